Context: an optimization exercise on an open-source flow, tuned for small area. The choices shown serve that exercise and are no tape-out recipe.
RTL that was checked went through simulation tests only; none was proved equivalent to the original.
The runs stand in the order in which they began. Some may have run side by side, so a run need not build on the results above it, and the first need not be the original design.
The series may have gaps, and a smaller design here may also do less where the tests do not look.
The RTL of runs 2 and 5 was laid out without a check of its function.
Power and IR drop assume default switching activity.

--- design/flow/run.sh ---
#!/bin/bash
# synth_recipe.tcl (not shown) runs the flow's synth.tcl, then flattens the netlist and writes it again
# the make line also repeats each setting of config.mk as NAME=value (left out here)
make -C /OpenROAD-flow-scripts/flow DESIGN_CONFIG=/design/flow/config.mk WORK_HOME=/design/flow/orfs CLKGATE_MAP_FILE= SYNTH_SCRIPT=/design/flow/synth_recipe.tcl finish
--- design/flow/config.mk ---
export PLATFORM = sky130hd
export DESIGN_NAME = dma_rd_top
export DESIGN_NICKNAME = dma_rd_top
export VERILOG_FILES = /design/flow/design.v
export SDC_FILE = /design/flow/constraint.sdc
export NUM_CORES = 4
export LEC_CHECK = 0
export CAP_MARGIN = 20
export CORE_MARGIN = 2
export CORE_UTILIZATION = 40
export SLEW_MARGIN = 20
--- design/flow/constraint.sdc ---
create_clock -name core_clock -period 7.2 [get_ports {clk}]
set_input_delay 1.4400 -clock core_clock [delete_from_list [all_inputs] [get_ports {clk}]]
set_output_delay 1.4400 -clock core_clock [all_outputs]
set_load 0.01 [all_outputs]
--- design/flow/design.v ---
module mrd_req_gen #(
  parameter int unsigned CNT_W = 16
) (
  input  logic             clk,
  input  logic             rst_n,
  input  logic             init_i,       
  input  logic [CNT_W-1:0] pkt_total_i,  
  input  logic             mrd_work_i,   
  output logic             req_o,
  output logic [CNT_W-1:0] req_cnt_o
);
  logic [CNT_W-1:0] req_cnt;
  logic             more_left;
  assign more_left = (req_cnt < pkt_total_i);       
  assign req_o     = mrd_work_i & more_left;        
  always_ff @(posedge clk or negedge rst_n) begin
    if (!rst_n) begin
      req_cnt <= '0;
    end else if (init_i) begin
      req_cnt <= '0;
    end else if (req_o) begin
      req_cnt <= req_cnt + 1'b1;
    end
  end
  assign req_cnt_o = req_cnt;
endmodule
module mrd_throttle #(
  parameter int unsigned CPL_LIMIT = 8,
  parameter int unsigned LEN_W     = 11,
  parameter int unsigned CNT_W     = 16,
  parameter int unsigned DW_W      = 32
) (
  input  logic             clk,
  input  logic             rst_n,
  input  logic             init_i,
  input  logic             start_i,       
  input  logic [LEN_W-1:0] len_dw_i,      
  input  logic             rcb_128_i,     
  input  logic             metering_i,    
  input  logic [CNT_W-1:0] req_cnt_i,     
  input  logic [DW_W-1:0]  cpl_dw_i,      
  input  logic             malformed_i,
  input  logic             data_err_i,
  output logic             mrd_work_o,    
  output logic [CNT_W-1:0] hwm_cnt_o,
  output logic [DW_W-1:0]  hwm_dw_o,
  output logic             cpl_found_o
);
  localparam logic [DW_W-1:0] HWM_DW_RST = '1;
  logic [CNT_W-1:0] hwm_cnt;      
  logic [DW_W-1:0]  hwm_dw;       
  logic             found_q;
  logic             cpl_found;
  logic             mrd_work;
  logic [CNT_W-1:0] burst_cnt;
  always_comb begin
    if (len_dw_i == LEN_W'(1)) begin
      burst_cnt = CNT_W'(CPL_LIMIT);
    end else if (!rcb_128_i) begin             
      if (len_dw_i <= LEN_W'(16))
        burst_cnt = CNT_W'(CPL_LIMIT / 2);
      else if (len_dw_i <= LEN_W'(64))
        burst_cnt = CNT_W'(CPL_LIMIT / 4);
      else
        burst_cnt = CNT_W'(CPL_LIMIT / 8);
    end else begin                             
      if (len_dw_i <= LEN_W'(32))
        burst_cnt = CNT_W'(CPL_LIMIT / 2);
      else if (len_dw_i <= LEN_W'(128))
        burst_cnt = CNT_W'(CPL_LIMIT / 4);
      else
        burst_cnt = CNT_W'(CPL_LIMIT / 8);
    end
  end
  always_ff @(posedge clk or negedge rst_n) begin
    if (!rst_n) begin
      found_q <= 1'b0;
    end else if (init_i) begin
      found_q <= 1'b0;
    end else begin
      found_q <= (req_cnt_i == CNT_W'(hwm_cnt + 1'b1)) && (cpl_dw_i >= hwm_dw);
    end
  end
  assign cpl_found = found_q & ~mrd_work;   
  always_ff @(posedge clk or negedge rst_n) begin
    if (!rst_n) begin
      hwm_cnt <= '0;
      hwm_dw  <= HWM_DW_RST;
    end else if (init_i) begin
      hwm_cnt <= '0;
      hwm_dw  <= HWM_DW_RST;
    end else if (start_i) begin
      if (hwm_cnt == '0) begin
        hwm_cnt <= burst_cnt;                          
        hwm_dw  <= DW_W'(len_dw_i);
      end else if (malformed_i || data_err_i) begin
        hwm_cnt <= '0;                                 
        hwm_dw  <= HWM_DW_RST;
      end else if (cpl_found) begin
        hwm_cnt <= hwm_cnt + 1'b1;                     
        hwm_dw  <= hwm_dw + DW_W'(len_dw_i);
      end
    end
  end
  assign mrd_work = metering_i ? (start_i & (hwm_cnt >= req_cnt_i)) : start_i;
  assign mrd_work_o  = mrd_work;
  assign hwm_cnt_o   = hwm_cnt;
  assign hwm_dw_o    = hwm_dw;
  assign cpl_found_o = cpl_found;
endmodule
module cpl_tracker #(
  parameter int unsigned LEN_W = 11,
  parameter int unsigned CNT_W = 16,
  parameter int unsigned DW_W  = 32
) (
  input  logic             clk,
  input  logic             rst_n,
  input  logic             init_i,
  input  logic [LEN_W-1:0] len_dw_i,       
  input  logic [CNT_W-1:0] pkt_total_i,    
  input  logic             cpl_valid_i,    
  input  logic [LEN_W-1:0] cpl_len_dw_i,   
  input  logic             cpl_poisoned_i, 
  output logic [DW_W-1:0]  cpl_dw_o,       
  output logic             malformed_o,    
  output logic             data_err_o,     
  output logic             err_o,          
  output logic             done_o          
);
  logic [DW_W-1:0] cpl_dw;
  logic [DW_W-1:0] cpl_dw_nxt;
  logic [DW_W-1:0] dw_expected;
  logic            bad_len;
  logic            poison;
  logic            malformed_q;
  logic            data_err_q;
  logic            err_q;
  logic            done_q;
  assign bad_len = cpl_valid_i &
                   ((cpl_len_dw_i == '0) || (cpl_len_dw_i > len_dw_i));
  assign poison  = cpl_valid_i & cpl_poisoned_i;
  assign dw_expected = DW_W'(pkt_total_i) * DW_W'(len_dw_i);
  assign cpl_dw_nxt  = cpl_dw + DW_W'(cpl_len_dw_i);
  always_ff @(posedge clk or negedge rst_n) begin
    if (!rst_n) begin
      cpl_dw      <= '0;
      malformed_q <= 1'b0;
      data_err_q  <= 1'b0;
      err_q       <= 1'b0;
      done_q      <= 1'b0;
    end else if (init_i) begin
      cpl_dw      <= '0;
      malformed_q <= 1'b0;
      data_err_q  <= 1'b0;
      err_q       <= 1'b0;
      done_q      <= 1'b0;
    end else begin
      malformed_q <= bad_len;                      
      data_err_q  <= poison;
      err_q       <= err_q | bad_len | poison;     
      if (cpl_valid_i) begin
        cpl_dw <= cpl_dw_nxt;
        if (cpl_dw_nxt == dw_expected) begin
          done_q <= 1'b1;                          
        end
      end
    end
  end
  assign cpl_dw_o    = cpl_dw;
  assign malformed_o = malformed_q;
  assign data_err_o  = data_err_q;
  assign err_o       = err_q;
  assign done_o      = done_q;
endmodule
module dma_rd_top (
  input  logic        clk,
  input  logic        rst_n,
  input  logic        init_i,
  input  logic        start_i,
  input  logic [10:0] cfg_len_dw_i,      
  input  logic [15:0] cfg_pkt_total_i,   
  input  logic        cfg_rcb_128_i,     
  input  logic        cfg_metering_i,    
  input  logic        cpl_valid_i,       
  input  logic [10:0] cpl_len_dw_i,      
  input  logic        cpl_poisoned_i,    
  output logic        req_o,
  output logic [15:0] req_cnt_o,
  output logic [31:0] cpl_dw_o,
  output logic [15:0] hwm_cnt_o,
  output logic        done_o,
  output logic        err_o
);
  localparam int unsigned CPL_LIMIT = 8;    
  localparam int unsigned LEN_W     = 11;   
  localparam int unsigned CNT_W     = 16;   
  localparam int unsigned DW_W      = 32;   
  logic             mrd_work;
  logic [CNT_W-1:0] req_cnt;
  logic [DW_W-1:0]  cpl_dw;
  logic             malformed;
  logic             data_err;
  mrd_req_gen #(
    .CNT_W (CNT_W)
  ) u_req_gen (
    .clk         (clk),
    .rst_n       (rst_n),
    .init_i      (init_i),
    .pkt_total_i (cfg_pkt_total_i),
    .mrd_work_i  (mrd_work),
    .req_o       (req_o),
    .req_cnt_o   (req_cnt)
  );
  mrd_throttle #(
    .CPL_LIMIT (CPL_LIMIT),
    .LEN_W     (LEN_W),
    .CNT_W     (CNT_W),
    .DW_W      (DW_W)
  ) u_throttle (
    .clk         (clk),
    .rst_n       (rst_n),
    .init_i      (init_i),
    .start_i     (start_i),
    .len_dw_i    (cfg_len_dw_i),
    .rcb_128_i   (cfg_rcb_128_i),
    .metering_i  (cfg_metering_i),
    .req_cnt_i   (req_cnt),
    .cpl_dw_i    (cpl_dw),
    .malformed_i (malformed),
    .data_err_i  (data_err),
    .mrd_work_o  (mrd_work),
    .hwm_cnt_o   (hwm_cnt_o),
    .hwm_dw_o    (),             
    .cpl_found_o ()
  );
  cpl_tracker #(
    .LEN_W (LEN_W),
    .CNT_W (CNT_W),
    .DW_W  (DW_W)
  ) u_cpl_tracker (
    .clk            (clk),
    .rst_n          (rst_n),
    .init_i         (init_i),
    .len_dw_i       (cfg_len_dw_i),
    .pkt_total_i    (cfg_pkt_total_i),
    .cpl_valid_i    (cpl_valid_i),
    .cpl_len_dw_i   (cpl_len_dw_i),
    .cpl_poisoned_i (cpl_poisoned_i),
    .cpl_dw_o       (cpl_dw),
    .malformed_o    (malformed),
    .data_err_o     (data_err),
    .err_o          (err_o),
    .done_o         (done_o)
  );
  assign req_cnt_o = req_cnt;
  assign cpl_dw_o  = cpl_dw;
endmodule
==> results of run 1 <==
## metal layers
layer  part of all wire (%)  GRT usage, %  up-vias
met5                      0             0        -
met4                    1.6          6.13        0
met3                    6.8          3.65       49
met2                     45          38.9      412
met1                     46          35.4     6436
li1                       -             -     6258
## power groups by stage
stage                     sequential (mW)  combinational [mW]  clock (mW)
final                               0.707                4.33       0.511
after global routing                0.714                4.81       0.543
after CTS                           0.706                4.26       0.521
after detailed placement            0.716                4.22           0
after global placement              0.715                4.17           0
after floorplan                     0.695                2.90           0
## final timing paths
kind / start / endpoint / slack [ns]
max reg2reg: u_req_gen.req_cnt[9] / u_throttle.hwm_dw[28] / 3.20
max in group asynchronous: rst_n / u_req_gen.req_cnt[4] / 4.88
min: u_throttle.hwm_dw[31] / u_throttle.hwm_dw[31] / 0.51
min reg2reg: u_throttle.hwm_dw[31] / u_throttle.hwm_dw[31] / 0.51
max: cfg_len_dw_i[10] / u_cpl_tracker.done_q / 0.26
min in group asynchronous: rst_n / u_cpl_tracker.cpl_dw[25] / 1.02
## flip-flops by register name (all words and copies together), names as in the netlist
register and flops:
u_cpl_tracker.cpl_dw 32, u_throttle.hwm_dw 32, u_req_gen.req_cnt 16, u_throttle.hwm_cnt 16, u_cpl_tracker.data_err_q 1, u_cpl_tracker.done_q 1, u_cpl_tracker.err_q 1, u_cpl_tracker.malformed_q 1
u_throttle.found_q 1
## layout by cell type (no fill, tap or decap), types with 12 or more instances in the layout
cell and count:
a211o_1 12, a211oi_1 13, a21o_1 26, a21oi_1 88
and2_1 17, and3_1 28, buf_4 118, clkdlybuf4s50_1 106
dfrtp_1 69, dfstp_2 32, fa_1 126, ha_1 164
inv_1 201, nand2_1 166, nand2b_1 23, nand3_1 38
nand4_1 39, nor2_1 184, nor3_1 22, o21a_1 13
o21ai_0 75, xnor2_1 98, xor2_1 36
## kinds of logic after synthesis
logic type / count (synthesis) / synth area share [%]
buffers and inverters: 280 / 7.37
multiplexers: 13 / 0.916
AND/OR/NAND/NOR: 573 / 18.6
AO/OA/AOI/OAI: 341 / 15.5
adder cells (fa/ha/maj): 291 / 31.7
XOR/XNOR: 135 / 8.22
flip-flops: 101 / 17.7
## final cells by class
type,count,area (um2),area share (%)
diodes,2,5.00,0.0289
multi-input cells,1353,10900,62.8
inverters,210,788,4.55
well taps,461,577,3.33
repair buffers,239,2200,12.7
flip-flops and latches,101,2570,14.8
clock buffers,13,282,1.62
clock inverters,3,22.5,0.130
## stage by stage
step | power, mW | setup slack (ns) | utilization, % | setup TNS [ns]
final | 5.55 | 0.260 | 48.6 | 0
after global routing | 6.06 | -0.0104 | 48.6 | -0.0104
after CTS | 5.49 | 0.154 | 48.5 | 0
after detailed placement | 4.93 | -0.215 | 47.6 | -0.215
after global placement | 4.88 | -0.206 | 47.6 | -0.206
after floorplan | 3.60 | 0.250 | - | 0
## timing repair
| action | 4_1_cts | 5_1_grt |
|---|---|---|
| setup endpoints to repair | 0 | 1 |
| resized for setup | 0 | 15 |
| setup buffers | 0 | 1 |
## critical path, stage by stage
cell             delay [ns]
clkdlybuf4s50_1        0.51
buf_12                 0.15
nand2_1                0.08
fa_1                   0.51
fa_1                   0.53
fa_1                   0.54
fa_1                   0.52
fa_1                   0.55
inv_1                  0.05
ha_1                   0.32
a211oi_2               0.28
o21ai_0                0.14
o21bai_1               0.18
xnor2_1                0.22
xnor2_1                0.13
a2111oi_4              0.33
nand4_1                0.18
nor4_2                 0.19
o2111ai_1              0.16
o32ai_2                0.20
==> metrics.csv, run 1 <==
stage,metric,value,unit
run_status,outcome,no timing/DRC/antenna violations,
global_routing,Congestion Overflow GR,0,
floorplanning,Core ar.,35700,um2
floorplanning,die area,37700,um2
logic_synthesis,post-synth cell types,77,
routing,mean routed wirelength per cell,19.4,um
place,Placement Cell Area,17000,um2
timing,worst hold slack,0.507,ns
timing,worst slew pin tran,0.957,ns
clocking,"Reg clk slew, reported paths",0.08,ns
global_routing,initial antenna violation count,2,
finish,Fill cells,3460,
setup_path,CP required,7.48,ns
place,detailed placer's ending HPWL,37600,um
logic_synthesis,"Seq/Total Area, Yosys",17.7,%
logic_synthesis,fraction of registers with async set/reset,100,%
power_and_ir_drop,P_leak,8.14,nW
global_routing,GRT Util Overall,24.6,%
setup_path,crit start category,input port,
power_and_ir_drop,Logic pwr share,78.1,%
routing,initial drt markers,1004,
clocking,clk buf depth,2,
floorplanning,Initial Utilization,40.6,%
logic_synthesis,top cell type's share of synthesized area,17.6,%
floorplanning,Vert. Die Dim,194,um
clocking,worst skew pair latency,0.36,ns
power_and_ir_drop,Reg power frac,12.7,%
setup_path,Crit Path Max Fanout,7,
finish,fin area,17300,um2
logic_synthesis,post-synth top area cell,fa_1,
logic_synthesis,most numerous cell in the Yosys netlist,inv_1,
setup_path,FF-to-FF path depth,11,
min_path,WHS Path Cells,1,
timing,Max Transition Viols Final,0,
place,routability cong.,0.938,
timing,post-layout minimum cycle time,6.94,ns
clocking,CTS root buf,clkbuf_16,
logic_synthesis,dominant synthesized flop cell,dfrtp_1,
clocking,H-tree depth reported by CTS,3,
logic_synthesis,Post-synth EDFFs,0,
min_path,min-delay worst type,reg2reg,
clocking,cts hold-fix bufs,0,
setup_path,CP Capture Type,register,
routing,# DRC,0,
logic_synthesis,Synth Instances,1734,
global_routing,largest net degree at the start of global routing,70,
finish,nets@finish,2251,
power_and_ir_drop,worst vdd ir,246,uV
floorplanning,Rows,69,
routing,post-detailed-route count of antenna-violating nets,0,
timing,f_max,0.144,GHz
logic_synthesis,Area contributors post-synth,"fa_1 (18%), ha_1 (14%), dfrtp_1 (12%)",
timing,Tcrit/Tclk final,96.4,%
timing,relative slew slack,36.2,%
timing,Layout Skew,0.0167,ns
place,dpl cells,2363,
power_and_ir_drop,Pint,2.99,mW
job,max cap viols,0,
power_and_ir_drop,P_sw,2.56,mW
timing,Final Hold Viols,0,
power_and_ir_drop,Switching Share,46.1,%
routing,vias per inst,5.52,
routing,DR pass1 iterations,8,
logic_synthesis,Synth Register Bits,101,
power_and_ir_drop,clock share of power,9.2,%
logic_synthesis,YS warnings,3,
floorplanning,io pins,113,
floorplanning,Die X,194,um
routing,Total Wirelength,46200,um
logic_synthesis,"top cells by count, synth","inv_1 (201), nor2_1 (187), nand2_1 (166), ha_1 (164), fa_1 (127)",
place,IO buf count,112,
power_and_ir_drop,pwr/cell area,320,nW/um2
routing,via count,13200,
finish,share of cells above drive strength 1,11.0,%
setup_path,"Arr. time, crit path",7.22,ns
setup_path,CP Class,in2reg,
global_routing,first-pass GRT wire length,73200,um
clocking,CTS tree,done,
logic_synthesis,Netlist Area Pre-Place,14500,um2
finish,fin cells,2382,
clocking,number of clock sinks,101,
timing,Final setup viols,0,
clocking,number of CTS-inserted buffers,9,
finish,area grow syn2layout,19.7,%
logic_synthesis,Avg Inst Size Synth,8.35,um2
global_routing,number of global-route vias before repair,13100,
==> run 2, diff against run 1 <==
==> design/flow/design.v (replaced) <==
module mrd_req_gen #(
  parameter int unsigned CNT_W = 16
) (
  input  logic             clk,
  input  logic             rst_n,
  input  logic             init_i,       
  input  logic [CNT_W-1:0] pkt_total_i,  
  input  logic             mrd_work_i,   
  output logic             req_o,
  output logic [CNT_W-1:0] req_cnt_o
);
  logic [CNT_W-1:0] req_cnt;
  logic [CNT_W-1:0] req_cnt_nxt;
  logic [CNT_W:0]   lt;                  
  logic [CNT_W:0]   pre;                 
  logic             more_left;
  always_comb begin
    lt[0]  = 1'b0;
    pre[0] = 1'b1;
    for (int i = 0; i < CNT_W; i++) begin
      lt[i+1]  = (~req_cnt[i] & pkt_total_i[i]) | (~(req_cnt[i] ^ pkt_total_i[i]) & lt[i]);
      pre[i+1] = pre[i] & req_cnt[i];
    end
  end
  assign more_left = lt[CNT_W];                     
  assign req_o     = mrd_work_i & more_left;
  always_comb begin
    for (int i = 0; i < CNT_W; i++)
      req_cnt_nxt[i] = ~init_i & (req_cnt[i] ^ (req_o & pre[i]));
  end
  always_ff @(posedge clk or negedge rst_n) begin
    if (!rst_n) req_cnt <= '0;
    else        req_cnt <= req_cnt_nxt;
  end
  assign req_cnt_o = req_cnt;
endmodule
module mrd_throttle #(
  parameter int unsigned CPL_LIMIT = 8,
  parameter int unsigned LEN_W     = 11,
  parameter int unsigned CNT_W     = 16,
  parameter int unsigned DW_W      = 32,
  parameter int unsigned HW_W      = 27
) (
  input  logic             clk,
  input  logic             rst_n,
  input  logic             init_i,
  input  logic             start_i,       
  input  logic [LEN_W-1:0] len_dw_i,      
  input  logic             rcb_128_i,     
  input  logic             metering_i,    
  input  logic [CNT_W-1:0] req_cnt_i,     
  input  logic [DW_W-1:0]  cpl_dw_i,      
  input  logic             bad_i,         
  output logic             mrd_work_o,    
  output logic [CNT_W-1:0] hwm_cnt_o
);
  logic [CNT_W-1:0] hwm_cnt;
  logic [CNT_W-1:0] hwm_cnt_nxt;
  logic             hwm_fin;              
  logic [HW_W-1:0]  hwm_lo;               
  logic [HW_W-1:0]  hwm_lo_nxt;
  logic             found_q;
  logic [3:0]       burst_cnt;
  always_comb begin
    if (len_dw_i == LEN_W'(1))
      burst_cnt = 4'(CPL_LIMIT);
    else if (!rcb_128_i) begin
      if (len_dw_i <= LEN_W'(16))      burst_cnt = 4'(CPL_LIMIT / 2);
      else if (len_dw_i <= LEN_W'(64)) burst_cnt = 4'(CPL_LIMIT / 4);
      else                             burst_cnt = 4'(CPL_LIMIT / 8);
    end else begin
      if (len_dw_i <= LEN_W'(32))       burst_cnt = 4'(CPL_LIMIT / 2);
      else if (len_dw_i <= LEN_W'(128)) burst_cnt = 4'(CPL_LIMIT / 4);
      else                              burst_cnt = 4'(CPL_LIMIT / 8);
    end
  end
  logic [CNT_W:0]   ge;                   
  logic [CNT_W:0]   hpre;                 
  logic [CNT_W-1:0] hinc;                 
  always_comb begin
    ge[0]   = 1'b1;
    hpre[0] = 1'b1;
    for (int i = 0; i < CNT_W; i++) begin
      ge[i+1]   = (hwm_cnt[i] & ~req_cnt_i[i]) | (~(hwm_cnt[i] ^ req_cnt_i[i]) & ge[i]);
      hpre[i+1] = hpre[i] & hwm_cnt[i];
      hinc[i]   = hwm_cnt[i] ^ hpre[i];
    end
  end
  logic [HW_W:0] dge;
  always_comb begin
    dge[0] = 1'b1;
    for (int i = 0; i < HW_W; i++)
      dge[i+1] = (cpl_dw_i[i] & ~hwm_lo[i]) | (~(cpl_dw_i[i] ^ hwm_lo[i]) & dge[i]);
  end
  logic dw_reached;
  assign dw_reached = hwm_fin ? ((|cpl_dw_i[DW_W-1:HW_W]) | dge[HW_W]) : (&cpl_dw_i);
  always_ff @(posedge clk) begin
    found_q <= (req_cnt_i == hinc) & dw_reached;
  end
  logic mrd_work, cpl_found, zero, load, clr, step;
  assign mrd_work  = start_i & (~metering_i | ge[CNT_W]);
  assign cpl_found = found_q & ~mrd_work;
  assign zero      = ~|hwm_cnt;
  assign load      = start_i & zero;
  assign clr       = start_i & ~zero & bad_i;
  assign step      = start_i & ~zero & ~bad_i & cpl_found;
  always_comb begin
    if (init_i | clr)  hwm_cnt_nxt = '0;
    else if (load)     hwm_cnt_nxt = CNT_W'(burst_cnt);
    else if (step)     hwm_cnt_nxt = hinc;
    else               hwm_cnt_nxt = hwm_cnt;
  end
  logic [LEN_W-1:0] addend;
  logic [LEN_W:0]   c;
  logic [HW_W-1:0]  sum;
  logic [HW_W:0]    lpre;
  assign addend = len_dw_i & {LEN_W{step}};
  always_comb begin
    c[0] = 1'b0;
    for (int i = 0; i < LEN_W; i++) begin
      sum[i] = hwm_lo[i] ^ addend[i] ^ c[i];
      c[i+1] = (hwm_lo[i] & addend[i]) | (c[i] & (hwm_lo[i] ^ addend[i]));
    end
    lpre[LEN_W] = 1'b1;
    for (int i = LEN_W; i < HW_W; i++) begin
      sum[i]    = hwm_lo[i] ^ (c[LEN_W] & lpre[i]);
      lpre[i+1] = lpre[i] & hwm_lo[i];
    end
  end
  assign hwm_lo_nxt = load ? HW_W'(len_dw_i) : sum;
  always_ff @(posedge clk or negedge rst_n) begin
    if (!rst_n) begin
      hwm_cnt <= '0;
      hwm_fin <= 1'b0;
    end else begin
      hwm_cnt <= hwm_cnt_nxt;
      hwm_fin <= ~init_i & ~clr & (load | hwm_fin);
    end
  end
  always_ff @(posedge clk) begin
    hwm_lo <= hwm_lo_nxt;
  end
  assign mrd_work_o = mrd_work;
  assign hwm_cnt_o  = hwm_cnt;
endmodule
module cpl_tracker #(
  parameter int unsigned LEN_W = 11,
  parameter int unsigned CNT_W = 16,
  parameter int unsigned DW_W  = 32
) (
  input  logic             clk,
  input  logic             rst_n,
  input  logic             init_i,
  input  logic [LEN_W-1:0] len_dw_i,       
  input  logic [CNT_W-1:0] pkt_total_i,    
  input  logic             cpl_valid_i,    
  input  logic [LEN_W-1:0] cpl_len_dw_i,   
  input  logic             cpl_poisoned_i, 
  output logic [DW_W-1:0]  cpl_dw_o,       
  output logic             bad_o,          
  output logic             err_o,          
  output logic             done_o          
);
  logic [DW_W-1:0] cpl_dw;
  logic [DW_W-1:0] sum;
  logic            bad_len;
  logic            poison;
  logic            bad_q;
  logic            err_q;
  logic            done_q;
  logic            hit;
  logic [LEN_W:0] gt;                     
  always_comb begin
    gt[0] = 1'b0;
    for (int i = 0; i < LEN_W; i++)
      gt[i+1] = (cpl_len_dw_i[i] & ~len_dw_i[i]) | (~(cpl_len_dw_i[i] ^ len_dw_i[i]) & gt[i]);
  end
  assign bad_len = cpl_valid_i & (~|cpl_len_dw_i | gt[LEN_W]);
  assign poison  = cpl_valid_i & cpl_poisoned_i;
  logic [LEN_W-1:0] addend;
  logic [LEN_W:0]   c;
  logic [DW_W:0]    pre;
  assign addend = cpl_len_dw_i & {LEN_W{cpl_valid_i}};
  always_comb begin
    c[0] = 1'b0;
    for (int i = 0; i < LEN_W; i++) begin
      sum[i] = cpl_dw[i] ^ addend[i] ^ c[i];
      c[i+1] = (cpl_dw[i] & addend[i]) | (c[i] & (cpl_dw[i] ^ addend[i]));
    end
    pre[LEN_W] = 1'b1;
    for (int i = LEN_W; i < DW_W; i++) begin
      sum[i]   = cpl_dw[i] ^ (c[LEN_W] & pre[i]);
      pre[i+1] = pre[i] & cpl_dw[i];
    end
  end
  pl_eq u_pl_eq (
    .p  (pkt_total_i),
    .l  (len_dw_i),
    .s  (sum),
    .eq (hit)
  );
  always_ff @(posedge clk) begin
    bad_q <= bad_len | poison;
  end
  always_ff @(posedge clk or negedge rst_n) begin
    if (!rst_n) begin
      cpl_dw <= '0;
      err_q  <= 1'b0;
      done_q <= 1'b0;
    end else begin
      cpl_dw <= sum & {DW_W{~init_i}};
      err_q  <= ~init_i & (err_q | bad_len | poison);
      done_q <= ~init_i & (done_q | (cpl_valid_i & hit));
    end
  end
  assign cpl_dw_o = cpl_dw;
  assign bad_o    = bad_q;
  assign err_o    = err_q;
  assign done_o   = done_q;
endmodule
module pl_eq (input [15:0] p, input [10:0] l, input [31:0] s, output eq);
  wire pp1 = ~(p[0] & l[0]);
  wire pp2 = ~(p[0] & l[1]);
  wire pp3 = ~(p[0] & l[2]);
  wire pp4 = ~(p[0] & l[3]);
  wire pp5 = ~(p[0] & l[4]);
  wire pp6 = ~(p[0] & l[5]);
  wire pp7 = ~(p[0] & l[6]);
  wire pp8 = ~(p[0] & l[7]);
  wire pp9 = ~(p[0] & l[8]);
  wire pp10 = ~(p[0] & l[9]);
  wire pp11 = ~(p[0] & l[10]);
  wire pp12 = ~(p[1] & l[0]);
  wire pp13 = ~(p[1] & l[1]);
  wire pp14 = ~(p[1] & l[2]);
  wire pp15 = ~(p[1] & l[3]);
  wire pp16 = ~(p[1] & l[4]);
  wire pp17 = ~(p[1] & l[5]);
  wire pp18 = ~(p[1] & l[6]);
  wire pp19 = ~(p[1] & l[7]);
  wire pp20 = ~(p[1] & l[8]);
  wire pp21 = ~(p[1] & l[9]);
  wire pp22 = ~(p[1] & l[10]);
  wire pp23 = ~(p[2] & l[0]);
  wire pp24 = ~(p[2] & l[1]);
  wire pp25 = ~(p[2] & l[2]);
  wire pp26 = ~(p[2] & l[3]);
  wire pp27 = ~(p[2] & l[4]);
  wire pp28 = ~(p[2] & l[5]);
  wire pp29 = ~(p[2] & l[6]);
  wire pp30 = ~(p[2] & l[7]);
  wire pp31 = ~(p[2] & l[8]);
  wire pp32 = ~(p[2] & l[9]);
  wire pp33 = ~(p[2] & l[10]);
  wire pp34 = ~(p[3] & l[0]);
  wire pp35 = ~(p[3] & l[1]);
  wire pp36 = ~(p[3] & l[2]);
  wire pp37 = ~(p[3] & l[3]);
  wire pp38 = ~(p[3] & l[4]);
  wire pp39 = ~(p[3] & l[5]);
  wire pp40 = ~(p[3] & l[6]);
  wire pp41 = ~(p[3] & l[7]);
  wire pp42 = ~(p[3] & l[8]);
  wire pp43 = ~(p[3] & l[9]);
  wire pp44 = ~(p[3] & l[10]);
  wire pp45 = ~(p[4] & l[0]);
  wire pp46 = ~(p[4] & l[1]);
  wire pp47 = ~(p[4] & l[2]);
  wire pp48 = ~(p[4] & l[3]);
  wire pp49 = ~(p[4] & l[4]);
  wire pp50 = ~(p[4] & l[5]);
  wire pp51 = ~(p[4] & l[6]);
  wire pp52 = ~(p[4] & l[7]);
  wire pp53 = ~(p[4] & l[8]);
  wire pp54 = ~(p[4] & l[9]);
  wire pp55 = ~(p[4] & l[10]);
  wire pp56 = ~(p[5] & l[0]);
  wire pp57 = ~(p[5] & l[1]);
  wire pp58 = ~(p[5] & l[2]);
  wire pp59 = ~(p[5] & l[3]);
  wire pp60 = ~(p[5] & l[4]);
  wire pp61 = ~(p[5] & l[5]);
  wire pp62 = ~(p[5] & l[6]);
  wire pp63 = ~(p[5] & l[7]);
  wire pp64 = ~(p[5] & l[8]);
  wire pp65 = ~(p[5] & l[9]);
  wire pp66 = ~(p[5] & l[10]);
  wire pp67 = ~(p[6] & l[0]);
  wire pp68 = ~(p[6] & l[1]);
  wire pp69 = ~(p[6] & l[2]);
  wire pp70 = ~(p[6] & l[3]);
  wire pp71 = ~(p[6] & l[4]);
  wire pp72 = ~(p[6] & l[5]);
  wire pp73 = ~(p[6] & l[6]);
  wire pp74 = ~(p[6] & l[7]);
  wire pp75 = ~(p[6] & l[8]);
  wire pp76 = ~(p[6] & l[9]);
  wire pp77 = ~(p[6] & l[10]);
  wire pp78 = ~(p[7] & l[0]);
  wire pp79 = ~(p[7] & l[1]);
  wire pp80 = ~(p[7] & l[2]);
  wire pp81 = ~(p[7] & l[3]);
  wire pp82 = ~(p[7] & l[4]);
  wire pp83 = ~(p[7] & l[5]);
  wire pp84 = ~(p[7] & l[6]);
  wire pp85 = ~(p[7] & l[7]);
  wire pp86 = ~(p[7] & l[8]);
  wire pp87 = ~(p[7] & l[9]);
  wire pp88 = ~(p[7] & l[10]);
  wire pp89 = ~(p[8] & l[0]);
  wire pp90 = ~(p[8] & l[1]);
  wire pp91 = ~(p[8] & l[2]);
  wire pp92 = ~(p[8] & l[3]);
  wire pp93 = ~(p[8] & l[4]);
  wire pp94 = ~(p[8] & l[5]);
  wire pp95 = ~(p[8] & l[6]);
  wire pp96 = ~(p[8] & l[7]);
  wire pp97 = ~(p[8] & l[8]);
  wire pp98 = ~(p[8] & l[9]);
  wire pp99 = ~(p[8] & l[10]);
  wire pp100 = ~(p[9] & l[0]);
  wire pp101 = ~(p[9] & l[1]);
  wire pp102 = ~(p[9] & l[2]);
  wire pp103 = ~(p[9] & l[3]);
  wire pp104 = ~(p[9] & l[4]);
  wire pp105 = ~(p[9] & l[5]);
  wire pp106 = ~(p[9] & l[6]);
  wire pp107 = ~(p[9] & l[7]);
  wire pp108 = ~(p[9] & l[8]);
  wire pp109 = ~(p[9] & l[9]);
  wire pp110 = ~(p[9] & l[10]);
  wire pp111 = ~(p[10] & l[0]);
  wire pp112 = ~(p[10] & l[1]);
  wire pp113 = ~(p[10] & l[2]);
  wire pp114 = ~(p[10] & l[3]);
  wire pp115 = ~(p[10] & l[4]);
  wire pp116 = ~(p[10] & l[5]);
  wire pp117 = ~(p[10] & l[6]);
  wire pp118 = ~(p[10] & l[7]);
  wire pp119 = ~(p[10] & l[8]);
  wire pp120 = ~(p[10] & l[9]);
  wire pp121 = ~(p[10] & l[10]);
  wire pp122 = ~(p[11] & l[0]);
  wire pp123 = ~(p[11] & l[1]);
  wire pp124 = ~(p[11] & l[2]);
  wire pp125 = ~(p[11] & l[3]);
  wire pp126 = ~(p[11] & l[4]);
  wire pp127 = ~(p[11] & l[5]);
  wire pp128 = ~(p[11] & l[6]);
  wire pp129 = ~(p[11] & l[7]);
  wire pp130 = ~(p[11] & l[8]);
  wire pp131 = ~(p[11] & l[9]);
  wire pp132 = ~(p[11] & l[10]);
  wire pp133 = ~(p[12] & l[0]);
  wire pp134 = ~(p[12] & l[1]);
  wire pp135 = ~(p[12] & l[2]);
  wire pp136 = ~(p[12] & l[3]);
  wire pp137 = ~(p[12] & l[4]);
  wire pp138 = ~(p[12] & l[5]);
  wire pp139 = ~(p[12] & l[6]);
  wire pp140 = ~(p[12] & l[7]);
  wire pp141 = ~(p[12] & l[8]);
  wire pp142 = ~(p[12] & l[9]);
  wire pp143 = ~(p[12] & l[10]);
  wire pp144 = ~(p[13] & l[0]);
  wire pp145 = ~(p[13] & l[1]);
  wire pp146 = ~(p[13] & l[2]);
  wire pp147 = ~(p[13] & l[3]);
  wire pp148 = ~(p[13] & l[4]);
  wire pp149 = ~(p[13] & l[5]);
  wire pp150 = ~(p[13] & l[6]);
  wire pp151 = ~(p[13] & l[7]);
  wire pp152 = ~(p[13] & l[8]);
  wire pp153 = ~(p[13] & l[9]);
  wire pp154 = ~(p[13] & l[10]);
  wire pp155 = ~(p[14] & l[0]);
  wire pp156 = ~(p[14] & l[1]);
  wire pp157 = ~(p[14] & l[2]);
  wire pp158 = ~(p[14] & l[3]);
  wire pp159 = ~(p[14] & l[4]);
  wire pp160 = ~(p[14] & l[5]);
  wire pp161 = ~(p[14] & l[6]);
  wire pp162 = ~(p[14] & l[7]);
  wire pp163 = ~(p[14] & l[8]);
  wire pp164 = ~(p[14] & l[9]);
  wire pp165 = ~(p[14] & l[10]);
  wire pp166 = ~(p[15] & l[0]);
  wire pp167 = ~(p[15] & l[1]);
  wire pp168 = ~(p[15] & l[2]);
  wire pp169 = ~(p[15] & l[3]);
  wire pp170 = ~(p[15] & l[4]);
  wire pp171 = ~(p[15] & l[5]);
  wire pp172 = ~(p[15] & l[6]);
  wire pp173 = ~(p[15] & l[7]);
  wire pp174 = ~(p[15] & l[8]);
  wire pp175 = ~(p[15] & l[9]);
  wire pp176 = ~(p[15] & l[10]);
  wire s177 = ~(pp10 ^ pp20);
  wire c178 = pp10 | pp20;
  wire s179 = pp11 ^ pp21 ^ pp31;
  wire c180 = (pp11 & pp21) | (pp31 & (pp11 ^ pp21));
  wire s181 = ~(pp41 ^ pp51);
  wire c182 = pp41 | pp51;
  wire s183 = pp22 ^ pp32 ^ pp42;
  wire c184 = (pp22 & pp32) | (pp42 & (pp22 ^ pp32));
  wire s185 = pp52 ^ pp62 ^ pp72;
  wire c186 = (pp52 & pp62) | (pp72 & (pp52 ^ pp62));
  wire s187 = pp33 ^ pp43 ^ pp53;
  wire c188 = (pp33 & pp43) | (pp53 & (pp33 ^ pp43));
  wire s189 = pp63 ^ pp73 ^ pp83;
  wire c190 = (pp63 & pp73) | (pp83 & (pp63 ^ pp73));
  wire s191 = pp44 ^ pp54 ^ pp64;
  wire c192 = (pp44 & pp54) | (pp64 & (pp44 ^ pp54));
  wire s193 = pp74 ^ pp84 ^ pp94;
  wire c194 = (pp74 & pp84) | (pp94 & (pp74 ^ pp84));
  wire s195 = pp55 ^ pp65 ^ pp75;
  wire c196 = (pp55 & pp65) | (pp75 & (pp55 ^ pp65));
  wire s197 = pp85 ^ pp95 ^ pp105;
  wire c198 = (pp85 & pp95) | (pp105 & (pp85 ^ pp95));
  wire s199 = pp66 ^ pp76 ^ pp86;
  wire c200 = (pp66 & pp76) | (pp86 & (pp66 ^ pp76));
  wire s201 = pp96 ^ pp106 ^ pp116;
  wire c202 = (pp96 & pp106) | (pp116 & (pp96 ^ pp106));
  wire s203 = pp77 ^ pp87 ^ pp97;
  wire c204 = (pp77 & pp87) | (pp97 & (pp77 ^ pp87));
  wire s205 = ~(pp107 ^ pp117);
  wire c206 = pp107 | pp117;
  wire s207 = pp88 ^ pp98 ^ pp108;
  wire c208 = (pp88 & pp98) | (pp108 & (pp88 ^ pp98));
  wire s209 = ~(pp7 ^ pp17);
  wire c210 = pp7 | pp17;
  wire s211 = pp8 ^ pp18 ^ pp28;
  wire c212 = (pp8 & pp18) | (pp28 & (pp8 ^ pp18));
  wire s213 = ~(pp38 ^ pp48);
  wire c214 = pp38 | pp48;
  wire s215 = pp9 ^ pp19 ^ pp29;
  wire c216 = (pp9 & pp19) | (pp29 & (pp9 ^ pp19));
  wire s217 = pp39 ^ pp49 ^ pp59;
  wire c218 = (pp39 & pp49) | (pp59 & (pp39 ^ pp49));
  wire s219 = ~(pp69 ^ pp79);
  wire c220 = pp69 | pp79;
  wire s221 = s177 ^ pp30 ^ pp40;
  wire c222 = (s177 & pp30) | (pp40 & (s177 ^ pp30));
  wire s223 = pp50 ^ pp60 ^ pp70;
  wire c224 = (pp50 & pp60) | (pp70 & (pp50 ^ pp60));
  wire s225 = pp80 ^ pp90 ^ pp100;
  wire c226 = (pp80 & pp90) | (pp100 & (pp80 ^ pp90));
  wire s227 = c178 ^ s179 ^ s181;
  wire c228 = (c178 & s179) | (s181 & (c178 ^ s179));
  wire s229 = pp61 ^ pp71 ^ pp81;
  wire c230 = (pp61 & pp71) | (pp81 & (pp61 ^ pp71));
  wire s231 = pp91 ^ pp101 ^ pp111;
  wire c232 = (pp91 & pp101) | (pp111 & (pp91 ^ pp101));
  wire s233 = c180 ^ c182 ^ s183;
  wire c234 = (c180 & c182) | (s183 & (c180 ^ c182));
  wire s235 = s185 ^ pp82 ^ pp92;
  wire c236 = (s185 & pp82) | (pp92 & (s185 ^ pp82));
  wire s237 = pp102 ^ pp112 ^ pp122;
  wire c238 = (pp102 & pp112) | (pp122 & (pp102 ^ pp112));
  wire s239 = c184 ^ c186 ^ s187;
  wire c240 = (c184 & c186) | (s187 & (c184 ^ c186));
  wire s241 = s189 ^ pp93 ^ pp103;
  wire c242 = (s189 & pp93) | (pp103 & (s189 ^ pp93));
  wire s243 = pp113 ^ pp123 ^ pp133;
  wire c244 = (pp113 & pp123) | (pp133 & (pp113 ^ pp123));
  wire s245 = c188 ^ c190 ^ s191;
  wire c246 = (c188 & c190) | (s191 & (c188 ^ c190));
  wire s247 = s193 ^ pp104 ^ pp114;
  wire c248 = (s193 & pp104) | (pp114 & (s193 ^ pp104));
  wire s249 = pp124 ^ pp134 ^ pp144;
  wire c250 = (pp124 & pp134) | (pp144 & (pp124 ^ pp134));
  wire s251 = c192 ^ c194 ^ s195;
  wire c252 = (c192 & c194) | (s195 & (c192 ^ c194));
  wire s253 = s197 ^ pp115 ^ pp125;
  wire c254 = (s197 & pp115) | (pp125 & (s197 ^ pp115));
  wire s255 = pp135 ^ pp145 ^ pp155;
  wire c256 = (pp135 & pp145) | (pp155 & (pp135 ^ pp145));
  wire s257 = c196 ^ c198 ^ s199;
  wire c258 = (c196 & c198) | (s199 & (c196 ^ c198));
  wire s259 = s201 ^ pp126 ^ pp136;
  wire c260 = (s201 & pp126) | (pp136 & (s201 ^ pp126));
  wire s261 = pp146 ^ pp156 ^ pp166;
  wire c262 = (pp146 & pp156) | (pp166 & (pp146 ^ pp156));
  wire s263 = c200 ^ c202 ^ s203;
  wire c264 = (c200 & c202) | (s203 & (c200 ^ c202));
  wire s265 = s205 ^ pp127 ^ pp137;
  wire c266 = (s205 & pp127) | (pp137 & (s205 ^ pp127));
  wire s267 = pp147 ^ pp157 ^ pp167;
  wire c268 = (pp147 & pp157) | (pp167 & (pp147 ^ pp157));
  wire s269 = c204 ^ c206 ^ s207;
  wire c270 = (c204 & c206) | (s207 & (c204 ^ c206));
  wire s271 = pp118 ^ pp128 ^ pp138;
  wire c272 = (pp118 & pp128) | (pp138 & (pp118 ^ pp128));
  wire s273 = pp148 ^ pp158 ^ pp168;
  wire c274 = (pp148 & pp158) | (pp168 & (pp148 ^ pp158));
  wire s275 = c208 ^ pp99 ^ pp109;
  wire c276 = (c208 & pp99) | (pp109 & (c208 ^ pp99));
  wire s277 = pp119 ^ pp129 ^ pp139;
  wire c278 = (pp119 & pp129) | (pp139 & (pp119 ^ pp129));
  wire s279 = pp149 ^ pp159 ^ pp169;
  wire c280 = (pp149 & pp159) | (pp169 & (pp149 ^ pp159));
  wire s281 = pp110 ^ pp120 ^ pp130;
  wire c282 = (pp110 & pp120) | (pp130 & (pp110 ^ pp120));
  wire s283 = pp140 ^ pp150 ^ pp160;
  wire c284 = (pp140 & pp150) | (pp160 & (pp140 ^ pp150));
  wire s285 = pp121 ^ pp131 ^ pp141;
  wire c286 = (pp121 & pp131) | (pp141 & (pp121 ^ pp131));
  wire s287 = ~(pp5 ^ pp15);
  wire c288 = pp5 | pp15;
  wire s289 = pp6 ^ pp16 ^ pp26;
  wire c290 = (pp6 & pp16) | (pp26 & (pp6 ^ pp16));
  wire s291 = ~(pp36 ^ pp46);
  wire c292 = pp36 | pp46;
  wire s293 = s209 ^ pp27 ^ pp37;
  wire c294 = (s209 & pp27) | (pp37 & (s209 ^ pp27));
  wire s295 = pp47 ^ pp57 ^ pp67;
  wire c296 = (pp47 & pp57) | (pp67 & (pp47 ^ pp57));
  wire s297 = c210 ^ s211 ^ s213;
  wire c298 = (c210 & s211) | (s213 & (c210 ^ s211));
  wire s299 = pp58 ^ pp68 ^ pp78;
  wire c300 = (pp58 & pp68) | (pp78 & (pp58 ^ pp68));
  wire s301 = c212 ^ c214 ^ s215;
  wire c302 = (c212 & c214) | (s215 & (c212 ^ c214));
  wire s303 = s217 ^ s219 ^ pp89;
  wire c304 = (s217 & s219) | (pp89 & (s217 ^ s219));
  wire s305 = c216 ^ c218 ^ c220;
  wire c306 = (c216 & c218) | (c220 & (c216 ^ c218));
  wire s307 = s221 ^ s223 ^ s225;
  wire c308 = (s221 & s223) | (s225 & (s221 ^ s223));
  wire s309 = c222 ^ c224 ^ c226;
  wire c310 = (c222 & c224) | (c226 & (c222 ^ c224));
  wire s311 = s227 ^ s229 ^ s231;
  wire c312 = (s227 & s229) | (s231 & (s227 ^ s229));
  wire s313 = c228 ^ c230 ^ c232;
  wire c314 = (c228 & c230) | (c232 & (c228 ^ c230));
  wire s315 = s233 ^ s235 ^ s237;
  wire c316 = (s233 & s235) | (s237 & (s233 ^ s235));
  wire s317 = c234 ^ c236 ^ c238;
  wire c318 = (c234 & c236) | (c238 & (c234 ^ c236));
  wire s319 = s239 ^ s241 ^ s243;
  wire c320 = (s239 & s241) | (s243 & (s239 ^ s241));
  wire s321 = c240 ^ c242 ^ c244;
  wire c322 = (c240 & c242) | (c244 & (c240 ^ c242));
  wire s323 = s245 ^ s247 ^ s249;
  wire c324 = (s245 & s247) | (s249 & (s245 ^ s247));
  wire s325 = c246 ^ c248 ^ c250;
  wire c326 = (c246 & c248) | (c250 & (c246 ^ c248));
  wire s327 = s251 ^ s253 ^ s255;
  wire c328 = (s251 & s253) | (s255 & (s251 ^ s253));
  wire s329 = c252 ^ c254 ^ c256;
  wire c330 = (c252 & c254) | (c256 & (c252 ^ c254));
  wire s331 = s257 ^ s259 ^ s261;
  wire c332 = (s257 & s259) | (s261 & (s257 ^ s259));
  wire s333 = c258 ^ c260 ^ c262;
  wire c334 = (c258 & c260) | (c262 & (c258 ^ c260));
  wire s335 = s263 ^ s265 ^ s267;
  wire c336 = (s263 & s265) | (s267 & (s263 ^ s265));
  wire s337 = c264 ^ c266 ^ c268;
  wire c338 = (c264 & c266) | (c268 & (c264 ^ c266));
  wire s339 = s269 ^ s271 ^ s273;
  wire c340 = (s269 & s271) | (s273 & (s269 ^ s271));
  wire s341 = c270 ^ c272 ^ c274;
  wire c342 = (c270 & c272) | (c274 & (c270 ^ c272));
  wire s343 = s275 ^ s277 ^ s279;
  wire c344 = (s275 & s277) | (s279 & (s275 ^ s277));
  wire s345 = c276 ^ c278 ^ c280;
  wire c346 = (c276 & c278) | (c280 & (c276 ^ c278));
  wire s347 = s281 ^ s283 ^ pp170;
  wire c348 = (s281 & s283) | (pp170 & (s281 ^ s283));
  wire s349 = c282 ^ c284 ^ s285;
  wire c350 = (c282 & c284) | (s285 & (c282 ^ c284));
  wire s351 = pp151 ^ pp161 ^ pp171;
  wire c352 = (pp151 & pp161) | (pp171 & (pp151 ^ pp161));
  wire s353 = c286 ^ pp132 ^ pp142;
  wire c354 = (c286 & pp132) | (pp142 & (c286 ^ pp132));
  wire s355 = pp152 ^ pp162 ^ pp172;
  wire c356 = (pp152 & pp162) | (pp172 & (pp152 ^ pp162));
  wire s357 = pp143 ^ pp153 ^ pp163;
  wire c358 = (pp143 & pp153) | (pp163 & (pp143 ^ pp153));
  wire s359 = ~(pp4 ^ pp14);
  wire c360 = pp4 | pp14;
  wire s361 = s287 ^ pp25 ^ pp35;
  wire c362 = (s287 & pp25) | (pp35 & (s287 ^ pp25));
  wire s363 = c288 ^ s289 ^ s291;
  wire c364 = (c288 & s289) | (s291 & (c288 ^ s289));
  wire s365 = c290 ^ c292 ^ s293;
  wire c366 = (c290 & c292) | (s293 & (c290 ^ c292));
  wire s367 = c294 ^ c296 ^ s297;
  wire c368 = (c294 & c296) | (s297 & (c294 ^ c296));
  wire s369 = c298 ^ c300 ^ s301;
  wire c370 = (c298 & c300) | (s301 & (c298 ^ c300));
  wire s371 = c302 ^ c304 ^ s305;
  wire c372 = (c302 & c304) | (s305 & (c302 ^ c304));
  wire s373 = c306 ^ c308 ^ s309;
  wire c374 = (c306 & c308) | (s309 & (c306 ^ c308));
  wire s375 = c310 ^ c312 ^ s313;
  wire c376 = (c310 & c312) | (s313 & (c310 ^ c312));
  wire s377 = c314 ^ c316 ^ s317;
  wire c378 = (c314 & c316) | (s317 & (c314 ^ c316));
  wire s379 = c318 ^ c320 ^ s321;
  wire c380 = (c318 & c320) | (s321 & (c318 ^ c320));
  wire s381 = c322 ^ c324 ^ s325;
  wire c382 = (c322 & c324) | (s325 & (c322 ^ c324));
  wire s383 = c326 ^ c328 ^ s329;
  wire c384 = (c326 & c328) | (s329 & (c326 ^ c328));
  wire s385 = c330 ^ c332 ^ s333;
  wire c386 = (c330 & c332) | (s333 & (c330 ^ c332));
  wire s387 = c334 ^ c336 ^ s337;
  wire c388 = (c334 & c336) | (s337 & (c334 ^ c336));
  wire s389 = c338 ^ c340 ^ s341;
  wire c390 = (c338 & c340) | (s341 & (c338 ^ c340));
  wire s391 = c342 ^ c344 ^ s345;
  wire c392 = (c342 & c344) | (s345 & (c342 ^ c344));
  wire s393 = c346 ^ c348 ^ s349;
  wire c394 = (c346 & c348) | (s349 & (c346 ^ c348));
  wire s395 = c350 ^ c352 ^ s353;
  wire c396 = (c350 & c352) | (s353 & (c350 ^ c352));
  wire s397 = c354 ^ c356 ^ s357;
  wire c398 = (c354 & c356) | (s357 & (c354 ^ c356));
  wire s399 = c358 ^ pp154 ^ pp164;
  wire c400 = (c358 & pp154) | (pp164 & (c358 ^ pp154));
  wire s401 = ~(pp3 ^ pp13);
  wire c402 = pp3 | pp13;
  wire s403 = s359 ^ pp24 ^ pp34;
  wire c404 = (s359 & pp24) | (pp34 & (s359 ^ pp24));
  wire s405 = c360 ^ s361 ^ pp45;
  wire c406 = (c360 & s361) | (pp45 & (c360 ^ s361));
  wire s407 = c362 ^ s363 ^ pp56;
  wire c408 = (c362 & s363) | (pp56 & (c362 ^ s363));
  wire s409 = c364 ^ s365 ^ s295;
  wire c410 = (c364 & s365) | (s295 & (c364 ^ s365));
  wire s411 = c366 ^ s367 ^ s299;
  wire c412 = (c366 & s367) | (s299 & (c366 ^ s367));
  wire s413 = c368 ^ s369 ^ s303;
  wire c414 = (c368 & s369) | (s303 & (c368 ^ s369));
  wire s415 = c370 ^ s371 ^ s307;
  wire c416 = (c370 & s371) | (s307 & (c370 ^ s371));
  wire s417 = c372 ^ s373 ^ s311;
  wire c418 = (c372 & s373) | (s311 & (c372 ^ s373));
  wire s419 = c374 ^ s375 ^ s315;
  wire c420 = (c374 & s375) | (s315 & (c374 ^ s375));
  wire s421 = c376 ^ s377 ^ s319;
  wire c422 = (c376 & s377) | (s319 & (c376 ^ s377));
  wire s423 = c378 ^ s379 ^ s323;
  wire c424 = (c378 & s379) | (s323 & (c378 ^ s379));
  wire s425 = c380 ^ s381 ^ s327;
  wire c426 = (c380 & s381) | (s327 & (c380 ^ s381));
  wire s427 = c382 ^ s383 ^ s331;
  wire c428 = (c382 & s383) | (s331 & (c382 ^ s383));
  wire s429 = c384 ^ s385 ^ s335;
  wire c430 = (c384 & s385) | (s335 & (c384 ^ s385));
  wire s431 = c386 ^ s387 ^ s339;
  wire c432 = (c386 & s387) | (s339 & (c386 ^ s387));
  wire s433 = c388 ^ s389 ^ s343;
  wire c434 = (c388 & s389) | (s343 & (c388 ^ s389));
  wire s435 = c390 ^ s391 ^ s347;
  wire c436 = (c390 & s391) | (s347 & (c390 ^ s391));
  wire s437 = c392 ^ s393 ^ s351;
  wire c438 = (c392 & s393) | (s351 & (c392 ^ s393));
  wire s439 = c394 ^ s395 ^ s355;
  wire c440 = (c394 & s395) | (s355 & (c394 ^ s395));
  wire s441 = c396 ^ s397 ^ pp173;
  wire c442 = (c396 & s397) | (pp173 & (c396 ^ s397));
  wire s443 = c398 ^ s399 ^ pp174;
  wire c444 = (c398 & s399) | (pp174 & (c398 ^ s399));
  wire s445 = c400 ^ pp165 ^ pp175;
  wire c446 = (c400 & pp165) | (pp175 & (c400 ^ pp165));
  wire x447 = pp1 ^ 1'b1 ^ s[0];
  wire y448 = (pp1 & 1'b1) | (s[0] & (pp1 ^ 1'b1));
  wire k449 = ~x447;
  wire x450 = pp2 ^ pp12 ^ s[1];
  wire y451 = (pp2 & pp12) | (s[1] & (pp2 ^ pp12));
  wire k452 = x450 ^ y448;
  wire x453 = s401 ^ pp23 ^ s[2];
  wire y454 = (s401 & pp23) | (s[2] & (s401 ^ pp23));
  wire k455 = x453 ^ y451;
  wire x456 = c402 ^ s403 ^ s[3];
  wire y457 = (c402 & s403) | (s[3] & (c402 ^ s403));
  wire k458 = x456 ^ y454;
  wire x459 = c404 ^ s405 ^ s[4];
  wire y460 = (c404 & s405) | (s[4] & (c404 ^ s405));
  wire k461 = x459 ^ y457;
  wire x462 = c406 ^ s407 ^ s[5];
  wire y463 = (c406 & s407) | (s[5] & (c406 ^ s407));
  wire k464 = x462 ^ y460;
  wire x465 = c408 ^ s409 ^ s[6];
  wire y466 = (c408 & s409) | (s[6] & (c408 ^ s409));
  wire k467 = x465 ^ y463;
  wire x468 = c410 ^ s411 ^ s[7];
  wire y469 = (c410 & s411) | (s[7] & (c410 ^ s411));
  wire k470 = x468 ^ y466;
  wire x471 = c412 ^ s413 ^ s[8];
  wire y472 = (c412 & s413) | (s[8] & (c412 ^ s413));
  wire k473 = x471 ^ y469;
  wire x474 = c414 ^ s415 ^ s[9];
  wire y475 = (c414 & s415) | (s[9] & (c414 ^ s415));
  wire k476 = x474 ^ y472;
  wire x477 = c416 ^ s417 ^ s[10];
  wire y478 = (c416 & s417) | (s[10] & (c416 ^ s417));
  wire k479 = x477 ^ y475;
  wire x480 = c418 ^ s419 ^ s[11];
  wire y481 = (c418 & s419) | (s[11] & (c418 ^ s419));
  wire k482 = x480 ^ y478;
  wire x483 = c420 ^ s421 ^ s[12];
  wire y484 = (c420 & s421) | (s[12] & (c420 ^ s421));
  wire k485 = x483 ^ y481;
  wire x486 = c422 ^ s423 ^ s[13];
  wire y487 = (c422 & s423) | (s[13] & (c422 ^ s423));
  wire k488 = x486 ^ y484;
  wire x489 = c424 ^ s425 ^ s[14];
  wire y490 = (c424 & s425) | (s[14] & (c424 ^ s425));
  wire k491 = x489 ^ y487;
  wire x492 = c426 ^ s427 ^ s[15];
  wire y493 = (c426 & s427) | (s[15] & (c426 ^ s427));
  wire k494 = x492 ^ y490;
  wire x495 = c428 ^ s429 ^ s[16];
  wire y496 = (c428 & s429) | (s[16] & (c428 ^ s429));
  wire k497 = x495 ^ y493;
  wire x498 = c430 ^ s431 ^ s[17];
  wire y499 = (c430 & s431) | (s[17] & (c430 ^ s431));
  wire k500 = x498 ^ y496;
  wire x501 = c432 ^ s433 ^ s[18];
  wire y502 = (c432 & s433) | (s[18] & (c432 ^ s433));
  wire k503 = x501 ^ y499;
  wire x504 = c434 ^ s435 ^ s[19];
  wire y505 = (c434 & s435) | (s[19] & (c434 ^ s435));
  wire k506 = x504 ^ y502;
  wire x507 = c436 ^ s437 ^ s[20];
  wire y508 = (c436 & s437) | (s[20] & (c436 ^ s437));
  wire k509 = x507 ^ y505;
  wire x510 = c438 ^ s439 ^ s[21];
  wire y511 = (c438 & s439) | (s[21] & (c438 ^ s439));
  wire k512 = x510 ^ y508;
  wire x513 = c440 ^ s441 ^ s[22];
  wire y514 = (c440 & s441) | (s[22] & (c440 ^ s441));
  wire k515 = x513 ^ y511;
  wire x516 = c442 ^ s443 ^ s[23];
  wire y517 = (c442 & s443) | (s[23] & (c442 ^ s443));
  wire k518 = x516 ^ y514;
  wire x519 = c444 ^ s445 ^ s[24];
  wire y520 = (c444 & s445) | (s[24] & (c444 ^ s445));
  wire k521 = x519 ^ y517;
  wire x522 = c446 ^ pp176 ^ s[25];
  wire y523 = (c446 & pp176) | (s[25] & (c446 ^ pp176));
  wire k524 = x522 ^ y520;
  wire x525 = 1'b1 ^ 1'b1 ^ s[26];
  wire y526 = (1'b1 & 1'b1) | (s[26] & (1'b1 ^ 1'b1));
  wire k527 = x525 ^ y523;
  wire x528 = 1'b1 ^ 1'b1 ^ s[27];
  wire y529 = (1'b1 & 1'b1) | (s[27] & (1'b1 ^ 1'b1));
  wire k530 = x528 ^ y526;
  wire x531 = 1'b1 ^ 1'b1 ^ s[28];
  wire y532 = (1'b1 & 1'b1) | (s[28] & (1'b1 ^ 1'b1));
  wire k533 = x531 ^ y529;
  wire x534 = 1'b1 ^ 1'b1 ^ s[29];
  wire y535 = (1'b1 & 1'b1) | (s[29] & (1'b1 ^ 1'b1));
  wire k536 = x534 ^ y532;
  wire x537 = 1'b1 ^ 1'b1 ^ s[30];
  wire y538 = (1'b1 & 1'b1) | (s[30] & (1'b1 ^ 1'b1));
  wire k539 = x537 ^ y535;
  wire x540 = 1'b1 ^ 1'b1 ^ s[31];
  wire y541 = (1'b1 & 1'b1) | (s[31] & (1'b1 ^ 1'b1));
  wire k542 = x540 ^ y538;
  assign eq = k449 & k452 & k455 & k458 & k461 & k464 & k467 & k470 & k473 & k476 & k479 & k482 & k485 & k488 & k491 & k494 & k497 & k500 & k503 & k506 & k509 & k512 & k515 & k518 & k521 & k524 & k527 & k530 & k533 & k536 & k539 & k542;
endmodule
module dma_rd_top (
  input  logic        clk,
  input  logic        rst_n,
  input  logic        init_i,
  input  logic        start_i,
  input  logic [10:0] cfg_len_dw_i,      
  input  logic [15:0] cfg_pkt_total_i,   
  input  logic        cfg_rcb_128_i,     
  input  logic        cfg_metering_i,    
  input  logic        cpl_valid_i,       
  input  logic [10:0] cpl_len_dw_i,      
  input  logic        cpl_poisoned_i,    
  output logic        req_o,
  output logic [15:0] req_cnt_o,
  output logic [31:0] cpl_dw_o,
  output logic [15:0] hwm_cnt_o,
  output logic        done_o,
  output logic        err_o
);
  logic        mrd_work;
  logic [15:0] req_cnt;
  logic [31:0] cpl_dw;
  logic        bad;
  mrd_req_gen #(
    .CNT_W (16)
  ) u_req_gen (
    .clk         (clk),
    .rst_n       (rst_n),
    .init_i      (init_i),
    .pkt_total_i (cfg_pkt_total_i),
    .mrd_work_i  (mrd_work),
    .req_o       (req_o),
    .req_cnt_o   (req_cnt)
  );
  mrd_throttle u_throttle (
    .clk         (clk),
    .rst_n       (rst_n),
    .init_i      (init_i),
    .start_i     (start_i),
    .len_dw_i    (cfg_len_dw_i),
    .rcb_128_i   (cfg_rcb_128_i),
    .metering_i  (cfg_metering_i),
    .req_cnt_i   (req_cnt),
    .cpl_dw_i    (cpl_dw),
    .bad_i       (bad),
    .mrd_work_o  (mrd_work),
    .hwm_cnt_o   (hwm_cnt_o)
  );
  cpl_tracker u_cpl_tracker (
    .clk            (clk),
    .rst_n          (rst_n),
    .init_i         (init_i),
    .len_dw_i       (cfg_len_dw_i),
    .pkt_total_i    (cfg_pkt_total_i),
    .cpl_valid_i    (cpl_valid_i),
    .cpl_len_dw_i   (cpl_len_dw_i),
    .cpl_poisoned_i (cpl_poisoned_i),
    .cpl_dw_o       (cpl_dw),
    .bad_o          (bad),
    .err_o          (err_o),
    .done_o         (done_o)
  );
  assign req_cnt_o = req_cnt;
  assign cpl_dw_o  = cpl_dw;
endmodule
==> run 2 against run 1 <==
Fmax fell by 10%. Register-to-register slack got worse by 2.9 ns. The layout now fails its checks (negative setup slack). Final area fell by 18%. Flip-flop and latch count fell by 5. Worst hold slack got worse by 0.033 ns. Combinational power fell by 61%. Non-clock buffer count fell by 43. Highest routed layer unchanged.
==> metrics.csv, run 2 <==
stage,metric,value,unit,change
power_and_ir_drop,pwr/cell area,196,nW/um2,was 320 nW/um2
power_and_ir_drop,worst vdd ir,123,uV,was 246 uV
place,IO buf count,112,,unchanged
logic_synthesis,largest family of logic cells by synthesized area,adder cells,,unchanged
setup_path,Worst Setup SP,cpl_valid_i,,was cfg_len_dw_i[10]
place,routability cong.,0.901,,was 0.938
routing,DR pass1 iterations,5,,was 8
clocking,number of clock sinks,96,,was 101
timing,Tcrit/Tclk final,107,%,was 96.4%
timing,f_max,0.130,GHz,was 0.144 GHz
finish,area grow syn2layout,20.7,%,was 19.7%
place,detailed placer's ending HPWL,28600,um,was 37600 um
floorplanning,io pins,113,,unchanged
timing,final setup TNS,-0.519,ns,was 0 ns
place,dpl cells,1753,,was 2363
logic_synthesis,top cell type's share of synthesized area,28.8,%,was 17.6%
timing,Final Hold Viols,0,,unchanged
setup_path,"Largest stage delay, worst path",0.50,ns,was 0.55 ns
logic_synthesis,post-synth top area cell,fa_1,,unchanged
clocking,number of CTS-inserted buffers,9,,unchanged
routing,# DRC,0,,unchanged
logic_synthesis,post-synthesis adder-cell area fraction,39.2,%,was 31.7%
place,Placement Cell Area,13900,um2,was 17000 um2
routing,via count,9362,,was 13200
floorplanning,die area,31000,um2,was 37700 um2
finish,fin util,49.3,%,was 48.6%
logic_synthesis,Synth Register Bits,96,,was 101
floorplanning,Core ar.,28900,um2,was 35700 um2
floorplanning,Initial Utilization,40.9,%,was 40.6%
routing,vias per inst,5.27,,was 5.52
global_routing,number of global-route vias before repair,10200,,was 13100
finish,nets@finish,1699,,was 2251
floorplanning,Rows,62,,was 69
min_path,min-delay worst type,reg2reg,,unchanged
global_routing,largest net degree at the start of global routing,68,,was 70
setup_path,worst path bufs/invs,3,,unchanged
routing,initial drt markers,535,,was 1004
clocking,clk buf depth,2,,unchanged
logic_synthesis,Avg Inst Size Synth,9.56,um2,was 8.35 um2
global_routing,Congestion Overflow GR,0,,unchanged
power_and_ir_drop,P_leak,6.53,nW,was 8.14 nW
run_status,outcome,failed layout checks,,was no timing/DRC/antenna violations
logic_synthesis,Synth Instances,1237,,was 1734
routing,Total Wirelength,35700,um,was 46200 um
clocking,cts hold-fix bufs,0,,unchanged
timing,post-route setup slack,-0.519,ns,was 0.260 ns
logic_synthesis,most numerous cell in the Yosys netlist,and2_1,,was inv_1
setup_path,CP dominant cell by count,fa_2,,was fa_1
timing,post-layout minimum cycle time,7.72,ns,was 6.94 ns
logic_synthesis,xor/xnor cell area share of the yosys netlist,5.56,%,was 8.22%
setup_path,crit start category,input port,,unchanged
finish,most frequent cells in the layout,"and2_1 (171), fa_1 (150), inv_1 (149)",,"was inv_1 (201), nor2_1 (184), nand2_1 (166)"
finish,"commonest non-fill, non-tap cell in the layout",and2_1,,was inv_1
logic_synthesis,dominant synthesized flop cell,dfrtp_1,,unchanged
finish,most flop-heavy register,u_cpl_tracker.cpl_dw,,
finish,fin cells,1775,,was 2382
timing,worst slew pin tran,0.972,ns,was 0.957 ns
setup_path,flop2flop setup slack,0.26,ns,was 3.20 ns
logic_synthesis,Post-synth EDFFs,0,,unchanged
finish,share of cells above drive strength 1,11.5,%,was 11.0%
logic_synthesis,"Seq/Total Area, Yosys",19.1,%,was 17.7%
setup_path,Crit Path Max Fanout,4,,was 7
timing,Layout Skew,0.00806,ns,was 0.0167 ns
routing,mean routed wirelength per cell,20.1,um,was 19.4 um
clocking,"Reg clk slew, reported paths",0.08,ns,about the same
setup_path,R2R Path Start,u_req_gen.req_cnt[12],,was u_req_gen.req_cnt[9]
timing,RSZ-0062 raised after global routing,yes,,
floorplanning,Die X,176,um,was 194 um
logic_synthesis,mux contribution to synthesized area,1.77,%,was 0.916%
timing,Final setup viols,1,,was 0
clocking,H-tree depth reported by CTS,3,,unchanged
logic_synthesis,Area contributors post-synth,"fa_1 (29%), dfrtp_1 (14%), ha_1 (10%)",,"was fa_1 (18%), ha_1 (14%), dfrtp_1 (12%)"
logic_synthesis,simple-gate portion of the synthesized area,20.8,%,was 18.6%
clocking,worst skew pair latency,0.35,ns,was 0.36 ns
timing,relative slew slack,35.1,%,was 36.2%
logic_synthesis,post-synth cell types,63,,was 77
run_status,Failing Checks,negative setup slack,,
global_routing,GRT Util Overall,24.1,%,was 24.6%
logic_synthesis,compound-gate portion of the synthesized area,6.75,%,was 15.5%
finish,Top Registers,"u_cpl_tracker.cpl_dw (32), u_throttle.hwm_lo (27)",,"was u_cpl_tracker.cpl_dw (32), u_throttle.hwm_dw (32)"
finish,max reg flops,32,,
finish,Fill cells,2708,,was 3460
setup_path,Critical-path top delay cell,clkdlybuf4s50_1,,was fa_1
finish,fin area,14300,um2,was 17300 um2
min_path,worst hold start,u_throttle.hwm_lo[15],,was u_throttle.hwm_dw[31]
logic_synthesis,"top cells by count, synth","and2_1 (172), fa_1 (170), inv_1 (152), ha_1 (98), nor2_1 (84)",,"was inv_1 (201), nor2_1 (187), nand2_1 (166), ha_1 (164), fa_1 (127)"
global_routing,initial antenna violation count,1,,was 2
setup_path,worst-path cell chain,clkdlybuf4s50_1 > and2_1 > ha_1 > inv_1 > fa_2 > fa_2 > fa_2 > fa_2 > fa_2 > fa_2 > fa_2 > fa_2 > fa_2 > fa_2 > nor3_4 > and3_1 > and3_4 > buf_4 > xor2_1 > fa_1 > xnor2_1 > nor4_1 > nand4_1 > o32ai_2,,was clkdlybuf4s50_1 > buf_12 > nand2_1 > fa_1 > fa_1 > fa_1 > fa_1 > fa_1 > inv_1 > ha_1 > a211oi_2 > o21ai_0 > o21bai_1 > xnor2_1 > xnor2_1 > a2111oi_4 > nand4_1 > nor4_2 > o2111ai_1 > o32ai_2
setup_path,CP Class,in2reg,,unchanged
timing,Max Transition Viols Final,0,,unchanged
setup_path,"Arr. time, crit path",7.98,ns,was 7.22 ns
routing,post-detailed-route count of antenna-violating nets,0,,unchanged
logic_synthesis,YS warnings,3,,unchanged
setup_path,CP Capture Type,register,,unchanged
power_and_ir_drop,total power,2.80,mW,was 5.55 mW
global_routing,first-pass GRT wire length,56800,um,was 73200 um
setup_path,"CP delay by family, top",adder cells,,unchanged
job,max cap viols,0,,unchanged
logic_synthesis,Netlist Area Pre-Place,11800,um2,was 14500 um2
logic_synthesis,fraction of registers with async set/reset,69.8,%,was 100%
clocking,CTS root buf,clkbuf_16,,unchanged
floorplanning,Vert. Die Dim,176,um,was 194 um
setup_path,CP required,7.46,ns,was 7.48 ns
clocking,CTS tree,done,,unchanged
## run 2: cell count changes after synthesis, sizes merged, moves of 32 or more
cell,delta
a21oi,-50
and2,+153
dfstp,-32
fa,+43
ha,-66
inv,-51
nand2,-99
nor2,-102
o21ai,-57
xnor2,-55
## run 2: final cells by class
type / instances / area, um2 / area share (%)
Antenna cell: 1 / 2.50 / 0.0175
Timing Repair Buffer: 196 / 1740 / 12.2
Sequential cell: 96 / 2260 / 15.8
Tap cell: 384 / 480 / 3.37
Clock inverter: 6 / 47.5 / 0.333
Inverter: 152 / 571 / 4.00
Clock buffer: 10 / 250 / 1.75
Multi-Input combinational cell: 930 / 8920 / 62.5
## run 2: routing by layer
metal | global-route usage, % | share of wire, %
met1 | 30.8 | 43
met2 | 41.3 | 49
met3 | 3.81 | 4.2
met4 | 9.16 | 3.9
met5 | 0 | 0
## run 2: worst paths after layout
check,endpoint,cells after the start
worst max-delay path,u_cpl_tracker.done_q,24
worst min-delay path,u_throttle.hwm_lo[15],2
worst max register to register,u_throttle.hwm_lo[23],27
worst min register to register,u_throttle.hwm_lo[15],2
max in group asynchronous,u_cpl_tracker.cpl_dw[15],2
min in group asynchronous,u_req_gen.req_cnt[14],2
## run 2: what timing repair did
item,4_1_cts,5_1_grt
resized for setup,4,9
setup endpoints to repair,7,7
pin swaps,4,8
setup buffers,2,3
## run 2: worst min-delay path: cells and delay by family (launching register included)
| kind | cells | cell delay [ns] |
|---|---|---|
| compound gates | 2 | 0.12 |
| flops | 1 | 0.31 |
## run 2: logic make-up (layout without fill, tap and decap cells)
group,after synthesis,after routing
other,0,1
DFF,96,96
and+or+nand+nor,449,449
xor gates and xnor gates,75,75
muxes,20,20
buffers and inverters,211,364
AOI/OAI and AO/OA,118,118
adders and majority gates,268,268
## run 2: report_power, final
part           switching, mW  internal, mW
clock                  0.238         0.260
combinational          0.942         0.738
sequential            0.0346         0.586
## run 2: through the flow
step / setup WS [ns] / hold WS [ns]
floorplan: -0.240 / 0.445
global placement: -0.769 / 0.452
detailed placement: -0.855 / 0.470
CTS: -0.483 / 0.480
global route: -0.782 / 0.506
finish: -0.519 / 0.474
==> run 3, diff against run 2 <==
--- a/design/flow/design.v
+++ b/design/flow/design.v
@@ -20,3 +20,3 @@
     for (int i = 0; i < CNT_W; i++) begin
-      lt[i+1]  = (~req_cnt[i] & pkt_total_i[i]) | (~(req_cnt[i] ^ pkt_total_i[i]) & lt[i]);
+      lt[i+1]  = (~req_cnt[i] & pkt_total_i[i]) | (~req_cnt[i] & lt[i]) | (pkt_total_i[i] & lt[i]);
       pre[i+1] = pre[i] & req_cnt[i];
@@ -83,3 +83,3 @@
     for (int i = 0; i < CNT_W; i++) begin
-      ge[i+1]   = (hwm_cnt[i] & ~req_cnt_i[i]) | (~(hwm_cnt[i] ^ req_cnt_i[i]) & ge[i]);
+      ge[i+1]   = (hwm_cnt[i] & ~req_cnt_i[i]) | (hwm_cnt[i] & ge[i]) | (~req_cnt_i[i] & ge[i]);
       hpre[i+1] = hpre[i] & hwm_cnt[i];
@@ -92,3 +92,3 @@
     for (int i = 0; i < HW_W; i++)
-      dge[i+1] = (cpl_dw_i[i] & ~hwm_lo[i]) | (~(cpl_dw_i[i] ^ hwm_lo[i]) & dge[i]);
+      dge[i+1] = (cpl_dw_i[i] & ~hwm_lo[i]) | (cpl_dw_i[i] & dge[i]) | (~hwm_lo[i] & dge[i]);
   end
@@ -112,4 +112,7 @@
   end
+  localparam int unsigned LO = 6;
   logic [LEN_W-1:0] addend;
-  logic [LEN_W:0]   c;
+  logic [LEN_W:0]   c, c0, c1;
+  logic [LEN_W-1:0] s0, s1;
+  logic             c11;
   logic [HW_W-1:0]  sum;
@@ -119,3 +122,3 @@
     c[0] = 1'b0;
-    for (int i = 0; i < LEN_W; i++) begin
+    for (int i = 0; i < LO; i++) begin
       sum[i] = hwm_lo[i] ^ addend[i] ^ c[i];
@@ -123,5 +126,15 @@
     end
+    c0[LO] = 1'b0;
+    c1[LO] = 1'b1;
+    for (int i = LO; i < LEN_W; i++) begin
+      s0[i]   = hwm_lo[i] ^ addend[i] ^ c0[i];
+      c0[i+1] = (hwm_lo[i] & addend[i]) | (c0[i] & (hwm_lo[i] ^ addend[i]));
+      s1[i]   = hwm_lo[i] ^ addend[i] ^ c1[i];
+      c1[i+1] = (hwm_lo[i] & addend[i]) | (c1[i] & (hwm_lo[i] ^ addend[i]));
+      sum[i]  = c[LO] ? s1[i] : s0[i];
+    end
+    c11 = c[LO] ? c1[LEN_W] : c0[LEN_W];
     lpre[LEN_W] = 1'b1;
     for (int i = LEN_W; i < HW_W; i++) begin
-      sum[i]    = hwm_lo[i] ^ (c[LEN_W] & lpre[i]);
+      sum[i]    = hwm_lo[i] ^ (c11 & lpre[i]);
       lpre[i+1] = lpre[i] & hwm_lo[i];
@@ -175,3 +188,3 @@
     for (int i = 0; i < LEN_W; i++)
-      gt[i+1] = (cpl_len_dw_i[i] & ~len_dw_i[i]) | (~(cpl_len_dw_i[i] ^ len_dw_i[i]) & gt[i]);
+      gt[i+1] = (cpl_len_dw_i[i] & ~len_dw_i[i]) | (cpl_len_dw_i[i] & gt[i]) | (~len_dw_i[i] & gt[i]);
   end
@@ -179,4 +192,7 @@
   assign poison  = cpl_valid_i & cpl_poisoned_i;
+  localparam int unsigned LO = 6;
   logic [LEN_W-1:0] addend;
-  logic [LEN_W:0]   c;
+  logic [LEN_W:0]   c, c0, c1;
+  logic [LEN_W-1:0] s0, s1;
+  logic             c11;
   logic [DW_W:0]    pre;
@@ -185,3 +201,3 @@
     c[0] = 1'b0;
-    for (int i = 0; i < LEN_W; i++) begin
+    for (int i = 0; i < LO; i++) begin
       sum[i] = cpl_dw[i] ^ addend[i] ^ c[i];
@@ -189,5 +205,15 @@
     end
+    c0[LO] = 1'b0;
+    c1[LO] = 1'b1;
+    for (int i = LO; i < LEN_W; i++) begin
+      s0[i]   = cpl_dw[i] ^ addend[i] ^ c0[i];
+      c0[i+1] = (cpl_dw[i] & addend[i]) | (c0[i] & (cpl_dw[i] ^ addend[i]));
+      s1[i]   = cpl_dw[i] ^ addend[i] ^ c1[i];
+      c1[i+1] = (cpl_dw[i] & addend[i]) | (c1[i] & (cpl_dw[i] ^ addend[i]));
+      sum[i]  = c[LO] ? s1[i] : s0[i];
+    end
+    c11 = c[LO] ? c1[LEN_W] : c0[LEN_W];
     pre[LEN_W] = 1'b1;
     for (int i = LEN_W; i < DW_W; i++) begin
-      sum[i]   = cpl_dw[i] ^ (c[LEN_W] & pre[i]);
+      sum[i]   = cpl_dw[i] ^ (c11 & pre[i]);
       pre[i+1] = pre[i] & cpl_dw[i];
==> run 3 against run 2 <==
The run now finishes clean. Sequential share of layout area rose by 0.66 points. Final area down 4.0%. Sequential power rose by 3.4%. Via count down 2.1%. Final cell count fell by 1.8%. Combinational power about the same. Wire length down 3.2%.
==> metrics.csv, run 3 <==
stage,metric,value,unit,change
setup_path,"CP delay by family, top",adder cells,,unchanged
place,IO buf count,112,,unchanged
finish,most frequent cells in the layout,"and2_1 (183), inv_1 (153), fa_1 (152)",,"was and2_1 (171), fa_1 (150), inv_1 (149)"
routing,initial drt markers,562,,was 535
global_routing,initial antenna violation count,0,,was 1
clocking,CTS root buf,clkbuf_16,,unchanged
setup_path,CP dominant cell by count,fa_2,,unchanged
routing,Total Wirelength,34500,um,was 35700 um
global_routing,first-pass GRT wire length,54800,um,was 56800 um
setup_path,r2r endpoint,u_throttle.hwm_lo[22],,was u_throttle.hwm_lo[23]
setup_path,Crit Path Max Fanout,2,,was 4
floorplanning,Initial Utilization,40.8,%,was 40.9%
min_path,min-delay worst type,reg2reg,,unchanged
floorplanning,io pins,113,,unchanged
logic_synthesis,Synth Instances,1232,,was 1237
setup_path,crit start category,input port,,unchanged
routing,# DRC,0,,unchanged
timing,worst slew pin tran,0.978,ns,was 0.972 ns
finish,fin util,49.0,%,was 49.3%
routing,mean routed wirelength per cell,19.8,um,was 20.1 um
floorplanning,Vert. Die Dim,173,um,was 176 um
logic_synthesis,Netlist Area Pre-Place,11400,um2,was 11800 um2
finish,area grow syn2layout,20.3,%,was 20.7%
setup_path,CP Capture Type,register,,unchanged
min_path,WHS Path Cells,2,,unchanged
timing,RSZ-0062 raised after global routing,yes,,unchanged
clocking,"Reg clk slew, reported paths",0.08,ns,about the same
logic_synthesis,YS warnings,3,,unchanged
floorplanning,die area,29800,um2,was 31000 um2
setup_path,CP Class,in2reg,,unchanged
setup_path,"Largest stage delay, worst path",0.48,ns,was 0.50 ns
routing,vias per inst,5.26,,was 5.27
routing,post-detailed-route count of antenna-violating nets,0,,unchanged
logic_synthesis,dominant synthesized flop cell,dfrtp_1,,unchanged
routing,via count,9165,,was 9362
run_status,outcome,no timing/DRC/antenna violations,,was failed layout checks
timing,post-layout minimum cycle time,6.94,ns,was 7.72 ns
clocking,clk buf depth,2,,unchanged
setup_path,CP required,7.49,ns,was 7.46 ns
logic_synthesis,top cell type's share of synthesized area,29.5,%,was 28.8%
setup_path,flop2flop setup slack,0.84,ns,was 0.26 ns
logic_synthesis,Post-synth EDFFs,0,,unchanged
min_path,worst hold start,u_throttle.hwm_lo[15],,unchanged
timing,Tcrit/Tclk final,96.4,%,was 107%
global_routing,GRT Util Overall,23.6,%,was 24.1%
timing,relative slew slack,34.8,%,was 35.1%
logic_synthesis,Synth Register Bits,96,,unchanged
clocking,CTS tree,done,,unchanged
power_and_ir_drop,worst vdd ir,113,uV,was 123 uV
min_path,Hold EP,u_throttle.hwm_lo[15],,unchanged
floorplanning,Core ar.,27900,um2,was 28900 um2
global_routing,number of global-route vias before repair,9668,,was 10200
power_and_ir_drop,P_leak,6.05,nW,was 6.53 nW
clocking,worst skew pair latency,0.37,ns,was 0.35 ns
logic_synthesis,Avg Inst Size Synth,9.25,um2,was 9.56 um2
power_and_ir_drop,pwr/cell area,208,nW/um2,was 196 nW/um2
finish,"commonest non-fill, non-tap cell in the layout",and2_1,,unchanged
setup_path,worst path bufs/invs,4,,was 3
place,Placement Cell Area,13200,um2,was 13900 um2
floorplanning,Rows,61,,was 62
routing,DR pass1 iterations,5,,unchanged
finish,max reg flops,32,,unchanged
logic_synthesis,post-synth top area cell,fa_1,,unchanged
finish,fin area,13700,um2,was 14300 um2
setup_path,FF-to-FF path depth,30,,was 27
logic_synthesis,post-synth cell types,73,,was 63
global_routing,Congestion Overflow GR,0,,unchanged
logic_synthesis,fraction of registers with async set/reset,69.8,%,unchanged
clocking,number of clock sinks,96,,unchanged
setup_path,"Arr. time, crit path",7.24,ns,was 7.98 ns
timing,f_max,0.144,GHz,was 0.130 GHz
clocking,cts hold-fix bufs,0,,unchanged
finish,most flop-heavy register,u_cpl_tracker.cpl_dw,,unchanged
finish,Fill cells,2676,,was 2708
timing,Final Hold Viols,0,,unchanged
clocking,number of CTS-inserted buffers,9,,unchanged
setup_path,Critical-path top delay cell,fa_1,,was clkdlybuf4s50_1
floorplanning,Die X,173,um,was 176 um
timing,worst hold slack,0.559,ns,was 0.474 ns
setup_path,R2R Path Start,u_throttle.hwm_cnt[10],,was u_req_gen.req_cnt[12]
global_routing,largest net degree at the start of global routing,68,,unchanged
logic_synthesis,most numerous cell in the Yosys netlist,and2_1,,unchanged
job,max cap viols,0,,unchanged
logic_synthesis,"top cells by count, synth","and2_1 (185), fa_1 (168), inv_1 (158), nor2_1 (99), dfrtp_1 (67)",,"was and2_1 (172), fa_1 (170), inv_1 (152), ha_1 (98), nor2_1 (84)"
finish,share of cells above drive strength 1,10.5,%,was 11.5%
clocking,H-tree depth reported by CTS,3,,unchanged
place,routability cong.,0.886,,was 0.901
logic_synthesis,"Seq/Total Area, Yosys",19.8,%,was 19.1%
finish,# diodes,0,,was 1
finish,nets@finish,1610,,was 1699
finish,Top Registers,"u_cpl_tracker.cpl_dw (32), u_throttle.hwm_lo (27)",,unchanged
place,detailed placer's ending HPWL,27100,um,was 28600 um
timing,Max Transition Viols Final,0,,unchanged
logic_synthesis,Area contributors post-synth,"fa_1 (30%), dfrtp_1 (15%), and2_1 (10%)",,"was fa_1 (29%), dfrtp_1 (14%), ha_1 (10%)"
timing,Layout Skew,0.0104,ns,was 0.00806 ns
timing,Final setup viols,0,,was 1
[run 3: cell count changes in the layout (fill, tap and decap cells not counted), sizes merged, moves of 12 or more]
| cell | before | now |
|---|---|---|
| a21oi | 42 | 24 |
| ha | 98 | 36 |
| or4 | 13 | 1 |
| maj3 | 0 | 15 |
| and2 | 172 | 186 |
| nand2b | 6 | 21 |
| buf | 86 | 66 |
| nor2 | 85 | 99 |
[run 3: metal layers]
layer  up-vias  global-route usage, %  wire length [um]
li1       4169                      -                 -
met1      4676                   32.1             15300
met2       280                   39.2             16400
met3        40                   4.46              2150
met4         0                   5.69               652
met5         -                      0                 0
[run 3: repair_timing]
action | 4_1_cts | 5_1_grt
setup endpoints to repair | 9 | 8
setup buffers | 5 | 3
endpoints found under the hold margin | 0 | 0
gates resized for setup | 37 | 13
pin swaps | 30 | 36
cloned | 0 | 0
[run 3: worst max-delay path by stage]
stage	end	slack (ns)	startpoint	depth (start not counted)
5_1_grt	u_cpl_tracker.done_q	-0.07	cpl_len_dw_i[1]	27
3_3_place_gp	u_cpl_tracker.done_q	-0.55	cpl_len_dw_i[0]	29
6_report	u_cpl_tracker.done_q	0.26	cpl_len_dw_i[0]	29
4_1_cts	u_cpl_tracker.done_q	0.004	cpl_valid_i	29
2_1_floorplan	u_cpl_tracker.done_q	-0.11	cpl_valid_i	29
3_5_place_dp	u_throttle.hwm_lo[22]	-0.72	cfg_metering_i	30
[run 3: metrics by stage]
stage | std cells | power [mW] | setup WS (ns) | setup TNS (ns)
2_1_floorplan | 1232 | 1.81 | -0.112 | -0.112
3_3_place_gp | 1719 | 2.29 | -0.546 | -3.94
3_5_place_dp | 1719 | 2.30 | -0.719 | -6.75
4_1_cts | 1740 | 2.84 | 0.00420 | 0
5_1_grt | 1743 | 3.07 | -0.0716 | -0.0716
6_report | 1743 | 2.84 | 0.256 | 0
[run 3: worst min-delay path, delay by kind of cell (launching register included)]
family / cells / cell delay, ns
AND/OR/NAND/NOR: 1 / 0.07
flip-flops: 1 / 0.38
XOR/XNOR: 1 / 0.08
[run 3: power breakdown]
group	switching, mW	leakage, nW	internal, mW	total (mW)
combinational	0.944	4.75	0.756	1.70
sequential	0.0519	1.16	0.589	0.641
clock	0.256	0.147	0.246	0.502
[run 3: kinds of logic after synthesis]
family	count (synthesis)	share of synthesized area [%]
xor gates and xnor gates	78	6.00
buffers and inverters	218	7.27
AOI/OAI and AO/OA	121	7.62
adders and majority gates	219	34.8
DFF	96	19.8
and+or+nand+nor	484	23.0
muxes	16	1.44
[run 3: cell type report]
type | count | area (um2) | share of cell area [%]
multi-input combinational | 918 | 8490 | 62.0
sequential | 96 | 2260 | 16.5
timing repair buffer | 174 | 1570 | 11.5
inverter | 161 | 604 | 4.41
tap | 378 | 473 | 3.45
clock buffer | 9 | 225 | 1.64
clock inverter | 7 | 73.8 | 0.539
==> run 4, diff against run 3 <==
==> design/flow/design.v (replaced) <==
module mrd_req_gen #(
  parameter int unsigned CNT_W = 16
) (
  input  logic             clk,
  input  logic             rst_n,
  input  logic             init_i,       
  input  logic [CNT_W-1:0] pkt_total_i,  
  input  logic             mrd_work_i,   
  output logic             req_o,
  output logic [CNT_W-1:0] req_cnt_o
);
  logic [CNT_W-1:0] req_cnt;
  logic [CNT_W-1:0] req_cnt_nxt;
  logic [CNT_W:0]   lt;                  
  logic [CNT_W:0]   pre;                 
  logic             more_left;
  always_comb begin
    lt[0]  = 1'b0;
    pre[0] = 1'b1;
    for (int i = 0; i < CNT_W; i++) begin
      lt[i+1]  = (~req_cnt[i] & pkt_total_i[i]) | (~req_cnt[i] & lt[i]) | (pkt_total_i[i] & lt[i]);
      pre[i+1] = pre[i] & req_cnt[i];
    end
  end
  assign more_left = lt[CNT_W];                     
  assign req_o     = mrd_work_i & more_left;
  always_comb begin
    for (int i = 0; i < CNT_W; i++)
      req_cnt_nxt[i] = ~init_i & (req_cnt[i] ^ (req_o & pre[i]));
  end
  always_ff @(posedge clk or negedge rst_n) begin
    if (!rst_n) req_cnt <= '0;
    else        req_cnt <= req_cnt_nxt;
  end
  assign req_cnt_o = req_cnt;
endmodule
module mrd_throttle #(
  parameter int unsigned CPL_LIMIT = 8,
  parameter int unsigned LEN_W     = 11,
  parameter int unsigned CNT_W     = 16,
  parameter int unsigned DW_W      = 32,
  parameter int unsigned HW_W      = 27
) (
  input  logic             clk,
  input  logic             rst_n,
  input  logic             init_i,
  input  logic             start_i,       
  input  logic [LEN_W-1:0] len_dw_i,      
  input  logic             rcb_128_i,     
  input  logic             metering_i,    
  input  logic [CNT_W-1:0] req_cnt_i,     
  input  logic [DW_W-1:0]  cpl_dw_i,      
  input  logic             bad_i,         
  output logic             mrd_work_o,    
  output logic [CNT_W-1:0] hwm_cnt_o
);
  logic [CNT_W-1:0] hwm_cnt;
  logic [CNT_W-1:0] hwm_cnt_nxt;
  logic             hwm_fin;              
  logic [HW_W-1:0]  hwm_lo;               
  logic [HW_W-1:0]  hwm_lo_nxt;
  logic             found_q;
  logic [3:0]       burst_cnt;
  always_comb begin
    if (len_dw_i == LEN_W'(1))
      burst_cnt = 4'(CPL_LIMIT);
    else if (!rcb_128_i) begin
      if (len_dw_i <= LEN_W'(16))      burst_cnt = 4'(CPL_LIMIT / 2);
      else if (len_dw_i <= LEN_W'(64)) burst_cnt = 4'(CPL_LIMIT / 4);
      else                             burst_cnt = 4'(CPL_LIMIT / 8);
    end else begin
      if (len_dw_i <= LEN_W'(32))       burst_cnt = 4'(CPL_LIMIT / 2);
      else if (len_dw_i <= LEN_W'(128)) burst_cnt = 4'(CPL_LIMIT / 4);
      else                              burst_cnt = 4'(CPL_LIMIT / 8);
    end
  end
  logic [CNT_W:0]   ge;                   
  logic [CNT_W:0]   hpre;                 
  logic [CNT_W-1:0] hinc;                 
  always_comb begin
    ge[0]   = 1'b1;
    hpre[0] = 1'b1;
    for (int i = 0; i < CNT_W; i++) begin
      ge[i+1]   = (hwm_cnt[i] & ~req_cnt_i[i]) | (hwm_cnt[i] & ge[i]) | (~req_cnt_i[i] & ge[i]);
      hpre[i+1] = hpre[i] & hwm_cnt[i];
      hinc[i]   = hwm_cnt[i] ^ hpre[i];
    end
  end
  logic [HW_W:0] dge;
  always_comb begin
    dge[0] = 1'b1;
    for (int i = 0; i < HW_W; i++)
      dge[i+1] = (cpl_dw_i[i] & ~hwm_lo[i]) | (cpl_dw_i[i] & dge[i]) | (~hwm_lo[i] & dge[i]);
  end
  logic dw_reached;
  assign dw_reached = hwm_fin ? ((|cpl_dw_i[DW_W-1:HW_W]) | dge[HW_W]) : (&cpl_dw_i);
  always_ff @(posedge clk) begin
    found_q <= (req_cnt_i == hinc) & dw_reached;
  end
  logic mrd_work, cpl_found, zero, load, clr, step;
  assign mrd_work  = start_i & (~metering_i | ge[CNT_W]);
  assign cpl_found = found_q & ~mrd_work;
  assign zero      = ~|hwm_cnt;
  assign load      = start_i & zero;
  assign clr       = start_i & ~zero & bad_i;
  assign step      = start_i & ~zero & ~bad_i & cpl_found;
  always_comb begin
    if (init_i | clr)  hwm_cnt_nxt = '0;
    else if (load)     hwm_cnt_nxt = CNT_W'(burst_cnt);
    else if (step)     hwm_cnt_nxt = hinc;
    else               hwm_cnt_nxt = hwm_cnt;
  end
  localparam int unsigned LO = 6;
  logic [LEN_W-1:0] addend;
  logic [LEN_W:0]   c, c0, c1;
  logic [LEN_W-1:0] s0, s1;
  logic             c11;
  logic [HW_W-1:0]  sum;
  logic [HW_W:0]    lpre;
  assign addend = len_dw_i & {LEN_W{step}};
  for (genvar i = 0; i < LO; i++) begin : g_lo
    csa_fa u_fa (.a(hwm_lo[i]), .b(addend[i]), .c(c[i]), .s(sum[i]), .co(c[i+1]));
  end
  for (genvar i = LO; i < LEN_W; i++) begin : g_hi
    csa_fa u_fa0 (.a(hwm_lo[i]), .b(addend[i]), .c(c0[i]), .s(s0[i]), .co(c0[i+1]));
    csa_fa u_fa1 (.a(hwm_lo[i]), .b(addend[i]), .c(c1[i]), .s(s1[i]), .co(c1[i+1]));
  end
  assign c[0]   = 1'b0;
  assign c0[LO] = 1'b0;
  assign c1[LO] = 1'b1;
  always_comb begin
    for (int i = LO; i < LEN_W; i++)
      sum[i] = c[LO] ? s1[i] : s0[i];
    c11 = c[LO] ? c1[LEN_W] : c0[LEN_W];
    lpre[LEN_W] = 1'b1;
    for (int i = LEN_W; i < HW_W; i++) begin
      sum[i]    = hwm_lo[i] ^ (c11 & lpre[i]);
      lpre[i+1] = lpre[i] & hwm_lo[i];
    end
  end
  assign hwm_lo_nxt = load ? HW_W'(len_dw_i) : sum;
  always_ff @(posedge clk or negedge rst_n) begin
    if (!rst_n) begin
      hwm_cnt <= '0;
      hwm_fin <= 1'b0;
    end else begin
      hwm_cnt <= hwm_cnt_nxt;
      hwm_fin <= ~init_i & ~clr & (load | hwm_fin);
    end
  end
  always_ff @(posedge clk) begin
    hwm_lo <= hwm_lo_nxt;
  end
  assign mrd_work_o = mrd_work;
  assign hwm_cnt_o  = hwm_cnt;
endmodule
module cpl_tracker #(
  parameter int unsigned LEN_W = 11,
  parameter int unsigned CNT_W = 16,
  parameter int unsigned DW_W  = 32
) (
  input  logic             clk,
  input  logic             rst_n,
  input  logic             init_i,
  input  logic [LEN_W-1:0] len_dw_i,       
  input  logic [CNT_W-1:0] pkt_total_i,    
  input  logic             cpl_valid_i,    
  input  logic [LEN_W-1:0] cpl_len_dw_i,   
  input  logic             cpl_poisoned_i, 
  output logic [DW_W-1:0]  cpl_dw_o,       
  output logic             bad_o,          
  output logic             err_o,          
  output logic             done_o          
);
  logic [DW_W-1:0] cpl_dw;
  logic [DW_W-1:0] sum;
  logic            bad_len;
  logic            poison;
  logic            bad_q;
  logic            err_q;
  logic            done_q;
  logic            hit;
  logic [LEN_W:0] gt;                     
  always_comb begin
    gt[0] = 1'b0;
    for (int i = 0; i < LEN_W; i++)
      gt[i+1] = (cpl_len_dw_i[i] & ~len_dw_i[i]) | (cpl_len_dw_i[i] & gt[i]) | (~len_dw_i[i] & gt[i]);
  end
  assign bad_len = cpl_valid_i & (~|cpl_len_dw_i | gt[LEN_W]);
  assign poison  = cpl_valid_i & cpl_poisoned_i;
  localparam int unsigned LO = 6;
  logic [LEN_W-1:0] addend;
  logic [LEN_W:0]   c, c0, c1;
  logic [LEN_W-1:0] s0, s1;
  logic             c11;
  logic [DW_W:0]    pre;
  assign addend = cpl_len_dw_i & {LEN_W{cpl_valid_i}};
  for (genvar i = 0; i < LO; i++) begin : g_lo
    csa_fa u_fa (.a(cpl_dw[i]), .b(addend[i]), .c(c[i]), .s(sum[i]), .co(c[i+1]));
  end
  for (genvar i = LO; i < LEN_W; i++) begin : g_hi
    csa_fa u_fa0 (.a(cpl_dw[i]), .b(addend[i]), .c(c0[i]), .s(s0[i]), .co(c0[i+1]));
    csa_fa u_fa1 (.a(cpl_dw[i]), .b(addend[i]), .c(c1[i]), .s(s1[i]), .co(c1[i+1]));
  end
  assign c[0]  = 1'b0;
  assign c0[LO] = 1'b0;
  assign c1[LO] = 1'b1;
  always_comb begin
    for (int i = LO; i < LEN_W; i++)
      sum[i] = c[LO] ? s1[i] : s0[i];
    c11 = c[LO] ? c1[LEN_W] : c0[LEN_W];
    pre[LEN_W] = 1'b1;
    for (int i = LEN_W; i < DW_W; i++) begin
      sum[i]   = cpl_dw[i] ^ (c11 & pre[i]);
      pre[i+1] = pre[i] & cpl_dw[i];
    end
  end
  pl_eq u_pl_eq (
    .p  (pkt_total_i),
    .l  (len_dw_i),
    .s  (sum),
    .eq (hit)
  );
  always_ff @(posedge clk) begin
    bad_q <= bad_len | poison;
  end
  always_ff @(posedge clk or negedge rst_n) begin
    if (!rst_n) begin
      cpl_dw <= '0;
      err_q  <= 1'b0;
      done_q <= 1'b0;
    end else begin
      cpl_dw <= sum & {DW_W{~init_i}};
      err_q  <= ~init_i & (err_q | bad_len | poison);
      done_q <= ~init_i & (done_q | (cpl_valid_i & hit));
    end
  end
  assign cpl_dw_o = cpl_dw;
  assign bad_o    = bad_q;
  assign err_o    = err_q;
  assign done_o   = done_q;
endmodule
module pl_eq (input [15:0] p, input [10:0] l, input [31:0] s, output eq);
  wire pp1 = ~(p[0] & l[0]);
  wire pp2 = ~(p[0] & l[1]);
  wire pp3 = ~(p[0] & l[2]);
  wire pp4 = ~(p[0] & l[3]);
  wire pp5 = ~(p[0] & l[4]);
  wire pp6 = ~(p[0] & l[5]);
  wire pp7 = ~(p[0] & l[6]);
  wire pp8 = ~(p[0] & l[7]);
  wire pp9 = ~(p[0] & l[8]);
  wire pp10 = ~(p[0] & l[9]);
  wire pp11 = ~(p[0] & l[10]);
  wire pp12 = ~(p[1] & l[0]);
  wire pp13 = ~(p[1] & l[1]);
  wire pp14 = ~(p[1] & l[2]);
  wire pp15 = ~(p[1] & l[3]);
  wire pp16 = ~(p[1] & l[4]);
  wire pp17 = ~(p[1] & l[5]);
  wire pp18 = ~(p[1] & l[6]);
  wire pp19 = ~(p[1] & l[7]);
  wire pp20 = ~(p[1] & l[8]);
  wire pp21 = ~(p[1] & l[9]);
  wire pp22 = ~(p[1] & l[10]);
  wire pp23 = ~(p[2] & l[0]);
  wire pp24 = ~(p[2] & l[1]);
  wire pp25 = ~(p[2] & l[2]);
  wire pp26 = ~(p[2] & l[3]);
  wire pp27 = ~(p[2] & l[4]);
  wire pp28 = ~(p[2] & l[5]);
  wire pp29 = ~(p[2] & l[6]);
  wire pp30 = ~(p[2] & l[7]);
  wire pp31 = ~(p[2] & l[8]);
  wire pp32 = ~(p[2] & l[9]);
  wire pp33 = ~(p[2] & l[10]);
  wire pp34 = ~(p[3] & l[0]);
  wire pp35 = ~(p[3] & l[1]);
  wire pp36 = ~(p[3] & l[2]);
  wire pp37 = ~(p[3] & l[3]);
  wire pp38 = ~(p[3] & l[4]);
  wire pp39 = ~(p[3] & l[5]);
  wire pp40 = ~(p[3] & l[6]);
  wire pp41 = ~(p[3] & l[7]);
  wire pp42 = ~(p[3] & l[8]);
  wire pp43 = ~(p[3] & l[9]);
  wire pp44 = ~(p[3] & l[10]);
  wire pp45 = ~(p[4] & l[0]);
  wire pp46 = ~(p[4] & l[1]);
  wire pp47 = ~(p[4] & l[2]);
  wire pp48 = ~(p[4] & l[3]);
  wire pp49 = ~(p[4] & l[4]);
  wire pp50 = ~(p[4] & l[5]);
  wire pp51 = ~(p[4] & l[6]);
  wire pp52 = ~(p[4] & l[7]);
  wire pp53 = ~(p[4] & l[8]);
  wire pp54 = ~(p[4] & l[9]);
  wire pp55 = ~(p[4] & l[10]);
  wire pp56 = ~(p[5] & l[0]);
  wire pp57 = ~(p[5] & l[1]);
  wire pp58 = ~(p[5] & l[2]);
  wire pp59 = ~(p[5] & l[3]);
  wire pp60 = ~(p[5] & l[4]);
  wire pp61 = ~(p[5] & l[5]);
  wire pp62 = ~(p[5] & l[6]);
  wire pp63 = ~(p[5] & l[7]);
  wire pp64 = ~(p[5] & l[8]);
  wire pp65 = ~(p[5] & l[9]);
  wire pp66 = ~(p[5] & l[10]);
  wire pp67 = ~(p[6] & l[0]);
  wire pp68 = ~(p[6] & l[1]);
  wire pp69 = ~(p[6] & l[2]);
  wire pp70 = ~(p[6] & l[3]);
  wire pp71 = ~(p[6] & l[4]);
  wire pp72 = ~(p[6] & l[5]);
  wire pp73 = ~(p[6] & l[6]);
  wire pp74 = ~(p[6] & l[7]);
  wire pp75 = ~(p[6] & l[8]);
  wire pp76 = ~(p[6] & l[9]);
  wire pp77 = ~(p[6] & l[10]);
  wire pp78 = ~(p[7] & l[0]);
  wire pp79 = ~(p[7] & l[1]);
  wire pp80 = ~(p[7] & l[2]);
  wire pp81 = ~(p[7] & l[3]);
  wire pp82 = ~(p[7] & l[4]);
  wire pp83 = ~(p[7] & l[5]);
  wire pp84 = ~(p[7] & l[6]);
  wire pp85 = ~(p[7] & l[7]);
  wire pp86 = ~(p[7] & l[8]);
  wire pp87 = ~(p[7] & l[9]);
  wire pp88 = ~(p[7] & l[10]);
  wire pp89 = ~(p[8] & l[0]);
  wire pp90 = ~(p[8] & l[1]);
  wire pp91 = ~(p[8] & l[2]);
  wire pp92 = ~(p[8] & l[3]);
  wire pp93 = ~(p[8] & l[4]);
  wire pp94 = ~(p[8] & l[5]);
  wire pp95 = ~(p[8] & l[6]);
  wire pp96 = ~(p[8] & l[7]);
  wire pp97 = ~(p[8] & l[8]);
  wire pp98 = ~(p[8] & l[9]);
  wire pp99 = ~(p[8] & l[10]);
  wire pp100 = ~(p[9] & l[0]);
  wire pp101 = ~(p[9] & l[1]);
  wire pp102 = ~(p[9] & l[2]);
  wire pp103 = ~(p[9] & l[3]);
  wire pp104 = ~(p[9] & l[4]);
  wire pp105 = ~(p[9] & l[5]);
  wire pp106 = ~(p[9] & l[6]);
  wire pp107 = ~(p[9] & l[7]);
  wire pp108 = ~(p[9] & l[8]);
  wire pp109 = ~(p[9] & l[9]);
  wire pp110 = ~(p[9] & l[10]);
  wire pp111 = ~(p[10] & l[0]);
  wire pp112 = ~(p[10] & l[1]);
  wire pp113 = ~(p[10] & l[2]);
  wire pp114 = ~(p[10] & l[3]);
  wire pp115 = ~(p[10] & l[4]);
  wire pp116 = ~(p[10] & l[5]);
  wire pp117 = ~(p[10] & l[6]);
  wire pp118 = ~(p[10] & l[7]);
  wire pp119 = ~(p[10] & l[8]);
  wire pp120 = ~(p[10] & l[9]);
  wire pp121 = ~(p[10] & l[10]);
  wire pp122 = ~(p[11] & l[0]);
  wire pp123 = ~(p[11] & l[1]);
  wire pp124 = ~(p[11] & l[2]);
  wire pp125 = ~(p[11] & l[3]);
  wire pp126 = ~(p[11] & l[4]);
  wire pp127 = ~(p[11] & l[5]);
  wire pp128 = ~(p[11] & l[6]);
  wire pp129 = ~(p[11] & l[7]);
  wire pp130 = ~(p[11] & l[8]);
  wire pp131 = ~(p[11] & l[9]);
  wire pp132 = ~(p[11] & l[10]);
  wire pp133 = ~(p[12] & l[0]);
  wire pp134 = ~(p[12] & l[1]);
  wire pp135 = ~(p[12] & l[2]);
  wire pp136 = ~(p[12] & l[3]);
  wire pp137 = ~(p[12] & l[4]);
  wire pp138 = ~(p[12] & l[5]);
  wire pp139 = ~(p[12] & l[6]);
  wire pp140 = ~(p[12] & l[7]);
  wire pp141 = ~(p[12] & l[8]);
  wire pp142 = ~(p[12] & l[9]);
  wire pp143 = ~(p[12] & l[10]);
  wire pp144 = ~(p[13] & l[0]);
  wire pp145 = ~(p[13] & l[1]);
  wire pp146 = ~(p[13] & l[2]);
  wire pp147 = ~(p[13] & l[3]);
  wire pp148 = ~(p[13] & l[4]);
  wire pp149 = ~(p[13] & l[5]);
  wire pp150 = ~(p[13] & l[6]);
  wire pp151 = ~(p[13] & l[7]);
  wire pp152 = ~(p[13] & l[8]);
  wire pp153 = ~(p[13] & l[9]);
  wire pp154 = ~(p[13] & l[10]);
  wire pp155 = ~(p[14] & l[0]);
  wire pp156 = ~(p[14] & l[1]);
  wire pp157 = ~(p[14] & l[2]);
  wire pp158 = ~(p[14] & l[3]);
  wire pp159 = ~(p[14] & l[4]);
  wire pp160 = ~(p[14] & l[5]);
  wire pp161 = ~(p[14] & l[6]);
  wire pp162 = ~(p[14] & l[7]);
  wire pp163 = ~(p[14] & l[8]);
  wire pp164 = ~(p[14] & l[9]);
  wire pp165 = ~(p[14] & l[10]);
  wire pp166 = ~(p[15] & l[0]);
  wire pp167 = ~(p[15] & l[1]);
  wire pp168 = ~(p[15] & l[2]);
  wire pp169 = ~(p[15] & l[3]);
  wire pp170 = ~(p[15] & l[4]);
  wire pp171 = ~(p[15] & l[5]);
  wire pp172 = ~(p[15] & l[6]);
  wire pp173 = ~(p[15] & l[7]);
  wire pp174 = ~(p[15] & l[8]);
  wire pp175 = ~(p[15] & l[9]);
  wire pp176 = ~(p[15] & l[10]);
  wire s177 = ~(pp10 ^ pp20);
  wire c178 = pp10 | pp20;
  wire s179, c180;
  csa_fa u_s179 (.a(pp11), .b(pp21), .c(pp31), .s(s179), .co(c180));
  wire s181 = ~(pp41 ^ pp51);
  wire c182 = pp41 | pp51;
  wire s183, c184;
  csa_fa u_s183 (.a(pp22), .b(pp32), .c(pp42), .s(s183), .co(c184));
  wire s185, c186;
  csa_fa u_s185 (.a(pp52), .b(pp62), .c(pp72), .s(s185), .co(c186));
  wire s187, c188;
  csa_fa u_s187 (.a(pp33), .b(pp43), .c(pp53), .s(s187), .co(c188));
  wire s189, c190;
  csa_fa u_s189 (.a(pp63), .b(pp73), .c(pp83), .s(s189), .co(c190));
  wire s191, c192;
  csa_fa u_s191 (.a(pp44), .b(pp54), .c(pp64), .s(s191), .co(c192));
  wire s193, c194;
  csa_fa u_s193 (.a(pp74), .b(pp84), .c(pp94), .s(s193), .co(c194));
  wire s195, c196;
  csa_fa u_s195 (.a(pp55), .b(pp65), .c(pp75), .s(s195), .co(c196));
  wire s197, c198;
  csa_fa u_s197 (.a(pp85), .b(pp95), .c(pp105), .s(s197), .co(c198));
  wire s199, c200;
  csa_fa u_s199 (.a(pp66), .b(pp76), .c(pp86), .s(s199), .co(c200));
  wire s201, c202;
  csa_fa u_s201 (.a(pp96), .b(pp106), .c(pp116), .s(s201), .co(c202));
  wire s203, c204;
  csa_fa u_s203 (.a(pp77), .b(pp87), .c(pp97), .s(s203), .co(c204));
  wire s205 = ~(pp107 ^ pp117);
  wire c206 = pp107 | pp117;
  wire s207, c208;
  csa_fa u_s207 (.a(pp88), .b(pp98), .c(pp108), .s(s207), .co(c208));
  wire s209 = ~(pp7 ^ pp17);
  wire c210 = pp7 | pp17;
  wire s211, c212;
  csa_fa u_s211 (.a(pp8), .b(pp18), .c(pp28), .s(s211), .co(c212));
  wire s213 = ~(pp38 ^ pp48);
  wire c214 = pp38 | pp48;
  wire s215, c216;
  csa_fa u_s215 (.a(pp9), .b(pp19), .c(pp29), .s(s215), .co(c216));
  wire s217, c218;
  csa_fa u_s217 (.a(pp39), .b(pp49), .c(pp59), .s(s217), .co(c218));
  wire s219 = ~(pp69 ^ pp79);
  wire c220 = pp69 | pp79;
  wire s221, c222;
  csa_fa u_s221 (.a(s177), .b(pp30), .c(pp40), .s(s221), .co(c222));
  wire s223, c224;
  csa_fa u_s223 (.a(pp50), .b(pp60), .c(pp70), .s(s223), .co(c224));
  wire s225, c226;
  csa_fa u_s225 (.a(pp80), .b(pp90), .c(pp100), .s(s225), .co(c226));
  wire s227, c228;
  csa_fa u_s227 (.a(c178), .b(s179), .c(s181), .s(s227), .co(c228));
  wire s229, c230;
  csa_fa u_s229 (.a(pp61), .b(pp71), .c(pp81), .s(s229), .co(c230));
  wire s231, c232;
  csa_fa u_s231 (.a(pp91), .b(pp101), .c(pp111), .s(s231), .co(c232));
  wire s233, c234;
  csa_fa u_s233 (.a(c180), .b(c182), .c(s183), .s(s233), .co(c234));
  wire s235, c236;
  csa_fa u_s235 (.a(s185), .b(pp82), .c(pp92), .s(s235), .co(c236));
  wire s237, c238;
  csa_fa u_s237 (.a(pp102), .b(pp112), .c(pp122), .s(s237), .co(c238));
  wire s239, c240;
  csa_fa u_s239 (.a(c184), .b(c186), .c(s187), .s(s239), .co(c240));
  wire s241, c242;
  csa_fa u_s241 (.a(s189), .b(pp93), .c(pp103), .s(s241), .co(c242));
  wire s243, c244;
  csa_fa u_s243 (.a(pp113), .b(pp123), .c(pp133), .s(s243), .co(c244));
  wire s245, c246;
  csa_fa u_s245 (.a(c188), .b(c190), .c(s191), .s(s245), .co(c246));
  wire s247, c248;
  csa_fa u_s247 (.a(s193), .b(pp104), .c(pp114), .s(s247), .co(c248));
  wire s249, c250;
  csa_fa u_s249 (.a(pp124), .b(pp134), .c(pp144), .s(s249), .co(c250));
  wire s251, c252;
  csa_fa u_s251 (.a(c192), .b(c194), .c(s195), .s(s251), .co(c252));
  wire s253, c254;
  csa_fa u_s253 (.a(s197), .b(pp115), .c(pp125), .s(s253), .co(c254));
  wire s255, c256;
  csa_fa u_s255 (.a(pp135), .b(pp145), .c(pp155), .s(s255), .co(c256));
  wire s257, c258;
  csa_fa u_s257 (.a(c196), .b(c198), .c(s199), .s(s257), .co(c258));
  wire s259, c260;
  csa_fa u_s259 (.a(s201), .b(pp126), .c(pp136), .s(s259), .co(c260));
  wire s261, c262;
  csa_fa u_s261 (.a(pp146), .b(pp156), .c(pp166), .s(s261), .co(c262));
  wire s263, c264;
  csa_fa u_s263 (.a(c200), .b(c202), .c(s203), .s(s263), .co(c264));
  wire s265, c266;
  csa_fa u_s265 (.a(s205), .b(pp127), .c(pp137), .s(s265), .co(c266));
  wire s267, c268;
  csa_fa u_s267 (.a(pp147), .b(pp157), .c(pp167), .s(s267), .co(c268));
  wire s269, c270;
  csa_fa u_s269 (.a(c204), .b(c206), .c(s207), .s(s269), .co(c270));
  wire s271, c272;
  csa_fa u_s271 (.a(pp118), .b(pp128), .c(pp138), .s(s271), .co(c272));
  wire s273, c274;
  csa_fa u_s273 (.a(pp148), .b(pp158), .c(pp168), .s(s273), .co(c274));
  wire s275, c276;
  csa_fa u_s275 (.a(c208), .b(pp99), .c(pp109), .s(s275), .co(c276));
  wire s277, c278;
  csa_fa u_s277 (.a(pp119), .b(pp129), .c(pp139), .s(s277), .co(c278));
  wire s279, c280;
  csa_fa u_s279 (.a(pp149), .b(pp159), .c(pp169), .s(s279), .co(c280));
  wire s281, c282;
  csa_fa u_s281 (.a(pp110), .b(pp120), .c(pp130), .s(s281), .co(c282));
  wire s283, c284;
  csa_fa u_s283 (.a(pp140), .b(pp150), .c(pp160), .s(s283), .co(c284));
  wire s285, c286;
  csa_fa u_s285 (.a(pp121), .b(pp131), .c(pp141), .s(s285), .co(c286));
  wire s287 = ~(pp5 ^ pp15);
  wire c288 = pp5 | pp15;
  wire s289, c290;
  csa_fa u_s289 (.a(pp6), .b(pp16), .c(pp26), .s(s289), .co(c290));
  wire s291 = ~(pp36 ^ pp46);
  wire c292 = pp36 | pp46;
  wire s293, c294;
  csa_fa u_s293 (.a(s209), .b(pp27), .c(pp37), .s(s293), .co(c294));
  wire s295, c296;
  csa_fa u_s295 (.a(pp47), .b(pp57), .c(pp67), .s(s295), .co(c296));
  wire s297, c298;
  csa_fa u_s297 (.a(c210), .b(s211), .c(s213), .s(s297), .co(c298));
  wire s299, c300;
  csa_fa u_s299 (.a(pp58), .b(pp68), .c(pp78), .s(s299), .co(c300));
  wire s301, c302;
  csa_fa u_s301 (.a(c212), .b(c214), .c(s215), .s(s301), .co(c302));
  wire s303, c304;
  csa_fa u_s303 (.a(s217), .b(s219), .c(pp89), .s(s303), .co(c304));
  wire s305, c306;
  csa_fa u_s305 (.a(c216), .b(c218), .c(c220), .s(s305), .co(c306));
  wire s307, c308;
  csa_fa u_s307 (.a(s221), .b(s223), .c(s225), .s(s307), .co(c308));
  wire s309, c310;
  csa_fa u_s309 (.a(c222), .b(c224), .c(c226), .s(s309), .co(c310));
  wire s311, c312;
  csa_fa u_s311 (.a(s227), .b(s229), .c(s231), .s(s311), .co(c312));
  wire s313, c314;
  csa_fa u_s313 (.a(c228), .b(c230), .c(c232), .s(s313), .co(c314));
  wire s315, c316;
  csa_fa u_s315 (.a(s233), .b(s235), .c(s237), .s(s315), .co(c316));
  wire s317, c318;
  csa_fa u_s317 (.a(c234), .b(c236), .c(c238), .s(s317), .co(c318));
  wire s319, c320;
  csa_fa u_s319 (.a(s239), .b(s241), .c(s243), .s(s319), .co(c320));
  wire s321, c322;
  csa_fa u_s321 (.a(c240), .b(c242), .c(c244), .s(s321), .co(c322));
  wire s323, c324;
  csa_fa u_s323 (.a(s245), .b(s247), .c(s249), .s(s323), .co(c324));
  wire s325, c326;
  csa_fa u_s325 (.a(c246), .b(c248), .c(c250), .s(s325), .co(c326));
  wire s327, c328;
  csa_fa u_s327 (.a(s251), .b(s253), .c(s255), .s(s327), .co(c328));
  wire s329, c330;
  csa_fa u_s329 (.a(c252), .b(c254), .c(c256), .s(s329), .co(c330));
  wire s331, c332;
  csa_fa u_s331 (.a(s257), .b(s259), .c(s261), .s(s331), .co(c332));
  wire s333, c334;
  csa_fa u_s333 (.a(c258), .b(c260), .c(c262), .s(s333), .co(c334));
  wire s335, c336;
  csa_fa u_s335 (.a(s263), .b(s265), .c(s267), .s(s335), .co(c336));
  wire s337, c338;
  csa_fa u_s337 (.a(c264), .b(c266), .c(c268), .s(s337), .co(c338));
  wire s339, c340;
  csa_fa u_s339 (.a(s269), .b(s271), .c(s273), .s(s339), .co(c340));
  wire s341, c342;
  csa_fa u_s341 (.a(c270), .b(c272), .c(c274), .s(s341), .co(c342));
  wire s343, c344;
  csa_fa u_s343 (.a(s275), .b(s277), .c(s279), .s(s343), .co(c344));
  wire s345, c346;
  csa_fa u_s345 (.a(c276), .b(c278), .c(c280), .s(s345), .co(c346));
  wire s347, c348;
  csa_fa u_s347 (.a(s281), .b(s283), .c(pp170), .s(s347), .co(c348));
  wire s349, c350;
  csa_fa u_s349 (.a(c282), .b(c284), .c(s285), .s(s349), .co(c350));
  wire s351, c352;
  csa_fa u_s351 (.a(pp151), .b(pp161), .c(pp171), .s(s351), .co(c352));
  wire s353, c354;
  csa_fa u_s353 (.a(c286), .b(pp132), .c(pp142), .s(s353), .co(c354));
  wire s355, c356;
  csa_fa u_s355 (.a(pp152), .b(pp162), .c(pp172), .s(s355), .co(c356));
  wire s357, c358;
  csa_fa u_s357 (.a(pp143), .b(pp153), .c(pp163), .s(s357), .co(c358));
  wire s359 = ~(pp4 ^ pp14);
  wire c360 = pp4 | pp14;
  wire s361, c362;
  csa_fa u_s361 (.a(s287), .b(pp25), .c(pp35), .s(s361), .co(c362));
  wire s363, c364;
  csa_fa u_s363 (.a(c288), .b(s289), .c(s291), .s(s363), .co(c364));
  wire s365, c366;
  csa_fa u_s365 (.a(c290), .b(c292), .c(s293), .s(s365), .co(c366));
  wire s367, c368;
  csa_fa u_s367 (.a(c294), .b(c296), .c(s297), .s(s367), .co(c368));
  wire s369, c370;
  csa_fa u_s369 (.a(c298), .b(c300), .c(s301), .s(s369), .co(c370));
  wire s371, c372;
  csa_fa u_s371 (.a(c302), .b(c304), .c(s305), .s(s371), .co(c372));
  wire s373, c374;
  csa_fa u_s373 (.a(c306), .b(c308), .c(s309), .s(s373), .co(c374));
  wire s375, c376;
  csa_fa u_s375 (.a(c310), .b(c312), .c(s313), .s(s375), .co(c376));
  wire s377, c378;
  csa_fa u_s377 (.a(c314), .b(c316), .c(s317), .s(s377), .co(c378));
  wire s379, c380;
  csa_fa u_s379 (.a(c318), .b(c320), .c(s321), .s(s379), .co(c380));
  wire s381, c382;
  csa_fa u_s381 (.a(c322), .b(c324), .c(s325), .s(s381), .co(c382));
  wire s383, c384;
  csa_fa u_s383 (.a(c326), .b(c328), .c(s329), .s(s383), .co(c384));
  wire s385, c386;
  csa_fa u_s385 (.a(c330), .b(c332), .c(s333), .s(s385), .co(c386));
  wire s387, c388;
  csa_fa u_s387 (.a(c334), .b(c336), .c(s337), .s(s387), .co(c388));
  wire s389, c390;
  csa_fa u_s389 (.a(c338), .b(c340), .c(s341), .s(s389), .co(c390));
  wire s391, c392;
  csa_fa u_s391 (.a(c342), .b(c344), .c(s345), .s(s391), .co(c392));
  wire s393, c394;
  csa_fa u_s393 (.a(c346), .b(c348), .c(s349), .s(s393), .co(c394));
  wire s395, c396;
  csa_fa u_s395 (.a(c350), .b(c352), .c(s353), .s(s395), .co(c396));
  wire s397, c398;
  csa_fa u_s397 (.a(c354), .b(c356), .c(s357), .s(s397), .co(c398));
  wire s399, c400;
  csa_fa u_s399 (.a(c358), .b(pp154), .c(pp164), .s(s399), .co(c400));
  wire s401 = ~(pp3 ^ pp13);
  wire c402 = pp3 | pp13;
  wire s403, c404;
  csa_fa u_s403 (.a(s359), .b(pp24), .c(pp34), .s(s403), .co(c404));
  wire s405, c406;
  csa_fa u_s405 (.a(c360), .b(s361), .c(pp45), .s(s405), .co(c406));
  wire s407, c408;
  csa_fa u_s407 (.a(c362), .b(s363), .c(pp56), .s(s407), .co(c408));
  wire s409, c410;
  csa_fa u_s409 (.a(c364), .b(s365), .c(s295), .s(s409), .co(c410));
  wire s411, c412;
  csa_fa u_s411 (.a(c366), .b(s367), .c(s299), .s(s411), .co(c412));
  wire s413, c414;
  csa_fa u_s413 (.a(c368), .b(s369), .c(s303), .s(s413), .co(c414));
  wire s415, c416;
  csa_fa u_s415 (.a(c370), .b(s371), .c(s307), .s(s415), .co(c416));
  wire s417, c418;
  csa_fa u_s417 (.a(c372), .b(s373), .c(s311), .s(s417), .co(c418));
  wire s419, c420;
  csa_fa u_s419 (.a(c374), .b(s375), .c(s315), .s(s419), .co(c420));
  wire s421, c422;
  csa_fa u_s421 (.a(c376), .b(s377), .c(s319), .s(s421), .co(c422));
  wire s423, c424;
  csa_fa u_s423 (.a(c378), .b(s379), .c(s323), .s(s423), .co(c424));
  wire s425, c426;
  csa_fa u_s425 (.a(c380), .b(s381), .c(s327), .s(s425), .co(c426));
  wire s427, c428;
  csa_fa u_s427 (.a(c382), .b(s383), .c(s331), .s(s427), .co(c428));
  wire s429, c430;
  csa_fa u_s429 (.a(c384), .b(s385), .c(s335), .s(s429), .co(c430));
  wire s431, c432;
  csa_fa u_s431 (.a(c386), .b(s387), .c(s339), .s(s431), .co(c432));
  wire s433, c434;
  csa_fa u_s433 (.a(c388), .b(s389), .c(s343), .s(s433), .co(c434));
  wire s435, c436;
  csa_fa u_s435 (.a(c390), .b(s391), .c(s347), .s(s435), .co(c436));
  wire s437, c438;
  csa_fa u_s437 (.a(c392), .b(s393), .c(s351), .s(s437), .co(c438));
  wire s439, c440;
  csa_fa u_s439 (.a(c394), .b(s395), .c(s355), .s(s439), .co(c440));
  wire s441, c442;
  csa_fa u_s441 (.a(c396), .b(s397), .c(pp173), .s(s441), .co(c442));
  wire s443, c444;
  csa_fa u_s443 (.a(c398), .b(s399), .c(pp174), .s(s443), .co(c444));
  wire s445, c446;
  csa_fa u_s445 (.a(c400), .b(pp165), .c(pp175), .s(s445), .co(c446));
  wire x447, y448;
  csa_fa u_x447 (.a(pp1), .b(1'b1), .c(s[0]), .s(x447), .co(y448));
  wire k449 = ~x447;
  wire x450, y451;
  csa_fa u_x450 (.a(pp2), .b(pp12), .c(s[1]), .s(x450), .co(y451));
  wire k452 = x450 ^ y448;
  wire x453, y454;
  csa_fa u_x453 (.a(s401), .b(pp23), .c(s[2]), .s(x453), .co(y454));
  wire k455 = x453 ^ y451;
  wire x456, y457;
  csa_fa u_x456 (.a(c402), .b(s403), .c(s[3]), .s(x456), .co(y457));
  wire k458 = x456 ^ y454;
  wire x459, y460;
  csa_fa u_x459 (.a(c404), .b(s405), .c(s[4]), .s(x459), .co(y460));
  wire k461 = x459 ^ y457;
  wire x462, y463;
  csa_fa u_x462 (.a(c406), .b(s407), .c(s[5]), .s(x462), .co(y463));
  wire k464 = x462 ^ y460;
  wire x465, y466;
  csa_fa u_x465 (.a(c408), .b(s409), .c(s[6]), .s(x465), .co(y466));
  wire k467 = x465 ^ y463;
  wire x468, y469;
  csa_fa u_x468 (.a(c410), .b(s411), .c(s[7]), .s(x468), .co(y469));
  wire k470 = x468 ^ y466;
  wire x471, y472;
  csa_fa u_x471 (.a(c412), .b(s413), .c(s[8]), .s(x471), .co(y472));
  wire k473 = x471 ^ y469;
  wire x474, y475;
  csa_fa u_x474 (.a(c414), .b(s415), .c(s[9]), .s(x474), .co(y475));
  wire k476 = x474 ^ y472;
  wire x477, y478;
  csa_fa u_x477 (.a(c416), .b(s417), .c(s[10]), .s(x477), .co(y478));
  wire k479 = x477 ^ y475;
  wire x480, y481;
  csa_fa u_x480 (.a(c418), .b(s419), .c(s[11]), .s(x480), .co(y481));
  wire k482 = x480 ^ y478;
  wire x483, y484;
  csa_fa u_x483 (.a(c420), .b(s421), .c(s[12]), .s(x483), .co(y484));
  wire k485 = x483 ^ y481;
  wire x486, y487;
  csa_fa u_x486 (.a(c422), .b(s423), .c(s[13]), .s(x486), .co(y487));
  wire k488 = x486 ^ y484;
  wire x489, y490;
  csa_fa u_x489 (.a(c424), .b(s425), .c(s[14]), .s(x489), .co(y490));
  wire k491 = x489 ^ y487;
  wire x492, y493;
  csa_fa u_x492 (.a(c426), .b(s427), .c(s[15]), .s(x492), .co(y493));
  wire k494 = x492 ^ y490;
  wire x495, y496;
  csa_fa u_x495 (.a(c428), .b(s429), .c(s[16]), .s(x495), .co(y496));
  wire k497 = x495 ^ y493;
  wire x498, y499;
  csa_fa u_x498 (.a(c430), .b(s431), .c(s[17]), .s(x498), .co(y499));
  wire k500 = x498 ^ y496;
  wire x501, y502;
  csa_fa u_x501 (.a(c432), .b(s433), .c(s[18]), .s(x501), .co(y502));
  wire k503 = x501 ^ y499;
  wire x504, y505;
  csa_fa u_x504 (.a(c434), .b(s435), .c(s[19]), .s(x504), .co(y505));
  wire k506 = x504 ^ y502;
  wire x507, y508;
  csa_fa u_x507 (.a(c436), .b(s437), .c(s[20]), .s(x507), .co(y508));
  wire k509 = x507 ^ y505;
  wire x510, y511;
  csa_fa u_x510 (.a(c438), .b(s439), .c(s[21]), .s(x510), .co(y511));
  wire k512 = x510 ^ y508;
  wire x513, y514;
  csa_fa u_x513 (.a(c440), .b(s441), .c(s[22]), .s(x513), .co(y514));
  wire k515 = x513 ^ y511;
  wire x516, y517;
  csa_fa u_x516 (.a(c442), .b(s443), .c(s[23]), .s(x516), .co(y517));
  wire k518 = x516 ^ y514;
  wire x519, y520;
  csa_fa u_x519 (.a(c444), .b(s445), .c(s[24]), .s(x519), .co(y520));
  wire k521 = x519 ^ y517;
  wire x522, y523;
  csa_fa u_x522 (.a(c446), .b(pp176), .c(s[25]), .s(x522), .co(y523));
  wire k524 = x522 ^ y520;
  wire x525, y526;
  csa_fa u_x525 (.a(1'b1), .b(1'b1), .c(s[26]), .s(x525), .co(y526));
  wire k527 = x525 ^ y523;
  wire x528, y529;
  csa_fa u_x528 (.a(1'b1), .b(1'b1), .c(s[27]), .s(x528), .co(y529));
  wire k530 = x528 ^ y526;
  wire x531, y532;
  csa_fa u_x531 (.a(1'b1), .b(1'b1), .c(s[28]), .s(x531), .co(y532));
  wire k533 = x531 ^ y529;
  wire x534, y535;
  csa_fa u_x534 (.a(1'b1), .b(1'b1), .c(s[29]), .s(x534), .co(y535));
  wire k536 = x534 ^ y532;
  wire x537, y538;
  csa_fa u_x537 (.a(1'b1), .b(1'b1), .c(s[30]), .s(x537), .co(y538));
  wire k539 = x537 ^ y535;
  wire x540, y541;
  csa_fa u_x540 (.a(1'b1), .b(1'b1), .c(s[31]), .s(x540), .co(y541));
  wire k542 = x540 ^ y538;
  assign eq = k449 & k452 & k455 & k458 & k461 & k464 & k467 & k470 & k473 & k476 & k479 & k482 & k485 & k488 & k491 & k494 & k497 & k500 & k503 & k506 & k509 & k512 & k515 & k518 & k521 & k524 & k527 & k530 & k533 & k536 & k539 & k542;
endmodule
module csa_fa (input a, input b, input c, output s, output co);
  assign s  = a ^ b ^ c;
  assign co = (a & b) | (c & (a ^ b));
endmodule
module dma_rd_top (
  input  logic        clk,
  input  logic        rst_n,
  input  logic        init_i,
  input  logic        start_i,
  input  logic [10:0] cfg_len_dw_i,      
  input  logic [15:0] cfg_pkt_total_i,   
  input  logic        cfg_rcb_128_i,     
  input  logic        cfg_metering_i,    
  input  logic        cpl_valid_i,       
  input  logic [10:0] cpl_len_dw_i,      
  input  logic        cpl_poisoned_i,    
  output logic        req_o,
  output logic [15:0] req_cnt_o,
  output logic [31:0] cpl_dw_o,
  output logic [15:0] hwm_cnt_o,
  output logic        done_o,
  output logic        err_o
);
  logic        mrd_work;
  logic [15:0] req_cnt;
  logic [31:0] cpl_dw;
  logic        bad;
  mrd_req_gen #(
    .CNT_W (16)
  ) u_req_gen (
    .clk         (clk),
    .rst_n       (rst_n),
    .init_i      (init_i),
    .pkt_total_i (cfg_pkt_total_i),
    .mrd_work_i  (mrd_work),
    .req_o       (req_o),
    .req_cnt_o   (req_cnt)
  );
  mrd_throttle u_throttle (
    .clk         (clk),
    .rst_n       (rst_n),
    .init_i      (init_i),
    .start_i     (start_i),
    .len_dw_i    (cfg_len_dw_i),
    .rcb_128_i   (cfg_rcb_128_i),
    .metering_i  (cfg_metering_i),
    .req_cnt_i   (req_cnt),
    .cpl_dw_i    (cpl_dw),
    .bad_i       (bad),
    .mrd_work_o  (mrd_work),
    .hwm_cnt_o   (hwm_cnt_o)
  );
  cpl_tracker u_cpl_tracker (
    .clk            (clk),
    .rst_n          (rst_n),
    .init_i         (init_i),
    .len_dw_i       (cfg_len_dw_i),
    .pkt_total_i    (cfg_pkt_total_i),
    .cpl_valid_i    (cpl_valid_i),
    .cpl_len_dw_i   (cpl_len_dw_i),
    .cpl_poisoned_i (cpl_poisoned_i),
    .cpl_dw_o       (cpl_dw),
    .bad_o          (bad),
    .err_o          (err_o),
    .done_o         (done_o)
  );
  assign req_cnt_o = req_cnt;
  assign cpl_dw_o  = cpl_dw;
endmodule
==> design/flow/flow/run.sh (new file) <==
#!/bin/bash
# Standard layout, with the smallest buffer on each input and output port.
set -euo pipefail
export BUFFER_PORTS_ARGS="-buffer_cell sky130_fd_sc_hd__buf_1"
bash standard.sh > standard_flow.log 2>&1
==> design/flow/standard.sh (new file) <==
#!/bin/bash
# synth_recipe.tcl (not shown) runs the flow's synth.tcl, then flattens the netlist and writes it again
# the make line also repeats each setting of config.mk as NAME=value (left out here)
make -C /OpenROAD-flow-scripts/flow DESIGN_CONFIG=/design/flow/config.mk WORK_HOME=/design/flow/orfs CLKGATE_MAP_FILE= SYNTH_SCRIPT=/design/flow/synth_recipe.tcl "${@:-finish}"
--- a/design/flow/config.mk
+++ b/design/flow/config.mk
@@ -11 +11,2 @@
 export SLEW_MARGIN = 20
+export SYNTH_HIERARCHICAL = 1
removed: design/flow/run.sh
==> run 4 against run 3 <==
Still clean on timing, DRC and antenna. Sequential power grew 8.7%. First-iteration DRC count up 4.8%. Area after synthesis is 0.49% higher. Clock-buffer cell count is 1 higher. Clock power decreased by 3%. Final area fell by 7.6%. Largest cell class unchanged. Largest power group unchanged.
==> metrics.csv, run 4 <==
stage,metric,value,unit,change
logic_synthesis,post-synth top area cell,fa_1,,unchanged
clocking,clk buf depth,2,,unchanged
timing,RSZ-0062 raised after global routing,no,,was yes
finish,nets@finish,1568,,was 1610
global_routing,Congestion Overflow GR,0,,unchanged
floorplanning,Vert. Die Dim,173,um,about the same
floorplanning,Die X,173,um,about the same
logic_synthesis,mux contribution to synthesized area,2.81,%,was 1.44%
logic_synthesis,most numerous cell in the Yosys netlist,nand2_1,,was and2_1
setup_path,CP required,7.45,ns,was 7.49 ns
clocking,number of clock sinks,96,,unchanged
logic_synthesis,xor/xnor cell area share of the yosys netlist,6.50,%,was 6.00%
global_routing,largest net degree at the start of global routing,68,,unchanged
finish,Fill cells,2739,,was 2676
timing,Max Transition Viols Final,0,,unchanged
setup_path,crit start category,register,,was input port
logic_synthesis,Synth Register Bits,96,,unchanged
logic_synthesis,dominant synthesized flop cell,dfrtp_1,,unchanged
setup_path,FF-to-FF path depth,24,,was 30
finish,Top Registers,"u_cpl_tracker.cpl_dw (32), u_throttle.hwm_lo (27)",,unchanged
place,routability cong.,0.880,,was 0.886
global_routing,met2 Resource Use GR,35.7,%,was 39.2%
clocking,number of CTS-inserted buffers,9,,unchanged
clocking,CTS tree,done,,unchanged
timing,post-route setup slack,0.602,ns,was 0.256 ns
floorplanning,Initial Utilization,40.9,%,was 40.8%
floorplanning,Core ar.,28000,um2,was 27900 um2
setup_path,CP Class,reg2reg,,was in2reg
logic_synthesis,Netlist Area Pre-Place,11400,um2,about the same
routing,# DRC,0,,unchanged
finish,max reg flops,32,,unchanged
routing,via count,9090,,was 9165
setup_path,"Arr. time, crit path",6.85,ns,was 7.24 ns
finish,most flop-heavy register,u_cpl_tracker.cpl_dw,,unchanged
clocking,cts hold-fix bufs,0,,unchanged
logic_synthesis,compound-gate portion of the synthesized area,6.77,%,was 7.62%
finish,most frequent cells in the layout,"nand2_1 (210), fa_1 (188), buf_1 (110)",,"was and2_1 (183), inv_1 (153), fa_1 (152)"
min_path,min-delay worst type,reg2reg,,unchanged
timing,Final Hold Viols,0,,unchanged
routing,mean routed wirelength per cell,19.7,um,was 19.8 um
global_routing,initial antenna violation count,1,,was 0
logic_synthesis,fraction of registers with async set/reset,69.8,%,unchanged
logic_synthesis,"top cells by count, synth","nand2_1 (210), fa_1 (189), inv_1 (91), nor2_1 (68), dfrtp_1 (67)",,"was and2_1 (185), fa_1 (168), inv_1 (158), nor2_1 (99), dfrtp_1 (67)"
min_path,WHS Path Cells,2,,unchanged
timing,Final setup viols,0,,unchanged
floorplanning,die area,30000,um2,was 29800 um2
timing,final setup TNS,0,ns,unchanged
place,detailed placer's ending HPWL,26200,um,was 27100 um
logic_synthesis,post-synth cell types,74,,was 73
floorplanning,Rows,61,,unchanged
job,max cap viols,0,,unchanged
power_and_ir_drop,P_leak,5.03,nW,was 6.05 nW
logic_synthesis,"Seq/Total Area, Yosys",19.7,%,was 19.8%
clocking,"Reg clk slew, reported paths",0.09,ns,was 0.08 ns
logic_synthesis,post-synthesis adder-cell area fraction,37.6,%,was 34.8%
finish,"commonest non-fill, non-tap cell in the layout",nand2_1,,was and2_1
global_routing,grt met1 use,31.8,%,was 32.1%
logic_synthesis,Post-synth EDFFs,0,,unchanged
finish,fin util,45.2,%,was 49.0%
timing,f_max,0.152,GHz,was 0.144 GHz
routing,post-detailed-route count of antenna-violating nets,0,,unchanged
logic_synthesis,simple-gate portion of the synthesized area,21.7,%,was 23.0%
timing,relative slew slack,25.4,%,was 34.8%
logic_synthesis,YS warnings,9,,was 3
logic_synthesis,largest family of logic cells by synthesized area,adder cells,,unchanged
clocking,CTS root buf,clkbuf_16,,unchanged
global_routing,GR Util met3,3.56,%,was 4.46%
routing,DR pass1 iterations,5,,unchanged
logic_synthesis,Synth Instances,1192,,was 1232
logic_synthesis,top cell type's share of synthesized area,33.0,%,was 29.5%
global_routing,Top Usage Layer GRT,met2,,unchanged
routing,vias per inst,5.38,,was 5.26
timing,worst slew pin tran,1.12,ns,was 0.978 ns
clocking,worst skew pair latency,0.37,ns,about the same
place,IO buf count,112,,unchanged
power_and_ir_drop,pwr/cell area,235,nW/um2,was 208 nW/um2
finish,share of cells above drive strength 1,5.65,%,was 10.5%
power_and_ir_drop,worst vdd ir,140,uV,was 113 uV
logic_synthesis,Area contributors post-synth,"fa_1 (33%), dfrtp_1 (15%), nand2_1 (6.9%)",,"was fa_1 (30%), dfrtp_1 (15%), and2_1 (10%)"
global_routing,GRT Util Overall,22.6,%,was 23.6%
routing,initial drt markers,589,,was 562
floorplanning,io pins,113,,unchanged
setup_path,Crit Path Max Fanout,6,,was 2
timing,Tcrit/Tclk final,91.6,%,was 96.4%
power_and_ir_drop,total power,2.97,mW,was 2.84 mW
setup_path,CP Capture Type,register,,unchanged
place,dpl ws,0.244,ns,was -0.719 ns
routing,Total Wirelength,33200,um,was 34500 um
finish,area grow syn2layout,10.6,%,was 20.3%
global_routing,first-pass GRT wire length,52900,um,was 54800 um
global_routing,number of global-route vias before repair,9382,,was 9668
clocking,H-tree depth reported by CTS,3,,unchanged
setup_path,flop2flop setup slack,0.60,ns,was 0.84 ns
timing,Layout Skew,0.0153,ns,was 0.0104 ns
timing,post-layout minimum cycle time,6.60,ns,was 6.94 ns
logic_synthesis,Avg Inst Size Synth,9.60,um2,was 9.25 um2
run_status,outcome,no timing/DRC/antenna violations,,unchanged
==> run 4: final cells by class <==
type / count / area (um2) / share of cell area (%)
sequential: 96 / 2260 / 17.8
clock buffer: 10 / 229 / 1.81
inverter: 93 / 349 / 2.76
timing repair buffer: 134 / 588 / 4.65
clock inverter: 6 / 52.6 / 0.415
multi-input combinational: 970 / 8710 / 68.8
antenna: 2 / 5.00 / 0.0395
tap: 378 / 473 / 3.74
==> run 4: kinds of logic after synthesis <==
group | after synthesis
and+or+nand+nor | 495
adders and majority gates | 233
buffers and inverters | 140
AOI/OAI and AO/OA | 108
DFF | 96
xor gates and xnor gates | 85
muxes | 30
other | 5
==> run 4: worst max-delay path, cell delays in order, from the launching register on <==
cell and delay (ns):
dfrtp_1 0.42, inv_1 0.10, ha_1 0.22, maj3_1 0.36
a211oi_1 0.24, o21a_1 0.19, a211oi_1 0.07, nor3_2 0.25
o21ai_2 0.15, and2_1 0.20, fa_1 0.41, fa_1 0.39
fa_1 0.39, fa_1 0.42, fa_1 0.42, fa_2 0.46
mux2_2 0.29, and4_1 0.26, and3_1 0.23, and3_1 0.23
nand3_1 0.16, nor2_1 0.27, nand3_1 0.14, xnor2_1 0.16
nor2_1 0.05
==> run 4: path summary, 6_finish.rpt <==
path	from	to
worst max-delay path	u_throttle.hwm_cnt[0]	u_throttle.hwm_lo[23]
worst min-delay path	u_throttle.hwm_lo[24]	u_throttle.hwm_lo[24]
worst max register to register	u_throttle.hwm_cnt[0]	u_throttle.hwm_lo[23]
worst min register to register	u_throttle.hwm_lo[24]	u_throttle.hwm_lo[24]
max in group asynchronous	rst_n	u_cpl_tracker.cpl_dw[15]
min in group asynchronous	rst_n	u_throttle.hwm_cnt[15]
==> run 4: timing repair <==
item	4_1_cts	5_1_grt
endpoints found under the setup margin	0	6
setup buffers	0	0
gates resized for setup	0	2
endpoints found under the hold margin	0	0
==> run 4: per-layer routing <==
metal  vias up  share of wire [%]
li1       4102                  -
met1      4658                 45
met2       287                 46
met3        43                5.8
met4         0                2.8
met5         -                  0
==> run 4: Yosys stat by module, one instance, submodules excluded, excerpt <==
module        area, um2  cells inside  flip-flops and latches
mrd_throttle       3220           406                      45
cpl_tracker        1990           194                      35
pl_eq              1360           278                       0
csa_fa             20.0             1                       0
==> run 4: through the flow <==
| step | cells | hold WS (ns) | area [um2] |
|---|---|---|---|
| floorplan | 1206 | 0.450 | 11500 |
| global placement | 1671 | 0.462 | 12400 |
| detailed placement | 1671 | 0.475 | 12400 |
| CTS | 1687 | 0.486 | 12600 |
| global route | 1687 | 0.512 | 12700 |
| finish | 1689 | 0.484 | 12700 |
==> run 4: power by group <==
part	internal [mW]	total (mW)	switching, mW
clock	0.240	0.489	0.249
combinational	0.828	1.79	0.961
sequential	0.597	0.697	0.100
==> run 5, diff against run 4 <==
--- a/design/flow/design.v
+++ b/design/flow/design.v
@@ -58,3 +58,2 @@
   logic [CNT_W-1:0] hwm_cnt_nxt;
-  logic             hwm_fin;              
   logic [HW_W-1:0]  hwm_lo;               
@@ -95,3 +94,5 @@
   logic dw_reached;
-  assign dw_reached = hwm_fin ? ((|cpl_dw_i[DW_W-1:HW_W]) | dge[HW_W]) : (&cpl_dw_i);
+  logic zero;
+  assign zero = ~|hwm_cnt;
+  assign dw_reached = zero ? (&cpl_dw_i) : ((|cpl_dw_i[DW_W-1:HW_W]) | dge[HW_W]);
   always_ff @(posedge clk) begin
@@ -99,6 +100,5 @@
   end
-  logic mrd_work, cpl_found, zero, load, clr, step;
+  logic mrd_work, cpl_found, load, clr, step;
   assign mrd_work  = start_i & (~metering_i | ge[CNT_W]);
   assign cpl_found = found_q & ~mrd_work;
-  assign zero      = ~|hwm_cnt;
   assign load      = start_i & zero;
@@ -134,8 +134,6 @@
     c11 = c[LO] ? c1[LEN_W] : c0[LEN_W];
-    lpre[LEN_W] = 1'b1;
-    for (int i = LEN_W; i < HW_W; i++) begin
-      sum[i]    = hwm_lo[i] ^ (c11 & lpre[i]);
-      lpre[i+1] = lpre[i] & hwm_lo[i];
-    end
+    for (int i = LEN_W; i < HW_W; i++)
+      sum[i] = hwm_lo[i] ^ (c11 & lpre[i]);
   end
+  pfx_and #(.N(HW_W - LEN_W)) u_lpre (.x(hwm_lo[HW_W-1:LEN_W]), .p(lpre[HW_W:LEN_W]));
   assign hwm_lo_nxt = load ? HW_W'(len_dw_i) : sum;
@@ -144,6 +142,4 @@
       hwm_cnt <= '0;
-      hwm_fin <= 1'b0;
     end else begin
       hwm_cnt <= hwm_cnt_nxt;
-      hwm_fin <= ~init_i & ~clr & (load | hwm_fin);
     end
@@ -211,8 +207,6 @@
     c11 = c[LO] ? c1[LEN_W] : c0[LEN_W];
-    pre[LEN_W] = 1'b1;
-    for (int i = LEN_W; i < DW_W; i++) begin
-      sum[i]   = cpl_dw[i] ^ (c11 & pre[i]);
-      pre[i+1] = pre[i] & cpl_dw[i];
-    end
+    for (int i = LEN_W; i < DW_W; i++)
+      sum[i] = cpl_dw[i] ^ (c11 & pre[i]);
   end
+  pfx_and #(.N(DW_W - LEN_W)) u_pre (.x(cpl_dw[DW_W-1:LEN_W]), .p(pre[DW_W:LEN_W]));
   pl_eq u_pl_eq (
@@ -242,2 +236,14 @@
 endmodule
+module pfx_and #(
+  parameter int unsigned N = 8
+) (
+  input  logic [N-1:0] x,
+  output logic [N:0]   p
+);
+  always_comb begin
+    p[0] = 1'b1;
+    for (int i = 0; i < N; i++)
+      p[i+1] = p[i] & x[i];
+  end
+endmodule
 module pl_eq (input [15:0] p, input [10:0] l, input [31:0] s, output eq);
==> design/flow/flow/run.sh (replaced) <==
#!/bin/bash
# Standard layout, with two changes:
#  - synthesis maps with an area-oriented ABC script (three rounds of
#    choice computation and area-recovering mapping) instead of the
#    delay-oriented default; everything else in synthesis is the standard flow's own
#    script, so the registers and their names are the standard ones;
#  - the smallest buffer on each input and output port.
set -euo pipefail
here=$(pwd)
rm -rf "$here/scripts_abc"
cp -r "$FLOW_HOME/scripts" "$here/scripts_abc"
cp "$here/flow/abc_area3.script" "$here/scripts_abc/abc_speed.script"
export SCRIPTS_DIR="$here/scripts_abc"
export BUFFER_PORTS_ARGS="-buffer_cell sky130_fd_sc_hd__buf_1"
bash standard.sh > standard_flow.log 2>&1
==> design/flow/flow/abc_area3.script (new file) <==
&get -n
&st
&dch
&nf -R 1000 -p
&st
&dch
&nf -R 1000 -p
&st
&dch
&nf -R 1000 -p
&put
topo
stime -c
==> run 5 against run 4 <==
Setup slack worse by 0.070 ns. Via count is 2.6% lower. Register-to-register slack worse by 0.05 ns. Clock-buffer cell count stayed put. Die area is 6.3% lower. Area after synthesis is 6.4% lower. Fmax is 1.0% lower. Clock skew is 0.0097 ns lower. Final area is 3.7% lower. Core utilization is 1.3 points higher. Worst hold slack better by 0.0099 ns. Highest routed layer unchanged.
==> metrics.csv, run 5 <==
stage,metric,value,unit,change
run_status,outcome,no timing/DRC/antenna violations,,unchanged
setup_path,Critical-path top delay cell,fa_1,,was fa_2
clocking,number of clock sinks,95,,was 96
clocking,H-tree depth reported by CTS,3,,unchanged
global_routing,initial antenna violation count,0,,was 1
finish,fin util,46.5,%,was 45.2%
floorplanning,Core ar.,26200,um2,was 28000 um2
floorplanning,Die X,168,um,was 173 um
logic_synthesis,Avg Inst Size Synth,9.53,um2,was 9.60 um2
clocking,CTS root buf,clkbuf_16,,unchanged
timing,final setup TNS,0,ns,unchanged
routing,initial drt markers,472,,was 589
finish,FF/Latch Area,2230,um2,was 2260 um2
clocking,CTS tree,done,,unchanged
global_routing,GRT Util Overall,23.7,%,was 22.6%
min_path,WHS Path Cells,2,,unchanged
timing,Max Transition Viols Final,0,,unchanged
setup_path,CP Class,in2reg,,was reg2reg
finish,area grow syn2layout,13.8,%,was 10.6%
global_routing,first-pass GRT wire length,51800,um,was 52900 um
setup_path,CP dominant cell by count,fa_1,,unchanged
routing,mean routed wirelength per cell,19.3,um,was 19.7 um
finish,Fill cells,2549,,was 2739
finish,nets@finish,1556,,was 1568
clocking,worst skew pair latency,0.35,ns,was 0.37 ns
setup_path,crit start category,input port,,was register
floorplanning,io pins,113,,unchanged
routing,Total Wirelength,31500,um,was 33200 um
floorplanning,Vert. Die Dim,168,um,was 173 um
finish,most frequent cells in the layout,"nand2_1 (229), fa_1 (189), buf_1 (110)",,"was nand2_1 (210), fa_1 (188), buf_1 (110)"
floorplanning,Initial Utilization,40.9,%,about the same
place,routability cong.,0.927,,was 0.880
place,IO buf count,112,,unchanged
timing,Tcrit/Tclk final,92.6,%,was 91.6%
timing,Final setup viols,0,,unchanged
finish,# diodes,0,,was 2
setup_path,Crit Path Max Fanout,8,,was 6
finish,Top Registers,"u_cpl_tracker.cpl_dw (32), u_throttle.hwm_lo (27)",,unchanged
timing,Final Hold Viols,0,,unchanged
timing,f_max,0.150,GHz,was 0.152 GHz
setup_path,worst-path cell chain,buf_1 > clkinv_1 > nor2_1 > fa_1 > fa_1 > fa_1 > fa_1 > fa_1 > fa_1 > mux2_1 > buf_4 > nand2_1 > xnor2_1 > fa_1 > nand2_1 > o21ai_0 > a221oi_1 > nand3_1 > nor4_1 > nand4_1 > nor4_1 > a21oi_1 > nor2_1,,was inv_1 > ha_1 > maj3_1 > a211oi_1 > o21a_1 > a211oi_1 > nor3_2 > o21ai_2 > and2_1 > fa_1 > fa_1 > fa_1 > fa_1 > fa_1 > fa_2 > mux2_2 > and4_1 > and3_1 > and3_1 > nand3_1 > nor2_1 > nand3_1 > xnor2_1 > nor2_1
power_and_ir_drop,pwr/cell area,251,nW/um2,was 235 nW/um2
place,dpl cells,1618,,was 1671
routing,post-detailed-route count of antenna-violating nets,0,,unchanged
clocking,"Reg clk slew, reported paths",0.07,ns,was 0.09 ns
setup_path,CP required,7.48,ns,was 7.45 ns
routing,via count,8855,,was 9090
routing,# DRC,0,,unchanged
global_routing,number of global-route vias before repair,9278,,was 9382
finish,most flop-heavy register,u_cpl_tracker.cpl_dw,,unchanged
power_and_ir_drop,P_leak,4.75,nW,was 5.03 nW
floorplanning,die area,28100,um2,was 30000 um2
clocking,Post-CTS Resized,0,,unchanged
floorplanning,Rows,59,,was 61
setup_path,"Largest stage delay, worst path",0.51,ns,was 0.46 ns
setup_path,flop2flop setup slack,0.55,ns,was 0.60 ns
min_path,Hold EP,u_cpl_tracker.err_q,,was u_throttle.hwm_lo[24]
setup_path,FF-to-FF path depth,27,,was 24
logic_synthesis,Netlist Area Pre-Place,10700,um2,was 11400 um2
setup_path,"Arr. time, crit path",6.95,ns,was 6.85 ns
job,max cap viols,0,,unchanged
timing,relative slew slack,39.4,%,was 25.4%
min_path,worst hold start,u_cpl_tracker.err_q,,was u_throttle.hwm_lo[24]
routing,DR pass1 iterations,6,,was 5
finish,share of cells above drive strength 1,4.24,%,was 5.65%
clocking,"Setup Fix Bufs, Post-CTS",0,,unchanged
setup_path,r2r endpoint,u_throttle.hwm_lo[20],,was u_throttle.hwm_lo[23]
clocking,cts hold-fix bufs,0,,unchanged
timing,Layout Skew,0.00555,ns,was 0.0153 ns
setup_path,R2R Path Start,u_throttle.hwm_cnt[0],,unchanged
routing,vias per inst,5.42,,was 5.38
finish,"commonest non-fill, non-tap cell in the layout",nand2_1,,unchanged
finish,max reg flops,32,,unchanged
min_path,min-delay worst type,reg2reg,,unchanged
global_routing,Congestion Overflow GR,0,,unchanged
finish,multi-input logic area,8120,um2,was 8710 um2
timing,RSZ-0062 raised after global routing,no,,unchanged
global_routing,largest net degree at the start of global routing,67,,was 68
power_and_ir_drop,worst vdd ir,111,uV,was 140 uV
finish,fin cells,1633,,was 1689
logic_synthesis,YS warnings,11,,was 9
timing,worst slew pin tran,0.909,ns,was 1.12 ns
place,detailed placer's ending HPWL,25800,um,was 26200 um
setup_path,CP Capture Type,register,,unchanged
clocking,number of CTS-inserted buffers,9,,unchanged
clocking,clk buf depth,2,,unchanged
logic_synthesis,Synth Instances,1124,,was 1192
timing,post-layout minimum cycle time,6.67,ns,was 6.60 ns
==> run 5: per-layer routing <==
metal / share of wire (%) / track usage [%] / vias up
met5: 0 / 0 / -
met1: 43 / 31.4 / 4491
li1: - / - / 4083
met2: 50 / 41.7 / 255
met3: 5.2 / 3.45 / 26
met4: 1.2 / 4.42 / 0
==> run 5: power by group <==
group	internal [mW]	switching, mW	leakage, nW
Combinational	0.794	1.01	3.45
Clock	0.327	0.225	0.161
Sequential	0.598	0.105	1.14
Total	1.72	1.34	4.75
==> run 5: worst max path at each step <==
stage / depth (start not counted) / slack, ns / to / startpoint
2_1_floorplan: 20 / 0.67 / u_cpl_tracker.done_q / cpl_valid_i
3_3_place_gp: 22 / 0.31 / u_cpl_tracker.done_q / cpl_len_dw_i[0]
3_5_place_dp: 23 / 0.21 / u_cpl_tracker.done_q / cpl_valid_i
4_1_cts: 27 / 0.56 / u_throttle.hwm_lo[20] / u_throttle.hwm_cnt[0]
5_1_grt: 27 / 0.11 / u_throttle.hwm_lo[20] / u_throttle.hwm_cnt[0]
6_report: 23 / 0.53 / u_cpl_tracker.done_q / cpl_valid_i
==> run 5: cell type report <==
type,count,share of cell area (%)
clock buffers,10,2.05
multi-input cells,937,66.6
well taps,335,3.44
inverters,102,3.14
flip-flops and latches,95,18.3
repair buffers,149,5.75
clock inverters,5,0.698
==> run 5: per-stage QoR <==
stage	cell area, um2	setup WS [ns]	power [mW]	hold slack [ns]
6_report	12200	0.532	3.06	0.494
2_1_floorplan	10800	0.668	1.93	0.499
3_5_place_dp	11900	0.208	2.52	0.486
4_1_cts	12200	0.557	3.09	0.502
3_3_place_gp	11900	0.310	2.52	0.477
5_1_grt	12200	0.110	3.37	0.554
==> run 5: critical path, delay by kind of cell <==
family                   cells  cell delay (ns)
adder cells (fa/ha/maj)      7             2.95
AND/OR/NAND/NOR              8             1.13
AO/OA/AOI/OAI                3             0.49
multiplexers                 1             0.44
buffers and inverters        3             0.35
XOR/XNOR                     1             0.15
==> run 6, diff against run 5 <==
--- a/design/flow/design.v
+++ b/design/flow/design.v
@@ -9,3 +9,4 @@
   output logic             req_o,
-  output logic [CNT_W-1:0] req_cnt_o
+  output logic [CNT_W-1:0] req_cnt_o,
+  output logic [CNT_W-1:0] req_cnt_n_o   
 );
@@ -34,3 +35,4 @@
   end
-  assign req_cnt_o = req_cnt;
+  assign req_cnt_o   = req_cnt;
+  assign req_cnt_n_o = ~req_cnt;
 endmodule
@@ -50,3 +52,3 @@
   input  logic             metering_i,    
-  input  logic [CNT_W-1:0] req_cnt_i,     
+  input  logic [CNT_W-1:0] req_cnt_n_i,   
   input  logic [DW_W-1:0]  cpl_dw_i,      
@@ -58,4 +60,4 @@
   logic [CNT_W-1:0] hwm_cnt_nxt;
-  logic [HW_W-1:0]  hwm_lo;               
-  logic [HW_W-1:0]  hwm_lo_nxt;
+  logic [HW_W-1:0]  hwm_n;                
+  logic [HW_W-1:0]  hwm_n_nxt;
   logic             found_q;
@@ -82,3 +84,3 @@
     for (int i = 0; i < CNT_W; i++) begin
-      ge[i+1]   = (hwm_cnt[i] & ~req_cnt_i[i]) | (hwm_cnt[i] & ge[i]) | (~req_cnt_i[i] & ge[i]);
+      ge[i+1]   = (hwm_cnt[i] & req_cnt_n_i[i]) | (hwm_cnt[i] & ge[i]) | (req_cnt_n_i[i] & ge[i]);
       hpre[i+1] = hpre[i] & hwm_cnt[i];
@@ -91,3 +93,3 @@
     for (int i = 0; i < HW_W; i++)
-      dge[i+1] = (cpl_dw_i[i] & ~hwm_lo[i]) | (cpl_dw_i[i] & dge[i]) | (~hwm_lo[i] & dge[i]);
+      dge[i+1] = (cpl_dw_i[i] & hwm_n[i]) | (cpl_dw_i[i] & dge[i]) | (hwm_n[i] & dge[i]);
   end
@@ -98,3 +100,3 @@
   always_ff @(posedge clk) begin
-    found_q <= (req_cnt_i == hinc) & dw_reached;
+    found_q <= (&(req_cnt_n_i ^ hinc)) & dw_reached;
   end
@@ -113,28 +115,31 @@
   localparam int unsigned LO = 6;
-  logic [LEN_W-1:0] addend;
-  logic [LEN_W:0]   c, c0, c1;
-  logic [LEN_W-1:0] s0, s1;
+  logic [LEN_W-1:0] addend_n;
+  logic [LEN_W:0]   nc, nc0, nc1;
+  logic [LEN_W-1:0] ns0, ns1;
   logic             c11;
-  logic [HW_W-1:0]  sum;
+  logic [HW_W-1:0]  nsum;
   logic [HW_W:0]    lpre;
-  assign addend = len_dw_i & {LEN_W{step}};
-  for (genvar i = 0; i < LO; i++) begin : g_lo
-    csa_fa u_fa (.a(hwm_lo[i]), .b(addend[i]), .c(c[i]), .s(sum[i]), .co(c[i+1]));
-  end
-  for (genvar i = LO; i < LEN_W; i++) begin : g_hi
-    csa_fa u_fa0 (.a(hwm_lo[i]), .b(addend[i]), .c(c0[i]), .s(s0[i]), .co(c0[i+1]));
-    csa_fa u_fa1 (.a(hwm_lo[i]), .b(addend[i]), .c(c1[i]), .s(s1[i]), .co(c1[i+1]));
-  end
-  assign c[0]   = 1'b0;
-  assign c0[LO] = 1'b0;
-  assign c1[LO] = 1'b1;
+  assign addend_n = ~(len_dw_i & {LEN_W{step}});
+  assign nsum[0]  = ~(hwm_n[0] ^ addend_n[0]);
+  assign nc[1]    = hwm_n[0] | addend_n[0];
+  for (genvar i = 1; i < LO; i++) begin : g_lo
+    csa_fa u_fa (.a(hwm_n[i]), .b(addend_n[i]), .c(nc[i]), .s(nsum[i]), .co(nc[i+1]));
+  end
+  assign ns0[LO]    = ~(hwm_n[LO] ^ addend_n[LO]);
+  assign nc0[LO+1]  = hwm_n[LO] | addend_n[LO];
+  assign ns1[LO]    = hwm_n[LO] ^ addend_n[LO];
+  assign nc1[LO+1]  = hwm_n[LO] & addend_n[LO];
+  for (genvar i = LO + 1; i < LEN_W; i++) begin : g_hi
+    csa_fa u_fa0 (.a(hwm_n[i]), .b(addend_n[i]), .c(nc0[i]), .s(ns0[i]), .co(nc0[i+1]));
+    csa_fa u_fa1 (.a(hwm_n[i]), .b(addend_n[i]), .c(nc1[i]), .s(ns1[i]), .co(nc1[i+1]));
+  end
   always_comb begin
     for (int i = LO; i < LEN_W; i++)
-      sum[i] = c[LO] ? s1[i] : s0[i];
-    c11 = c[LO] ? c1[LEN_W] : c0[LEN_W];
+      nsum[i] = nc[LO] ? ns0[i] : ns1[i];
+    c11 = nc[LO] ? ~nc0[LEN_W] : ~nc1[LEN_W];
     for (int i = LEN_W; i < HW_W; i++)
-      sum[i] = hwm_lo[i] ^ (c11 & lpre[i]);
+      nsum[i] = hwm_n[i] ^ (c11 & lpre[i]);
   end
-  pfx_and #(.N(HW_W - LEN_W)) u_lpre (.x(hwm_lo[HW_W-1:LEN_W]), .p(lpre[HW_W:LEN_W]));
-  assign hwm_lo_nxt = load ? HW_W'(len_dw_i) : sum;
+  pfx_nor #(.N(HW_W - LEN_W)) u_lpre (.x(hwm_n[HW_W-1:LEN_W]), .p(lpre[HW_W:LEN_W]));
+  assign hwm_n_nxt = load ? {{(HW_W - LEN_W){1'b1}}, ~len_dw_i} : nsum;
   always_ff @(posedge clk or negedge rst_n) begin
@@ -147,3 +152,3 @@
   always_ff @(posedge clk) begin
-    hwm_lo <= hwm_lo_nxt;
+    hwm_n <= hwm_n_nxt;
   end
@@ -193,6 +198,12 @@
   assign addend = cpl_len_dw_i & {LEN_W{cpl_valid_i}};
-  for (genvar i = 0; i < LO; i++) begin : g_lo
+  assign sum[0] = cpl_dw[0] ^ addend[0];
+  assign c[1]   = cpl_dw[0] & addend[0];
+  for (genvar i = 1; i < LO; i++) begin : g_lo
     csa_fa u_fa (.a(cpl_dw[i]), .b(addend[i]), .c(c[i]), .s(sum[i]), .co(c[i+1]));
   end
-  for (genvar i = LO; i < LEN_W; i++) begin : g_hi
+  assign s0[LO]    = cpl_dw[LO] ^ addend[LO];
+  assign c0[LO+1]  = cpl_dw[LO] & addend[LO];
+  assign s1[LO]    = ~(cpl_dw[LO] ^ addend[LO]);
+  assign c1[LO+1]  = cpl_dw[LO] | addend[LO];
+  for (genvar i = LO + 1; i < LEN_W; i++) begin : g_hi
     csa_fa u_fa0 (.a(cpl_dw[i]), .b(addend[i]), .c(c0[i]), .s(s0[i]), .co(c0[i+1]));
@@ -200,5 +211,2 @@
   end
-  assign c[0]  = 1'b0;
-  assign c0[LO] = 1'b0;
-  assign c1[LO] = 1'b1;
   always_comb begin
@@ -248,2 +256,14 @@
 endmodule
+module pfx_nor #(
+  parameter int unsigned N = 8
+) (
+  input  logic [N-1:0] x,
+  output logic [N:0]   p
+);
+  always_comb begin
+    p[0] = 1'b1;
+    for (int i = 0; i < N; i++)
+      p[i+1] = p[i] & ~x[i];
+  end
+endmodule
 module pl_eq (input [15:0] p, input [10:0] l, input [31:0] s, output eq);
@@ -818,2 +838,3 @@
   logic [15:0] req_cnt;
+  logic [15:0] req_cnt_n;
   logic [31:0] cpl_dw;
@@ -829,3 +850,4 @@
     .req_o       (req_o),
-    .req_cnt_o   (req_cnt)
+    .req_cnt_o   (req_cnt),
+    .req_cnt_n_o (req_cnt_n)
   );
@@ -839,3 +861,3 @@
     .metering_i  (cfg_metering_i),
-    .req_cnt_i   (req_cnt),
+    .req_cnt_n_i (req_cnt_n),
     .cpl_dw_i    (cpl_dw),
--- a/design/flow/config.mk
+++ b/design/flow/config.mk
@@ -10,2 +10,4 @@
 export CORE_UTILIZATION = 40
+export CTS_BUF_LIST = sky130_fd_sc_hd__clkbuf_4 sky130_fd_sc_hd__clkbuf_8
+export GPL_TIMING_DRIVEN = 0
 export SLEW_MARGIN = 20
==> run 6 against run 5 <==
Power fell by 13%. Area after synthesis fell by 2.2%. Sequential power fell by 2%. Largest power group unchanged.
==> metrics.csv, run 6 <==
stage,metric,value,unit,change
setup_path,"CP delay by family, top",adder cells,,unchanged
place,IO buf count,112,,unchanged
timing,final setup TNS,0,ns,unchanged
setup_path,CP Capture Type,register,,unchanged
timing,Tcrit/Tclk final,96.3,%,was 92.6%
clocking,CTS tree,done,,unchanged
floorplanning,Die X,166,um,was 168 um
clocking,number of CTS-inserted buffers,9,,unchanged
timing,worst hold slack,0.530,ns,was 0.494 ns
global_routing,number of global-route vias before repair,9160,,was 9278
clocking,"Reg clk slew, reported paths",0.10,ns,was 0.07 ns
timing,RSZ-0062 raised after global routing,no,,unchanged
global_routing,GRT Util Overall,22.7,%,was 23.7%
timing,f_max,0.144,GHz,was 0.150 GHz
finish,FF/Latch Area,2230,um2,unchanged
global_routing,first-pass GRT wire length,49300,um,was 51800 um
clocking,H-tree depth reported by CTS,3,,unchanged
global_routing,largest net degree at the start of global routing,38,,was 67
global_routing,met2 Resource Use GR,39.7,%,was 41.7%
finish,fin area,11700,um2,was 12200 um2
clocking,worst skew pair latency,0.38,ns,was 0.35 ns
finish,most flop-heavy register,u_cpl_tracker.cpl_dw,,unchanged
setup_path,r2r endpoint,u_throttle.hwm_n[12],,was u_throttle.hwm_lo[20]
min_path,min-delay worst type,reg2reg,,unchanged
finish,Top Registers,"u_cpl_tracker.cpl_dw (32), u_throttle.hwm_n (27)",,"was u_cpl_tracker.cpl_dw (32), u_throttle.hwm_lo (27)"
clocking,clk buf depth,2,,unchanged
setup_path,"Arr. time, crit path",7.25,ns,was 6.95 ns
setup_path,CP required,7.52,ns,was 7.48 ns
power_and_ir_drop,P_leak,4.37,nW,was 4.75 nW
job,max cap viols,0,,unchanged
setup_path,Crit. path cell count,21,,was 23
setup_path,FF-to-FF path depth,29,,was 27
setup_path,"Largest stage delay, worst path",0.55,ns,was 0.51 ns
finish,multi-input logic area,8040,um2,was 8120 um2
floorplanning,Rows,59,,unchanged
setup_path,worst-path cell chain,buf_1 > clkinv_1 > nor2_1 > ha_1 > fa_1 > fa_1 > fa_1 > fa_1 > fa_1 > mux2_2 > nand2_1 > xnor2_1 > fa_1 > nand2_1 > o21ai_0 > a221o_1 > a2111oi_0 > nand4_1 > nor4_1 > a21oi_1 > nor2_1,,was buf_1 > clkinv_1 > nor2_1 > fa_1 > fa_1 > fa_1 > fa_1 > fa_1 > fa_1 > mux2_1 > buf_4 > nand2_1 > xnor2_1 > fa_1 > nand2_1 > o21ai_0 > a221oi_1 > nand3_1 > nor4_1 > nand4_1 > nor4_1 > a21oi_1 > nor2_1
power_and_ir_drop,worst vdd ir,133,uV,was 111 uV
power_and_ir_drop,pwr/cell area,227,nW/um2,was 251 nW/um2
setup_path,CP Capture Point,u_cpl_tracker.done_q,,unchanged
timing,post-layout minimum cycle time,6.93,ns,was 6.67 ns
power_and_ir_drop,Logic pwr share,60.1,%,was 59.0%
global_routing,Congestion Overflow GR,0,,unchanged
finish,share of cells above drive strength 1,3.48,%,was 4.24%
timing,worst slew pin tran,0.834,ns,was 0.909 ns
power_and_ir_drop,Reg power frac,25.8,%,was 23.0%
timing,relative slew slack,44.4,%,was 39.4%
logic_synthesis,YS warnings,11,,unchanged
routing,post-detailed-route count of antenna-violating nets,0,,unchanged
finish,most frequent cells in the layout,"nand2_1 (243), fa_1 (183), buf_1 (99)",,"was nand2_1 (229), fa_1 (189), buf_1 (110)"
setup_path,Crit Path Max Fanout,21,,was 8
global_routing,Top Usage Layer GRT,met2,,unchanged
setup_path,CP dominant cell by count,fa_1,,unchanged
place,Placement Cell Area,11500,um2,was 11900 um2
logic_synthesis,Netlist Area Pre-Place,10500,um2,was 10700 um2
setup_path,Worst Setup SP,cpl_valid_i,,unchanged
finish,Fill cells,2540,,was 2549
power_and_ir_drop,Pint,1.48,mW,was 1.72 mW
floorplanning,io pins,113,,unchanged
floorplanning,die area,27500,um2,was 28100 um2
run_status,outcome,no timing/DRC/antenna violations,,unchanged
place,dpl ws,-0.319,ns,was 0.208 ns
routing,initial drt markers,487,,was 472
global_routing,grt met1 use,29.8,%,was 31.4%
logic_synthesis,Synth Instances,1089,,was 1124
timing,Layout Skew,0.0131,ns,was 0.00555 ns
logic_synthesis,Avg Inst Size Synth,9.62,um2,was 9.53 um2
timing,post-route setup slack,0.267,ns,was 0.532 ns
global_routing,GR Util met3,3.48,%,was 3.45%
floorplanning,Initial Utilization,40.4,%,was 40.9%
routing,DR pass1 iterations,5,,was 6
timing,Final setup viols,0,,unchanged
setup_path,flop2flop setup slack,0.59,ns,was 0.55 ns
clocking,CTS root buf,clkbuf_8,,was clkbuf_16
place,routability cong.,0.902,,was 0.927
finish,# diodes,0,,unchanged
routing,mean routed wirelength per cell,19.5,um,was 19.3 um
timing,Final Hold Viols,0,,unchanged
setup_path,crit start category,input port,,unchanged
power_and_ir_drop,clock share of power,14.2,%,was 18.1%
place,detailed placer's ending HPWL,23100,um,was 25800 um
timing,Max Transition Viols Final,0,,unchanged
routing,Total Wirelength,30600,um,was 31500 um
clocking,cts hold-fix bufs,0,,unchanged
setup_path,CP Class,in2reg,,unchanged
finish,max reg flops,32,,unchanged
setup_path,Critical-path top delay cell,mux2_2,,was fa_1
finish,area grow syn2layout,12.0,%,was 13.8%
floorplanning,Vert. Die Dim,166,um,was 168 um
power_and_ir_drop,P_sw,1.19,mW,was 1.34 mW
routing,# DRC,0,,unchanged
routing,via count,8636,,was 8855
floorplanning,Core ar.,25900,um2,was 26200 um2
power_and_ir_drop,Switching Share,44.5,%,was 43.8%
finish,nets@finish,1493,,was 1556
finish,"commonest non-fill, non-tap cell in the layout",nand2_1,,unchanged
clocking,number of clock sinks,95,,unchanged
routing,vias per inst,5.50,,was 5.42
setup_path,R2R Path Start,u_req_gen.req_cnt[2],,was u_throttle.hwm_cnt[0]
global_routing,initial antenna violation count,0,,unchanged
min_path,WHS Path Cells,2,,unchanged
setup_path,worst path bufs/invs,2,,was 3
## run 6: metal layers
layer  routed length [um]  vias up
li1                     -     3943
met1                13400     4430
met2                15200      234
met3                 1370       29
met4                  571        0
met5                    0        -
## run 6: through the flow
stage / power (mW) / util (%) / cells
2_1_floorplan: 1.80 / - / 1101
3_3_place_gp: 2.26 / 43.9 / 1548
3_5_place_dp: 2.30 / 44.4 / 1554
4_1_cts: 2.68 / 45.2 / 1570
5_1_grt: 2.92 / 45.3 / 1571
6_report: 2.67 / 45.3 / 1571
## run 6: how the worst min path moves through the flow
| stage | slack, ns | start | endpoint |
|---|---|---|---|
| after floorplan | 0.48 | u_throttle.hwm_n[26] | u_throttle.hwm_n[26] |
| after global placement | 0.51 | u_cpl_tracker.err_q | u_cpl_tracker.err_q |
| after detailed placement | 0.52 | u_cpl_tracker.err_q | u_cpl_tracker.err_q |
| after CTS | 0.54 | u_cpl_tracker.err_q | u_cpl_tracker.err_q |
| after global routing | 0.57 | u_throttle.hwm_n[26] | u_throttle.hwm_n[26] |
| final | 0.53 | u_cpl_tracker.err_q | u_cpl_tracker.err_q |
## run 6: layout make-up
type	instances	share of cell area (%)
tap	335	3.57
buffer	3	0.192
clock buffer	11	1.24
sequential	95	19.0
multi-input combinational	935	68.5
inverter	68	2.18
clock inverter	5	0.501
timing repair buffer	119	4.80
## run 6: power groups by stage
stage	Clock (mW)	Sequential [mW]	Combinational (mW)
CTS	0.389	0.687	1.61
global placement	0	0.696	1.56
floorplan	0	0.684	1.12
finish	0.377	0.688	1.60
global route	0.410	0.701	1.81
detailed placement	0	0.698	1.60
## run 6: tightest hold or removal path, stage by stage (launching register included)
cell	delay [ns]
dfrtp_1	0.37
nor2_1	0.05
nor2_1	0.07
## run 6: what timing repair did
action / in CTS / in global routing
setup buffers: 0 / 1
setup endpoints to repair: 0 / 17
gates resized for setup: 0 / 2
==> run 7, diff against run 6 <==
--- a/design/flow/design.v
+++ b/design/flow/design.v
@@ -715,4 +715,4 @@
   csa_fa u_s445 (.a(c400), .b(pp165), .c(pp175), .s(s445), .co(c446));
-  wire x447, y448;
-  csa_fa u_x447 (.a(pp1), .b(1'b1), .c(s[0]), .s(x447), .co(y448));
+  wire x447 = pp1 ^ 1'b1 ^ s[0];
+  wire y448 = (pp1 & 1'b1) | (s[0] & (pp1 ^ 1'b1));
   wire k449 = ~x447;
@@ -793,19 +793,19 @@
   wire k524 = x522 ^ y520;
-  wire x525, y526;
-  csa_fa u_x525 (.a(1'b1), .b(1'b1), .c(s[26]), .s(x525), .co(y526));
+  wire x525 = 1'b1 ^ 1'b1 ^ s[26];
+  wire y526 = (1'b1 & 1'b1) | (s[26] & (1'b1 ^ 1'b1));
   wire k527 = x525 ^ y523;
-  wire x528, y529;
-  csa_fa u_x528 (.a(1'b1), .b(1'b1), .c(s[27]), .s(x528), .co(y529));
+  wire x528 = 1'b1 ^ 1'b1 ^ s[27];
+  wire y529 = (1'b1 & 1'b1) | (s[27] & (1'b1 ^ 1'b1));
   wire k530 = x528 ^ y526;
-  wire x531, y532;
-  csa_fa u_x531 (.a(1'b1), .b(1'b1), .c(s[28]), .s(x531), .co(y532));
+  wire x531 = 1'b1 ^ 1'b1 ^ s[28];
+  wire y532 = (1'b1 & 1'b1) | (s[28] & (1'b1 ^ 1'b1));
   wire k533 = x531 ^ y529;
-  wire x534, y535;
-  csa_fa u_x534 (.a(1'b1), .b(1'b1), .c(s[29]), .s(x534), .co(y535));
+  wire x534 = 1'b1 ^ 1'b1 ^ s[29];
+  wire y535 = (1'b1 & 1'b1) | (s[29] & (1'b1 ^ 1'b1));
   wire k536 = x534 ^ y532;
-  wire x537, y538;
-  csa_fa u_x537 (.a(1'b1), .b(1'b1), .c(s[30]), .s(x537), .co(y538));
+  wire x537 = 1'b1 ^ 1'b1 ^ s[30];
+  wire y538 = (1'b1 & 1'b1) | (s[30] & (1'b1 ^ 1'b1));
   wire k539 = x537 ^ y535;
-  wire x540, y541;
-  csa_fa u_x540 (.a(1'b1), .b(1'b1), .c(s[31]), .s(x540), .co(y541));
+  wire x540 = 1'b1 ^ 1'b1 ^ s[31];
+  wire y541 = (1'b1 & 1'b1) | (s[31] & (1'b1 ^ 1'b1));
   wire k542 = x540 ^ y538;
==> run 7 against run 6 <==
Wire length shrank 1.2%. Flip-flop and latch count is the same. Power grew 0.15%. Synthesized cell count shrank 1.7%. Core utilization grew 0.33 points. Largest power group unchanged. Critical endpoint unchanged. Worst hold slack lost 0.024 ns. Final cell count shrank 2.2%. Largest cell class unchanged. Via count shrank 0.36%.
==> metrics.csv, run 7 <==
stage,metric,value,unit,change
run_status,outcome,no timing/DRC/antenna violations,,unchanged
routing,initial drt markers,551,,was 487
clocking,clk buf depth,2,,unchanged
finish,share of cells above drive strength 1,3.57,%,was 3.48%
setup_path,"Largest stage delay, worst path",0.53,ns,was 0.55 ns
global_routing,number of global-route vias before repair,9055,,was 9160
power_and_ir_drop,pwr/cell area,232,nW/um2,was 227 nW/um2
logic_synthesis,Avg Inst Size Synth,9.62,um2,about the same
global_routing,Congestion Overflow GR,0,,unchanged
timing,post-layout minimum cycle time,6.70,ns,was 6.93 ns
logic_synthesis,Netlist Area Pre-Place,10300,um2,was 10500 um2
floorplanning,Die X,164,um,was 166 um
clocking,CTS root buf,clkbuf_8,,unchanged
timing,relative slew slack,40.3,%,was 44.4%
floorplanning,Initial Utilization,40.8,%,was 40.4%
finish,"commonest non-fill, non-tap cell in the layout",nand2_1,,unchanged
setup_path,crit start category,input port,,unchanged
setup_path,CP dominant cell by count,fa_1,,unchanged
job,max cap viols,0,,unchanged
global_routing,GRT Util Overall,23.7,%,was 22.7%
timing,Final setup viols,0,,unchanged
setup_path,CP required,7.53,ns,was 7.52 ns
setup_path,Worst Setup SP,cpl_valid_i,,unchanged
place,Placement Cell Area,11300,um2,was 11500 um2
finish,fin area,11500,um2,was 11700 um2
floorplanning,Core ar.,25300,um2,was 25900 um2
finish,area grow syn2layout,11.9,%,was 12.0%
routing,Total Wirelength,30200,um,was 30600 um
floorplanning,Rows,58,,was 59
setup_path,Crit Path Max Fanout,21,,unchanged
setup_path,R2R Path Start,u_req_gen.req_cnt[2],,unchanged
clocking,worst skew pair latency,0.39,ns,was 0.38 ns
clocking,number of clock sinks,95,,unchanged
routing,# DRC,0,,unchanged
logic_synthesis,YS warnings,11,,unchanged
setup_path,Critical-path top delay cell,fa_1,,was mux2_2
routing,vias per inst,5.60,,was 5.50
routing,DR pass1 iterations,7,,was 5
finish,nets@finish,1457,,was 1493
setup_path,worst-path cell chain,buf_1 > clkinv_1 > nor2_1 > ha_1 > fa_1 > fa_1 > fa_1 > fa_1 > fa_1 > mux2_4 > nand2_1 > xnor2_1 > fa_1 > a22oi_1 > o21ai_0 > a2111oi_0 > nand4_1 > nor4_1 > a21oi_1 > nor2_1,,was buf_1 > clkinv_1 > nor2_1 > ha_1 > fa_1 > fa_1 > fa_1 > fa_1 > fa_1 > mux2_2 > nand2_1 > xnor2_1 > fa_1 > nand2_1 > o21ai_0 > a221o_1 > a2111oi_0 > nand4_1 > nor4_1 > a21oi_1 > nor2_1
place,detailed placer's ending HPWL,22700,um,was 23100 um
timing,RSZ-0062 raised after global routing,no,,unchanged
power_and_ir_drop,worst vdd ir,120,uV,was 133 uV
clocking,H-tree depth reported by CTS,3,,unchanged
min_path,worst hold start,u_cpl_tracker.err_q,,unchanged
setup_path,CP Class,in2reg,,unchanged
min_path,min-delay worst type,reg2reg,,unchanged
timing,Layout Skew,0.0162,ns,was 0.0131 ns
timing,worst slew pin tran,0.896,ns,was 0.834 ns
finish,max reg flops,32,,unchanged
setup_path,"Arr. time, crit path",7.03,ns,was 7.25 ns
timing,Max Transition Viols Final,0,,unchanged
floorplanning,io pins,113,,unchanged
routing,via count,8605,,was 8636
place,routability cong.,0.924,,was 0.902
power_and_ir_drop,total power,2.67,mW,about the same
floorplanning,die area,27000,um2,was 27500 um2
finish,most frequent cells in the layout,"nand2_1 (240), fa_1 (176), buf_1 (99)",,"was nand2_1 (243), fa_1 (183), buf_1 (99)"
global_routing,first-pass GRT wire length,49300,um,about the same
timing,f_max,0.149,GHz,was 0.144 GHz
clocking,number of CTS-inserted buffers,9,,unchanged
routing,mean routed wirelength per cell,19.7,um,was 19.5 um
floorplanning,Vert. Die Dim,164,um,was 166 um
global_routing,largest net degree at the start of global routing,38,,unchanged
place,IO buf count,112,,unchanged
clocking,"Reg clk slew, reported paths",0.11,ns,was 0.10 ns
finish,Top Registers,"u_cpl_tracker.cpl_dw (32), u_throttle.hwm_n (27)",,unchanged
timing,Final Hold Viols,0,,unchanged
power_and_ir_drop,P_leak,4.25,nW,was 4.37 nW
global_routing,initial antenna violation count,1,,was 0
clocking,CTS tree,done,,unchanged
setup_path,CP Capture Type,register,,unchanged
routing,post-detailed-route count of antenna-violating nets,0,,unchanged
finish,most flop-heavy register,u_cpl_tracker.cpl_dw,,unchanged
timing,Tcrit/Tclk final,93.0,%,was 96.3%
logic_synthesis,Synth Instances,1071,,was 1089
-- run 7: cell types whose count changed in the layout (fill, tap and decap cells not counted), sizes merged, moves of 3 or more --
| cell | delta |
|---|---|
| conb | -13 |
| fa | -7 |
| xor2 | -7 |
| a21oi | -6 |
| a22oi | +5 |
| a2111oi | +4 |
| o21ai | -4 |
| xnor2 | +4 |
| nand2 | -3 |
| nor4 | -3 |
-- run 7: what timing repair did --
action                                  CTS  global route
gates resized for setup                   0             3
endpoints found under the setup margin    0            17
hold buffers                              0             0
setup buffers                             0             1
-- run 7: per-stage QoR --
stage	setup TNS (ns)	util [%]	hold slack, ns	worst slack (ns)	std cells
final	0	45.6	0.505	0.501	1537
after global routing	0	45.6	0.550	0.0335	1536
after CTS	0	45.5	0.521	0.128	1535
after detailed placement	-0.314	44.6	0.494	-0.314	1519
after global placement	-30.82	44.1	0.483	-1.71	1513
after floorplan	0	-	0.476	0.0274	1071
-- run 7: report_power, final --
part | switching (mW) | internal [mW] | leakage, nW
Combinational | 0.864 | 0.719 | 2.99
Sequential | 0.100 | 0.594 | 1.14
Clock | 0.211 | 0.183 | 0.110
-- run 7: critical path, delay by kind of cell --
| family | cells | cell delay [ns] |
|---|---|---|
| AOI/OAI and AO/OA | 4 | 0.87 |
| buffers and inverters | 2 | 0.32 |
| muxes | 1 | 0.42 |
| and+or+nand+nor | 5 | 0.89 |
| adders and majority gates | 7 | 2.79 |
| xor gates and xnor gates | 1 | 0.31 |
-- run 7: path summary, 6_finish.rpt --
check,end,slack (ns),cells past startpoint
worst max-delay path,u_cpl_tracker.done_q,0.50,20
worst min-delay path,u_cpl_tracker.err_q,0.51,2
worst max register to register,u_throttle.hwm_n[23],0.56,29
worst min register to register,u_cpl_tracker.err_q,0.51,2
max in group asynchronous,u_req_gen.req_cnt[4],5.55,3
min in group asynchronous,u_cpl_tracker.cpl_dw[7],0.92,1
-- run 7: layer usage --
metal	track usage (%)	up-vias	share of wire (%)
li1	-	3891	-
met1	30.6	4354	41
met2	40.9	308	49
met3	3.89	52	6.9
met4	7.87	0	2.4
met5	0	-	0
-- run 7: layout make-up --
type | instances | area, um2
Fill cell | 2482 | 13700
Timing Repair Buffer | 119 | 559
Sequential cell | 95 | 2230
Antenna cell | 1 | 2.50
Clock inverter | 5 | 62.6
Inverter | 68 | 255
Tap cell | 330 | 413
Multi-Input combinational cell | 905 | 7820
Buffer | 3 | 22.5
Clock buffer | 11 | 151
==> run 8, diff against run 7 <==
==> design/flow/flow/run.sh (replaced) <==
#!/bin/bash
# Standard layout, with these changes:
#  - synthesis maps with an area-oriented ABC script (three rounds of
#    rewriting, choice computation and area-recovering mapping) instead of
#    the delay-oriented default; everything else in synthesis is the standard flow's own
#    script, so the registers and their names are the standard ones;
#  - the smallest buffer on each input and output port;
#  - clock tree synthesis without dummy loads.
set -euo pipefail
here=$(pwd)
rm -rf "$here/scripts_abc"
cp -r "$FLOW_HOME/scripts" "$here/scripts_abc"
cp "$here/flow/abc_area.script" "$here/scripts_abc/abc_speed.script"
export SCRIPTS_DIR="$here/scripts_abc"
export BUFFER_PORTS_ARGS="-buffer_cell sky130_fd_sc_hd__buf_1"
export CTS_ARGS="-sink_clustering_enable -repair_clock_nets -buf_list {sky130_fd_sc_hd__clkbuf_4 sky130_fd_sc_hd__clkbuf_8} -dont_use_dummy_load"
bash standard.sh > standard_flow.log 2>&1
==> design/flow/flow/abc_area.script (new file) <==
&get -n
&st
&dc2
&dch -f
&nf -R 1000 -p
&st
&dc2
&dch -f
&nf -R 1000 -p
&st
&dc2
&dch -f
&nf -R 1000 -p
&put
topo
stime -c
--- a/design/flow/config.mk
+++ b/design/flow/config.mk
@@ -7,8 +7,8 @@
 export LEC_CHECK = 0
-export CAP_MARGIN = 20
+export CAP_MARGIN = 5
 export CORE_MARGIN = 2
-export CORE_UTILIZATION = 40
+export CORE_UTILIZATION = 70
 export CTS_BUF_LIST = sky130_fd_sc_hd__clkbuf_4 sky130_fd_sc_hd__clkbuf_8
 export GPL_TIMING_DRIVEN = 0
-export SLEW_MARGIN = 20
+export SLEW_MARGIN = 5
 export SYNTH_HIERARCHICAL = 1
removed: design/flow/flow/abc_area3.script
==> run 8 against run 7 <==
Worst hold slack better by 0.031 ns. Combinational power grew 5%. Clock-buffer cell count decreased by 2. Final area fell by 3.5%. Area after synthesis shrank 0.61%. Synthesized cell count fell by 1.7%. Via count up 0.76%. Critical endpoint unchanged. Largest power group unchanged. Highest routed layer unchanged.
==> metrics.csv, run 8 <==
stage,metric,value,unit,change
routing,post-detailed-route count of antenna-violating nets,0,,unchanged
job,max cap viols,0,,unchanged
floorplanning,Die X,125,um,was 164 um
place,detailed placer's ending HPWL,21100,um,was 22700 um
finish,nets@finish,1437,,was 1457
routing,initial drt markers,569,,was 551
place,IO buf count,112,,unchanged
routing,mean routed wirelength per cell,20.4,um,was 19.7 um
finish,fin cells,1363,,was 1537
finish,# diodes,0,,was 1
run_status,outcome,no timing/DRC/antenna violations,,unchanged
power_and_ir_drop,total power,2.63,mW,was 2.67 mW
routing,vias per inst,6.36,,was 5.60
clocking,number of clock sinks,95,,unchanged
setup_path,r2r endpoint,u_throttle.hwm_n[25],,was u_throttle.hwm_n[23]
clocking,CTS tree,done,,unchanged
setup_path,"Arr. time, crit path",7.03,ns,about the same
logic_synthesis,Avg Inst Size Synth,9.72,um2,was 9.62 um2
timing,Final setup viols,0,,unchanged
logic_synthesis,YS warnings,11,,unchanged
power_and_ir_drop,P_leak,4.16,nW,was 4.25 nW
finish,most flop-heavy register,u_cpl_tracker.cpl_dw,,unchanged
setup_path,Crit Path Max Fanout,21,,unchanged
timing,Max Transition Viols Final,0,,unchanged
timing,f_max,0.149,GHz,about the same
global_routing,first-pass GRT wire length,45300,um,was 49300 um
finish,Fill cells,1038,,was 2482
floorplanning,Vert. Die Dim,125,um,was 164 um
floorplanning,Initial Utilization,71.0,%,was 40.8%
place,dpl cells,1351,,was 1519
setup_path,Critical-path top delay cell,mux2_2,,was fa_1
clocking,CTS root buf,clkbuf_8,,unchanged
global_routing,largest net degree at the start of global routing,43,,was 38
setup_path,worst-path cell chain,buf_1 > clkinv_1 > nor2_1 > ha_1 > fa_1 > fa_1 > fa_1 > fa_1 > fa_1 > mux2_2 > nand2_1 > xnor2_1 > fa_1 > xnor2_1 > nor4_1 > nand4_1 > nor4_1 > a21oi_1 > nor2_1,,was buf_1 > clkinv_1 > nor2_1 > ha_1 > fa_1 > fa_1 > fa_1 > fa_1 > fa_1 > mux2_4 > nand2_1 > xnor2_1 > fa_1 > a22oi_1 > o21ai_0 > a2111oi_0 > nand4_1 > nor4_1 > a21oi_1 > nor2_1
setup_path,CP required,7.51,ns,was 7.53 ns
routing,DR pass1 iterations,5,,was 7
timing,Tcrit/Tclk final,93.3,%,was 93.0%
power_and_ir_drop,pwr/cell area,236,nW/um2,was 232 nW/um2
place,dpl ws,-0.576,ns,was -0.314 ns
floorplanning,Rows,44,,was 58
global_routing,Congestion Overflow GR,0,,unchanged
setup_path,crit start category,input port,,unchanged
finish,share of cells above drive strength 1,2.12,%,was 3.57%
timing,worst slew pin tran,1.35,ns,was 0.896 ns
routing,# DRC,0,,unchanged
min_path,WHS Path Cells,2,,unchanged
finish,max reg flops,32,,unchanged
setup_path,FF-to-FF path depth,30,,was 29
finish,area grow syn2layout,8.67,%,was 11.9%
timing,Final Hold Viols,0,,unchanged
min_path,min-delay worst type,reg2reg,,unchanged
setup_path,R2R Path Start,u_req_gen.req_cnt[1],,was u_req_gen.req_cnt[2]
setup_path,CP Class,in2reg,,unchanged
clocking,number of CTS-inserted buffers,9,,unchanged
clocking,worst skew pair latency,0.39,ns,about the same
timing,post-route setup slack,0.481,ns,was 0.501 ns
global_routing,number of global-route vias before repair,9042,,was 9055
place,routability cong.,0.967,,was 0.924
setup_path,CP Capture Type,register,,unchanged
routing,Total Wirelength,27800,um,was 30200 um
finish,most frequent cells in the layout,"nand2_1 (247), fa_1 (175), buf_1 (110)",,"was nand2_1 (240), fa_1 (176), buf_1 (99)"
logic_synthesis,Synth Instances,1053,,was 1071
floorplanning,io pins,113,,unchanged
clocking,cts hold-fix bufs,0,,unchanged
power_and_ir_drop,worst vdd ir,154,uV,was 120 uV
setup_path,CP dominant cell by count,fa_1,,unchanged
clocking,"Reg clk slew, reported paths",0.08,ns,was 0.11 ns
floorplanning,Core ar.,14400,um2,was 25300 um2
timing,Layout Skew,0.0262,ns,was 0.0162 ns
logic_synthesis,Netlist Area Pre-Place,10200,um2,was 10300 um2
setup_path,CP Capture Point,u_cpl_tracker.done_q,,unchanged
clocking,clk buf depth,2,,unchanged
routing,via count,8670,,was 8605
global_routing,initial antenna violation count,0,,was 1
timing,RSZ-0062 raised after global routing,no,,unchanged
timing,relative slew slack,9.82,%,was 40.3%
timing,post-layout minimum cycle time,6.72,ns,was 6.70 ns
finish,Top Registers,"u_cpl_tracker.cpl_dw (32), u_throttle.hwm_n (27)",,unchanged
clocking,H-tree depth reported by CTS,3,,unchanged
setup_path,flop2flop setup slack,0.60,ns,was 0.56 ns
finish,"commonest non-fill, non-tap cell in the layout",nand2_1,,unchanged
setup_path,Worst Setup SP,cpl_valid_i,,unchanged
setup_path,"Largest stage delay, worst path",0.54,ns,was 0.53 ns
global_routing,GRT Util Overall,37.0,%,was 23.7%
floorplanning,die area,15600,um2,was 27000 um2
==> run 8: cell count changes in the layout (fill, tap and decap cells not counted), sizes merged, moves of 4 or more <==
cell and delta:
mux2 +4, a221oi +4, nor3 -9, nor2 -10, and2 +4, nand2b -6
a21oi -5, nor2b -8, clkbuf -4, nand2 +7, a22o +10
==> run 8: metal layers <==
| layer | vias up | GRT usage (%) | part of all wire (%) |
|---|---|---|---|
| met5 | - | 0 | 0 |
| met4 | 0 | 14.3 | 3.3 |
| met3 | 72 | 7.00 | 8.2 |
| met2 | 459 | 62.1 | 50 |
| met1 | 4325 | 48.4 | 39 |
| li1 | 3814 | - | - |
==> run 8: what timing repair did <==
| action | in CTS | in global routing |
|---|---|---|
| pin swaps | 1 | 0 |
| setup buffers | 2 | 1 |
| setup endpoints to repair | 16 | 17 |
| gates resized for setup | 2 | 2 |
==> run 8: final cells by class <==
cell class                 count  area, um2  share of cell area (%)
multi-input combinational    886       7760                    69.7
sequential                    95       2230                    20.1
timing repair buffer         117        498                    4.48
inverter                      69        259                    2.33
tap                          184        230                    2.07
clock buffer                   9        124                    1.11
buffer                         3       22.5                   0.202
==> run 8: how the worst min path moves through the flow <==
stage	start	slack (ns)	endpoint
after floorplan	u_throttle.hwm_n[26]	0.48	u_throttle.hwm_n[26]
after global placement	u_cpl_tracker.err_q	0.49	u_cpl_tracker.err_q
after detailed placement	u_cpl_tracker.done_q	0.50	u_cpl_tracker.done_q
after CTS	u_cpl_tracker.done_q	0.52	u_cpl_tracker.done_q
after global routing	u_cpl_tracker.done_q	0.56	u_cpl_tracker.done_q
final	u_cpl_tracker.done_q	0.54	u_cpl_tracker.done_q
==> run 8: power breakdown <==
part / switching (mW) / internal (mW)
logic: 0.911 / 0.744
clock network: 0.181 / 0.113
registers: 0.0891 / 0.589
==> run 8: worst max-delay path: cells and delay by family <==
family / cells / cell delay (ns)
AOI/OAI and AO/OA: 1 / 0.13
xor gates and xnor gates: 2 / 0.66
adders and majority gates: 7 / 2.81
buffers and inverters: 2 / 0.31
muxes: 1 / 0.54
and+or+nand+nor: 6 / 1.13
==> run 8: stage by stage <==
step	hold slack (ns)	utilization (%)	area [um2]	TNS [ns]
2_1_floorplan	0.478	-	10200	0
3_5_place_dp	0.504	75.9	10900	-8.58
4_1_cts	0.524	76.9	11100	0
6_report	0.536	77.1	11100	0
5_1_grt	0.562	77.1	11100	0
3_3_place_gp	0.487	75.5	10900	-29.26
==> run 9, diff against run 8 <==
--- a/design/flow/design.v
+++ b/design/flow/design.v
@@ -445,3 +445,4 @@
   wire pp176 = ~(p[15] & l[10]);
-  wire s177 = ~(pp10 ^ pp20);
+  wire s177;
+  csa_xnor u_s177 (.a(pp10), .b(pp20), .y(s177));
   wire c178 = pp10 | pp20;
@@ -449,3 +450,4 @@
   csa_fa u_s179 (.a(pp11), .b(pp21), .c(pp31), .s(s179), .co(c180));
-  wire s181 = ~(pp41 ^ pp51);
+  wire s181;
+  csa_xnor u_s181 (.a(pp41), .b(pp51), .y(s181));
   wire c182 = pp41 | pp51;
@@ -473,3 +475,4 @@
   csa_fa u_s203 (.a(pp77), .b(pp87), .c(pp97), .s(s203), .co(c204));
-  wire s205 = ~(pp107 ^ pp117);
+  wire s205;
+  csa_xnor u_s205 (.a(pp107), .b(pp117), .y(s205));
   wire c206 = pp107 | pp117;
@@ -477,3 +480,4 @@
   csa_fa u_s207 (.a(pp88), .b(pp98), .c(pp108), .s(s207), .co(c208));
-  wire s209 = ~(pp7 ^ pp17);
+  wire s209;
+  csa_xnor u_s209 (.a(pp7), .b(pp17), .y(s209));
   wire c210 = pp7 | pp17;
@@ -481,3 +485,4 @@
   csa_fa u_s211 (.a(pp8), .b(pp18), .c(pp28), .s(s211), .co(c212));
-  wire s213 = ~(pp38 ^ pp48);
+  wire s213;
+  csa_xnor u_s213 (.a(pp38), .b(pp48), .y(s213));
   wire c214 = pp38 | pp48;
@@ -487,3 +492,4 @@
   csa_fa u_s217 (.a(pp39), .b(pp49), .c(pp59), .s(s217), .co(c218));
-  wire s219 = ~(pp69 ^ pp79);
+  wire s219;
+  csa_xnor u_s219 (.a(pp69), .b(pp79), .y(s219));
   wire c220 = pp69 | pp79;
@@ -555,3 +561,4 @@
   csa_fa u_s285 (.a(pp121), .b(pp131), .c(pp141), .s(s285), .co(c286));
-  wire s287 = ~(pp5 ^ pp15);
+  wire s287;
+  csa_xnor u_s287 (.a(pp5), .b(pp15), .y(s287));
   wire c288 = pp5 | pp15;
@@ -559,3 +566,4 @@
   csa_fa u_s289 (.a(pp6), .b(pp16), .c(pp26), .s(s289), .co(c290));
-  wire s291 = ~(pp36 ^ pp46);
+  wire s291;
+  csa_xnor u_s291 (.a(pp36), .b(pp46), .y(s291));
   wire c292 = pp36 | pp46;
@@ -627,3 +635,4 @@
   csa_fa u_s357 (.a(pp143), .b(pp153), .c(pp163), .s(s357), .co(c358));
-  wire s359 = ~(pp4 ^ pp14);
+  wire s359;
+  csa_xnor u_s359 (.a(pp4), .b(pp14), .y(s359));
   wire c360 = pp4 | pp14;
@@ -669,3 +678,4 @@
   csa_fa u_s399 (.a(c358), .b(pp154), .c(pp164), .s(s399), .co(c400));
-  wire s401 = ~(pp3 ^ pp13);
+  wire s401;
+  csa_xnor u_s401 (.a(pp3), .b(pp13), .y(s401));
   wire c402 = pp3 | pp13;
@@ -813,2 +823,5 @@
 endmodule
+module csa_xnor (input a, input b, output y);
+  assign y = ~(a ^ b);
+endmodule
 module csa_fa (input a, input b, input c, output s, output co);
==> run 9 against run 8 <==
Critical path type unchanged. Wire length down 2.0%. Critical path depth is 2 higher. Non-clock buffer count increased by 3. Power decreased by 1.7%. First-iteration DRC count increased by 49%. Still clean on timing, DRC and antenna.
==> metrics.csv, run 9 <==
stage,metric,value,unit,change
run_status,outcome,no timing/DRC/antenna violations,,unchanged
setup_path,Crit Path Max Fanout,21,,unchanged
timing,Tcrit/Tclk final,93.7,%,was 93.3%
finish,Top Registers,"u_cpl_tracker.cpl_dw (32), u_throttle.hwm_n (27)",,unchanged
setup_path,flop2flop setup slack,0.54,ns,was 0.60 ns
finish,fin cells,1354,,was 1363
power_and_ir_drop,pwr/cell area,234,nW/um2,was 236 nW/um2
clocking,cts hold-fix bufs,0,,unchanged
floorplanning,Rows,43,,was 44
global_routing,initial antenna violation count,0,,unchanged
timing,relative slew slack,7.79,%,was 9.82%
finish,# diodes,0,,unchanged
clocking,H-tree depth reported by CTS,3,,unchanged
clocking,number of clock sinks,95,,unchanged
place,detailed placer's ending HPWL,20200,um,was 21100 um
place,IO buf count,112,,unchanged
clocking,clk buf depth,2,,unchanged
floorplanning,Die X,124,um,was 125 um
clocking,CTS root buf,clkbuf_8,,unchanged
finish,most flop-heavy register,u_cpl_tracker.cpl_dw,,unchanged
routing,vias per inst,6.44,,was 6.36
logic_synthesis,Avg Inst Size Synth,9.69,um2,was 9.72 um2
global_routing,largest net degree at the start of global routing,43,,unchanged
setup_path,"Arr. time, crit path",7.05,ns,was 7.03 ns
power_and_ir_drop,worst vdd ir,147,uV,was 154 uV
logic_synthesis,Netlist Area Pre-Place,10100,um2,was 10200 um2
routing,mean routed wirelength per cell,20.1,um,was 20.4 um
finish,Fill cells,995,,was 1038
setup_path,r2r endpoint,u_throttle.hwm_n[26],,was u_throttle.hwm_n[25]
finish,area grow syn2layout,8.89,%,was 8.67%
floorplanning,die area,15400,um2,was 15600 um2
routing,initial drt markers,846,,was 569
min_path,Hold EP,u_cpl_tracker.done_q,,unchanged
setup_path,CP required,7.51,ns,about the same
place,routability cong.,0.918,,was 0.967
logic_synthesis,YS warnings,11,,unchanged
setup_path,"Largest stage delay, worst path",0.72,ns,was 0.54 ns
timing,worst hold slack,0.522,ns,was 0.536 ns
finish,nets@finish,1422,,was 1437
setup_path,CP Class,in2reg,,unchanged
place,dpl cells,1339,,was 1351
min_path,worst hold start,u_cpl_tracker.done_q,,unchanged
setup_path,R2R Path Start,u_req_gen.req_cnt[2],,was u_req_gen.req_cnt[1]
job,max cap viols,0,,unchanged
setup_path,crit start category,input port,,unchanged
global_routing,Congestion Overflow GR,0,,unchanged
routing,Total Wirelength,27300,um,was 27800 um
timing,post-route setup slack,0.453,ns,was 0.481 ns
timing,Final Hold Viols,0,,unchanged
global_routing,first-pass GRT wire length,44700,um,was 45300 um
place,dpl ws,-0.260,ns,was -0.576 ns
timing,post-layout minimum cycle time,6.75,ns,was 6.72 ns
setup_path,worst-path cell chain,buf_1 > clkinv_1 > nor2_1 > ha_1 > fa_1 > fa_1 > fa_1 > fa_1 > fa_1 > mux2_1 > nand2_1 > xnor2_1 > fa_1 > nor2_1 > a21oi_1 > o211ai_1 > a2111oi_0 > nand4_1 > nor3_1 > a21oi_1 > nor2_1,,was buf_1 > clkinv_1 > nor2_1 > ha_1 > fa_1 > fa_1 > fa_1 > fa_1 > fa_1 > mux2_2 > nand2_1 > xnor2_1 > fa_1 > xnor2_1 > nor4_1 > nand4_1 > nor4_1 > a21oi_1 > nor2_1
floorplanning,Vert. Die Dim,124,um,was 125 um
timing,Final setup viols,0,,unchanged
finish,max reg flops,32,,unchanged
setup_path,CP Capture Type,register,,unchanged
power_and_ir_drop,P_leak,4.12,nW,was 4.16 nW
floorplanning,Initial Utilization,72.4,%,was 71.0%
setup_path,FF-to-FF path depth,29,,was 30
clocking,worst skew pair latency,0.40,ns,was 0.39 ns
finish,"commonest non-fill, non-tap cell in the layout",nand2_1,,unchanged
clocking,"Reg clk slew, reported paths",0.07,ns,was 0.08 ns
min_path,WHS Path Cells,2,,unchanged
floorplanning,io pins,113,,unchanged
timing,f_max,0.148,GHz,was 0.149 GHz
routing,post-detailed-route count of antenna-violating nets,0,,unchanged
clocking,CTS tree,done,,unchanged
setup_path,Critical-path top delay cell,mux2_1,,was mux2_2
routing,DR pass1 iterations,5,,unchanged
clocking,number of CTS-inserted buffers,9,,unchanged
timing,Max Transition Viols Final,0,,unchanged
floorplanning,Core ar.,14000,um2,was 14400 um2
logic_synthesis,Synth Instances,1045,,was 1053
routing,via count,8723,,was 8670
timing,Layout Skew,0.0361,ns,was 0.0262 ns
timing,worst slew pin tran,1.38,ns,was 1.35 ns
global_routing,number of global-route vias before repair,8758,,was 9042
min_path,min-delay worst type,reg2reg,,unchanged
routing,# DRC,0,,unchanged
setup_path,CP dominant cell by count,fa_1,,unchanged
finish,share of cells above drive strength 1,2.30,%,was 2.12%
global_routing,GRT Util Overall,36.5,%,was 37.0%
finish,most frequent cells in the layout,"nand2_1 (271), fa_1 (176), buf_1 (108)",,"was nand2_1 (247), fa_1 (175), buf_1 (110)"
-- run 9: layer usage --
layer	global-route usage, %	routed length [um]
met2	59.5	13500
met3	7.39	2400
met5	0	0
met4	12.4	728
met1	49.8	10600
-- run 9: how the worst max path moves through the flow --
stage               slack, ns  cells after the start                   end            startpoint
floorplan                0.36                     28  u_throttle.hwm_n[11]  u_req_gen.req_cnt[1]
global placement        -1.28                     28  u_throttle.hwm_n[24]  u_req_gen.req_cnt[1]
detailed placement      -0.26                     28  u_throttle.hwm_n[19]  u_req_gen.req_cnt[2]
CTS                      0.24                     28  u_throttle.hwm_n[24]  u_req_gen.req_cnt[2]
global route           -0.004                     29  u_throttle.hwm_n[17]  u_req_gen.req_cnt[2]
finish                   0.45                     21  u_cpl_tracker.done_q           cpl_valid_i
-- run 9: timing repair --
item                                    CTS  global route
setup buffers                             0             4
gates resized for setup                   2             0
pin swaps                                 0             1
endpoints found under the setup margin   16            18
cloned                                    0             0
-- run 9: worst max-delay path: cells and delay by family --
| kind | cells | cell delay, ns |
|---|---|---|
| buf+inv | 2 | 0.33 |
| compound gates | 4 | 0.70 |
| simple gates | 6 | 0.78 |
| mux | 1 | 0.72 |
| fa+ha+maj | 7 | 2.83 |
| xor+xnor | 1 | 0.23 |
-- run 9: metrics by stage --
stage / utilization, % / setup TNS, ns / instance area [um2] / total power, mW
floorplan: - / 0 / 10100 / 1.81
global placement: 77.0 / -22.01 / 10800 / 2.21
detailed placement: 77.5 / -3.77 / 10800 / 2.28
CTS: 78.4 / 0 / 11000 / 2.56
global route: 78.8 / -0.00646 / 11000 / 2.82
finish: 78.8 / 0 / 11000 / 2.58
-- run 9: cell type report --
type	count	area, um2	share of cell area, %
Timing Repair Buffer	120	522	4.73
Inverter	48	180	1.63
Buffer	3	22.5	0.204
Multi-Input combinational cell	899	7720	70.0
Tap cell	180	225	2.04
Sequential cell	95	2230	20.2
Clock buffer	9	124	1.12
-- run 9: power by group --
group | switching, mW | leakage, nW | internal (mW)
logic | 0.908 | 2.91 | 0.717
registers | 0.0866 | 1.15 | 0.590
clock network | 0.171 | 0.0647 | 0.112
total | 1.17 | 4.12 | 1.42
==> run 10, diff against run 9 <==
--- a/design/flow/design.v
+++ b/design/flow/design.v
@@ -60,4 +60,8 @@
   logic [CNT_W-1:0] hwm_cnt_nxt;
-  logic [HW_W-1:0]  hwm_n;                
-  logic [HW_W-1:0]  hwm_n_nxt;
+  localparam int unsigned HI_W = HW_W - LEN_W;
+  logic [LEN_W-1:0] lo_n;                 
+  logic [LEN_W-1:0] lo_n_nxt;
+  logic [HI_W-1:0]  hwm_hi;               
+  logic             hwm_pc;               
+  logic [HI_W-1:0]  eff_hi;               
   logic             found_q;
@@ -89,2 +93,10 @@
   end
+  logic [HI_W:0] hc;
+  always_comb begin
+    hc[0] = hwm_pc;
+    for (int i = 0; i < HI_W; i++) begin
+      eff_hi[i] = hwm_hi[i] ^ hc[i];
+      hc[i+1]   = hwm_hi[i] & hc[i];
+    end
+  end
   logic [HW_W:0] dge;
@@ -92,4 +104,6 @@
     dge[0] = 1'b1;
-    for (int i = 0; i < HW_W; i++)
-      dge[i+1] = (cpl_dw_i[i] & hwm_n[i]) | (cpl_dw_i[i] & dge[i]) | (hwm_n[i] & dge[i]);
+    for (int i = 0; i < LEN_W; i++)
+      dge[i+1] = (cpl_dw_i[i] & lo_n[i]) | (cpl_dw_i[i] & dge[i]) | (lo_n[i] & dge[i]);
+    for (int i = LEN_W; i < HW_W; i++)
+      dge[i+1] = (cpl_dw_i[i] & ~eff_hi[i-LEN_W]) | (cpl_dw_i[i] & dge[i]) | (~eff_hi[i-LEN_W] & dge[i]);
   end
@@ -114,32 +128,12 @@
   end
-  localparam int unsigned LO = 6;
   logic [LEN_W-1:0] addend_n;
-  logic [LEN_W:0]   nc, nc0, nc1;
-  logic [LEN_W-1:0] ns0, ns1;
-  logic             c11;
-  logic [HW_W-1:0]  nsum;
-  logic [HW_W:0]    lpre;
+  logic [LEN_W:0]   nc;
+  logic [LEN_W-1:0] nsum;
   assign addend_n = ~(len_dw_i & {LEN_W{step}});
-  assign nsum[0]  = ~(hwm_n[0] ^ addend_n[0]);
-  assign nc[1]    = hwm_n[0] | addend_n[0];
-  for (genvar i = 1; i < LO; i++) begin : g_lo
-    csa_fa u_fa (.a(hwm_n[i]), .b(addend_n[i]), .c(nc[i]), .s(nsum[i]), .co(nc[i+1]));
-  end
-  assign ns0[LO]    = ~(hwm_n[LO] ^ addend_n[LO]);
-  assign nc0[LO+1]  = hwm_n[LO] | addend_n[LO];
-  assign ns1[LO]    = hwm_n[LO] ^ addend_n[LO];
-  assign nc1[LO+1]  = hwm_n[LO] & addend_n[LO];
-  for (genvar i = LO + 1; i < LEN_W; i++) begin : g_hi
-    csa_fa u_fa0 (.a(hwm_n[i]), .b(addend_n[i]), .c(nc0[i]), .s(ns0[i]), .co(nc0[i+1]));
-    csa_fa u_fa1 (.a(hwm_n[i]), .b(addend_n[i]), .c(nc1[i]), .s(ns1[i]), .co(nc1[i+1]));
-  end
-  always_comb begin
-    for (int i = LO; i < LEN_W; i++)
-      nsum[i] = nc[LO] ? ns0[i] : ns1[i];
-    c11 = nc[LO] ? ~nc0[LEN_W] : ~nc1[LEN_W];
-    for (int i = LEN_W; i < HW_W; i++)
-      nsum[i] = hwm_n[i] ^ (c11 & lpre[i]);
+  assign nsum[0]  = ~(lo_n[0] ^ addend_n[0]);
+  assign nc[1]    = lo_n[0] | addend_n[0];
+  for (genvar i = 1; i < LEN_W; i++) begin : g_lo
+    csa_fa u_fa (.a(lo_n[i]), .b(addend_n[i]), .c(nc[i]), .s(nsum[i]), .co(nc[i+1]));
   end
-  pfx_nor #(.N(HW_W - LEN_W)) u_lpre (.x(hwm_n[HW_W-1:LEN_W]), .p(lpre[HW_W:LEN_W]));
-  assign hwm_n_nxt = load ? {{(HW_W - LEN_W){1'b1}}, ~len_dw_i} : nsum;
+  assign lo_n_nxt = load ? ~len_dw_i : nsum;
   always_ff @(posedge clk or negedge rst_n) begin
@@ -152,3 +146,5 @@
   always_ff @(posedge clk) begin
-    hwm_n <= hwm_n_nxt;
+    lo_n   <= lo_n_nxt;
+    hwm_pc <= ~load & ~nc[LEN_W];
+    hwm_hi <= eff_hi & {HI_W{~load}};
   end
==> run 10 against run 9 <==
Highest routed layer unchanged. Largest cell class unchanged. Via count shrank 1.1%. Sequential share of layout area grew 0.39 points. Clock-buffer cell count is the same. Wire length shrank 0.36%. Power shrank 1.2%.
==> metrics.csv, run 10 <==
stage,metric,value,unit,change
floorplanning,Initial Utilization,71.8,%,was 72.4%
setup_path,crit start category,input port,,unchanged
floorplanning,Die X,123,um,was 124 um
floorplanning,Vert. Die Dim,123,um,was 124 um
global_routing,initial antenna violation count,0,,unchanged
global_routing,first-pass GRT wire length,43200,um,was 44700 um
setup_path,CP Capture Type,register,,unchanged
clocking,number of clock sinks,96,,was 95
finish,most frequent cells in the layout,"nand2_1 (240), fa_1 (164), buf_1 (110)",,"was nand2_1 (271), fa_1 (176), buf_1 (108)"
routing,vias per inst,6.52,,was 6.44
logic_synthesis,Synth Instances,1013,,was 1045
finish,most flop-heavy register,u_cpl_tracker.cpl_dw,,unchanged
timing,f_max,0.145,GHz,was 0.148 GHz
setup_path,Crit Path Max Fanout,21,,unchanged
finish,fin cells,1324,,was 1354
place,Placement Cell Area,10700,um2,was 10800 um2
timing,relative slew slack,5.54,%,was 7.79%
clocking,H-tree depth reported by CTS,3,,unchanged
global_routing,largest net degree at the start of global routing,40,,was 43
timing,Max Transition Viols Final,0,,unchanged
place,routability cong.,0.938,,was 0.918
clocking,CTS tree,done,,unchanged
power_and_ir_drop,Pint,1.40,mW,was 1.42 mW
power_and_ir_drop,P_leak,4.23,nW,was 4.12 nW
power_and_ir_drop,Switching Share,45.1,%,about the same
finish,share of cells above drive strength 1,4.28,%,was 2.30%
timing,Final Hold Viols,0,,unchanged
timing,Tcrit/Tclk final,96.1,%,was 93.7%
finish,fin area,10900,um2,was 11000 um2
routing,Total Wirelength,27200,um,was 27300 um
timing,RSZ-0062 raised after global routing,no,,
routing,mean routed wirelength per cell,20.5,um,was 20.1 um
timing,worst slew pin tran,1.42,ns,was 1.38 ns
place,detailed placer's ending HPWL,20500,um,was 20200 um
finish,# diodes,0,,unchanged
routing,post-detailed-route count of antenna-violating nets,0,,unchanged
setup_path,R2R Path Start,u_throttle.hwm_cnt[0],,was u_req_gen.req_cnt[2]
global_routing,number of global-route vias before repair,8610,,was 8758
clocking,CTS root buf,clkbuf_8,,unchanged
floorplanning,Rows,43,,unchanged
setup_path,FF-to-FF path depth,31,,was 29
timing,Layout Skew,0.0383,ns,was 0.0361 ns
finish,"commonest non-fill, non-tap cell in the layout",nand2_1,,unchanged
timing,post-layout minimum cycle time,6.92,ns,was 6.75 ns
clocking,number of CTS-inserted buffers,9,,unchanged
floorplanning,io pins,113,,unchanged
power_and_ir_drop,worst vdd ir,116,uV,was 147 uV
clocking,clk buf depth,2,,unchanged
power_and_ir_drop,Reg power frac,26.3,%,was 26.2%
min_path,worst hold start,u_cpl_tracker.err_q,,was u_cpl_tracker.done_q
finish,nets@finish,1402,,was 1422
global_routing,Congestion Overflow GR,0,,unchanged
floorplanning,die area,15200,um2,was 15400 um2
floorplanning,Core ar.,13900,um2,was 14000 um2
setup_path,"Arr. time, crit path",7.20,ns,was 7.05 ns
logic_synthesis,Avg Inst Size Synth,9.84,um2,was 9.69 um2
power_and_ir_drop,pwr/cell area,234,nW/um2,about the same
global_routing,GRT Util Overall,37.5,%,was 36.5%
power_and_ir_drop,clock share of power,11.6,%,was 10.9%
setup_path,Worst Setup SP,cpl_valid_i,,unchanged
place,dpl cells,1309,,was 1339
run_status,outcome,no timing/DRC/antenna violations,,unchanged
routing,via count,8629,,was 8723
finish,max reg flops,32,,unchanged
job,max cap viols,0,,unchanged
clocking,"Reg clk slew, reported paths",0.11,ns,was 0.07 ns
clocking,worst skew pair latency,0.39,ns,was 0.40 ns
min_path,WHS Path Cells,2,,unchanged
setup_path,CP Class,in2reg,,unchanged
logic_synthesis,YS warnings,10,,was 11
power_and_ir_drop,Logic pwr share,62.0,%,was 62.9%
setup_path,CP required,7.48,ns,was 7.51 ns
routing,DR pass1 iterations,8,,was 5
finish,area grow syn2layout,9.54,%,was 8.89%
routing,initial drt markers,841,,was 846
logic_synthesis,Netlist Area Pre-Place,9970,um2,was 10100 um2
min_path,min-delay worst type,reg2reg,,unchanged
timing,Final setup viols,0,,unchanged
place,IO buf count,112,,unchanged
timing,worst hold slack,0.527,ns,was 0.522 ns
routing,# DRC,0,,unchanged
power_and_ir_drop,P_sw,1.15,mW,was 1.17 mW
run 10: path summary, 6_finish.rpt:
path                                           end  slack [ns]
hold / removal                 u_cpl_tracker.err_q        0.53
setup / recovery              u_cpl_tracker.done_q        0.28
max in group asynchronous  u_cpl_tracker.cpl_dw[0]        5.42
min in group asynchronous     u_req_gen.req_cnt[9]        1.09
hold reg to reg                u_cpl_tracker.err_q        0.53
setup reg to reg               u_throttle.lo_n[10]        0.33
run 10: area by class of cell:
class                   instances  area, um2
well taps                     180        225
multi-input cells             860       7560
flip-flops and latches         96       2250
inverters                      55        211
plain buffers                   2       15.0
fillers                       959       2960
repair buffers                122        531
clock buffers                   9        124
run 10: worst max-delay path: stages:
cell and delay, ns:
buf_1 0.21, clkinv_1 0.17, nor2_1 0.07, ha_1 0.20, fa_1 0.38, fa_1 0.40, fa_1 0.42, fa_1 0.39
fa_1 0.54, mux2_1 0.69, nand2_1 0.14, xnor2_1 0.35, fa_1 0.51, nand2_1 0.11, o211ai_1 0.10, a2111oi_0 0.39
nand4_1 0.19, nor3_1 0.24, a21oi_1 0.12, nor2_1 0.12
run 10: repair_timing:
action,CTS,global route
setup buffers,6,0
pin swaps,2,9
hold buffers,0,0
endpoints found under the setup margin,4,3
resized for setup,10,20
run 10: power by group through the flow:
stage	sequential, mW	combinational (mW)	clock, mW
floorplan	0.674	1.09	0
global placement	0.682	1.48	0
detailed placement	0.683	1.54	0
CTS	0.670	1.55	0.296
global route	0.681	1.76	0.313
finish	0.673	1.58	0.297
run 10: through the flow:
stage               total power [mW]  setup TNS [ns]  worst slack (ns)  util, %
floorplan                       1.77               0             0.192        -
global placement                2.16           -1.52            -0.702     76.5
detailed placement              2.22           -2.13            -0.891     77.0
CTS                             2.52               0            0.0454     78.4
global route                    2.75               0            0.0106     78.7
finish                          2.55               0             0.284     78.7
run 10: metal layers:
metal	global-route usage (%)	up-vias	wire, um
li1	-	3754	-
met1	50.9	4287	10800
met2	59.7	493	12800
met3	8.95	95	2600
met4	13.1	0	891
met5	0	-	0

==> port drivers added, routing unchanged <==
In the flow no input, the clock included, has a driving cell. The finished layouts below were timed again as built, in two steps.
Step 1 (the two cells are an assumption about what drives the block):
set clk [get_ports {clk}]
set_driving_cell -lib_cell sky130_fd_sc_hd__clkbuf_16 $clk
set_driving_cell -lib_cell sky130_fd_sc_hd__buf_2 [delete_from_list [all_inputs] $clk]
Step 2, shift: input delay + t, output delay - t, t = (earliest + latest rising clock arrival at the registers) / 2. This alone moves slack from input paths to output paths.
a / b / c = no drivers / after step 1 / after step 2; a / b = the first two.
run	shift t [ns]	setup WS [ns]	worst slew at a driven data input, ns
run 1	0.405	0.260 / 0.268 / -0.138	0.08
run 2	0.396	-0.519 / -0.504 / -0.900	0.13
run 3	0.408	0.256 / 0.253 / -0.156	0.05
run 4	0.406	0.602 / 0.602 / 0.266	0.10
run 5	0.392	0.532 / 0.548 / 0.157	0.05
run 6	0.418	0.267 / 0.285 / -0.133	0.05
run 7	0.421	0.501 / 0.520 / 0.099	0.06
run 8	0.412	0.481 / 0.498 / 0.086	0.05
run 9	0.421	0.453 / 0.475 / 0.054	0.04
run 10	0.409	0.284 / 0.303 / -0.106	0.04
With both steps, setup timing fails in run 1, run 3, run 6 and run 10, where it was met with ideal ports. For run 3, which loses most, drivers alone change the setup slack by -0.003 ns; drivers and shift together by -0.412 ns.
